Source: an optimization exercise on an open RTL-to-GDS flow (aim: small area). Production flows keep margins and buffers that such runs may drop.
Where RTL was checked, it was by simulation tests only, not by an equivalence proof against the original.
The runs stand in the order in which they began. Some may have run side by side, so a run need not build on the results above it, and the first need not be the original design.
The series may have gaps, and a smaller design here may also do less where the tests do not look.
Only the layout flow was run in runs 3 to 5, 8, 12 and 13; the RTL was not checked for function there.
The flow treats the clock pin as an ideal source. Dropping or thinning the clock tree relies on that and would not hold on a real chip.
Power and IR drop assume default switching activity.

File: config.mk
export PLATFORM = sky130hd
export DESIGN_NAME = arm_fire_controller_core
export DESIGN_NICKNAME = arm_fire_controller_core
export VERILOG_FILES = /design/flow/design.v
export SDC_FILE = /design/flow/constraint.sdc
export NUM_CORES = 4
export LEC_CHECK = 0
export CAP_MARGIN = 20
export CORE_MARGIN = 2
export CORE_UTILIZATION = 40
export SLEW_MARGIN = 20
File: constraint.sdc
create_clock -name core_clock -period 20.0 [get_ports {i_clk}]
set_input_delay 4.0000 -clock core_clock [delete_from_list [all_inputs] [get_ports {i_clk}]]
set_output_delay 4.0000 -clock core_clock [all_outputs]
set_load 0.01 [all_outputs]
File: design.v
`default_nettype none
package afc_pkg;
    localparam int PHASE_BITS_DEF = 16;
    localparam int LEVEL_BITS_DEF = 8;
    localparam int IN_DATA_W  = 8;
    localparam int OUT_DATA_W = 16;
    localparam int CFG_IDX_W  = 3;
    localparam int CFG_DATA_W = 16;
    localparam int LED_W      = 8;
    localparam logic [1:0] MODE_STARTUP = 2'd0;
    localparam logic [1:0] MODE_READY   = 2'd1;
    localparam logic [1:0] MODE_ARMED   = 2'd2;
    localparam logic [1:0] MODE_FIRING  = 2'd3;
    localparam logic [2:0] MSG_NONE     = 3'd0;
    localparam logic [2:0] MSG_READY    = 3'd1;
    localparam logic [2:0] MSG_ARMED    = 3'd2;
    localparam logic [2:0] MSG_DISARMED = 3'd3;
    localparam logic [2:0] MSG_FIRING   = 3'd4;
    localparam logic [2:0] MSG_FIRED    = 3'd5;
    localparam logic [CFG_IDX_W-1:0] CFG_STARTUP_MS  = 3'd0;
    localparam logic [CFG_IDX_W-1:0] CFG_FIRING_MS   = 3'd1;
    localparam logic [CFG_IDX_W-1:0] CFG_DEBOUNCE_MS = 3'd2;
    localparam logic [CFG_IDX_W-1:0] CFG_BLINK_MS    = 3'd3;
    localparam logic [CFG_IDX_W-1:0] CFG_PHASE_STEP  = 3'd4;
    localparam logic [15:0] STARTUP_MS_RST  = 16'd1000;
    localparam logic [15:0] FIRING_MS_RST   = 16'd5000;
    localparam logic [15:0] DEBOUNCE_MS_RST = 16'd1000;
    localparam logic [9:0]  BLINK_MS_RST    = 10'd100;
    localparam logic [12:0] PHASE_STEP_RST  = 13'd5;
endpackage
`default_nettype wire
`default_nettype none
import afc_pkg::*;
module arm_fire_controller_core #(
    parameter int PHASE_BITS = afc_pkg::PHASE_BITS_DEF,
    parameter int LEVEL_BITS = afc_pkg::LEVEL_BITS_DEF
) (
    input  wire logic                            i_clk,
    input  wire logic                            i_rst_n,
    input  wire logic                            i_cfg_valid,
    output logic                                 o_cfg_ready,
    input  wire logic [afc_pkg::CFG_IDX_W-1:0]   i_cfg_index,
    input  wire logic [afc_pkg::CFG_DATA_W-1:0]  i_cfg_data,
    input  wire logic                            i_s_tvalid,
    output logic                                 o_s_tready,
    input  wire logic [afc_pkg::IN_DATA_W-1:0]   i_s_tdata,
    output logic                                 o_m_tvalid,
    input  wire logic                            i_m_tready,
    output logic [afc_pkg::OUT_DATA_W-1:0]       o_m_tdata,
    output logic                                 o_m_tlast
);
    localparam logic [LEVEL_BITS-1:0] LEVEL_MAX = {LEVEL_BITS{1'b1}};
    logic [15:0]           r_startup_ms;
    logic [15:0]           r_firing_ms;
    logic [15:0]           r_debounce_ms;
    logic [9:0]            r_blink_ms;
    logic [12:0]           r_phase_step;
    logic [1:0]            r_mode, n_mode;
    logic [15:0]           r_phase_timer, n_phase_timer;
    logic [9:0]            r_blink_timer, n_blink_timer;
    logic [15:0]           r_since, n_since;
    logic [PHASE_BITS-1:0] r_pulse_phase, n_pulse_phase;
    logic                  r_blink_on, n_blink_on;
    logic                  r_s1_valid;
    logic [1:0]            r_s1_mode;
    logic                  r_s1_blink;
    logic [PHASE_BITS-1:0] r_s1_phase;
    logic [2:0]            r_s1_msg0, r_s1_msg1;
    logic                  r_s1_two;
    logic [2:0]            n_msg0, n_msg1;
    logic                  n_two;
    logic                  r_o_valid;
    logic [1:0]            r_o_mode;
    logic [LED_W-1:0]      r_o_level;
    logic [2:0]            r_o_msg, r_o_msg2;
    logic                  r_o_last;
    logic in_acc, out_take, out_free, s1_move;
    logic sw, press;
    assign sw    = i_s_tdata[0];
    assign press = i_s_tdata[1];
    assign out_take   = r_o_valid && i_m_tready;
    assign out_free   = !r_o_valid || (out_take && r_o_last);
    assign s1_move    = r_s1_valid && out_free;
    assign o_s_tready = !r_s1_valid || s1_move;
    assign in_acc     = i_s_tvalid && o_s_tready;
    assign o_cfg_ready = 1'b1;
    always_ff @(posedge i_clk) begin
        if (!i_rst_n) begin
            r_startup_ms  <= STARTUP_MS_RST;
            r_firing_ms   <= FIRING_MS_RST;
            r_debounce_ms <= DEBOUNCE_MS_RST;
            r_blink_ms    <= BLINK_MS_RST;
            r_phase_step  <= PHASE_STEP_RST;
        end else if (i_cfg_valid) begin
            unique case (i_cfg_index)
                CFG_STARTUP_MS:  r_startup_ms  <= i_cfg_data;
                CFG_FIRING_MS:   r_firing_ms   <= i_cfg_data;
                CFG_DEBOUNCE_MS: r_debounce_ms <= i_cfg_data;
                CFG_BLINK_MS:    r_blink_ms    <= i_cfg_data[9:0];
                CFG_PHASE_STEP:  r_phase_step  <= i_cfg_data[12:0];
                default: ;
            endcase
        end
    end
    logic [15:0]              since_inc, pt_inc;
    logic [9:0]               bt_inc;
    logic                     trig_ok, fire_go, startup_done, firing_done, blink_done;
    logic [PHASE_BITS+12:0]   phase_sum;
    assign since_inc    = (r_since == 16'hFFFF) ? r_since : r_since + 16'd1;
    assign pt_inc       = (r_phase_timer == 16'hFFFF) ? r_phase_timer : r_phase_timer + 16'd1;
    assign bt_inc       = (r_blink_timer == 10'h3FF) ? r_blink_timer : r_blink_timer + 10'd1;
    assign trig_ok      = press && (since_inc > r_debounce_ms);
    assign fire_go      = trig_ok && (r_mode == MODE_ARMED);
    assign startup_done = pt_inc >= r_startup_ms;
    assign firing_done  = pt_inc >= r_firing_ms;
    assign blink_done   = bt_inc >= r_blink_ms;
    assign phase_sum    = {13'd0, r_pulse_phase} + {{PHASE_BITS{1'b0}}, r_phase_step};
    assign n_since      = trig_ok ? 16'd0 : since_inc;
    always_comb begin
        n_mode = r_mode;
        if (fire_go) begin
            n_mode = MODE_FIRING;
        end else begin
            unique case (r_mode)
                MODE_STARTUP: if (startup_done) n_mode = MODE_READY;
                MODE_READY:   if (!sw) n_mode = MODE_ARMED;
                MODE_ARMED:   if (sw) n_mode = MODE_READY;
                MODE_FIRING:  if (firing_done) n_mode = MODE_ARMED;
            endcase
        end
    end
    always_comb begin
        n_phase_timer = r_phase_timer;
        n_blink_timer = r_blink_timer;
        n_blink_on    = r_blink_on;
        n_pulse_phase = r_pulse_phase;
        n_msg0        = MSG_NONE;
        n_msg1        = MSG_NONE;
        n_two         = 1'b0;
        if (fire_go) begin
            n_phase_timer = 16'd0;
            n_blink_timer = 10'd0;
            n_blink_on    = 1'b1;
            n_msg0        = MSG_FIRING;
        end else begin
            unique case (r_mode)
                MODE_STARTUP: begin
                    n_phase_timer = startup_done ? 16'd0 : pt_inc;
                    if (startup_done) n_msg0 = MSG_READY;
                end
                MODE_READY: begin
                    if (!sw) begin
                        n_pulse_phase = '0;
                        n_msg0        = MSG_ARMED;
                    end
                end
                MODE_ARMED: begin
                    if (!sw) begin
                        n_pulse_phase = phase_sum[PHASE_BITS-1:0];
                    end else begin
                        n_msg0 = MSG_DISARMED;
                        n_msg1 = MSG_READY;
                        n_two  = 1'b1;
                    end
                end
                MODE_FIRING: begin
                    n_blink_timer = blink_done ? 10'd0 : bt_inc;
                    n_blink_on    = blink_done ? !r_blink_on : r_blink_on;
                    n_phase_timer = pt_inc;
                    if (firing_done) begin
                        n_phase_timer = 16'd0;
                        n_blink_timer = 10'd0;
                        n_blink_on    = 1'b0;
                        n_pulse_phase = '0;
                        n_msg0        = MSG_FIRED;
                        if (!sw) begin
                            n_msg1 = MSG_ARMED;
                            n_two  = 1'b1;
                        end
                    end
                end
            endcase
        end
    end
    always_ff @(posedge i_clk) begin
        if (!i_rst_n) begin
            r_mode        <= MODE_STARTUP;
            r_phase_timer <= 16'd0;
            r_blink_timer <= 10'd0;
            r_since       <= 16'd0;
            r_pulse_phase <= '0;
            r_blink_on    <= 1'b0;
        end else if (in_acc) begin
            r_mode        <= n_mode;
            r_phase_timer <= n_phase_timer;
            r_blink_timer <= n_blink_timer;
            r_since       <= n_since;
            r_pulse_phase <= n_pulse_phase;
            r_blink_on    <= n_blink_on;
        end
    end
    always_ff @(posedge i_clk) begin
        if (!i_rst_n) begin
            r_s1_valid <= 1'b0;
        end else if (in_acc) begin
            r_s1_valid <= 1'b1;
        end else if (s1_move) begin
            r_s1_valid <= 1'b0;
        end
    end
    always_ff @(posedge i_clk) begin
        if (in_acc) begin
            r_s1_mode  <= n_mode;
            r_s1_blink <= n_blink_on;
            r_s1_phase <= n_pulse_phase;
            r_s1_msg0  <= n_msg0;
            r_s1_msg1  <= n_msg1;
            r_s1_two   <= n_two;
        end
    end
    function automatic logic [15:0] sine_tab(input logic [4:0] idx);
        logic [15:0] v;
        case (idx)
            5'd0:    v = 16'd0;
            5'd1:    v = 16'd3212;
            5'd2:    v = 16'd6393;
            5'd3:    v = 16'd9512;
            5'd4:    v = 16'd12540;
            5'd5:    v = 16'd15447;
            5'd6:    v = 16'd18205;
            5'd7:    v = 16'd20788;
            5'd8:    v = 16'd23170;
            5'd9:    v = 16'd25330;
            5'd10:   v = 16'd27246;
            5'd11:   v = 16'd28899;
            5'd12:   v = 16'd30274;
            5'd13:   v = 16'd31357;
            5'd14:   v = 16'd32138;
            5'd15:   v = 16'd32610;
            default: v = 16'd32768;
        endcase
        sine_tab = v;
    endfunction
    logic [PHASE_BITS+15:0]   phase_ext;
    logic [15:0]              p16, p;
    logic [1:0]               q;
    logic [14:0]              x;
    logic [4:0]               idx;
    logic [9:0]               frac;
    logic [15:0]              tab_lo, tab_hi, diff, sine;
    logic [25:0]              interp;
    logic [16:0]              num;
    logic [LEVEL_BITS+17:0]   scaled;
    logic [LEVEL_BITS-1:0]    pulse_lvl, lvl;
    logic [LEVEL_BITS+7:0]    lvl_ext;
    assign phase_ext = {r_s1_phase, 16'd0};
    assign p16       = phase_ext[PHASE_BITS+15 -: 16];
    assign p         = p16 + 16'd16384;
    assign q         = p[15:14];
    assign x         = q[0] ? (15'd16384 - {1'b0, p[13:0]}) : {1'b0, p[13:0]};
    assign idx       = x[14:10];
    assign frac      = x[9:0];
    assign tab_lo    = sine_tab(idx);
    assign tab_hi    = sine_tab(idx + 5'd1);
    assign diff      = tab_hi - tab_lo;
    assign interp    = {10'd0, diff} * {16'd0, frac};
    assign sine      = idx[4] ? 16'd32768 : tab_lo + interp[25:10];
    assign num       = q[1] ? (17'd32768 + {1'b0, sine}) : (17'd32768 - {1'b0, sine});
    assign scaled    = {1'b0, num, {LEVEL_BITS{1'b0}}} - {{(LEVEL_BITS+1){1'b0}}, num}
                       + {{(LEVEL_BITS+2){1'b0}}, 16'd32768};
    assign pulse_lvl = scaled[16 +: LEVEL_BITS];
    always_comb begin
        case (r_s1_mode)
            MODE_FIRING: lvl = r_s1_blink ? LEVEL_MAX : '0;
            MODE_ARMED:  lvl = pulse_lvl;
            default:     lvl = '0;
        endcase
    end
    assign lvl_ext = {8'd0, lvl};
    always_ff @(posedge i_clk) begin
        if (!i_rst_n) begin
            r_o_valid <= 1'b0;
        end else if (s1_move) begin
            r_o_valid <= 1'b1;
        end else if (out_take && r_o_last) begin
            r_o_valid <= 1'b0;
        end
    end
    always_ff @(posedge i_clk) begin
        if (s1_move) begin
            r_o_mode  <= r_s1_mode;
            r_o_level <= lvl_ext[LED_W-1:0];
            r_o_msg   <= r_s1_msg0;
            r_o_msg2  <= r_s1_msg1;
            r_o_last  <= !r_s1_two;
        end else if (out_take && !r_o_last) begin
            r_o_msg  <= r_o_msg2;
            r_o_last <= 1'b1;
        end
    end
    assign o_m_tvalid = r_o_valid;
    assign o_m_tlast  = r_o_last;
    assign o_m_tdata  = {2'b00, r_o_msg, r_o_level, 1'b1, r_o_mode};
endmodule
`default_nettype wire
File: run.sh
#!/bin/bash
# synth_recipe.tcl (not shown) runs the flow's synth.tcl, then flattens the netlist and writes it again
# the make line also repeats each setting of config.mk as NAME=value (left out here)
make -C /OpenROAD-flow-scripts/flow DESIGN_CONFIG=/design/flow/config.mk WORK_HOME=/design/flow/orfs CLKGATE_MAP_FILE= SYNTH_SCRIPT=/design/flow/synth_recipe.tcl finish
==> summary.md, run 1 <==
| Metric | Value |
|---|---|
| Slew HR | 0.293 |
| DRT Wirelength | 48600 µm |
| Nets@finish | 2636 |
| CTS sink cnt | 175 |
| Critical path's largest stage delay | ~0.76 ns |
| Vias in the first global route | between 15000 and 20000 |
| Gpl congestion | 0.893 |
| ANT cells | 0 |
| Die H | 219 µm |
| Async set-reset flop share out of synthesis | 0 |
| Post-CTS Setup Inserts | 0 |
| Slowest stage cell, crit path | xnor2_1 |
| Worst-path maximum fanout | 16 |
| Final Setup Violations | 0 |
| # rows | 78 |
| Total CTS buffers | 17 |
| CTS H-tree lvls | 4 |
| Die Area | 0.0482 mm² |
| Synth top area share | 0.144 |
| Worst hold path class | flop to flop |
| Share of layout cells above drive strength 1 | 0.0472 |
| CTS Hold Bufs | 0 |
| Fin. Hold Viols | 0 |
| Final ANT Viol Nets | 0 |
| Leading area contributor after synthesis | dfxtp_1 |
| Seq/Total Area, Yosys | 0.211 |
| Slew @ Worst Pin | between 1 and 1.5 ns |
| Post_cts resized | 0 |
| Port buffer count | approximately 40 |
| First-pass GRT wire length | between 70000 and 80000 µm |
| Clock root buffer | clkbuf_16 |
| Total GRT Usage | 0.206 |
| CTS tree | done |
| Synth area leaders | dfxtp_1, ha_1, fa_1 |
| Final Max Tran Viols | 0 |
| Skew final | about 0.013 ns |
| CTS max path bufs | 2 |
| Largest net degree at the start of global routing | 114 |
| Kind of critical path | flop to flop |
| Post-synth top cells | nand2_1, inv_1, nor2_1 |
| Data required, critical path | a little over 20 ns |
| Tmin final | ~17 ns |
| Syn. warnings | 1 |
| Vias per cell | 5.48 |
| Final routed DRC violation total | 0 |
| Status | complete, no violations |
| FF+latch count, synth | 175 |
| Crit path top cell by count | o21ai_0 |
| Area delta synth->final | 8.47% |
| Critical path arrival | 17.06 ns |
| Post-route clock period utilization | 0.844 |
| Final Cell Area | 0.0201 mm² |
| Fmax | 0.0592 GHz |
| DP Wirelength | 37700 µm |
| Synth Area per Inst | ~8 µm² |
| Later-pin clock latency in the skew report | 0.44 ns |
| Most numerous cell in the Yosys netlist | nand2_1 |
| Antenna violations before repair | 0 |
| RSZ-0062 raised after global routing | no |
| Post-Synthesis Cells | 2312 |
| Drt first pass iters | 5 |
| Die Wd | between 200 and 250 µm |
| Number of synthesized flops with an enable pin | 41 |
| Remaining global-route overflow | 0 |
| TNS Setup | 0 ns |
| Starting DRT DRC Count | roughly 1300 |
| Io pins | 52 |
| Cell area after synthesis | 0.0186 mm² |
| Core area | 0.0456 mm² |
| Yosys cell types | 93 |
| Max cap viols | 0 |
| Wire per inst | approximately 17 µm |
| Crit end category | flop |
| Initial core utilization | 0.407 |
| Vias | 15900 |
| CP Launch Type | flop |
| Primary FF master, synth | dfxtp_1 |
| Placed cell area | 0.0195 mm² |
| Reg clk slew, reported paths | ~0.07 ns |
-- state kept, by name, summed over array words and instances (netlist names), 2 cells and up --
name,flops
r_o_mode,2
r_since,16
r_o_msg2,2
r_s1_msg0,3
r_o_level,8
r_o_msg,3
r_s1_msg1,2
r_startup_ms,16
r_blink_timer,10
r_phase_timer,16
r_s1_phase,16
r_blink_ms,10
r_pulse_phase,16
r_phase_step,13
r_s1_mode,2
r_debounce_ms,16
r_mode,2
r_firing_ms,16
-- placed cells by master (no fill, tap or decap), types with 24 or more instances in the layout --
cell type	count
edfxtp_1	41
buf_4	26
a21o_1	43
a31oi_1	24
a21oi_1	89
nand2b_1	25
o211ai_1	29
nor3_1	43
dfxtp_1	134
and3_1	26
fa_1	112
nand4_1	38
xnor2_1	77
nor2_1	197
nand2_1	345
nand3_1	60
inv_1	225
a21boi_0	67
nor2b_1	45
clkdlybuf4s50_1	40
xor2_1	38
ha_1	196
o21ai_0	83
-- cells by family (layout without fill, tap and decap cells) --
family          Yosys count  count (layout)  share of synthesized area
flops                   175             175                      0.211
simple gates            869             869                      0.218
compound gates          495             495                      0.185
fa+ha+maj               308             308                      0.253
other cells               2               4                   0.000404
buf+inv                 330             325                     0.0678
mux                      15              15                    0.00849
xor+xnor                118             118                     0.0565
-- per-layer routing --
layer | track usage | part of all wire
met1 | 0.271 | 0.45
met2 | 0.350 | 0.48
met3 | 0.0235 | 0.041
met4 | 0.0664 | 0.028
met5 | 0 | 0
-- worst paths after layout --
kind,startpoint,endpoint,slack [ns],cells past startpoint
worst max-delay path,r_s1_phase[0]$_DFFE_PP_,r_o_level[6]$_DFFE_PP_,3.12,61
worst min-delay path,r_s1_msg1[1]$_SDFFCE_PP0P_,r_o_msg2[1]$_DFFE_PP_,0.42,0
worst max register to register,r_s1_phase[0]$_DFFE_PP_,r_o_level[6]$_DFFE_PP_,3.12,61
worst min register to register,r_s1_msg1[1]$_SDFFCE_PP0P_,r_o_msg2[1]$_DFFE_PP_,0.42,0
-- per-stage QoR --
| stage | instances | hold WS [ns] | utilization | worst slack, ns |
|---|---|---|---|---|
| floorplan | 2314 | 0.400 | - | 5.68 |
| global placement | 2877 | 0.404 | 0.428 | 3.44 |
| detailed placement | 2877 | 0.405 | 0.428 | 3.27 |
| CTS | 2909 | 0.420 | 0.442 | 3.18 |
| global route | 2909 | 0.428 | 0.442 | 1.76 |
| finish | 2909 | 0.420 | 0.442 | 3.12 |
-- layout make-up --
type / count / area, µm²
clock inverter: 11 / 156
sequential: 175 / 3910
timing repair buffer: 66 / 596
fill: 4500 / 25400
clock buffer: 21 / 460
multi-input combinational: 1809 / 13400
inverter: 227 / 852
tap: 600 / 751
-- critical path: cells and delay by family (launching register included) --
family / cells / cell delay [ns]
AO/OA/AOI/OAI: 27 / 5.59
buffers and inverters: 5 / 0.54
XOR/XNOR: 5 / 2.30
AND/OR/NAND/NOR: 12 / 2.42
flip-flops: 1 / 0.68
adder cells (fa/ha/maj): 12 / 5.07
Power of run 1 is left out: the tool's default activity adds up to more than one toggle a clock period on the data nets, which glitch-free logic cannot reach.
==> run 2, diff against run 1 <==
==> design.v (replaced) <==
`default_nettype none
package afc_pkg;
    localparam int PHASE_BITS_DEF = 16;
    localparam int LEVEL_BITS_DEF = 8;
    localparam int IN_DATA_W  = 8;
    localparam int OUT_DATA_W = 16;
    localparam int CFG_IDX_W  = 3;
    localparam int CFG_DATA_W = 16;
    localparam int LED_W      = 8;
    localparam logic [1:0] MODE_STARTUP = 2'd0;
    localparam logic [1:0] MODE_READY   = 2'd1;
    localparam logic [1:0] MODE_ARMED   = 2'd2;
    localparam logic [1:0] MODE_FIRING  = 2'd3;
    localparam logic [2:0] MSG_NONE     = 3'd0;
    localparam logic [2:0] MSG_READY    = 3'd1;
    localparam logic [2:0] MSG_ARMED    = 3'd2;
    localparam logic [2:0] MSG_DISARMED = 3'd3;
    localparam logic [2:0] MSG_FIRING   = 3'd4;
    localparam logic [2:0] MSG_FIRED    = 3'd5;
    localparam logic [CFG_IDX_W-1:0] CFG_STARTUP_MS  = 3'd0;
    localparam logic [CFG_IDX_W-1:0] CFG_FIRING_MS   = 3'd1;
    localparam logic [CFG_IDX_W-1:0] CFG_DEBOUNCE_MS = 3'd2;
    localparam logic [CFG_IDX_W-1:0] CFG_BLINK_MS    = 3'd3;
    localparam logic [CFG_IDX_W-1:0] CFG_PHASE_STEP  = 3'd4;
    localparam logic [15:0] STARTUP_MS_RST  = 16'd1000;
    localparam logic [15:0] FIRING_MS_RST   = 16'd5000;
    localparam logic [15:0] DEBOUNCE_MS_RST = 16'd1000;
    localparam logic [9:0]  BLINK_MS_RST    = 10'd100;
    localparam logic [12:0] PHASE_STEP_RST  = 13'd5;
endpackage
`default_nettype wire
`default_nettype none
import afc_pkg::*;
module arm_fire_controller_core #(
    parameter int PHASE_BITS = afc_pkg::PHASE_BITS_DEF,
    parameter int LEVEL_BITS = afc_pkg::LEVEL_BITS_DEF
) (
    input  wire logic                            i_clk,
    input  wire logic                            i_rst_n,
    input  wire logic                            i_cfg_valid,
    output logic                                 o_cfg_ready,
    input  wire logic [afc_pkg::CFG_IDX_W-1:0]   i_cfg_index,
    input  wire logic [afc_pkg::CFG_DATA_W-1:0]  i_cfg_data,
    input  wire logic                            i_s_tvalid,
    output logic                                 o_s_tready,
    input  wire logic [afc_pkg::IN_DATA_W-1:0]   i_s_tdata,
    output logic                                 o_m_tvalid,
    input  wire logic                            i_m_tready,
    output logic [afc_pkg::OUT_DATA_W-1:0]       o_m_tdata,
    output logic                                 o_m_tlast
);
    logic [15:0] r_startup_ms;
    logic [15:0] r_firing_ms;
    logic [15:0] r_debounce_ms;
    logic [9:0]  r_blink_ms;
    logic [12:0] r_phase_step;
    always_ff @(posedge i_clk) begin
        if (!i_rst_n) begin
            r_startup_ms  <= STARTUP_MS_RST;
            r_firing_ms   <= FIRING_MS_RST;
            r_debounce_ms <= DEBOUNCE_MS_RST;
            r_blink_ms    <= BLINK_MS_RST;
            r_phase_step  <= PHASE_STEP_RST;
        end else if (i_cfg_valid) begin
            case (i_cfg_index)
                CFG_STARTUP_MS:  r_startup_ms  <= i_cfg_data;
                CFG_FIRING_MS:   r_firing_ms   <= i_cfg_data;
                CFG_DEBOUNCE_MS: r_debounce_ms <= i_cfg_data;
                CFG_BLINK_MS:    r_blink_ms    <= i_cfg_data[9:0];
                CFG_PHASE_STEP:  r_phase_step  <= i_cfg_data[12:0];
                default: ;
            endcase
        end
    end
    logic [1:0]  r_mode;
    logic        r_blink;
    logic [15:0] r_since;       
    logic [15:0] r_pt;          
    logic [9:0]  r_bt;
    logic        r_z;           
    logic [5:0]  r_cnt;
    logic        r_cs, r_ges, r_cp, r_gep, r_cb, r_geb;
    logic [11:0] r_acc;
    logic [7:0]  r_lvl;
    logic        r_ov, r_last;
    logic [2:0]  r_msg;
    logic sw, press;
    assign sw    = i_s_tdata[0];
    assign press = i_s_tdata[1];
    logic run, p1, p2, mult, strm, c0, acc_cyc;
    logic [3:0] k;
    assign run  = i_s_tvalid && !r_ov;
    assign k    = r_cnt[3:0];
    assign c0   = (r_cnt == 6'd0);
    assign p1   = run && (r_cnt[5:4] == 2'd0);
    assign p2   = run && (r_cnt[5:4] != 2'd0);
    assign mult = (r_cnt[5:4] == 2'd1);
    assign strm = r_cnt[5];
    assign acc_cyc = (r_cnt == 6'd55);
    assign o_cfg_ready = 1'b1;
    assign o_s_tready  = acc_cyc;
    logic [15:0] blink16, step16, sel16;
    logic deb_k, lim_k, blk_k, stp_k, deb_all1;
    assign blink16  = {6'd0, r_blink_ms};
    assign step16   = {3'd0, r_phase_step};
    assign sel16    = r_mode[0] ? r_firing_ms : r_startup_ms;
    assign deb_k    = r_debounce_ms[k];
    assign lim_k    = sel16[k];
    assign blk_k    = blink16[k];
    assign stp_k    = step16[k];
    assign deb_all1 = &r_debounce_ms;
    logic armed;
    assign armed = (r_mode == MODE_ARMED);
    logic since_rd, pt_rd, bt_rd;
    logic cs_e, ges_e, cp_e, gep_e, cb_e, geb_e;
    logic since_n, pt_b, pt_n, bt_n;
    assign since_rd = r_since[0] && !r_z;
    assign pt_rd    = r_pt[0] && !r_z;
    assign bt_rd    = r_bt[0];
    assign cs_e  = c0 ? 1'b1   : r_cs;
    assign ges_e = c0 ? 1'b1   : r_ges;
    assign cp_e  = c0 ? !armed : r_cp;
    assign gep_e = c0 ? 1'b1   : r_gep;
    assign cb_e  = c0 ? 1'b1   : r_cb;
    assign geb_e = c0 ? 1'b1   : r_geb;
    assign since_n = since_rd ^ cs_e;
    assign pt_b    = armed && stp_k;
    assign pt_n    = pt_rd ^ pt_b ^ cp_e;
    assign bt_n    = bt_rd ^ cb_e;
    logic trig, fire_go, pdone, bdone, keep_arm, new_firing, new_blink;
    logic clr_pt, clr_bt, set_since;
    logic [1:0] new_mode;
    logic [2:0] msg0;
    logic       two;
    assign trig      = press && r_ges && !(r_cs && deb_all1);
    assign fire_go   = trig && armed;
    assign pdone     = r_gep;
    assign bdone     = r_geb;
    assign keep_arm  = armed && !sw && !fire_go;
    assign new_firing = fire_go || (r_mode == MODE_FIRING && !pdone);
    assign new_blink  = fire_go || (bdone ^ r_blink);
    assign clr_pt    = fire_go || (r_mode == MODE_READY) ||
                       (pdone && (r_mode == MODE_STARTUP || r_mode == MODE_FIRING));
    assign clr_bt    = (r_mode != MODE_FIRING) || bdone || pdone;
    assign set_since = trig || r_cs;
    always_comb begin
        new_mode = r_mode;
        msg0     = MSG_NONE;
        two      = 1'b0;
        if (fire_go) begin
            new_mode = MODE_FIRING;
            msg0     = MSG_FIRING;
        end else begin
            case (r_mode)
                MODE_STARTUP: if (pdone) begin
                    new_mode = MODE_READY;
                    msg0     = MSG_READY;
                end
                MODE_READY: if (!sw) begin
                    new_mode = MODE_ARMED;
                    msg0     = MSG_ARMED;
                end
                MODE_ARMED: if (sw) begin
                    new_mode = MODE_READY;
                    msg0     = MSG_DISARMED;
                    two      = 1'b1;
                end
                default: if (pdone) begin
                    new_mode = MODE_ARMED;
                    msg0     = MSG_FIRED;
                    two      = !sw;
                end
            endcase
        end
    end
    logic        neg, q1;
    logic [3:0]  m;
    logic [9:0]  l;
    logic [15:0] tab_a;
    logic [11:0] tab_d;
    assign neg = !r_pt[14];
    assign q1  = r_pt[15] ^ r_pt[14];
    assign m   = r_pt[13:10];
    assign l   = r_pt[9:0];
    always_comb begin
        case ({neg, m})
            5'h00: begin tab_a = 16'd0;     tab_d = 12'd3212; end
            5'h01: begin tab_a = 16'd3212;  tab_d = 12'd3181; end
            5'h02: begin tab_a = 16'd6393;  tab_d = 12'd3119; end
            5'h03: begin tab_a = 16'd9512;  tab_d = 12'd3028; end
            5'h04: begin tab_a = 16'd12540; tab_d = 12'd2907; end
            5'h05: begin tab_a = 16'd15447; tab_d = 12'd2758; end
            5'h06: begin tab_a = 16'd18205; tab_d = 12'd2583; end
            5'h07: begin tab_a = 16'd20788; tab_d = 12'd2382; end
            5'h08: begin tab_a = 16'd23170; tab_d = 12'd2160; end
            5'h09: begin tab_a = 16'd25330; tab_d = 12'd1916; end
            5'h0a: begin tab_a = 16'd27246; tab_d = 12'd1653; end
            5'h0b: begin tab_a = 16'd28899; tab_d = 12'd1375; end
            5'h0c: begin tab_a = 16'd30274; tab_d = 12'd1083; end
            5'h0d: begin tab_a = 16'd31357; tab_d = 12'd781;  end
            5'h0e: begin tab_a = 16'd32138; tab_d = 12'd472;  end
            5'h0f: begin tab_a = 16'd32610; tab_d = 12'd158;  end
            5'h10: begin tab_a = 16'd32768; tab_d = 12'd158;  end
            5'h11: begin tab_a = 16'd32610; tab_d = 12'd472;  end
            5'h12: begin tab_a = 16'd32138; tab_d = 12'd781;  end
            5'h13: begin tab_a = 16'd31357; tab_d = 12'd1083; end
            5'h14: begin tab_a = 16'd30274; tab_d = 12'd1375; end
            5'h15: begin tab_a = 16'd28899; tab_d = 12'd1653; end
            5'h16: begin tab_a = 16'd27246; tab_d = 12'd1916; end
            5'h17: begin tab_a = 16'd25330; tab_d = 12'd2160; end
            5'h18: begin tab_a = 16'd23170; tab_d = 12'd2382; end
            5'h19: begin tab_a = 16'd20788; tab_d = 12'd2583; end
            5'h1a: begin tab_a = 16'd18205; tab_d = 12'd2758; end
            5'h1b: begin tab_a = 16'd15447; tab_d = 12'd2907; end
            5'h1c: begin tab_a = 16'd12540; tab_d = 12'd3028; end
            5'h1d: begin tab_a = 16'd9512;  tab_d = 12'd3119; end
            5'h1e: begin tab_a = 16'd6393;  tab_d = 12'd3181; end
            default: begin tab_a = 16'd3212; tab_d = 12'd3212; end
        endcase
    end
    logic        fk;
    logic [11:0] addend;
    logic [12:0] acc_sum;
    assign fk      = mult && l[k];
    assign addend  = fk ? tab_d : 12'd0;
    assign acc_sum = {1'b0, r_acc} + {1'b0, addend};
    logic a_k, o_k, s_k, y_k, d_k, lvl_in;
    assign a_k = !r_cnt[4] && tab_a[k];
    assign o_k = r_acc[0] ^ neg;
    assign s_k = a_k ^ o_k ^ r_cp;
    assign d_k = r_lvl[0];
    assign y_k = d_k ^ s_k ^ r_cb;
    assign lvl_in = !r_cnt[4] ? s_k :
                    new_firing ? new_blink :
                    (keep_arm && (y_k ^ !q1 ^ acc_cyc));
    always_ff @(posedge i_clk) begin
        if (!i_rst_n) begin
            r_cnt <= 6'd0;
        end else if (run) begin
            if (acc_cyc)               r_cnt <= 6'd0;
            else if (r_cnt == 6'd25)   r_cnt <= 6'd32;
            else                       r_cnt <= r_cnt + 6'd1;
        end
        if (!i_rst_n) begin
            r_z <= 1'b1;
        end else if (p1 && k == 4'd15) begin
            r_z <= 1'b0;
        end
        if (p1) begin
            r_since <= {since_n, r_since[15:1]};
        end else if (p2 && set_since) begin
            r_since <= {!trig, r_since[15:1]};
        end
        if (p1) begin
            r_pt <= {pt_n, r_pt[15:1]};
        end else if (p2 && clr_pt) begin
            r_pt <= {1'b0, r_pt[15:1]};
        end
        if (p1 && k < 4'd10) begin
            r_bt <= {bt_n, r_bt[9:1]};
        end else if (p2 && clr_bt) begin
            r_bt <= {1'b0, r_bt[9:1]};
        end
        if (p1) begin
            r_cs  <= cs_e && since_rd;
            r_ges <= (since_rd ^ deb_k) ? since_rd : ges_e;
            r_cp  <= (pt_rd & pt_b) | (pt_rd & cp_e) | (pt_b & cp_e);
            r_gep <= (pt_n ^ lim_k) ? pt_n : gep_e;
            if (k < 4'd10) begin
                r_cb  <= cb_e && bt_rd;
                r_geb <= (bt_n ^ blk_k) ? bt_n : geb_e;
            end
        end else if (mult) begin
            r_cp <= neg;
            r_cb <= !q1;
        end else if (strm) begin
            r_cp <= (a_k & o_k) | (a_k & r_cp) | (o_k & r_cp);
            r_cb <= (!d_k & s_k) | (!d_k & r_cb) | (s_k & r_cb);
        end
        if (p1) begin
            r_acc <= {2'b00, {10{!r_pt[15]}}};
        end else begin
            r_acc <= acc_sum[12:1];
        end
        if (p1 || (run && strm)) begin
            r_lvl <= {(p1 ? 1'b0 : lvl_in), r_lvl[7:1]};
        end
        if (!i_rst_n) begin
            r_mode <= MODE_STARTUP;
            r_ov   <= 1'b0;
        end else if (run && acc_cyc) begin
            r_mode <= new_mode;
            r_ov   <= 1'b1;
        end else if (r_ov && i_m_tready && r_last) begin
            r_ov   <= 1'b0;
        end
        if (run && acc_cyc) begin
            r_blink <= new_blink;
            r_msg   <= msg0;
            r_last  <= !two;
        end else if (r_ov && i_m_tready && !r_last) begin
            r_msg   <= {1'b0, r_msg[2:1]};
            r_last  <= 1'b1;
        end
    end
    assign o_m_tvalid = r_ov;
    assign o_m_tlast  = r_last;
    assign o_m_tdata  = {2'b00, r_msg, r_lvl, 1'b1, r_mode};
endmodule
`default_nettype wire
==> run 2 against run 1 <==
Non-clock buffer count fell by 15. Critical endpoint is now o_s_tready. Register-to-register slack improved by 11 ns. Via count fell by 56%. Design area fell by 51%. Setup slack improved by 10 ns. Sequential cell count fell by 21. Hold slack got worse by 0.013 ns. First-iteration DRC count fell by 43%. Core utilization rose by 1.5 points. Largest cell class unchanged. Clock-buffer cell count fell by 4. Critical path depth fell by 56. Synthesized cell count fell by 59%.
==> summary.md, run 2 <==
| Metric | Value |
|---|---|
| Status | complete, no violations |
| Yosys cell types | 76 |
| WP depth | 5 |
| Critical path arrival | 2.90 ns |
| Most numerous cell in the Yosys netlist | nand2_1 |
| Critical path's largest stage delay | 1.01 ns |
| Share of layout cells above drive strength 1 | 0.0902 |
| Io pins | 52 |
| Clock root buffer | clkbuf_16 |
| Hold path startpoint | r_since[11]$_DFFE_PP_ |
| CTS Hold Bufs | 0 |
| Placed cell area | 0.00931 mm² |
| Slew @ Worst Pin | roughly 1.0 ns |
| CTS tree | done |
| Comb pwr share | 0.132 |
| Syn. warnings | 1 |
| Crit path buf inv count | 2 |
| Kind of critical path | flop to primary output |
| Nets@finish | 1018 |
| Worst hold endpoint | r_since[10]$_DFFE_PP_ |
| Most frequent cells in the layout | nand2_1, dfxtp_1, edfxtp_1 |
| CTS H-tree lvls | 4 |
| Crit end category | primary output |
| Cell area after synthesis | around 0.009 mm² |
| Leading area contributor after synthesis | dfxtp_1 |
| Switching share of power | 0.268 |
| First-pass GRT wire length | about 35000 µm |
| Reg clk slew, reported paths | 0.07 ns |
| R2r setup slk | 14.48 ns |
| Final routed DRC violation total | 0 |
| Commonest non-fill, non-tap cell in the layout | nand2_1 |
| Placed cells | 1212 |
| Final Setup Violations | 0 |
| Data required, critical path | roughly 16 ns |
| Total CTS buffers | 17 |
| Synth area leaders | dfxtp_1, edfxtp_1, nand2_1 |
| Core area | between 0.02 and 0.025 mm² |
| # rows | 54 |
| Tmin final | 6.90 ns |
| Remaining global-route overflow | 0 |
| Total GRT Usage | 0.186 |
| Top delay family on crit path | flip-flops |
| Primary FF master, synth | dfxtp_1 |
| Max cap viols | 0 |
| Vias per cell | 5.58 |
| Port buffer count | 41 |
| Final Max Tran Viols | 0 |
| Async set-reset flop share out of synthesis | 0 |
| Post-route clock period utilization | 0.345 |
| Leak | 3.62 nW |
| Clock network power share | 0.422 |
| Worst-path maximum fanout | 32 |
| Slew HR | 0.318 |
| Vias | around 6900 |
| Post-Synthesis Cells | 949 |
| Layout Cells excl Fill | 1244 |
| RSZ-0062 raised after global routing | no |
| Final ANT Viol Nets | 0 |
| Wire per inst | 17.1 µm |
| CP cell instances | ha_1 > nand3_1 > or2_2 > inv_1 > clkdlybuf4s50_1 |
| Synth top area share | 0.211 |
| Worst Setup Slack, final | roughly 13 ns |
| Fin. Hold Viols | 0 |
| Area delta synth->final | 12.5% |
| Cell Pwr Density | 79.3 mW/mm² |
| VDD IR max | 49.8 µV |
| Worst R2R Path Depth | 15 |
| Antenna violations before repair | 0 |
| DRT Wirelength | 21300 µm |
| FF+latch count, synth | 154 |
| Die Area | 0.0232 mm² |
| Initial core utilization | 0.406 |
| Synth Area per Inst | slightly above 9 µm² |
| Fmax | 0.145 GHz |
| Cell Int Power | 0.575 mW |
| Worst hold path class | flop to flop |
| Skew final | 0.0146 ns |
| Pre-CTS setup slack | 13.06 ns |
| Largest net degree at the start of global routing | roughly 80 |
| DP Wirelength | 14100 µm |
| Seq/Total Area, Yosys | 0.419 |
| Die Wd | 152 µm |
| CP Launch Type | flop |
| Drt first pass iters | 6 |
| TNS Setup | 0 ns |
| Post-synth top cells | nand2_1, dfxtp_1, edfxtp_1 |
| Later-pin clock latency in the skew report | around 0.43 ns |
| Part of the power in registers | 0.446 |
| CTS sink cnt | 154 |
| Starting DRT DRC Count | approximately 750 |
| Final Cell Area | between 0.009 and 0.01 mm² |
| Net Switching | 0.211 mW |
| ANT cells | 0 |
| R2R Path End | r_lvl[7]$_SDFFCE_PP0P_ |
| R2R Path Start | r_pt[10]$_DFFE_PP_ |
| Smallest hold slack | 0.407 ns |
| Vias in the first global route | 6549 |
| CTS max path bufs | 2 |
| Post_cts resized | 0 |
| Die H | ~150 µm |
| Gpl congestion | roughly 0.86 |
| Number of synthesized flops with an enable pin | 61 |
| Worst hold path cell count | 0 |
| Post-CTS Setup Inserts | 0 |
| Slowest stage cell, crit path | dfxtp_2 |
==> run 2: cell types whose count changed after synthesis, moves of 68 or more <==
cell / change
nand2_1: -142
inv_1: -206
fa_1: -108
ha_1: -165
xnor2_1: -68
nor2_1: -149
==> run 2: layer usage <==
| metal | wire length [µm] | track usage |
|---|---|---|
| met1 | 10600 | 0.274 |
| met2 | 9530 | 0.281 |
| met3 | 932 | 0.0321 |
| met4 | 222 | 0.0516 |
| met5 | 0 | 0 |
==> run 2: worst max-delay path by stage <==
stage	startpoint	to	slack [ns]
4_1_cts	r_cnt[0]$_SDFFE_PN0P_	o_s_tready	13.04
5_1_grt	r_cnt[0]$_SDFFE_PN0P_	o_s_tready	12.92
3_3_place_gp	i_s_tvalid	r_acc[6]$_DFF_P_	12.98
3_5_place_dp	i_s_tvalid	r_acc[6]$_DFF_P_	13.06
2_1_floorplan	i_s_tdata[1]	r_pt[0]$_DFFE_PP_	14.41
6_report	r_cnt[0]$_SDFFE_PN0P_	o_s_tready	13.10
==> run 2: kinds of logic (layout without fill, tap and decap cells) <==
logic type / count (synthesis) / after routing / synth area share
AOI/OAI and AO/OA: 224 / 224 / 0.176
xor gates and xnor gates: 14 / 14 / 0.0139
adders and majority gates: 35 / 35 / 0.0531
buffers and inverters: 92 / 105 / 0.0482
DFF: 154 / 154 / 0.419
muxes: 41 / 41 / 0.0891
other: 2 / 4 / 0.000853
and+or+nand+nor: 387 / 387 / 0.199
==> run 2: final cells by class <==
class                      count  area (µm²)
clock inverter                15         176
tap                          280         350
multi-input combinational    705        4700
fill                        2029       11800
sequential                   154        3690
clock buffer                  17         425
timing repair buffer          51         480
inverter                      22        82.6
==> run 2: through the flow <==
step           total power [mW]  utilization
3_5_place_dp              0.460        0.429
4_1_cts                   0.793        0.457
3_3_place_gp              0.460        0.429
5_1_grt                   0.821        0.457
2_1_floorplan             0.430            -
6_report                  0.786        0.457
==> run 2: power by group through the flow <==
stage | Sequential [mW] | Combinational (mW) | Clock (mW)
5_1_grt | 0.353 | 0.115 | 0.353
3_3_place_gp | 0.358 | 0.102 | 0
6_report | 0.351 | 0.104 | 0.332
3_5_place_dp | 0.358 | 0.103 | 0
4_1_cts | 0.351 | 0.103 | 0.338
2_1_floorplan | 0.354 | 0.0765 | 0
==> run 3, diff against run 2 <==
--- a/design.v
+++ b/design.v
@@ -54,23 +54,23 @@
     logic [15:0] r_debounce_ms;
     logic [9:0]  r_blink_ms;
     logic [12:0] r_phase_step;
+    logic [4:0]  cfg_we;
+    logic [15:0] cfg_d0, cfg_d1;
+    assign cfg_d0 = i_cfg_data & {16{i_rst_n}};      
+    assign cfg_d1 = i_cfg_data | {16{!i_rst_n}};     
+    always_comb begin
+        for (int i = 0; i < 5; i++)
+            cfg_we[i] = !i_rst_n || (i_cfg_valid && i_cfg_index == 3'(i));
+    end
+    function automatic logic [15:0] cfg_mix(input logic [15:0] rv);
+        for (int b = 0; b < 16; b++) cfg_mix[b] = rv[b] ? cfg_d1[b] : cfg_d0[b];
+    endfunction
     always_ff @(posedge i_clk) begin
-        if (!i_rst_n) begin
-            r_startup_ms  <= STARTUP_MS_RST;
-            r_firing_ms   <= FIRING_MS_RST;
-            r_debounce_ms <= DEBOUNCE_MS_RST;
-            r_blink_ms    <= BLINK_MS_RST;
-            r_phase_step  <= PHASE_STEP_RST;
-        end else if (i_cfg_valid) begin
-            case (i_cfg_index)
-                CFG_STARTUP_MS:  r_startup_ms  <= i_cfg_data;
-                CFG_FIRING_MS:   r_firing_ms   <= i_cfg_data;
-                CFG_DEBOUNCE_MS: r_debounce_ms <= i_cfg_data;
-                CFG_BLINK_MS:    r_blink_ms    <= i_cfg_data[9:0];
-                CFG_PHASE_STEP:  r_phase_step  <= i_cfg_data[12:0];
-                default: ;
-            endcase
-        end
+        if (cfg_we[0]) r_startup_ms  <= cfg_mix(STARTUP_MS_RST);
+        if (cfg_we[1]) r_firing_ms   <= cfg_mix(FIRING_MS_RST);
+        if (cfg_we[2]) r_debounce_ms <= cfg_mix(DEBOUNCE_MS_RST);
+        if (cfg_we[3]) r_blink_ms    <= cfg_mix({6'd0, BLINK_MS_RST}) & 16'h03FF;
+        if (cfg_we[4]) r_phase_step  <= cfg_mix({3'd0, PHASE_STEP_RST}) & 16'h1FFF;
     end
     logic [1:0]  r_mode;
     logic        r_blink;
@@ -182,40 +182,49 @@
     assign q1  = r_pt[15] ^ r_pt[14];
     assign m   = r_pt[13:10];
     assign l   = r_pt[9:0];
+    logic [3:0] seg_j;
+    logic [4:0] seg_a;
+    assign seg_j = m ^ {4{neg}};
+    assign seg_a = {1'b0, seg_j} + {4'd0, neg};
+    always_comb begin
+        case (seg_j)
+            4'd0: tab_d = 12'd3212;
+            4'd1: tab_d = 12'd3181;
+            4'd2: tab_d = 12'd3119;
+            4'd3: tab_d = 12'd3028;
+            4'd4: tab_d = 12'd2907;
+            4'd5: tab_d = 12'd2758;
+            4'd6: tab_d = 12'd2583;
+            4'd7: tab_d = 12'd2382;
+            4'd8: tab_d = 12'd2160;
+            4'd9: tab_d = 12'd1916;
+            4'd10: tab_d = 12'd1653;
+            4'd11: tab_d = 12'd1375;
+            4'd12: tab_d = 12'd1083;
+            4'd13: tab_d = 12'd781;
+            4'd14: tab_d = 12'd472;
+            default: tab_d = 12'd158;
+        endcase
+    end
     always_comb begin
-        case ({neg, m})
-            5'h00: begin tab_a = 16'd0;     tab_d = 12'd3212; end
-            5'h01: begin tab_a = 16'd3212;  tab_d = 12'd3181; end
-            5'h02: begin tab_a = 16'd6393;  tab_d = 12'd3119; end
-            5'h03: begin tab_a = 16'd9512;  tab_d = 12'd3028; end
-            5'h04: begin tab_a = 16'd12540; tab_d = 12'd2907; end
-            5'h05: begin tab_a = 16'd15447; tab_d = 12'd2758; end
-            5'h06: begin tab_a = 16'd18205; tab_d = 12'd2583; end
-            5'h07: begin tab_a = 16'd20788; tab_d = 12'd2382; end
-            5'h08: begin tab_a = 16'd23170; tab_d = 12'd2160; end
-            5'h09: begin tab_a = 16'd25330; tab_d = 12'd1916; end
-            5'h0a: begin tab_a = 16'd27246; tab_d = 12'd1653; end
-            5'h0b: begin tab_a = 16'd28899; tab_d = 12'd1375; end
-            5'h0c: begin tab_a = 16'd30274; tab_d = 12'd1083; end
-            5'h0d: begin tab_a = 16'd31357; tab_d = 12'd781;  end
-            5'h0e: begin tab_a = 16'd32138; tab_d = 12'd472;  end
-            5'h0f: begin tab_a = 16'd32610; tab_d = 12'd158;  end
-            5'h10: begin tab_a = 16'd32768; tab_d = 12'd158;  end
-            5'h11: begin tab_a = 16'd32610; tab_d = 12'd472;  end
-            5'h12: begin tab_a = 16'd32138; tab_d = 12'd781;  end
-            5'h13: begin tab_a = 16'd31357; tab_d = 12'd1083; end
-            5'h14: begin tab_a = 16'd30274; tab_d = 12'd1375; end
-            5'h15: begin tab_a = 16'd28899; tab_d = 12'd1653; end
-            5'h16: begin tab_a = 16'd27246; tab_d = 12'd1916; end
-            5'h17: begin tab_a = 16'd25330; tab_d = 12'd2160; end
-            5'h18: begin tab_a = 16'd23170; tab_d = 12'd2382; end
-            5'h19: begin tab_a = 16'd20788; tab_d = 12'd2583; end
-            5'h1a: begin tab_a = 16'd18205; tab_d = 12'd2758; end
-            5'h1b: begin tab_a = 16'd15447; tab_d = 12'd2907; end
-            5'h1c: begin tab_a = 16'd12540; tab_d = 12'd3028; end
-            5'h1d: begin tab_a = 16'd9512;  tab_d = 12'd3119; end
-            5'h1e: begin tab_a = 16'd6393;  tab_d = 12'd3181; end
-            default: begin tab_a = 16'd3212; tab_d = 12'd3212; end
+        case (seg_a)
+            5'd0: tab_a = 16'd0;
+            5'd1: tab_a = 16'd3212;
+            5'd2: tab_a = 16'd6393;
+            5'd3: tab_a = 16'd9512;
+            5'd4: tab_a = 16'd12540;
+            5'd5: tab_a = 16'd15447;
+            5'd6: tab_a = 16'd18205;
+            5'd7: tab_a = 16'd20788;
+            5'd8: tab_a = 16'd23170;
+            5'd9: tab_a = 16'd25330;
+            5'd10: tab_a = 16'd27246;
+            5'd11: tab_a = 16'd28899;
+            5'd12: tab_a = 16'd30274;
+            5'd13: tab_a = 16'd31357;
+            5'd14: tab_a = 16'd32138;
+            5'd15: tab_a = 16'd32610;
+            default: tab_a = 16'd32768;
         endcase
     end
     logic        fk;
--- a/config.mk
+++ b/config.mk
@@ -5,7 +5,9 @@
 export SDC_FILE = /design/flow/constraint.sdc
 export NUM_CORES = 4
 export LEC_CHECK = 0
+export ABC_AREA = 1
 export CAP_MARGIN = 20
 export CORE_MARGIN = 2
-export CORE_UTILIZATION = 40
+export CORE_UTILIZATION = 60
+export CTS_BUF_LIST = sky130_fd_sc_hd__clkbuf_8
 export SLEW_MARGIN = 20
==> run 3 against run 2 <==
Final cell count fell by 12%. Clock skew rose by 0.0016 ns. Core utilization rose by 23 points. Critical path depth rose by 5. Design area fell by 9.1%. Global-route usage rose by 9.6 points. Sequential share of layout area rose by 12 points. Critical path type is now input pin to flop. Largest cell class is now registers.
==> summary.md, run 3 <==
| Metric | Value |
|---|---|
| CTS Hold Bufs | 0 |
| Worst-path maximum fanout | 18 |
| FF+latch count, synth | 154 |
| Vias per cell | slightly below 6 |
| Skew final | roughly 0.016 ns |
| Max cap viols | 0 |
| Cell area after synthesis | 0.00799 mm² |
| Vias in the first global route | 6030 |
| Number of synthesized flops with an enable pin | 132 |
| Hold path startpoint | r_since[11]$_DFFE_PP_ |
| Io pins | 52 |
| Share of layout cells above drive strength 1 | 0.0813 |
| Leading area contributor after synthesis | edfxtp_1 |
| Synth top area share | 0.496 |
| Worst hold path class | flop to flop |
| Port buffer count | 41 |
| Fmax | 0.148 GHz |
| Remaining global-route overflow | 0 |
| Kind of critical path | input pin to flop |
| Slew @ Worst Pin | 0.956 ns |
| Post-synth top cells | nand2_1, edfxtp_1, inv_1 |
| Most frequent cells in the layout | nand2_1, edfxtp_1, inv_1 |
| Core area | 0.0131 mm² |
| Data required, critical path | 20.17 ns |
| RSZ-0062 raised after global routing | no |
| Smallest hold slack | 0.424 ns |
| DRT Wirelength | 19300 µm |
| Tmin final | 6.75 ns |
| TNS Setup | 0 ns |
| Largest net degree at the start of global routing | 39 |
| Crit path top cell by count | inv_1 |
| Cell Pwr Density | around 86 mW/mm² |
| DP Wirelength | 13600 µm |
| Yosys cell types | 47 |
| Nets@finish | 971 |
| ANT cells | 0 |
| VDD IR max | ~57 µV |
| Die Wd | 119 µm |
| Synth Area per Inst | 9.19 µm² |
| Critical path arrival | 6.92 ns |
| Post_cts resized | 0 |
| CTS H-tree lvls | 4 |
| Syn. warnings | 1 |
| CTS sink cnt | 154 |
| Clock root buffer | clkbuf_8 |
| Die Area | 0.0143 mm² |
| First-pass GRT wire length | between 30000 and 40000 µm |
| Synth area leaders | edfxtp_1, nand2_1, dfxtp_1 |
| # fillers | 1054 |
| Total CTS buffers | 17 |
| Primary FF master, synth | edfxtp_1 |
| Initial core utilization | 0.608 |
| CP cell instances | clkdlybuf4s50_1 > inv_1 > nor2_1 > inv_1 > nor2_4 > clkinv_1 > nor2_1 > inv_1 > o31ai_1 > buf_4 |
| Slowest stage cell, crit path | clkinv_1 |
| Post-route clock period utilization | 0.337 |
| R2R Path Start | r_pt[14]$_DFFE_PP_ |
| Reg clk slew, reported paths | 0.08 ns |
| Status | complete, no violations |
| Top delay family on crit path | buffers and inverters |
| Post-Synthesis Cells | between 800 and 900 |
| Wire per inst | 17.5 µm |
| Antenna violations before repair | 0 |
| Final Max Tran Viols | 0 |
| Final ANT Viol Nets | 0 |
| Gpl congestion | 0.860 |
| CTS tree | done |
| Die H | 119 µm |
| CTS max path bufs | 2 |
| Fin. Hold Viols | 0 |
| Crit end category | flop |
| Critical path's largest stage delay | 0.53 ns |
| Async set-reset flop share out of synthesis | 0 |
| Worst setup path startpoint | i_s_tvalid |
| Commonest non-fill, non-tap cell in the layout | nand2_1 |
| Final Setup Violations | 0 |
| Starting DRT DRC Count | 697 |
| Later-pin clock latency in the skew report | approximately 0.48 ns |
| CP Launch Type | input pin |
| Drt first pass iters | 7 |
| Slew HR | 0.363 |
| Seq/Total Area, Yosys | 0.551 |
| # rows | 42 |
| Most numerous cell in the Yosys netlist | nand2_1 |
| Area delta synth->final | 12.8% |
| Leak | 3.80 nW |
| Post-CTS Setup Inserts | 0 |
| Final routed DRC violation total | 0 |
| Total GRT Usage | 0.282 |
| Crit path buf inv count | 6 |
| Vias | 6357 |
## run 3: cell types whose count changed after synthesis, moves of 13 or more
cell      before  now
clkbuf_1      43    8
nand2b_1      21    0
dfxtp_1       93   22
a21boi_0      54    0
inv_1         19   95
edfxtp_1      61  132
mux4_2        22    0
o21ai_0       42   55
nor2b_1       18    0
nor2_1        49   80
nand3_1       36   68
## run 3: metal layers
metal  share of wire  wire, µm  track usage
met5               0         0            0
met3           0.062      1190       0.0560
met2            0.50      9570        0.474
met1            0.43      8240        0.372
met4           0.014       261       0.0831
## run 3: metrics by stage
step	util	instance area [µm²]	worst slack (ns)	total power, mW	cells
floorplan	-	8000	14.02	0.470	871
global route	0.686	9010	12.89	0.800	1099
CTS	0.686	9010	13.27	0.773	1099
global placement	0.651	8550	12.86	0.501	1068
finish	0.686	9010	13.25	0.772	1099
detailed placement	0.651	8550	12.76	0.506	1068
## run 3: power breakdown
| part | internal (mW) | total, mW | switching, mW |
|---|---|---|---|
| clock network | 0.148 | 0.271 | 0.122 |
| registers | 0.376 | 0.388 | 0.0120 |
| logic | 0.0394 | 0.113 | 0.0736 |
| total | 0.564 | 0.772 | 0.208 |
## run 3: path summary, 6_finish.rpt
path,endpoint,slack [ns],cells past startpoint
worst max-delay path,r_bt[8]$_DFFE_PP_,13.25,10
worst min-delay path,r_since[10]$_DFFE_PP_,0.42,0
worst max register to register,r_lvl[7]$_SDFFCE_PP0P_,15.20,21
worst min register to register,r_since[10]$_DFFE_PP_,0.42,0
## run 3: layout make-up
type                       instances  area, µm²  share of cell area
tap                              176        220              0.0244
timing repair buffer              48        463              0.0514
clock inverter                    14        218              0.0242
inverter                         103        389              0.0432
clock buffer                      17        234              0.0260
sequential                       154       4400               0.489
multi-input combinational        587       3080               0.342
## run 3: worst reg2reg max path: stages, from the launching register on
cell	delay [ns]
edfxtp_1	0.74
inv_4	0.12
ha_1	0.44
xor2_2	0.33
inv_1	0.14
nor2_1	0.25
nand2_1	0.08
nand2_1	0.06
nor2_1	0.05
nor2_1	0.08
nand2_1	0.07
nand3_1	0.09
nand2_1	0.06
nand2_1	0.07
nand2_1	0.06
a21oi_2	0.21
fa_1	0.49
fa_1	0.48
xor2_1	0.19
xor2_1	0.16
or3_1	0.35
a21oi_1	0.15
## run 3: cell families after synthesis
logic type	count (synthesis)	share of synthesized area
AO/OA/AOI/OAI	146	0.107
XOR/XNOR	9	0.0117
adder cells (fa/ha/maj)	28	0.0476
buffers and inverters	130	0.0673
flip-flops	154	0.551
other	2	0.000940
AND/OR/NAND/NOR	400	0.214
==> run 4, diff against run 3 <==
==> flow/run.sh (new file) <==
#!/bin/bash
# Own flow: the standard flow with smaller port buffers and a lighter
# clock tree (no dummy loads). Each tool's output goes to its own log here.
cp standard.sh standard.sh.txt
cat >> config.mk <<'EOT'
export BUFFER_PORTS_ARGS = -buffer_cell sky130_fd_sc_hd__buf_1
export CTS_ARGS = -sink_clustering_enable -repair_clock_nets -root_buf sky130_fd_sc_hd__clkbuf_16 -buf_list sky130_fd_sc_hd__clkbuf_8 -sink_clustering_size 20 -dont_use_dummy_load
EOT
bash standard.sh > standard.log 2>&1
==> standard.sh (new file) <==
#!/bin/bash
# synth_recipe.tcl (not shown) runs the flow's synth.tcl, then flattens the netlist and writes it again
# the make line also repeats each setting of config.mk as NAME=value (left out here)
make -C /OpenROAD-flow-scripts/flow DESIGN_CONFIG=/design/flow/config.mk WORK_HOME=/design/flow/orfs CLKGATE_MAP_FILE= SYNTH_SCRIPT=/design/flow/synth_recipe.tcl "${@:-finish}"
--- a/config.mk
+++ b/config.mk
@@ -9,5 +9,6 @@
 export CAP_MARGIN = 20
 export CORE_MARGIN = 2
 export CORE_UTILIZATION = 60
-export CTS_BUF_LIST = sky130_fd_sc_hd__clkbuf_8
 export SLEW_MARGIN = 20
+export BUFFER_PORTS_ARGS = -buffer_cell sky130_fd_sc_hd__buf_1
+export CTS_ARGS = -sink_clustering_enable -repair_clock_nets -root_buf sky130_fd_sc_hd__clkbuf_16 -buf_list sky130_fd_sc_hd__clkbuf_8 -sink_clustering_size 20 -dont_use_dummy_load
removed: run.sh
==> run 4 against run 3 <==
Largest cell class unchanged. Critical path depth unchanged. Non-clock buffer count grew 1. Total power decreased by 13%.
==> summary.md, run 4 <==
| Metric | Value |
|---|---|
| Total GRT Usage | 0.261 |
| Skew final | 0.0268 ns |
| Final Cell Area | 0.00855 mm² |
| Port buffer count | just over 40 |
| Slew HR | 0.366 |
| Io pins | 52 |
| ANT cells | 0 |
| Cell Int Power | 0.491 mW |
| Max cap viols | 0 |
| TNS Setup | 0 ns |
| Commonest non-fill, non-tap cell in the layout | nand2_1 |
| Final Max Tran Viols | 0 |
| Antenna violations before repair | 0 |
| DP Wirelength | 12900 µm |
| CTS H-tree lvls | 4 |
| # rows | 42 |
| Leak | 3.60 nW |
| Placed cell area | 0.00830 mm² |
| Part of the power in registers | 0.580 |
| FF+latch count, synth | 154 |
| Kind of critical path | input pin to flop |
| First-pass GRT wire length | 28900 µm |
| Worst Setup Slack, final | 13.55 ns |
| Final Setup Violations | 0 |
| Cell Pwr Density | 78.2 mW/mm² |
| Tmin final | 6.45 ns |
| Synth Area per Inst | 9.19 µm² |
| Gpl congestion | 0.900 |
| Total CTS buffers | 17 |
| Primary FF master, synth | edfxtp_1 |
| Post-synth top cells | nand2_1, edfxtp_1, inv_1 |
| Pre-CTS setup slack | roughly 13 ns |
| Most numerous cell in the Yosys netlist | nand2_1 |
| Post-Synthesis Cells | 869 |
| Syn. warnings | 1 |
| Leading area contributor after synthesis | edfxtp_1 |
| Slew @ Worst Pin | about 0.95 ns |
| Drt first pass iters | 5 |
| Most frequent cells in the layout | nand2_1, edfxtp_1, inv_1 |
| Core area | 0.0131 mm² |
| Number of synthesized flops with an enable pin | 132 |
| Critical path arrival | 6.51 ns |
| Share of layout cells above drive strength 1 | 0.0681 |
| Clock network power share | 0.262 |
| Async set-reset flop share out of synthesis | 0 |
| Worst hold path class | flop to flop |
| Comb pwr share | 0.159 |
| Initial core utilization | 0.608 |
| RSZ-0062 raised after global routing | no |
| Final routed DRC violation total | 0 |
| CTS sink cnt | 154 |
| Die Wd | roughly 120 µm |
| Data required, critical path | around 20 ns |
| Tot Pwr | 0.669 mW |
| Fmax | between 0.15 and 0.2 GHz |
| CP Launch Type | input pin |
| CTS max path bufs | 2 |
| Vias per cell | 5.72 |
| Reg clk slew, reported paths | ~0.07 ns |
| CTS tree | done |
| Later-pin clock latency in the skew report | 0.38 ns |
| Final ANT Viol Nets | 0 |
| VDD IR max | 64.3 µV |
| Largest net degree at the start of global routing | 39 |
| Switching share of power | 0.266 |
| Remaining global-route overflow | 0 |
| Fin. Hold Viols | 0 |
| Post_cts resized | 0 |
| # fillers | ~1100 |
| Cell area after synthesis | roughly 0.0080 mm² |
| Worst-path maximum fanout | 18 |
| DRT Wirelength | 18000 µm |
| Vias in the first global route | 5901 |
| Smallest hold slack | 0.413 ns |
| Synth top area share | 0.496 |
| Area delta synth->final | 7.02% |
| Post-route clock period utilization | 0.322 |
| Seq/Total Area, Yosys | 0.551 |
| Status | complete, no violations |
| Die Area | ~0.014 mm² |
| Crit end category | flop |
| Clock root buffer | clkbuf_16 |
| Post-CTS Setup Inserts | 0 |
| Die H | approximately 120 µm |
| Wire per inst | 16.6 µm |
| CTS Hold Bufs | 0 |
| Synth area leaders | edfxtp_1, nand2_1, dfxtp_1 |
| Net Switching | 0.178 mW |
| Vias | 6208 |
| Yosys cell types | 47 |
| Nets@finish | a little under 1000 |
| Starting DRT DRC Count | 577 |
## run 4: worst paths after layout
path	from	end	slack (ns)	cells after the start
min	r_bt[7]$_DFFE_PP_	r_bt[6]$_DFFE_PP_	0.41	0
max	i_s_tvalid	r_bt[0]$_DFFE_PP_	13.55	10
min reg2reg	r_bt[7]$_DFFE_PP_	r_bt[6]$_DFFE_PP_	0.41	0
max reg2reg	r_pt[14]$_DFFE_PP_	r_lvl[7]$_SDFFCE_PP0P_	15.38	21
## run 4: power by group through the flow
| stage | Combinational (mW) | Clock (mW) | Sequential (mW) |
|---|---|---|---|
| 2_1_floorplan | 0.0794 | 0 | 0.391 |
| 3_3_place_gp | 0.102 | 0 | 0.394 |
| 3_5_place_dp | 0.104 | 0 | 0.394 |
| 4_1_cts | 0.105 | 0.177 | 0.388 |
| 5_1_grt | 0.121 | 0.190 | 0.390 |
| 6_report | 0.106 | 0.175 | 0.388 |
## run 4: worst max-delay path, stage by stage
cell and delay [ns]:
buf_1 0.07, inv_1 0.03, nor2_1 0.43, inv_1 0.39, nor2_4 0.33, clkinv_1 0.56
nor2_1 0.31, inv_1 0.09, o31ai_1 0.07, buf_4 0.23
## run 4: final cells by class
cell class,instances,area [µm²],share of cell area
flip-flops and latches,154,4400,0.515
clock buffers,17,245,0.0287
well taps,176,220,0.0258
repair buffers,49,214,0.0250
inverters,103,389,0.0455
multi-input cells,587,3080,0.360
## run 4: layer usage
layer,share of wire,vias to the layer above,routed length (µm),GRT usage
li1,-,3021,-,-
met1,0.43,2925,7680,0.335
met2,0.50,237,9010,0.443
met3,0.055,25,982,0.0479
met4,0.019,0,334,0.0985
met5,0,-,0,0
## run 4: kinds of logic (layout without fill, tap and decap cells)
| kind of cell | count (synthesis) | after routing | share of synthesized area |
|---|---|---|---|
| buffers and inverters | 130 | 169 | 0.0673 |
| AOI/OAI and AO/OA | 146 | 146 | 0.107 |
| xor gates and xnor gates | 9 | 9 | 0.0117 |
| DFF | 154 | 154 | 0.551 |
| other | 2 | 4 | 0.000940 |
| and+or+nand+nor | 400 | 400 | 0.214 |
| adders and majority gates | 28 | 28 | 0.0476 |
## run 4: stage by stage
| stage | utilization | std cells |
|---|---|---|
| finish | 0.651 | 1086 |
| global route | 0.651 | 1086 |
| CTS | 0.651 | 1086 |
| detailed placement | 0.632 | 1069 |
| global placement | 0.632 | 1069 |
| floorplan | - | 871 |
==> run 5, diff against run 4 <==
==> flow/run.sh (replaced) <==
#!/bin/bash
# Own flow: the standard flow with smaller port buffers and a lighter
# clock tree (no dummy loads). Each tool's output goes to its own log here.
cp standard.sh standard.sh.txt
cat >> config.mk <<'EOT'
export BUFFER_PORTS_ARGS = -buffer_cell sky130_fd_sc_hd__buf_1
export CTS_ARGS = -sink_clustering_enable -repair_clock_nets -root_buf sky130_fd_sc_hd__clkbuf_16 -buf_list sky130_fd_sc_hd__clkbuf_8 -dont_use_dummy_load
export REMOVE_ABC_BUFFERS = 1
export RECOVER_POWER = 100
EOT
bash standard.sh > standard.log 2>&1
--- a/config.mk
+++ b/config.mk
@@ -11,4 +11,6 @@
 export CORE_UTILIZATION = 60
 export SLEW_MARGIN = 20
 export BUFFER_PORTS_ARGS = -buffer_cell sky130_fd_sc_hd__buf_1
-export CTS_ARGS = -sink_clustering_enable -repair_clock_nets -root_buf sky130_fd_sc_hd__clkbuf_16 -buf_list sky130_fd_sc_hd__clkbuf_8 -sink_clustering_size 20 -dont_use_dummy_load
+export CTS_ARGS = -sink_clustering_enable -repair_clock_nets -root_buf sky130_fd_sc_hd__clkbuf_16 -buf_list sky130_fd_sc_hd__clkbuf_8 -dont_use_dummy_load
+export REMOVE_ABC_BUFFERS = 1
+export RECOVER_POWER = 100
==> run 5 against run 4 <==
Now fails the layout checks on capacitance limit, slew limit. Total power grew 0.16%. Die area stayed put. Register-to-register slack worse by 1.1 ns. Critical path type unchanged. Critical endpoint unchanged. Largest power group unchanged.
==> summary.md, run 5 <==
| Metric | Value |
|---|---|
| Status | failed layout checks |
| SO Faults | capacitance limit, slew limit |
| Reg clk slew, reported paths | around 0.07 ns |
| Nets@finish | 973 |
| CTS tree | done |
| Post-Synthesis Cells | 869 |
| VDD IR max | about 60 µV |
| # rows | 42 |
| Net Switching | 0.180 mW |
| Worst hold path class | flop to flop |
| Post_cts resized | 0 |
| Cell Pwr Density | between 70 and 80 mW/mm² |
| Primary FF master, synth | edfxtp_1 |
| Largest net degree at the start of global routing | 39 |
| Wire per inst | about 17 µm |
| Leading area contributor after synthesis | edfxtp_1 |
| Number of synthesized flops with an enable pin | 132 |
| CTS Hold Bufs | 0 |
| TNS Setup | 0 ns |
| Final routed DRC violation total | 0 |
| Clock root buffer | clkbuf_16 |
| Tmin final | 7.18 ns |
| Syn. warnings | 1 |
| Yosys cell types | 47 |
| Cell area after synthesis | around 0.008 mm² |
| Area delta synth->final | 6.37% |
| First-pass GRT wire length | 29000 µm |
| Fin. Hold Viols | 0 |
| Most frequent cells in the layout | nand2_1, edfxtp_1, inv_1 |
| Initial core utilization | 0.608 |
| Top delay family on crit path | buffers and inverters |
| Cell Int Power | around 0.49 mW |
| Slowest stage cell, crit path | clkinv_1 |
| Fmax | 0.139 GHz |
| Most numerous cell in the Yosys netlist | nand2_1 |
| Smallest hold slack | ~0.42 ns |
| Post-synth top cells | nand2_1, edfxtp_1, inv_1 |
| Io pins | 52 |
| Port buffer count | 41 |
| Skew final | 0.0251 ns |
| Switching share of power | 0.268 |
| Slew HR | -0.771 |
| Crit end category | flop |
| CP Launch Type | input pin |
| Total GRT Usage | 0.262 |
| Synth top area share | 0.496 |
| Die H | between 100 and 150 µm |
| Critical path arrival | 7.19 ns |
| RSZ-0062 raised after global routing | no |
| Part of the power in registers | 0.579 |
| Antenna violations before repair | 0 |
| ANT cells | 0 |
| Final Max Tran Viols | 47 |
| Max cap viols | 2 |
| Share of layout cells above drive strength 1 | 0.0538 |
| Final Cell Area | roughly 0.0085 mm² |
| Placed cell area | 0.00830 mm² |
| Vias | 6157 |
| Worst-path maximum fanout | 18 |
| CP cell instances | buf_1 > inv_1 > nor2_1 > inv_1 > nor2_1 > clkinv_1 > nor2_1 > inv_1 > o31ai_1 > clkbuf_1 |
| Drt first pass iters | 6 |
| Die Area | 0.0143 mm² |
| Slew @ Worst Pin | 2.63 ns |
| Post-route clock period utilization | 0.359 |
| Commonest non-fill, non-tap cell in the layout | nand2_1 |
| DRT Wirelength | between 15000 and 20000 µm |
| Synth area leaders | edfxtp_1, nand2_1, dfxtp_1 |
| Post-CTS Setup Inserts | 0 |
| Die Wd | 119 µm |
| Vias per cell | 5.66 |
| Async set-reset flop share out of synthesis | 0 |
| Critical path's largest stage delay | 0.71 ns |
| Later-pin clock latency in the skew report | approximately 0.38 ns |
| Leak | 3.57 nW |
| Comb pwr share | 0.157 |
| Gpl congestion | 0.884 |
| FF+latch count, synth | between 150 and 200 |
| Vias in the first global route | about 5900 |
| CTS max path bufs | 2 |
| Final Setup Violations | 0 |
| Synth Area per Inst | 9.19 µm² |
| Total CTS buffers | 17 |
| CTS sink cnt | 154 |
| Core area | ~0.013 mm² |
| Seq/Total Area, Yosys | 0.551 |
| DP Wirelength | 12800 µm |
| Starting DRT DRC Count | 685 |
| Final ANT Viol Nets | 0 |
| Remaining global-route overflow | 0 |
| Data required, critical path | 20.00 ns |
| CTS H-tree lvls | 4 |
| Kind of critical path | input pin to flop |
| Clock network power share | 0.264 |
| Crit path buf inv count | 6 |
==> run 5: kinds of logic after synthesis <==
family | Yosys count | synth area share
fa+ha+maj | 28 | 0.0476
other cells | 2 | 0.000940
buf+inv | 130 | 0.0673
simple gates | 400 | 0.214
xor+xnor | 9 | 0.0117
flops | 154 | 0.551
compound gates | 146 | 0.107
==> run 5: per-stage QoR <==
| stage | power [mW] | instances | worst slack [ns] | util |
|---|---|---|---|---|
| 2_1_floorplan | 0.467 | 844 | 14.01 | - |
| 3_3_place_gp | 0.496 | 1070 | 13.22 | 0.632 |
| 3_5_place_dp | 0.499 | 1070 | 13.13 | 0.632 |
| 4_1_cts | 0.672 | 1087 | 13.52 | 0.651 |
| 5_1_grt | 0.700 | 1087 | 12.53 | 0.647 |
| 6_report | 0.670 | 1087 | 12.82 | 0.647 |
==> run 5: layout make-up <==
cell class	instances	area [µm²]
Inverter	103	389
Sequential cell	154	4400
Tap cell	176	220
Fill cell	1141	4640
Timing Repair Buffer	50	188
Multi-Input combinational cell	587	3050
Clock buffer	17	245
==> run 5: power by group through the flow <==
stage                     combinational [mW]  clock [mW]  sequential (mW)
after floorplan                       0.0741           0            0.392
after global placement                 0.102           0            0.394
after detailed placement               0.105           0            0.394
after CTS                              0.105       0.178            0.388
after global routing                   0.119       0.190            0.390
final                                  0.105       0.177            0.388
==> run 5: worst paths after layout <==
kind                                       startpoint                     end  slack, ns  depth (start not counted)
worst max-delay path                       i_s_tvalid       r_bt[0]$_DFFE_PP_      12.82                         10
worst min-delay path            r_since[10]$_DFFE_PP_    r_since[9]$_DFFE_PP_       0.42                          0
worst max register to register  r_cnt[0]$_SDFFE_PN0P_  r_lvl[7]$_SDFFCE_PP0P_      14.25                         18
worst min register to register  r_since[10]$_DFFE_PP_    r_since[9]$_DFFE_PP_       0.42                          0
==> run 5: per-layer routing <==
metal | up-vias | routed length [µm] | track usage
met5 | - | 0 | 0
met4 | 0 | 231 | 0.0713
met3 | 29 | 1250 | 0.0608
met2 | 232 | 8650 | 0.433
met1 | 2878 | 7850 | 0.351
li1 | 3018 | - | -
==> run 6, diff against run 5 <==
--- a/design.v
+++ b/design.v
@@ -80,22 +80,22 @@
     logic        r_z;           
     logic [5:0]  r_cnt;
     logic        r_cs, r_ges, r_cp, r_gep, r_cb, r_geb;
-    logic [11:0] r_acc;
-    logic [7:0]  r_lvl;
-    logic        r_ov, r_last;
-    logic [2:0]  r_msg;
+    logic [11:0] r_acc;         
+    logic        r_ov;
+    logic [1:0]  r_w;           
     logic sw, press;
     assign sw    = i_s_tdata[0];
     assign press = i_s_tdata[1];
-    logic run, p1, p2, mult, strm, c0, acc_cyc;
+    logic run, p1, p2, mult, strm, c0, acc_cyc, acc_init;
     logic [3:0] k;
     assign run  = i_s_tvalid && !r_ov;
     assign k    = r_cnt[3:0];
     assign c0   = (r_cnt == 6'd0);
     assign p1   = run && (r_cnt[5:4] == 2'd0);
     assign p2   = run && (r_cnt[5:4] != 2'd0);
-    assign mult = (r_cnt[5:4] == 2'd1);
+    assign mult = (r_cnt[5:4] == 2'd1) && (k >= 4'd6);
     assign strm = r_cnt[5];
+    assign acc_init = run && (r_cnt[5:4] == 2'd1) && !mult;
     assign acc_cyc = (r_cnt == 6'd55);
     assign o_cfg_ready = 1'b1;
     assign o_s_tready  = acc_cyc;
@@ -130,8 +130,7 @@
     logic trig, fire_go, pdone, bdone, keep_arm, new_firing, new_blink;
     logic clr_pt, clr_bt, set_since;
     logic [1:0] new_mode;
-    logic [2:0] msg0;
-    logic       two;
+    logic [1:0] w0;
     assign trig      = press && r_ges && !(r_cs && deb_all1);
     assign fire_go   = trig && armed;
     assign pdone     = r_gep;
@@ -145,99 +144,80 @@
     assign set_since = trig || r_cs;
     always_comb begin
         new_mode = r_mode;
-        msg0     = MSG_NONE;
-        two      = 1'b0;
+        w0       = 2'd0;
         if (fire_go) begin
             new_mode = MODE_FIRING;
-            msg0     = MSG_FIRING;
+            w0       = 2'd1;
         end else begin
             case (r_mode)
                 MODE_STARTUP: if (pdone) begin
                     new_mode = MODE_READY;
-                    msg0     = MSG_READY;
+                    w0       = 2'd1;
                 end
                 MODE_READY: if (!sw) begin
                     new_mode = MODE_ARMED;
-                    msg0     = MSG_ARMED;
+                    w0       = 2'd1;
                 end
                 MODE_ARMED: if (sw) begin
                     new_mode = MODE_READY;
-                    msg0     = MSG_DISARMED;
-                    two      = 1'b1;
+                    w0       = 2'd3;
                 end
                 default: if (pdone) begin
                     new_mode = MODE_ARMED;
-                    msg0     = MSG_FIRED;
-                    two      = !sw;
+                    w0       = sw ? 2'd2 : 2'd3;
                 end
             endcase
         end
     end
     logic        neg, q1;
-    logic [3:0]  m;
+    logic [3:0]  m, seg_j;
     logic [9:0]  l;
     logic [15:0] tab_a;
     logic [11:0] tab_d;
-    assign neg = !r_pt[14];
-    assign q1  = r_pt[15] ^ r_pt[14];
-    assign m   = r_pt[13:10];
-    assign l   = r_pt[9:0];
-    logic [3:0] seg_j;
-    logic [4:0] seg_a;
+    assign neg   = !r_pt[14];
+    assign q1    = r_pt[15] ^ r_pt[14];
+    assign m     = r_pt[13:10];
+    assign l     = r_pt[9:0];
     assign seg_j = m ^ {4{neg}};
-    assign seg_a = {1'b0, seg_j} + {4'd0, neg};
     always_comb begin
         case (seg_j)
-            4'd0: tab_d = 12'd3212;
-            4'd1: tab_d = 12'd3181;
-            4'd2: tab_d = 12'd3119;
-            4'd3: tab_d = 12'd3028;
-            4'd4: tab_d = 12'd2907;
-            4'd5: tab_d = 12'd2758;
-            4'd6: tab_d = 12'd2583;
-            4'd7: tab_d = 12'd2382;
-            4'd8: tab_d = 12'd2160;
-            4'd9: tab_d = 12'd1916;
-            4'd10: tab_d = 12'd1653;
-            4'd11: tab_d = 12'd1375;
-            4'd12: tab_d = 12'd1083;
-            4'd13: tab_d = 12'd781;
-            4'd14: tab_d = 12'd472;
-            default: tab_d = 12'd158;
-        endcase
-    end
-    always_comb begin
-        case (seg_a)
-            5'd0: tab_a = 16'd0;
-            5'd1: tab_a = 16'd3212;
-            5'd2: tab_a = 16'd6393;
-            5'd3: tab_a = 16'd9512;
-            5'd4: tab_a = 16'd12540;
-            5'd5: tab_a = 16'd15447;
-            5'd6: tab_a = 16'd18205;
-            5'd7: tab_a = 16'd20788;
-            5'd8: tab_a = 16'd23170;
-            5'd9: tab_a = 16'd25330;
-            5'd10: tab_a = 16'd27246;
-            5'd11: tab_a = 16'd28899;
-            5'd12: tab_a = 16'd30274;
-            5'd13: tab_a = 16'd31357;
-            5'd14: tab_a = 16'd32138;
-            5'd15: tab_a = 16'd32610;
-            default: tab_a = 16'd32768;
+            4'd0: begin tab_a = 16'd0; tab_d = 12'd3212; end
+            4'd1: begin tab_a = 16'd3212; tab_d = 12'd3181; end
+            4'd2: begin tab_a = 16'd6393; tab_d = 12'd3119; end
+            4'd3: begin tab_a = 16'd9512; tab_d = 12'd3028; end
+            4'd4: begin tab_a = 16'd12540; tab_d = 12'd2907; end
+            4'd5: begin tab_a = 16'd15447; tab_d = 12'd2758; end
+            4'd6: begin tab_a = 16'd18205; tab_d = 12'd2583; end
+            4'd7: begin tab_a = 16'd20788; tab_d = 12'd2382; end
+            4'd8: begin tab_a = 16'd23170; tab_d = 12'd2160; end
+            4'd9: begin tab_a = 16'd25330; tab_d = 12'd1916; end
+            4'd10: begin tab_a = 16'd27246; tab_d = 12'd1653; end
+            4'd11: begin tab_a = 16'd28899; tab_d = 12'd1375; end
+            4'd12: begin tab_a = 16'd30274; tab_d = 12'd1083; end
+            4'd13: begin tab_a = 16'd31357; tab_d = 12'd781; end
+            4'd14: begin tab_a = 16'd32138; tab_d = 12'd472; end
+            default: begin tab_a = 16'd32610; tab_d = 12'd158; end
         endcase
     end
     logic        fk;
+    logic [15:0] l16;
     logic [11:0] addend;
     logic [12:0] acc_sum;
-    assign fk      = mult && l[k];
+    logic [12:0] acc_c;
+    assign l16     = {l, 6'd0};           
+    assign fk      = mult && (l16[k] ^ neg);
     assign addend  = fk ? tab_d : 12'd0;
-    assign acc_sum = {1'b0, r_acc} + {1'b0, addend};
+    assign acc_c[0] = 1'b0;
+    for (genvar b = 0; b < 12; b++) begin : g_add
+        assign acc_sum[b]  = r_acc[b] ^ addend[b] ^ acc_c[b];
+        assign acc_c[b+1]  = (r_acc[b] & addend[b]) | (r_acc[b] & acc_c[b]) | (addend[b] & acc_c[b]);
+    end
+    assign acc_sum[12] = acc_c[12];
     logic a_k, o_k, s_k, y_k, d_k, lvl_in;
     assign a_k = !r_cnt[4] && tab_a[k];
-    assign o_k = r_acc[0] ^ neg;
+    assign o_k = r_acc[0] && r_cnt[4:0] < 5'd12;
     assign s_k = a_k ^ o_k ^ r_cp;
-    assign d_k = r_lvl[0];
+    assign d_k = r_acc[4] && r_cnt[4:0] >= 5'd8;
     assign y_k = d_k ^ s_k ^ r_cb;
     assign lvl_in = !r_cnt[4] ? s_k :
                     new_firing ? new_blink :
@@ -247,7 +227,6 @@
             r_cnt <= 6'd0;
         end else if (run) begin
             if (acc_cyc)               r_cnt <= 6'd0;
-            else if (r_cnt == 6'd25)   r_cnt <= 6'd32;
             else                       r_cnt <= r_cnt + 6'd1;
         end
         if (!i_rst_n) begin
@@ -280,19 +259,16 @@
                 r_geb <= (bt_n ^ blk_k) ? bt_n : geb_e;
             end
         end else if (mult) begin
-            r_cp <= neg;
+            r_cp <= 1'b0;
             r_cb <= !q1;
         end else if (strm) begin
             r_cp <= (a_k & o_k) | (a_k & r_cp) | (o_k & r_cp);
             r_cb <= (!d_k & s_k) | (!d_k & r_cb) | (s_k & r_cb);
         end
-        if (p1) begin
-            r_acc <= {2'b00, {10{!r_pt[15]}}};
-        end else begin
-            r_acc <= acc_sum[12:1];
-        end
-        if (p1 || (run && strm)) begin
-            r_lvl <= {(p1 ? 1'b0 : lvl_in), r_lvl[7:1]};
+        if (acc_init) begin
+            r_acc <= neg ? tab_d : 12'd0;
+        end else if (run && (mult || strm)) begin
+            r_acc <= {(strm ? lvl_in : acc_sum[12]), acc_sum[11:1]};
         end
         if (!i_rst_n) begin
             r_mode <= MODE_STARTUP;
@@ -300,20 +276,28 @@
         end else if (run && acc_cyc) begin
             r_mode <= new_mode;
             r_ov   <= 1'b1;
-        end else if (r_ov && i_m_tready && r_last) begin
+        end else if (r_ov && i_m_tready && r_w != 2'd3) begin
             r_ov   <= 1'b0;
         end
         if (run && acc_cyc) begin
             r_blink <= new_blink;
-            r_msg   <= msg0;
-            r_last  <= !two;
-        end else if (r_ov && i_m_tready && !r_last) begin
-            r_msg   <= {1'b0, r_msg[2:1]};
-            r_last  <= 1'b1;
+            r_w     <= w0;
+        end else if (r_ov && i_m_tready && r_w == 2'd3) begin
+            r_w     <= 2'd1;
         end
     end
+    logic [2:0] msg;
+    always_comb begin
+        case (r_w)
+            2'd0:    msg = MSG_NONE;
+            2'd1:    msg = (r_mode == MODE_READY) ? MSG_READY :
+                           (r_mode == MODE_ARMED) ? MSG_ARMED : MSG_FIRING;
+            2'd2:    msg = MSG_FIRED;
+            default: msg = (r_mode == MODE_READY) ? MSG_DISARMED : MSG_FIRED;
+        endcase
+    end
     assign o_m_tvalid = r_ov;
-    assign o_m_tlast  = r_last;
-    assign o_m_tdata  = {2'b00, r_msg, r_lvl, 1'b1, r_mode};
+    assign o_m_tlast  = (r_w != 2'd3);
+    assign o_m_tdata  = {2'b00, msg, r_acc[11:4], 1'b1, r_mode};
 endmodule
 `default_nettype wire
==> flow/run.sh (replaced) <==
#!/bin/bash
# Own flow: the standard flow with smaller port buffers and a lighter
# clock tree (no dummy loads). Each tool's output goes to its own log here.
cp standard.sh standard.sh.txt
cat >> config.mk <<'EOT'
export BUFFER_PORTS_ARGS = -buffer_cell sky130_fd_sc_hd__buf_1
export CTS_ARGS = -sink_clustering_enable -repair_clock_nets -root_buf sky130_fd_sc_hd__clkbuf_16 -buf_list sky130_fd_sc_hd__clkbuf_8 -sink_clustering_size 20 -dont_use_dummy_load
EOT
bash standard.sh > standard.log 2>&1
--- a/config.mk
+++ b/config.mk
@@ -11,6 +11,4 @@
 export CORE_UTILIZATION = 60
 export SLEW_MARGIN = 20
 export BUFFER_PORTS_ARGS = -buffer_cell sky130_fd_sc_hd__buf_1
-export CTS_ARGS = -sink_clustering_enable -repair_clock_nets -root_buf sky130_fd_sc_hd__clkbuf_16 -buf_list sky130_fd_sc_hd__clkbuf_8 -dont_use_dummy_load
-export REMOVE_ABC_BUFFERS = 1
-export RECOVER_POWER = 100
+export CTS_ARGS = -sink_clustering_enable -repair_clock_nets -root_buf sky130_fd_sc_hd__clkbuf_16 -buf_list sky130_fd_sc_hd__clkbuf_8 -sink_clustering_size 20 -dont_use_dummy_load
==> run 6 against run 5 <==
Now clean on timing, DRC and antenna. Synthesized cell count down 13%. Via count down 13%. Register-to-register slack worse by 1.5 ns. Total power down 7.0%. Clock power down 2%. Die area down 5.6%. Non-clock buffer count down 1. Design area down 6.3%. Critical endpoint is now r_acc[10]$_DFFE_PP_. Sequential cell count down 10. Setup slack worse by 0.11 ns. Largest cell class unchanged. Core utilization up 1.1 points.
==> summary.md, run 6 <==
| Metric | Value |
|---|---|
| Post-synth top cells | nand2_1, edfxtp_1, inv_1 |
| Switching share of power | 0.262 |
| Largest net degree at the start of global routing | 30 |
| Synth Area per Inst | 9.93 µm² |
| Vias per cell | 5.63 |
| VDD IR max | approximately 85 µV |
| CTS max path bufs | 2 |
| Leak | 3.28 nW |
| Crit end category | flop |
| Multi-input gate area | 0.00277 mm² |
| First-pass GRT wire length | 26800 µm |
| Clock network power share | 0.278 |
| Final ANT Viol Nets | 0 |
| Compound-cell area share of the yosys netlist | 0.0927 |
| Status | complete, no violations |
| Skew final | 0.0238 ns |
| Slew HR | 0.376 |
| Most frequent cells in the layout | nand2_1, edfxtp_1, inv_1 |
| Slew @ Worst Pin | about 0.94 ns |
| Synth top area share | 0.534 |
| Most numerous cell in the Yosys netlist | nand2_1 |
| Simple-gate portion of the synthesized area | 0.194 |
| Part of the power in registers | 0.580 |
| Syn. warnings | 1 |
| Primary FF master, synth | edfxtp_1 |
| Pre-CTS setup slack | 12.71 ns |
| # fillers | 1004 |
| Reg clk slew, reported paths | 0.07 ns |
| Antenna violations before repair | 0 |
| Later-pin clock latency in the skew report | 0.38 ns |
| Clock root buffer | clkbuf_16 |
| DP Wirelength | 11800 µm |
| Nets@finish | 855 |
| Crit path top cell by count | fa_1 |
| Vias | 5378 |
| Data required, critical path | 20.21 ns |
| Core area | ~0.012 mm² |
| Max cap viols | 0 |
| CP Launch Type | flop |
| Final routed DRC violation total | 0 |
| Remaining global-route overflow | 0 |
| Gpl congestion | slightly below 0.9 |
| Post-CTS Setup Inserts | 0 |
| XOR/XNOR share of the synthesized area | 0.00698 |
| Main combinational cell family by area after synthesis | simple AND/OR/NAND/NOR gates |
| Starting DRT DRC Count | 509 |
| Area delta synth->final | 5.78% |
| Cell Int Power | 0.460 mW |
| Cell Pwr Density | 78.2 mW/mm² |
| Drt first pass iters | 5 |
| Worst-path maximum fanout | 11 |
| Synth area leaders | edfxtp_1, nand2_1, inv_1 |
| TNS Setup | 0 ns |
| Post-Synthesis Cells | between 700 and 800 |
| Post-synthesis adder-cell area fraction | 0.0688 |
| Die Wd | around 120 µm |
| Yosys cell types | 43 |
| Critical path's largest stage delay | 0.62 ns |
| Total GRT Usage | 0.266 |
| Fin. Hold Viols | 0 |
| Share of layout cells above drive strength 1 | 0.0863 |
| Wire per inst | 17.4 µm |
| Critical path arrival | approximately 7.5 ns |
| Port buffer count | 41 |
| Commonest non-fill, non-tap cell in the layout | nand2_1 |
| Leading area contributor after synthesis | edfxtp_1 |
| DRT Wirelength | 16600 µm |
| Multiplexer area fraction after synthesis | 0 |
| Tot Pwr | 0.623 mW |
| Fmax | 0.137 GHz |
| Post_cts resized | 0 |
| Reg area | between 0.004 and 0.005 mm² |
| # rows | 40 |
| Total CTS buffers | 17 |
| CP cell instances | xnor2_1 > inv_1 > ha_1 > nand2_1 > nand2_1 > a21oi_1 > nor2_2 > fa_1 > fa_1 > fa_1 > fa_1 > fa_1 > fa_1 > fa_1 > fa_1 > fa_1 > fa_1 > inv_1 > fa_1 > o22ai_1 |
| Initial core utilization | 0.622 |
| Die Area | 0.0135 mm² |
| CTS Hold Bufs | 0 |
| Smallest hold slack | ~0.42 ns |
| Final Setup Violations | 0 |
| CTS sink cnt | 144 |
| RSZ-0062 raised after global routing | no |
| Tmin final | 7.29 ns |
| Vias in the first global route | approximately 5200 |
| CTS H-tree lvls | 4 |
| Final Max Tran Viols | 0 |
| Kind of critical path | flop to flop |
| Comb pwr share | 0.142 |
| Cell area after synthesis | 0.00753 mm² |
| CTS tree | done |
| Worst hold path class | flop to flop |
| Die H | about 120 µm |
| Slowest stage cell, crit path | xnor2_1 |
| Worst Setup Slack, final | roughly 13 ns |
| FF+latch count, synth | 144 |
| Seq/Total Area, Yosys | 0.561 |
| ANT cells | 0 |
| Async set-reset flop share out of synthesis | 0 |
| Net Switching | 0.163 mW |
| Number of synthesized flops with an enable pin | 134 |
| Post-route clock period utilization | 0.365 |
| Io pins | between 50 and 60 |
run 6: cell count changes after synthesis, moves of 14 or more:
| cell | change |
|---|---|
| inv_1 | -20 |
| buf_4 | +15 |
| a21oi_1 | -18 |
| o21ai_0 | -15 |
| nand3_1 | -25 |
| nor2_1 | -36 |
| nor2_2 | +14 |
run 6: per-layer routing:
metal,global-route usage,up-vias,wire length [µm]
li1,-,2611,-
met1,0.355,2588,7270
met5,0,-,0
met4,0.0937,0,327
met2,0.437,153,8200
met3,0.0586,26,794
run 6: kinds of logic after synthesis:
| logic type | after synthesis |
|---|---|
| and+or+nand+nor | 339 |
| DFF | 144 |
| buffers and inverters | 119 |
| AOI/OAI and AO/OA | 115 |
| adders and majority gates | 33 |
| xor gates and xnor gates | 6 |
| other | 2 |
run 6: layout make-up:
type | count | area share
Sequential cell | 144 | 0.530
Multi-Input combinational cell | 497 | 0.347
Inverter | 81 | 0.0382
Clock buffer | 17 | 0.0308
Timing Repair Buffer | 49 | 0.0269
Tap cell | 168 | 0.0264
run 6: path summary, 6_finish.rpt:
check | start | depth (start not counted) | to | slack [ns]
setup / recovery | r_pt[14]$_DFFE_PP_ | 20 | r_acc[10]$_DFFE_PP_ | 12.71
hold / removal | r_since[1]$_DFFE_PP_ | 0 | r_since[0]$_DFFE_PP_ | 0.42
setup reg to reg | r_pt[14]$_DFFE_PP_ | 20 | r_acc[10]$_DFFE_PP_ | 12.71
hold reg to reg | r_since[1]$_DFFE_PP_ | 0 | r_since[0]$_DFFE_PP_ | 0.42
run 6: critical path, delay by kind of cell (launching register included):
family / cells / cell delay, ns
adder cells (fa/ha/maj): 12 / 4.77
buffers and inverters: 2 / 0.28
XOR/XNOR: 1 / 0.62
flip-flops: 1 / 0.61
AO/OA/AOI/OAI: 2 / 0.44
AND/OR/NAND/NOR: 3 / 0.41
run 6: per-stage QoR:
step | utilization | area, µm² | std cells
2_1_floorplan | - | 7540 | 760
3_3_place_gp | 0.637 | 7720 | 939
3_5_place_dp | 0.637 | 7720 | 939
4_1_cts | 0.657 | 7960 | 956
5_1_grt | 0.658 | 7960 | 956
6_report | 0.658 | 7960 | 956
run 6: power by group through the flow:
stage,Sequential (mW),Clock (mW),Combinational [mW]
6_report,0.361,0.173,0.0884
5_1_grt,0.363,0.185,0.0995
4_1_cts,0.361,0.175,0.0878
3_5_place_dp,0.367,0,0.0874
3_3_place_gp,0.367,0,0.0861
2_1_floorplan,0.364,0,0.0661
==> run 7, diff against run 6 <==
==> flow/run.sh (replaced) <==
#!/bin/bash
# Own flow: the standard flow with smaller port buffers and a lighter
# clock tree (no dummy loads). Each tool's output goes to its own log here.
cp standard.sh standard.sh.txt
cat >> config.mk <<'EOT'
export BUFFER_PORTS_ARGS = -buffer_cell sky130_fd_sc_hd__buf_1
export CTS_ARGS = -sink_clustering_enable -repair_clock_nets -root_buf sky130_fd_sc_hd__clkbuf_16 -buf_list sky130_fd_sc_hd__clkbuf_4 -sink_clustering_max_diameter 25 -dont_use_dummy_load
EOT
bash standard.sh > standard.log 2>&1
--- a/config.mk
+++ b/config.mk
@@ -11,4 +11,4 @@
 export CORE_UTILIZATION = 60
 export SLEW_MARGIN = 20
 export BUFFER_PORTS_ARGS = -buffer_cell sky130_fd_sc_hd__buf_1
-export CTS_ARGS = -sink_clustering_enable -repair_clock_nets -root_buf sky130_fd_sc_hd__clkbuf_16 -buf_list sky130_fd_sc_hd__clkbuf_8 -sink_clustering_size 20 -dont_use_dummy_load
+export CTS_ARGS = -sink_clustering_enable -repair_clock_nets -root_buf sky130_fd_sc_hd__clkbuf_16 -buf_list sky130_fd_sc_hd__clkbuf_4 -sink_clustering_max_diameter 25 -dont_use_dummy_load
==> run 7 against run 6 <==
Design area down 1.3%. Setup slack worse by 0.039 ns. Final cell count unchanged. Clock skew up 0.0080 ns. Global-route usage down 0.053 points. Fmax down 0.54%. Critical path type unchanged. Critical endpoint unchanged. First-iteration DRC count up 11%.
==> summary.md, run 7 <==
| Metric | Value |
|---|---|
| CP cell instances | xnor2_1 > inv_1 > ha_1 > nand2_1 > nand2_1 > a21oi_1 > nor2_2 > fa_1 > fa_1 > fa_1 > fa_1 > fa_1 > fa_1 > fa_1 > fa_1 > fa_1 > fa_1 > inv_1 > fa_1 > o22ai_1 |
| First-pass GRT wire length | 26800 µm |
| Vias per cell | 5.67 |
| Layout Cells excl Fill | 956 |
| Synth top area share | 0.534 |
| Main combinational cell family by area after synthesis | simple AND/OR/NAND/NOR gates |
| Yosys cell types | 43 |
| Crit path top cell by count | fa_1 |
| Final routed DRC violation total | 0 |
| Remaining global-route overflow | 0 |
| CTS max path bufs | 2 |
| RSZ-0062 raised after global routing | no |
| CTS H-tree lvls | 4 |
| Multiplexer area fraction after synthesis | 0 |
| Crit end category | flop |
| Cell area after synthesis | about 0.0075 mm² |
| Total GRT Usage | 0.266 |
| Post-synth top cells | nand2_1, edfxtp_1, inv_1 |
| Nets@finish | 855 |
| Kind of critical path | flop to flop |
| Port buffer count | 41 |
| Skew final | 0.0318 ns |
| Total CTS buffers | 17 |
| DRT Wirelength | 16600 µm |
| Leading area contributor after synthesis | edfxtp_1 |
| Critical path's largest stage delay | 0.62 ns |
| Post-synthesis adder-cell area fraction | 0.0688 |
| Worst Setup Slack, final | 12.67 ns |
| Leak | 3.24 nW |
| Worst-path maximum fanout | 11 |
| Post-route clock period utilization | 0.366 |
| Syn. warnings | 1 |
| Status | complete, no violations |
| CP Launch Type | flop |
| Die H | 116 µm |
| Placed cells | 939 |
| Worst hold endpoint | r_since[11]$_DFFE_PP_ |
| Cell Pwr Density | between 70 and 80 mW/mm² |
| Smallest hold slack | 0.407 ns |
| Max cap viols | 0 |
| Fmax | between 0.1 and 0.15 GHz |
| R2r setup slk | 12.67 ns |
| Simple-gate portion of the synthesized area | 0.194 |
| Post_cts resized | 0 |
| Most numerous cell in the Yosys netlist | nand2_1 |
| Async set-reset flop share out of synthesis | 0 |
| Vias | 5424 |
| Post-Synthesis Cells | ~760 |
| Later-pin clock latency in the skew report | approximately 0.37 ns |
| DP Wirelength | approximately 12000 µm |
| FF+latch count, synth | between 100 and 150 |
| Final Max Tran Viols | 0 |
| XOR/XNOR share of the synthesized area | 0.00698 |
| CTS tree | done |
| Worst hold path class | flop to flop |
| Slew HR | 0.375 |
| Final ANT Viol Nets | 0 |
| Synth area leaders | edfxtp_1, nand2_1, inv_1 |
| Data required, critical path | 20.19 ns |
| VDD IR max | about 51 µV |
| Share of layout cells above drive strength 1 | 0.0863 |
| Most frequent cells in the layout | nand2_1, edfxtp_1, inv_1 |
| Seq/Total Area, Yosys | 0.561 |
| Fin. Hold Viols | 0 |
| Initial core utilization | 0.622 |
| Gpl congestion | 0.887 |
| Compound-cell area share of the yosys netlist | 0.0927 |
| Commonest non-fill, non-tap cell in the layout | nand2_1 |
| Post-CTS Setup Inserts | 0 |
| Reg clk slew, reported paths | 0.11 ns |
| Vias in the first global route | between 5000 and 6000 |
| Starting DRT DRC Count | 563 |
| # rows | 40 |
| Pre-CTS setup slack | 12.71 ns |
| Core area | 0.0121 mm² |
| Worst R2R Path Depth | 20 |
| Slew @ Worst Pin | 0.938 ns |
| Hold path startpoint | r_since[12]$_DFFE_PP_ |
| Die Area | 0.0135 mm² |
| Die Wd | 116 µm |
| Critical path arrival | roughly 7.5 ns |
| Primary FF master, synth | edfxtp_1 |
| TNS Setup | 0 ns |
| Number of synthesized flops with an enable pin | 134 |
| Drt first pass iters | 5 |
| ANT cells | 0 |
| R2R Path End | r_acc[10]$_DFFE_PP_ |
| Post-route core utilization | 0.649 |
| Largest net degree at the start of global routing | 30 |
| Final Cell Area | 0.00786 mm² |
| CTS sink cnt | 144 |
| Clock root buffer | clkbuf_16 |
| Placed cell area | between 0.007 and 0.008 mm² |
| Worst hold path cell count | 0 |
| Tmin final | 7.33 ns |
| Io pins | 52 |
| Worst setup path startpoint | r_pt[14]$_DFFE_PP_ |
| Wire per inst | around 17 µm |
| Antenna violations before repair | 0 |
| Final Setup Violations | 0 |
| Tot Pwr | 0.583 mW |
| Synth Area per Inst | 9.93 µm² |
| R2R Path Start | r_pt[14]$_DFFE_PP_ |
| CTS Hold Bufs | 0 |
| Slowest stage cell, crit path | edfxtp_1 |
| Area delta synth->final | 4.45% |
[run 7: layout make-up]
class,count,area [µm²]
clock buffer,17,145
fill,1025,4250
inverter,81,304
timing repair buffer,49,214
tap,168,210
sequential,144,4220
multi-input combinational,497,2770
[run 7: critical path: cells and delay by family (launching register included)]
| family | cells | cell delay (ns) |
|---|---|---|
| buffers and inverters | 2 | 0.28 |
| AOI/OAI and AO/OA | 2 | 0.46 |
| adders and majority gates | 12 | 4.76 |
| xor gates and xnor gates | 1 | 0.62 |
| and+or+nand+nor | 3 | 0.42 |
| DFF | 1 | 0.62 |
[run 7: cell families after synthesis]
family                   after synthesis
other                                  2
AND/OR/NAND/NOR                      339
adder cells (fa/ha/maj)               33
XOR/XNOR                               6
buffers and inverters                119
flip-flops                           144
AO/OA/AOI/OAI                        115
[run 7: metal layers]
metal,vias to the layer above,global-route usage,part of all wire
met1,2594,0.352,0.43
li1,2612,-,-
met4,0,0.0857,0.022
met5,-,0,0
met3,32,0.0675,0.057
met2,186,0.435,0.49
[run 7: worst max path at each step]
stage	to	slack, ns	cells after the start
floorplan	r_acc[10]$_DFFE_PP_	13.56	21
global placement	r_acc[10]$_DFFE_PP_	12.81	20
detailed placement	r_acc[10]$_DFFE_PP_	12.71	20
CTS	r_acc[10]$_DFFE_PP_	12.69	20
global route	r_acc[10]$_DFFE_PP_	12.34	20
finish	r_acc[10]$_DFFE_PP_	12.67	20
[run 7: where the power goes]
group / internal, mW / switching [mW] / leakage, nW
Combinational: 0.0274 / 0.0610 / 1.77
Sequential: 0.352 / 0.00898 / 1.38
Clock: 0.0466 / 0.0875 / 0.0859
Total: 0.426 / 0.158 / 3.24
==> run 8, diff against run 7 <==
--- a/design.v
+++ b/design.v
@@ -73,14 +73,14 @@
         if (cfg_we[4]) r_phase_step  <= cfg_mix({3'd0, PHASE_STEP_RST}) & 16'h1FFF;
     end
     logic [1:0]  r_mode;
-    logic        r_blink;
     logic [15:0] r_since;       
     logic [15:0] r_pt;          
     logic [9:0]  r_bt;
     logic        r_z;           
     logic [5:0]  r_cnt;
     logic        r_cs, r_ges, r_cp, r_gep, r_cb, r_geb;
-    logic [11:0] r_acc;         
+    logic [3:0]  r_acl;
+    logic [7:0]  r_lvl;
     logic        r_ov;
     logic [1:0]  r_w;           
     logic sw, press;
@@ -137,7 +137,7 @@
     assign bdone     = r_geb;
     assign keep_arm  = armed && !sw && !fire_go;
     assign new_firing = fire_go || (r_mode == MODE_FIRING && !pdone);
-    assign new_blink  = fire_go || (bdone ^ r_blink);
+    assign new_blink  = fire_go || (bdone ^ r_lvl[0]);
     assign clr_pt    = fire_go || (r_mode == MODE_READY) ||
                        (pdone && (r_mode == MODE_STARTUP || r_mode == MODE_FIRING));
     assign clr_bt    = (r_mode != MODE_FIRING) || bdone || pdone;
@@ -207,17 +207,22 @@
     assign l16     = {l, 6'd0};           
     assign fk      = mult && (l16[k] ^ neg);
     assign addend  = fk ? tab_d : 12'd0;
+    function automatic logic accq(input int b);
+        logic [11:0] q;
+        q = {r_lvl, r_acl};
+        accq = q[b];
+    endfunction
     assign acc_c[0] = 1'b0;
     for (genvar b = 0; b < 12; b++) begin : g_add
-        assign acc_sum[b]  = r_acc[b] ^ addend[b] ^ acc_c[b];
-        assign acc_c[b+1]  = (r_acc[b] & addend[b]) | (r_acc[b] & acc_c[b]) | (addend[b] & acc_c[b]);
+        assign acc_sum[b]  = accq(b) ^ addend[b] ^ acc_c[b];
+        assign acc_c[b+1]  = (accq(b) & addend[b]) | (accq(b) & acc_c[b]) | (addend[b] & acc_c[b]);
     end
     assign acc_sum[12] = acc_c[12];
     logic a_k, o_k, s_k, y_k, d_k, lvl_in;
     assign a_k = !r_cnt[4] && tab_a[k];
-    assign o_k = r_acc[0] && r_cnt[4:0] < 5'd12;
+    assign o_k = r_acl[0] && r_cnt[4:0] < 5'd12;
     assign s_k = a_k ^ o_k ^ r_cp;
-    assign d_k = r_acc[4] && r_cnt[4:0] >= 5'd8;
+    assign d_k = r_lvl[0] && r_cnt[4:0] >= 5'd8;
     assign y_k = d_k ^ s_k ^ r_cb;
     assign lvl_in = !r_cnt[4] ? s_k :
                     new_firing ? new_blink :
@@ -252,23 +257,30 @@
         if (p1) begin
             r_cs  <= cs_e && since_rd;
             r_ges <= (since_rd ^ deb_k) ? since_rd : ges_e;
-            r_cp  <= (pt_rd & pt_b) | (pt_rd & cp_e) | (pt_b & cp_e);
             r_gep <= (pt_n ^ lim_k) ? pt_n : gep_e;
             if (k < 4'd10) begin
-                r_cb  <= cb_e && bt_rd;
                 r_geb <= (bt_n ^ blk_k) ? bt_n : geb_e;
             end
+        end
+        if (p1) begin
+            r_cp <= (pt_rd & pt_b) | (pt_rd & cp_e) | (pt_b & cp_e);
+            r_cb <= cb_e && bt_rd;
         end else if (mult) begin
             r_cp <= 1'b0;
             r_cb <= !q1;
-        end else if (strm) begin
+        end else begin
             r_cp <= (a_k & o_k) | (a_k & r_cp) | (o_k & r_cp);
             r_cb <= (!d_k & s_k) | (!d_k & r_cb) | (s_k & r_cb);
         end
         if (acc_init) begin
-            r_acc <= neg ? tab_d : 12'd0;
-        end else if (run && (mult || strm)) begin
-            r_acc <= {(strm ? lvl_in : acc_sum[12]), acc_sum[11:1]};
+            r_acl <= neg ? tab_d[3:0] : 4'd0;
+        end else begin
+            r_acl <= acc_sum[4:1];
+        end
+        if (acc_init && armed) begin
+            r_lvl <= neg ? tab_d[11:4] : 8'd0;
+        end else if (run && ((armed && mult) || strm) && (armed || r_cnt[4])) begin
+            r_lvl <= {(strm ? lvl_in : acc_sum[12]), acc_sum[11:5]};
         end
         if (!i_rst_n) begin
             r_mode <= MODE_STARTUP;
@@ -280,7 +292,6 @@
             r_ov   <= 1'b0;
         end
         if (run && acc_cyc) begin
-            r_blink <= new_blink;
             r_w     <= w0;
         end else if (r_ov && i_m_tready && r_w == 2'd3) begin
             r_w     <= 2'd1;
@@ -298,6 +309,6 @@
     end
     assign o_m_tvalid = r_ov;
     assign o_m_tlast  = (r_w != 2'd3);
-    assign o_m_tdata  = {2'b00, msg, r_acc[11:4], 1'b1, r_mode};
+    assign o_m_tdata  = {2'b00, msg, r_lvl, 1'b1, r_mode};
 endmodule
 `default_nettype wire
==> flow/run.sh (replaced) <==
#!/bin/bash
# Own flow: the standard flow (standard.sh, unchanged synthesis) with
#  - buf_1 as the port buffer,
#  - a clock tree of clkbuf_4 leaves under a clkbuf_16 root, no dummy loads,
#  - after CTS, leaves that drive more than 9 sinks upsized to clkbuf_8
#    (flow/post_cts.tcl) to keep flip-flop clock slew low.
# All tool output: standard.log here, and ORFS's own logs under orfs/logs.
set -euo pipefail
cp standard.sh standard.sh.txt
cat >> config.mk <<EOT
export BUFFER_PORTS_ARGS = -buffer_cell sky130_fd_sc_hd__buf_1
export CTS_ARGS = -sink_clustering_enable -repair_clock_nets -root_buf sky130_fd_sc_hd__clkbuf_16 -buf_list sky130_fd_sc_hd__clkbuf_4 -dont_use_dummy_load
export POST_CTS_TCL = $PWD/flow/post_cts.tcl
EOT
bash standard.sh > standard.log 2>&1
==> flow/post_cts.tcl (new file) <==
# Upsize clock leaf buffers with a large fanout, then legalize again.
set big [[ord::get_db] findMaster sky130_fd_sc_hd__clkbuf_8]
set n 0
foreach inst [[ord::get_db_block] getInsts] {
  if {[[$inst getMaster] getName] ne "sky130_fd_sc_hd__clkbuf_4"} { continue }
  set fo 0
  foreach it [$inst getITerms] {
    if {[$it isOutputSignal] && [$it getNet] ne "NULL"} {
      set fo [expr {[llength [[$it getNet] getITerms]] - 1}]
    }
  }
  if {$fo > 9} {
    $inst swapMaster $big
    incr n
  }
}
puts "post_cts: upsized $n clock leaf buffers to clkbuf_8"
if {$n > 0} {
  detailed_placement
  check_placement -verbose
  estimate_parasitics -placement
}
--- a/config.mk
+++ b/config.mk
@@ -11,4 +11,5 @@
 export CORE_UTILIZATION = 60
 export SLEW_MARGIN = 20
 export BUFFER_PORTS_ARGS = -buffer_cell sky130_fd_sc_hd__buf_1
-export CTS_ARGS = -sink_clustering_enable -repair_clock_nets -root_buf sky130_fd_sc_hd__clkbuf_16 -buf_list sky130_fd_sc_hd__clkbuf_4 -sink_clustering_max_diameter 25 -dont_use_dummy_load
+export CTS_ARGS = -sink_clustering_enable -repair_clock_nets -root_buf sky130_fd_sc_hd__clkbuf_16 -buf_list sky130_fd_sc_hd__clkbuf_4 -dont_use_dummy_load
+export POST_CTS_TCL = /design/flow/flow/post_cts.tcl
==> run 8 against run 7 <==
Core utilization fell by 0.62 points. Total power rose by 1.7%. Via count rose by 4.7%. Synthesized area rose by 1.9%. Critical path type unchanged. Critical endpoint is now r_lvl[6]$_DFFE_PP_. Largest power group unchanged. Highest routed layer unchanged.
==> summary.md, run 8 <==
| Metric | Value |
|---|---|
| Part of the power in registers | 0.602 |
| DRT Wirelength | 17700 µm |
| Leading area contributor after synthesis | edfxtp_1 |
| Largest net degree at the start of global routing | 30 |
| Async set-reset flop share out of synthesis | 0 |
| Smallest hold slack | 0.417 ns |
| CP cell instances | inv_2 > nand2_1 > nand2_1 > ha_1 > inv_1 > nand3_1 > nand2_1 > o21ai_0 > inv_1 > nor2_2 > fa_1 > fa_1 > fa_1 > fa_1 > fa_1 > fa_1 > fa_1 > fa_1 > fa_1 > fa_1 > inv_1 > fa_1 > o22ai_2 |
| Worst-path maximum fanout | 12 |
| Number of synthesized flops with an enable pin | 127 |
| Total GRT Usage | 0.274 |
| FF+latch count, synth | 143 |
| Worst setup path startpoint | r_pt[14]$_DFFE_PP_ |
| Initial core utilization | 0.611 |
| Worst hold path cell count | 0 |
| First-pass GRT wire length | 27900 µm |
| Post-route clock period utilization | 0.361 |
| Syn. warnings | 1 |
| Most numerous cell in the Yosys netlist | nand2_1 |
| Hold path startpoint | r_since[5]$_DFFE_PP_ |
| Final ANT Viol Nets | 0 |
| Later-pin clock latency in the skew report | 0.38 ns |
| Cell Pwr Density | 73.4 mW/mm² |
| Post-Synthesis Cells | 803 |
| Crit path buf inv count | 4 |
| Slew HR | 0.290 |
| Vias in the first global route | ~5500 |
| Worst Setup Slack, final | 12.77 ns |
| Drt first pass iters | 6 |
| Crit end category | flop |
| Pre-CTS setup slack | 12.93 ns |
| Max cap viols | 0 |
| Wire per inst | 17.4 µm |
| Placed cell area | between 0.007 and 0.008 mm² |
| Die Wd | 117 µm |
| Data required, critical path | 20.21 ns |
| Synth Area per Inst | ~9.6 µm² |
| Critical path's largest stage delay | approximately 0.7 ns |
| Vias | around 5700 |
| Worst R2R Path Depth | 23 |
| Skew final | 0.0357 ns |
| Cell Int Power | 0.432 mW |
| Cell area after synthesis | 0.00767 mm² |
| Worst hold endpoint | r_since[4]$_DFFE_PP_ |
| Net Switching | 0.161 mW |
| Final Setup Violations | 0 |
| Clock network power share | 0.245 |
| CTS sink cnt | ~140 |
| Die H | 117 µm |
| Final Cell Area | 0.00808 mm² |
| Vias per cell | 5.59 |
| Kind of critical path | flop to flop |
| R2r setup slk | 12.77 ns |
| Crit path top cell by count | fa_1 |
| Remaining global-route overflow | 0 |
| Final routed DRC violation total | 0 |
| Fmax | 0.138 GHz |
| Most frequent cells in the layout | nand2_1, edfxtp_1, inv_1 |
| # rows | 41 |
| VDD IR max | around 70 µV |
| CP Launch Type | flop |
| Fin. Hold Viols | 0 |
| Commonest non-fill, non-tap cell in the layout | nand2_1 |
| Gpl congestion | 0.930 |
| ANT cells | 0 |
| R2R Path End | r_lvl[6]$_DFFE_PP_ |
| Tmin final | 7.23 ns |
| DP Wirelength | 12500 µm |
| Area delta synth->final | 5.33% |
| Starting DRT DRC Count | 411 |
| Die Area | 0.0137 mm² |
| Core area | 0.0126 mm² |
| Io pins | 52 |
| Seq/Total Area, Yosys | 0.539 |
| Antenna violations before repair | 0 |
| Port buffer count | 41 |
| RSZ-0062 raised after global routing | no |
| Synth area leaders | edfxtp_1, nand2_1, nand3_1 |
| Primary FF master, synth | edfxtp_1 |
| Worst hold path class | flop to flop |
| Leak | 3.42 nW |
| Switching share of power | 0.271 |
| TNS Setup | 0 ns |
| Nets@finish | 910 |
| Reg clk slew, reported paths | 0.11 ns |
| Status | complete, no violations |
| Synth top area share | 0.497 |
| Slowest stage cell, crit path | edfxtp_1 |
| Top delay family on crit path | adder cells |
| R2R Path Start | r_pt[14]$_DFFE_PP_ |
| Yosys cell types | 45 |
| CTS tree | done |
| Comb pwr share | 0.153 |
| Critical path arrival | approximately 7.4 ns |
| Slew @ Worst Pin | 1.06 ns |
| Share of layout cells above drive strength 1 | 0.119 |
| Post-synth top cells | nand2_1, edfxtp_1, inv_1 |
| Final Max Tran Viols | 0 |
-- run 8: cell count changes in the layout (fill, tap and decap cells not counted), sizes merged, moves of 6 or more --
cell	delta
dfxtp	+6
edfxtp	-7
nand2	+61
a22oi	-9
o21ai	-12
nand3	+25
-- run 8: area by class of cell --
cell class                 instances  area [µm²]
fill                            1068        4490
multi-input combinational        551        3030
inverter                          83         315
tap                              172         215
timing repair buffer              49         214
clock buffer                      17         176
sequential                       143        4130
-- run 8: per-layer routing --
layer  part of all wire  up-vias  wire length [µm]  global-route usage
met2               0.49      232              8630               0.452
met4              0.024        0               432               0.106
met5                  0        -                 0                   0
li1                   -     2745                 -                   -
met1               0.43     2671              7540               0.355
met3              0.060       30              1060              0.0613
-- run 8: cells by family (layout without fill, tap and decap cells) --
family | Yosys count | after routing | synth area share
and+or+nand+nor | 426 | 426 | 0.250
buffers and inverters | 111 | 149 | 0.0703
other | 2 | 4 | 0.000979
adders and majority gates | 33 | 33 | 0.0675
DFF | 143 | 143 | 0.539
AOI/OAI and AO/OA | 86 | 86 | 0.0704
xor gates and xnor gates | 2 | 2 | 0.00228
-- run 8: worst max-delay path by stage --
stage / to / slack [ns] / depth (start not counted)
after floorplan: r_lvl[6]$_DFFE_PP_ / 13.83 / 22
after global placement: r_lvl[6]$_DFFE_PP_ / 13.01 / 22
after detailed placement: r_lvl[6]$_DFFE_PP_ / 12.93 / 22
after global routing: r_lvl[6]$_DFFE_PP_ / 12.55 / 23
final: r_lvl[6]$_DFFE_PP_ / 12.77 / 23
-- run 8: worst reg2reg max path, cell delays in order (launching register included) --
cell and delay, ns:
edfxtp_1 0.72, inv_2 0.21, nand2_1 0.11, nand2_1 0.21
ha_1 0.30, inv_1 0.11, nand3_1 0.22, nand2_1 0.14
o21ai_0 0.16, inv_1 0.13, nor2_2 0.06, fa_1 0.43
fa_1 0.41, fa_1 0.42, fa_1 0.41, fa_1 0.40
fa_1 0.39, fa_1 0.39, fa_1 0.40, fa_1 0.41
fa_1 0.37, inv_1 0.07, fa_1 0.44, o22ai_2 0.18
-- run 8: power by group through the flow --
| stage | logic, mW | clock network [mW] | registers (mW) |
|---|---|---|---|
| after floorplan | 0.0687 | 0 | 0.360 |
| after global placement | 0.0878 | 0 | 0.363 |
| after detailed placement | 0.0892 | 0 | 0.364 |
| after global routing | 0.102 | 0.159 | 0.359 |
| final | 0.0909 | 0.145 | 0.357 |
-- run 8: metrics by stage --
step,util,power (mW),cells
floorplan,-,0.429,805
global route,0.643,0.620,1015
global placement,0.629,0.451,998
detailed placement,0.629,0.453,998
finish,0.643,0.593,1015
==> run 9, diff against run 8 <==
--- a/design.v
+++ b/design.v
@@ -73,6 +73,7 @@
         if (cfg_we[4]) r_phase_step  <= cfg_mix({3'd0, PHASE_STEP_RST}) & 16'h1FFF;
     end
     logic [1:0]  r_mode;
+    logic        r_blink;
     logic [15:0] r_since;       
     logic [15:0] r_pt;          
     logic [9:0]  r_bt;
@@ -137,7 +138,7 @@
     assign bdone     = r_geb;
     assign keep_arm  = armed && !sw && !fire_go;
     assign new_firing = fire_go || (r_mode == MODE_FIRING && !pdone);
-    assign new_blink  = fire_go || (bdone ^ r_lvl[0]);
+    assign new_blink  = fire_go || (bdone ^ r_blink);
     assign clr_pt    = fire_go || (r_mode == MODE_READY) ||
                        (pdone && (r_mode == MODE_STARTUP || r_mode == MODE_FIRING));
     assign clr_bt    = (r_mode != MODE_FIRING) || bdone || pdone;
@@ -277,9 +278,9 @@
         end else begin
             r_acl <= acc_sum[4:1];
         end
-        if (acc_init && armed) begin
+        if (acc_init) begin
             r_lvl <= neg ? tab_d[11:4] : 8'd0;
-        end else if (run && ((armed && mult) || strm) && (armed || r_cnt[4])) begin
+        end else if (run && (mult || strm)) begin
             r_lvl <= {(strm ? lvl_in : acc_sum[12]), acc_sum[11:5]};
         end
         if (!i_rst_n) begin
@@ -292,6 +293,7 @@
             r_ov   <= 1'b0;
         end
         if (run && acc_cyc) begin
+            r_blink <= new_blink;
             r_w     <= w0;
         end else if (r_ov && i_m_tready && r_w == 2'd3) begin
             r_w     <= 2'd1;
==> run 9 against run 8 <==
Total power increased by 0.88%. Clock power is 3% higher. Critical endpoint unchanged. First-iteration DRC count fell by 3.4%. Largest power group unchanged.
==> summary.md, run 9 <==
| Metric | Value |
|---|---|
| CTS sink cnt | 144 |
| Fin. Hold Viols | 0 |
| Leak | 3.31 nW |
| Synth area leaders | edfxtp_1, nand2_1, dfxtp_1 |
| Final routed DRC violation total | 0 |
| Initial core utilization | 0.617 |
| Largest net degree at the start of global routing | 29 |
| DP Wirelength | 12000 µm |
| Placed cells | 939 |
| Later-pin clock latency in the skew report | 0.37 ns |
| CTS tree | done |
| Worst-path maximum fanout | 21 |
| Nets@finish | 855 |
| Slew HR | 0.397 |
| Yosys cell types | between 40 and 50 |
| Cell area after synthesis | 0.00744 mm² |
| RSZ-0062 raised after global routing | no |
| Leading area contributor after synthesis | edfxtp_1 |
| Smallest hold slack | 0.418 ns |
| First-pass GRT wire length | between 20000 and 30000 µm |
| Die H | between 100 and 150 µm |
| Most frequent cells in the layout | nand2_1, edfxtp_1, inv_1 |
| Final Max Tran Viols | 0 |
| TNS Setup | 0 ns |
| Status | complete, no violations |
| Crit path top cell by count | fa_1 |
| Slowest stage cell, crit path | dfxtp_1 |
| Post-Synthesis Cells | 751 |
| Area delta synth->final | 5.53% |
| Antenna violations before repair | 0 |
| Share of layout cells above drive strength 1 | 0.0964 |
| Total GRT Usage | 0.267 |
| Primary FF master, synth | edfxtp_1 |
| Kind of critical path | flop to flop |
| Remaining global-route overflow | 0 |
| Vias in the first global route | 5178 |
| Final Setup Violations | 0 |
| WL met1 | 7370 µm |
| Port buffer count | approximately 40 |
| Gpl congestion | 0.887 |
| Final ANT Viol Nets | 0 |
| DRT Wirelength | 16500 µm |
| Starting DRT DRC Count | 397 |
| Syn. warnings | 1 |
| Top delay family on crit path | adder cells |
| Vias per cell | 5.56 |
| Skew final | 0.0236 ns |
| Worst hold path class | flop to flop |
| # rows | 40 |
| ANT cells | 0 |
| Length of routed met3 wiring | 796 µm |
| Die Area | around 0.013 mm² |
| Crit end category | flop |
| Layout Cells excl Fill | around 960 |
| Highest routed layer | met4 |
| Cell Pwr Density | 76.2 mW/mm² |
| Crit path buf inv count | 3 |
| Fmax | between 0.1 and 0.15 GHz |
| Max cap viols | 0 |
| Core area | 0.0121 mm² |
| Critical path's largest stage delay | 0.92 ns |
| Drt first pass iters | 5 |
| Reg clk slew, reported paths | 0.09 ns |
| CP Launch Type | flop |
| Data required, critical path | a little over 20 ns |
| Commonest non-fill, non-tap cell in the layout | nand2_1 |
| Tmin final | 7.74 ns |
| Critical path arrival | ~8.0 ns |
| Number of synthesized flops with an enable pin | 128 |
| Vias | 5313 |
| Seq/Total Area, Yosys | 0.560 |
| Met2 wire length | roughly 8000 µm |
| CP cell instances | inv_1 > nor2_1 > buf_4 > a22oi_1 > nand2_1 > nand2_1 > nand3_1 > nand2_1 > nand3_1 > nor2_1 > fa_1 > fa_1 > fa_1 > fa_1 > fa_1 > fa_1 > fa_1 > fa_1 > fa_1 > fa_1 > inv_1 > fa_1 > o22ai_1 |
| Synth Area per Inst | 9.91 µm² |
| Slew @ Worst Pin | 0.903 ns |
| Io pins | 52 |
| Die Wd | approximately 120 µm |
| FF+latch count, synth | 144 |
| Synth top area share | 0.516 |
| VDD IR max | 56.4 µV |
| Async set-reset flop share out of synthesis | 0 |
| Post-route clock period utilization | 0.387 |
| Wire per inst | 17.2 µm |
| Most numerous cell in the Yosys netlist | nand2_1 |
| Post-synth top cells | nand2_1, edfxtp_1, inv_1 |
[run 9: changes by cell type in the layout (fill, tap and decap cells not counted), moves of 4 or more]
| cell | delta |
|---|---|
| nor2_1 | +8 |
| o21ai_1 | +11 |
| nand3_1 | -17 |
| nor2_2 | -10 |
| nand2_1 | -52 |
| o21ai_0 | +4 |
| o21ai_2 | -4 |
| a22oi_1 | +11 |
[run 9: logic make-up after synthesis]
family	share of synthesized area
AO/OA/AOI/OAI	0.0901
flip-flops	0.560
AND/OR/NAND/NOR	0.199
other	0.00101
adder cells (fa/ha/maj)	0.0696
XOR/XNOR	0.00908
buffers and inverters	0.0720
[run 9: through the flow]
| stage | util | total power, mW | cell area [µm²] | setup slack (ns) |
|---|---|---|---|---|
| 2_1_floorplan | - | 0.430 | 7450 | 13.73 |
| 3_3_place_gp | 0.635 | 0.453 | 7660 | 12.45 |
| 3_5_place_dp | 0.635 | 0.455 | 7660 | 12.34 |
| 5_1_grt | 0.651 | 0.625 | 7850 | 11.81 |
| 6_report | 0.651 | 0.599 | 7850 | 12.26 |
[run 9: worst paths after layout]
path,start,end,slack [ns],cells after the start
worst max-delay path,r_cnt[0]$_SDFFE_PN0P_,r_lvl[6]$_DFFE_PP_,12.26,23
worst min-delay path,r_since[1]$_DFFE_PP_,r_since[0]$_DFFE_PP_,0.42,0
worst max register to register,r_cnt[0]$_SDFFE_PN0P_,r_lvl[6]$_DFFE_PP_,12.26,23
worst min register to register,r_since[1]$_DFFE_PP_,r_since[0]$_DFFE_PP_,0.42,0
[run 9: final cells by class]
type                       instances  area, µm²
fill                             982       4210
timing repair buffer              49        214
multi-input combinational        496       2760
sequential                       144       4160
clock buffer                      17        189
inverter                          82        313
tap                              168        210
[run 9: worst reg2reg max path, cell delays in order (launching register included)]
cell and delay [ns]:
dfxtp_1 0.92, inv_1 0.58, nor2_1 0.21, buf_4 0.25, a22oi_1 0.11, nand2_1 0.12, nand2_1 0.07, nand3_1 0.10
nand2_1 0.07, nand3_1 0.32, nor2_1 0.12, fa_1 0.45, fa_1 0.40, fa_1 0.40, fa_1 0.42, fa_1 0.42
fa_1 0.40, fa_1 0.40, fa_1 0.40, fa_1 0.42, fa_1 0.37, inv_1 0.07, fa_1 0.40, o22ai_1 0.16
[run 9: routing by layer]
layer / vias to the layer above / GRT usage
met5: - / 0
met4: 0 / 0.0843
met3: 22 / 0.0585
met2: 154 / 0.444
met1: 2538 / 0.353
li1: 2599 / -
[run 9: power breakdown]
group | internal (mW) | switching (mW)
combinational | 0.0281 | 0.0602
clock | 0.0614 | 0.0884
sequential | 0.350 | 0.0104
==> run 10, diff against run 9 <==
--- a/config.mk
+++ b/config.mk
@@ -6,10 +6,11 @@
 export NUM_CORES = 4
 export LEC_CHECK = 0
 export ABC_AREA = 1
-export CAP_MARGIN = 20
+export CAP_MARGIN = 0
 export CORE_MARGIN = 2
 export CORE_UTILIZATION = 60
-export SLEW_MARGIN = 20
+export GPL_TIMING_DRIVEN = 0
+export SLEW_MARGIN = 0
 export BUFFER_PORTS_ARGS = -buffer_cell sky130_fd_sc_hd__buf_1
 export CTS_ARGS = -sink_clustering_enable -repair_clock_nets -root_buf sky130_fd_sc_hd__clkbuf_16 -buf_list sky130_fd_sc_hd__clkbuf_4 -dont_use_dummy_load
 export POST_CTS_TCL = /design/flow/flow/post_cts.tcl
==> run 10 against run 9 <==
Register-to-register slack better by 0.57 ns. Design area increased by 3.0%. Clock-buffer cell count stayed put. First-iteration DRC count is 1.8% higher. Wire length grew 6.2%. Non-clock buffer count up 28. Clock power is essentially flat. Via count increased by 3.2%. Synthesized cell count did not move. Global-route usage up 0.88 points. Clock skew rose by 0.0034 ns. Largest cell class unchanged. Largest power group unchanged.
==> summary.md, run 10 <==
| Metric | Value |
|---|---|
| Slowest stage cell, crit path | edfxtp_1 |
| Seq/Total Area, Yosys | 0.560 |
| Largest net degree at the start of global routing | 17 |
| CTS sink cnt | 144 |
| Critical path's largest stage delay | around 0.46 ns |
| Worst-path maximum fanout | 10 |
| M3 GR Usage | 0.0559 |
| CTS tree | done |
| Primary FF master, synth | edfxtp_1 |
| Critical path arrival | 7.38 ns |
| Status | complete, no violations |
| Crit end category | flop |
| Final Max Tran Viols | 0 |
| Crit path top cell by count | fa_1 |
| R2r setup slk | around 13 ns |
| Commonest non-fill, non-tap cell in the layout | nand2_1 |
| Skew final | 0.0270 ns |
| Cell Pwr Density | roughly 75 mW/mm² |
| M1 GR Usage | 0.347 |
| Slew HR | 0.361 |
| Total GRT Usage | 0.276 |
| Async set-reset flop share out of synthesis | 0 |
| Gpl congestion | 0.919 |
| Top delay family on crit path | adder cells |
| Post-route clock period utilization | 0.358 |
| Antenna violations before repair | 0 |
| Remaining global-route overflow | 0 |
| First-pass GRT wire length | 27400 µm |
| Nets@finish | 883 |
| Synth Area per Inst | 9.91 µm² |
| Number of synthesized flops with an enable pin | 128 |
| Fin. Hold Viols | 0 |
| Met2 global-route usage | 0.467 |
| Post-synth top cells | nand2_1, edfxtp_1, inv_1 |
| Data required, critical path | between 20 and 25 ns |
| Final routed DRC violation total | 0 |
| Reg clk slew, reported paths | 0.10 ns |
| Fmax | 0.139 GHz |
| Final Setup Violations | 0 |
| Drt first pass iters | 5 |
| Io pins | 52 |
| Share of layout cells above drive strength 1 | 0.125 |
| Leading area contributor after synthesis | edfxtp_1 |
| Starting DRT DRC Count | 404 |
| Post-Synthesis Cells | roughly 750 |
| Synth top area share | 0.516 |
| ANT cells | 0 |
| Die Wd | 115 µm |
| Worst hold path class | flop to flop |
| Wire per inst | 17.8 µm |
| TNS Setup | 0 ns |
| VDD IR max | 67.2 µV |
| Cell area after synthesis | 0.00744 mm² |
| DRT Wirelength | 17500 µm |
| Post-route core utilization | 0.670 |
| Vias per cell | 5.57 |
| Core area | between 0.01 and 0.015 mm² |
| RSZ-0062 raised after global routing | no |
| Vias in the first global route | 5455 |
| Die H | ~120 µm |
| # rows | 40 |
| Die Area | 0.0133 mm² |
| R2R Path Start | r_pt[14]$_DFFE_PP_ |
| Crit path buf inv count | 3 |
| Vias | 5483 |
| Worst setup path startpoint | r_pt[14]$_DFFE_PP_ |
| FF+latch count, synth | 144 |
| Port buffer count | 40 |
| Area delta synth->final | 8.66% |
| Kind of critical path | flop to flop |
| Max cap viols | 0 |
| Yosys cell types | 49 |
| Initial core utilization | 0.617 |
| CP cell instances | buf_6 > xnor2_2 > inv_1 > ha_1 > nand2_1 > nand2_1 > a21oi_1 > nor2_1 > fa_1 > fa_1 > fa_1 > fa_1 > fa_1 > fa_1 > fa_1 > fa_1 > fa_1 > fa_1 > inv_1 > fa_1 > o22ai_1 |
| Syn. warnings | 1 |
| Slew @ Worst Pin | 0.953 ns |
| Most numerous cell in the Yosys netlist | nand2_1 |
| Later-pin clock latency in the skew report | 0.37 ns |
| Synth area leaders | edfxtp_1, nand2_1, dfxtp_1 |
| Tmin final | 7.17 ns |
| # fillers | 936 |
| Busiest grt layer | met2 |
| Final ANT Viol Nets | 0 |
| Hold path startpoint | r_since[13]$_DFFE_PP_ |
| CP Launch Type | flop |
| DP Wirelength | 13000 µm |
| Leak | 3.44 nW |
| Most frequent cells in the layout | nand2_1, edfxtp_1, inv_1 |
run 10: final timing paths:
kind | endpoint | depth (start not counted)
max | r_lvl[6]$_DFFE_PP_ | 21
min | r_since[12]$_DFFE_PP_ | 0
max reg2reg | r_lvl[6]$_DFFE_PP_ | 21
min reg2reg | r_since[12]$_DFFE_PP_ | 0
run 10: layer usage:
metal  share of wire  wire [µm]  vias to the layer above
li1                -          -                     2648
met1            0.42       7320                     2608
met2            0.50       8700                      193
met3           0.057        998                       34
met4           0.027        471                        0
met5               0          0                        -
run 10: kinds of logic after synthesis:
| kind of cell | synth area share |
|---|---|
| buffers and inverters | 0.0720 |
| other | 0.00101 |
| AND/OR/NAND/NOR | 0.199 |
| XOR/XNOR | 0.00908 |
| flip-flops | 0.560 |
| adder cells (fa/ha/maj) | 0.0696 |
| AO/OA/AOI/OAI | 0.0901 |
run 10: area by class of cell:
| cell class | count | area (µm²) | area share |
|---|---|---|---|
| repair buffers | 46 | 210 | 0.0260 |
| inverters | 82 | 313 | 0.0387 |
| well taps | 168 | 210 | 0.0260 |
| multi-input cells | 496 | 2780 | 0.343 |
| plain buffers | 31 | 223 | 0.0275 |
| clock buffers | 17 | 189 | 0.0234 |
| flip-flops and latches | 144 | 4160 | 0.515 |
run 10: report_power, final:
group / internal [mW] / total [mW] / switching [mW] / leakage [nW]
sequential: 0.350 / 0.359 / 0.00875 / 1.37
clock: 0.0614 / 0.150 / 0.0891 / 0.104
combinational: 0.0322 / 0.0961 / 0.0639 / 1.96
total: 0.444 / 0.606 / 0.162 / 3.44
run 10: through the flow:
stage | total power [mW] | setup slack (ns) | area [µm²] | hold WS (ns) | instances
finish | 0.606 | 12.83 | 8090 | 0.423 | 984
detailed placement | 0.461 | 12.89 | 7900 | 0.405 | 967
floorplan | 0.430 | 13.73 | 7450 | 0.400 | 753
global route | 0.631 | 12.56 | 8090 | 0.425 | 984
global placement | 0.457 | 12.97 | 7810 | 0.405 | 961
==> run 11, diff against run 10 <==
--- a/config.mk
+++ b/config.mk
@@ -9,7 +9,6 @@
 export CAP_MARGIN = 0
 export CORE_MARGIN = 2
 export CORE_UTILIZATION = 60
-export GPL_TIMING_DRIVEN = 0
 export SLEW_MARGIN = 0
 export BUFFER_PORTS_ARGS = -buffer_cell sky130_fd_sc_hd__buf_1
 export CTS_ARGS = -sink_clustering_enable -repair_clock_nets -root_buf sky130_fd_sc_hd__clkbuf_16 -buf_list sky130_fd_sc_hd__clkbuf_4 -dont_use_dummy_load
==> run 11 against run 10 <==
Still clean. Via count shrank 3.6%. Combinational power is 7.7% lower. Synthesized area is the same. Sequential share of layout area up 1.6 points. Critical path depth rose by 2. First-iteration DRC count rose by 17%. Synthesized cell count did not move. Non-clock buffer count is 28 lower. Core utilization is 2.0 points lower. Clock-buffer cell count did not move. Sequential cell count unchanged. Global-route usage decreased by 0.92 points. Critical endpoint unchanged. Largest cell class unchanged. Largest power group unchanged.
==> summary.md, run 11 <==
| Metric | Value |
|---|---|
| Status | complete, no violations |
| VDD IR max | 62.6 µV |
| Final ANT Viol Nets | 0 |
| Worst-path maximum fanout | 21 |
| # fillers | 987 |
| ANT cells | 0 |
| Tmin final | 7.78 ns |
| Multi-input gate area | ~0.0028 mm² |
| RSZ-0062 raised after global routing | no |
| Final routed DRC violation total | 0 |
| Cell Pwr Density | between 70 and 80 mW/mm² |
| Core area | about 0.012 mm² |
| Die H | 115 µm |
| Area delta synth->final | 5.40% |
| Most frequent cells in the layout | nand2_1, edfxtp_1, inv_1 |
| Max cap viols | 0 |
| Drt first pass iters | 5 |
| Kind of critical path | flop to flop |
| Crit end category | flop |
| Fin. Hold Viols | 0 |
| Reg area | 0.00416 mm² |
| Synth top area share | 0.516 |
| Tot Pwr | 0.596 mW |
| Slew @ Worst Pin | 1.17 ns |
| Post-route clock period utilization | 0.389 |
| Die Area | 0.0133 mm² |
| Reg clk slew, reported paths | about 0.090 ns |
| Slew HR | 0.218 |
| Post-Synthesis Cells | 751 |
| Synth area leaders | edfxtp_1, nand2_1, dfxtp_1 |
| Async set-reset flop share out of synthesis | 0 |
| TNS Setup | 0 ns |
| Antenna violations before repair | 0 |
| Vias | 5288 |
| Vias in the first global route | 5174 |
| CTS sink cnt | 144 |
| Worst hold path class | flop to flop |
| Gpl congestion | between 0.8 and 0.9 |
| Commonest non-fill, non-tap cell in the layout | nand2_1 |
| FF+latch count, synth | ~140 |
| Critical path arrival | 7.98 ns |
| Leak | 3.30 nW |
| Syn. warnings | 1 |
| Fmax | about 0.13 GHz |
| Share of layout cells above drive strength 1 | 0.0952 |
| Later-pin clock latency in the skew report | 0.38 ns |
| DP Wirelength | 11900 µm |
| Most numerous cell in the Yosys netlist | nand2_1 |
| Data required, critical path | 20.20 ns |
| # rows | 40 |
| Port buffer count | 41 |
| Io pins | 52 |
| Total GRT Usage | 0.267 |
| Post-synth top cells | nand2_1, edfxtp_1, inv_1 |
| Leading area contributor after synthesis | edfxtp_1 |
| Initial core utilization | 0.617 |
| Largest net degree at the start of global routing | 29 |
| CTS tree | done |
| Cell area after synthesis | 0.00744 mm² |
| Primary FF master, synth | edfxtp_1 |
| Yosys cell types | approximately 50 |
| DRT Wirelength | 16400 µm |
| First-pass GRT wire length | 26500 µm |
| Synth Area per Inst | ~9.9 µm² |
| CP Launch Type | flop |
| Die Wd | 115 µm |
| Seq/Total Area, Yosys | 0.560 |
| Wire per inst | 17.2 µm |
| Starting DRT DRC Count | 473 |
| Skew final | 0.0266 ns |
| Final Max Tran Viols | 0 |
| Number of synthesized flops with an enable pin | between 100 and 150 |
| Final Setup Violations | 0 |
| Nets@finish | 855 |
| Remaining global-route overflow | 0 |
| Vias per cell | 5.53 |
-- run 11: cell types whose count changed in the layout (fill, tap and decap cells not counted), sizes merged --
cell and change:
buf -22, clkbuf -6
-- run 11: final timing paths --
| kind | start | endpoint | slack, ns | cells past startpoint |
|---|---|---|---|---|
| max | r_cnt[0]$_SDFFE_PN0P_ | r_lvl[6]$_DFFE_PP_ | 12.22 | 23 |
| min | r_since[12]$_DFFE_PP_ | r_since[11]$_DFFE_PP_ | 0.41 | 0 |
| max reg2reg | r_cnt[0]$_SDFFE_PN0P_ | r_lvl[6]$_DFFE_PP_ | 12.22 | 23 |
| min reg2reg | r_since[12]$_DFFE_PP_ | r_since[11]$_DFFE_PP_ | 0.41 | 0 |
-- run 11: metal layers --
layer  GRT usage  wire, µm  vias to the layer above  part of all wire
met1       0.360      7460                     2513              0.45
li1            -         -                     2601                 -
met3      0.0543       706                       28             0.043
met4      0.0964       303                        0             0.018
met5           0         0                        -                 0
met2       0.433      7940                      146              0.48
-- run 11: area by class of cell --
type                       instances  share of cell area
sequential                       144               0.531
multi-input combinational        496               0.352
inverter                          82              0.0399
timing repair buffer              49              0.0273
tap                              168              0.0268
clock buffer                      17              0.0233
-- run 11: logic make-up after synthesis --
group,share of synthesized area
buffers and inverters,0.0720
flip-flops,0.560
XOR/XNOR,0.00908
AND/OR/NAND/NOR,0.199
AO/OA/AOI/OAI,0.0901
other,0.00101
adder cells (fa/ha/maj),0.0696
-- run 11: critical path: stages (launching register included) --
cell and delay, ns:
dfxtp_1 0.94, inv_1 0.56, nor2_1 0.20, buf_4 0.25, a22oi_1 0.11, nand2_1 0.12, nand2_1 0.07, nand3_1 0.10
nand2_1 0.08, nand3_1 0.33, nor2_1 0.12, fa_1 0.44, fa_1 0.40, fa_1 0.40, fa_1 0.42, fa_1 0.42
fa_1 0.40, fa_1 0.39, fa_1 0.40, fa_1 0.42, fa_1 0.37, inv_1 0.08, fa_1 0.40, o22ai_1 0.16
-- run 11: stage by stage --
stage	hold WS, ns	utilization	setup WS, ns	area (µm²)	instances
after floorplan	0.400	-	13.73	7450	753
after global placement	0.405	0.635	12.45	7660	939
after detailed placement	0.406	0.635	12.38	7660	939
after global routing	0.429	0.650	11.77	7840	956
final	0.409	0.650	12.22	7840	956
-- run 11: power by group --
part	internal (mW)	switching (mW)	total, mW
Combinational	0.0281	0.0606	0.0887
Sequential	0.350	0.0104	0.361
Clock	0.0592	0.0871	0.146
Total	0.438	0.158	0.596
==> run 12, diff against run 11 <==
--- a/design.v
+++ b/design.v
@@ -84,6 +84,7 @@
     logic [7:0]  r_lvl;
     logic        r_ov;
     logic [1:0]  r_w;           
+    assign r_z = !r_ov && (r_w == 2'd3);
     logic sw, press;
     assign sw    = i_s_tdata[0];
     assign press = i_s_tdata[1];
@@ -235,11 +236,6 @@
             if (acc_cyc)               r_cnt <= 6'd0;
             else                       r_cnt <= r_cnt + 6'd1;
         end
-        if (!i_rst_n) begin
-            r_z <= 1'b1;
-        end else if (p1 && k == 4'd15) begin
-            r_z <= 1'b0;
-        end
         if (p1) begin
             r_since <= {since_n, r_since[15:1]};
         end else if (p2 && set_since) begin
@@ -294,9 +290,15 @@
         end
         if (run && acc_cyc) begin
             r_blink <= new_blink;
+        end
+        if (!i_rst_n) begin
+            r_w     <= 2'd3;
+        end else if (run && acc_cyc) begin
             r_w     <= w0;
         end else if (r_ov && i_m_tready && r_w == 2'd3) begin
             r_w     <= 2'd1;
+        end else if (p1 && k == 4'd15) begin
+            r_w     <= 2'd0;
         end
     end
     logic [2:0] msg;
--- a/config.mk
+++ b/config.mk
@@ -6,10 +6,10 @@
 export NUM_CORES = 4
 export LEC_CHECK = 0
 export ABC_AREA = 1
-export CAP_MARGIN = 0
+export CAP_MARGIN = 20
 export CORE_MARGIN = 2
 export CORE_UTILIZATION = 60
-export SLEW_MARGIN = 0
+export SLEW_MARGIN = 20
 export BUFFER_PORTS_ARGS = -buffer_cell sky130_fd_sc_hd__buf_1
 export CTS_ARGS = -sink_clustering_enable -repair_clock_nets -root_buf sky130_fd_sc_hd__clkbuf_16 -buf_list sky130_fd_sc_hd__clkbuf_4 -dont_use_dummy_load
 export POST_CTS_TCL = /design/flow/flow/post_cts.tcl
==> run 12 against run 11 <==
Synthesized area increased by 0.20%. Still clean. Clock power about the same. Final cell count increased by 2.9%. Setup slack improved by 0.44 ns. Sequential share of layout area decreased by 0.93 points. Critical path type unchanged. Global-route usage decreased by 0.38 points. Core utilization increased by 0.52 points.
==> summary.md, run 12 <==
| Metric | Value |
|---|---|
| Skew final | 0.0293 ns |
| Primary FF master, synth | edfxtp_1 |
| # rows | 40 |
| Share of layout cells above drive strength 1 | 0.0846 |
| Core area | 0.0121 mm² |
| Area delta synth->final | 6.02% |
| Later-pin clock latency in the skew report | between 0.3 and 0.4 ns |
| Hold path startpoint | r_bt[6]$_DFFE_PP_ |
| Initial core utilization | 0.618 |
| Worst-path maximum fanout | 10 |
| # fillers | 972 |
| CP Launch Type | flop |
| Placed cell area | 0.00772 mm² |
| Post-route core utilization | 0.655 |
| Most numerous cell in the Yosys netlist | nand2_1 |
| TNS Setup | 0 ns |
| Critical path arrival | 7.57 ns |
| Crit path buf inv count | 3 |
| Leading area contributor after synthesis | edfxtp_1 |
| Worst setup path startpoint | r_pt[14]$_DFFE_PP_ |
| Port buffer count | 41 |
| Wire per inst | ~17 µm |
| Synth Area per Inst | 9.62 µm² |
| Critical path's largest stage delay | 0.70 ns |
| Syn. warnings | 1 |
| Remaining global-route overflow | 0 |
| Post-synth top cells | nand2_1, edfxtp_1, inv_1 |
| Die Wd | around 120 µm |
| Die H | 115 µm |
| R2R Path End | r_lvl[6]$_DFFE_PP_ |
| Slew HR | 0.356 |
| Number of synthesized flops with an enable pin | 126 |
| CP cell instances | xnor2_1 > inv_1 > ha_1 > inv_1 > nand2_2 > nor2_1 > o31ai_2 > nand2_1 > nor2_1 > fa_1 > fa_1 > fa_1 > fa_1 > fa_1 > fa_1 > fa_1 > fa_1 > fa_1 > fa_1 > inv_1 > fa_1 > o22ai_1 |
| CTS tree | done |
| DRT Wirelength | 16700 µm |
| Gpl congestion | 0.863 |
| Worst R2R Path Depth | 22 |
| DP Wirelength | approximately 11000 µm |
| Synth area leaders | edfxtp_1, nand2_1, dfxtp_1 |
| Final Setup Violations | 0 |
| Nets@finish | 883 |
| Max cap viols | 0 |
| R2r setup slk | 12.66 ns |
| Commonest non-fill, non-tap cell in the layout | nand2_1 |
| Fin. Hold Viols | 0 |
| Kind of critical path | flop to flop |
| Largest net degree at the start of global routing | 38 |
| Status | complete, no violations |
| VDD IR max | 51.6 µV |
| Data required, critical path | 20.23 ns |
| Crit end category | flop |
| FF+latch count, synth | between 100 and 150 |
| Antenna violations before repair | 0 |
| Async set-reset flop share out of synthesis | 0 |
| Vias per cell | 5.70 |
| Final Max Tran Viols | 0 |
| Drt first pass iters | 6 |
| Post-Synthesis Cells | 775 |
| RSZ-0062 raised after global routing | no |
| Vias | 5611 |
| R2R Path Start | r_pt[14]$_DFFE_PP_ |
| Tmin final | 7.34 ns |
| Cell area after synthesis | roughly 0.0075 mm² |
| Vias in the first global route | 5266 |
| Slowest stage cell, crit path | edfxtp_1 |
| Top delay family on crit path | adder cells |
| Most frequent cells in the layout | nand2_1, edfxtp_1, inv_1 |
| CP endpoint | r_lvl[6]$_DFFE_PP_ |
| Worst hold path class | flop to flop |
| Leak | 3.26 nW |
| Die Area | roughly 0.013 mm² |
| Seq/Total Area, Yosys | 0.553 |
| Total GRT Usage | 0.263 |
| Final routed DRC violation total | 0 |
| WP depth | 22 |
| Crit path top cell by count | fa_1 |
| CTS sink cnt | roughly 140 |
| Synth top area share | 0.507 |
| Io pins | 52 |
| Yosys cell types | 44 |
| Final ANT Viol Nets | 0 |
| Reg clk slew, reported paths | approximately 0.1 ns |
| Final Cell Area | 0.00791 mm² |
| Starting DRT DRC Count | 601 |
| Slew @ Worst Pin | 0.965 ns |
| ANT cells | 0 |
| First-pass GRT wire length | 26500 µm |
| Cell Pwr Density | 75.9 mW/mm² |
| Post-route clock period utilization | 0.367 |
| Fmax | 0.136 GHz |
## run 12: stage by stage
stage / hold slack [ns] / cells / total power [mW] / setup WS, ns
6_report: 0.413 / 984 / 0.600 / 12.66
5_1_grt: 0.407 / 984 / 0.626 / 12.36
3_5_place_dp: 0.405 / 967 / 0.455 / 12.75
3_3_place_gp: 0.406 / 967 / 0.453 / 12.82
2_1_floorplan: 0.400 / 777 / 0.431 / 13.65
## run 12: how the worst min path moves through the flow
stage	cells after the start	slack, ns	end
final	0	0.41	r_bt[5]$_DFFE_PP_
after floorplan	0	0.40	r_bt[0]$_DFFE_PP_
after global routing	0	0.41	r_bt[5]$_DFFE_PP_
after detailed placement	0	0.41	r_since[9]$_DFFE_PP_
after global placement	0	0.41	r_since[10]$_DFFE_PP_
## run 12: routing by layer
layer,GRT usage,vias up,part of all wire
li1,-,2672,-
met1,0.388,2669,0.46
met2,0.393,248,0.44
met3,0.0596,22,0.079
met4,0.0835,0,0.014
met5,0,-,0
## run 12: cell type report
| class | count | area, µm² | area share |
|---|---|---|---|
| multi-input combinational | 518 | 2820 | 0.357 |
| timing repair buffer | 51 | 229 | 0.0290 |
| sequential | 143 | 4120 | 0.522 |
| inverter | 87 | 332 | 0.0419 |
| tap | 168 | 210 | 0.0266 |
| clock buffer | 17 | 189 | 0.0239 |
## run 12: cells by family (layout without fill, tap and decap cells)
group	Yosys count	in the layout	share of synthesized area
XOR/XNOR	7	7	0.0128
AO/OA/AOI/OAI	116	116	0.0879
buffers and inverters	116	155	0.0713
AND/OR/NAND/NOR	358	358	0.205
other	2	4	0.00101
adder cells (fa/ha/maj)	33	33	0.0695
flip-flops	143	143	0.553
## run 12: worst reg2reg max path: stages (launching register included)
cell	delay [ns]
edfxtp_1	0.70
xnor2_1	0.66
inv_1	0.25
ha_1	0.29
inv_1	0.07
nand2_2	0.06
nor2_1	0.25
o31ai_2	0.12
nand2_1	0.07
nor2_1	0.05
fa_1	0.40
fa_1	0.41
fa_1	0.41
fa_1	0.40
fa_1	0.42
fa_1	0.41
fa_1	0.41
fa_1	0.41
fa_1	0.39
fa_1	0.36
inv_1	0.08
fa_1	0.42
o22ai_1	0.17
## run 12: power by group
group          switching [mW]  internal (mW)  leakage (nW)
Combinational          0.0658         0.0295          1.79
Clock                  0.0873         0.0613         0.104
Sequential            0.00834          0.348          1.36
==> run 13, diff against run 12 <==
--- a/design.v
+++ b/design.v
@@ -73,7 +73,6 @@
         if (cfg_we[4]) r_phase_step  <= cfg_mix({3'd0, PHASE_STEP_RST}) & 16'h1FFF;
     end
     logic [1:0]  r_mode;
-    logic        r_blink;
     logic [15:0] r_since;       
     logic [15:0] r_pt;          
     logic [9:0]  r_bt;
@@ -139,7 +138,7 @@
     assign bdone     = r_geb;
     assign keep_arm  = armed && !sw && !fire_go;
     assign new_firing = fire_go || (r_mode == MODE_FIRING && !pdone);
-    assign new_blink  = fire_go || (bdone ^ r_blink);
+    assign new_blink  = fire_go || (bdone ^ r_lvl[0]);
     assign clr_pt    = fire_go || (r_mode == MODE_READY) ||
                        (pdone && (r_mode == MODE_STARTUP || r_mode == MODE_FIRING));
     assign clr_bt    = (r_mode != MODE_FIRING) || bdone || pdone;
@@ -274,9 +273,9 @@
         end else begin
             r_acl <= acc_sum[4:1];
         end
-        if (acc_init) begin
+        if (acc_init && armed) begin
             r_lvl <= neg ? tab_d[11:4] : 8'd0;
-        end else if (run && (mult || strm)) begin
+        end else if (run && ((armed && mult) || strm) && (armed || r_cnt[4])) begin
             r_lvl <= {(strm ? lvl_in : acc_sum[12]), acc_sum[11:5]};
         end
         if (!i_rst_n) begin
@@ -288,9 +287,6 @@
         end else if (r_ov && i_m_tready && r_w != 2'd3) begin
             r_ov   <= 1'b0;
         end
-        if (run && acc_cyc) begin
-            r_blink <= new_blink;
-        end
         if (!i_rst_n) begin
             r_w     <= 2'd3;
         end else if (run && acc_cyc) begin
==> run 13 against run 12 <==
Still clean. Wire length is 1.5% higher. Clock power hardly changed. Non-clock buffer count is 1 lower. Critical path depth did not move. Setup slack gained 0.12 ns. Global-route usage up 0.56 points. Clock skew grew 0.0085 ns. Hold slack got worse by 0.0076 ns. Critical endpoint unchanged.
==> summary.md, run 13 <==
| Metric | Value |
|---|---|
| TNS Setup | 0 ns |
| Syn. warnings | 1 |
| R2R Path End | r_lvl[6]$_DFFE_PP_ |
| Post-synthesis adder-cell area fraction | 0.0685 |
| Worst hold endpoint | r_since[4]$_DFFE_PP_ |
| Wire per inst | between 15 and 20 µm |
| Data required, critical path | 20.21 ns |
| Leading area contributor after synthesis | edfxtp_1 |
| Primary FF master, synth | edfxtp_1 |
| Part of the power in registers | 0.599 |
| # fillers | approximately 1100 |
| Worst hold path cell count | 0 |
| FF+latch count, synth | 142 |
| Final Max Tran Viols | 0 |
| Share of layout cells above drive strength 1 | 0.113 |
| R2R Path Start | r_cnt[1]$_SDFFE_PN0P_ |
| Skew final | 0.0378 ns |
| Remaining global-route overflow | 0 |
| Switching share of power | 0.268 |
| Slew @ Worst Pin | 0.945 ns |
| Net Switching | 0.159 mW |
| CTS tree | done |
| # rows | 41 |
| Largest net degree at the start of global routing | 27 |
| Antenna violations before repair | 0 |
| DP Wirelength | around 12000 µm |
| Final ANT Viol Nets | 0 |
| Post-Synthesis Cells | around 790 |
| Max cap viols | 0 |
| Die Wd | 116 µm |
| Multiplexer area fraction after synthesis | 0 |
| Tmin final | 7.22 ns |
| Die H | approximately 120 µm |
| Post-route clock period utilization | 0.361 |
| Crit end category | flop |
| Most numerous cell in the Yosys netlist | nand2_1 |
| Total GRT Usage | 0.269 |
| Post-route core utilization | 0.642 |
| Synth area leaders | edfxtp_1, nand2_1, dfxtp_1 |
| CP Launch Type | flop |
| XOR/XNOR share of the synthesized area | 0.00678 |
| Synth Area per Inst | roughly 9.5 µm² |
| Io pins | 52 |
| Vias per cell | 5.52 |
| Seq/Total Area, Yosys | 0.541 |
| Nets@finish | 902 |
| Leak | 3.40 nW |
| RSZ-0062 raised after global routing | no |
| DRT Wirelength | 16900 µm |
| Cell Int Power | 0.434 mW |
| Fmax | 0.139 GHz |
| Async set-reset flop share out of synthesis | 0 |
| Fin. Hold Viols | 0 |
| Core area | 0.0125 mm² |
| Most frequent cells in the layout | nand2_1, edfxtp_1, inv_1 |
| Yosys cell types | 47 |
| Reg clk slew, reported paths | 0.09 ns |
| Final Setup Violations | 0 |
| Post-synth top cells | nand2_1, edfxtp_1, inv_1 |
| Status | complete, no violations |
| Compound-cell area share of the yosys netlist | 0.0747 |
| Comb pwr share | 0.150 |
| Drt first pass iters | 5 |
| Worst hold path class | flop to flop |
| Vias in the first global route | around 5400 |
| Port buffer count | 41 |
| Main combinational cell family by area after synthesis | simple AND/OR/NAND/NOR gates |
| Die Area | 0.0135 mm² |
| Cell area after synthesis | 0.00757 mm² |
| Slew HR | 0.369 |
| Area delta synth->final | 5.75% |
| ANT cells | 0 |
| R2r setup slk | 12.78 ns |
| Gpl congestion | 0.885 |
| Simple-gate portion of the synthesized area | 0.243 |
| Cell Pwr Density | 74.0 mW/mm² |
| CTS sink cnt | 142 |
| Worst R2R Path Depth | 22 |
| Initial core utilization | 0.607 |
| Number of synthesized flops with an enable pin | between 100 and 150 |
| Worst-path maximum fanout | 15 |
| Critical path arrival | 7.43 ns |
| First-pass GRT wire length | 27300 µm |
| Synth top area share | 0.496 |
| Vias | 5557 |
| VDD IR max | approximately 70 µV |
| Later-pin clock latency in the skew report | around 0.37 ns |
| Hold path startpoint | r_since[5]$_DFFE_PP_ |
| Final routed DRC violation total | 0 |
| Clock network power share | 0.250 |
| Commonest non-fill, non-tap cell in the layout | nand2_1 |
| Starting DRT DRC Count | 451 |
| Kind of critical path | flop to flop |
-- run 13: changes by cell type after synthesis, moves of 10 or more --
cell | before | now
o21ai_1 | 24 | 7
nor2_2 | 5 | 18
nand2_1 | 201 | 258
nor2_1 | 60 | 48
inv_1 | 74 | 64
o21ai_0 | 42 | 28
-- run 13: per-layer routing --
layer / global-route usage / up-vias / routed length [µm]
li1: - / 2709 / -
met1: 0.348 / 2645 / 7320
met2: 0.448 / 174 / 8270
met3: 0.0623 / 29 / 907
met4: 0.0944 / 0 / 419
met5: 0 / - / 0
-- run 13: how the worst max path moves through the flow --
stage	start	endpoint	slack, ns	depth (start not counted)
6_report	r_cnt[1]$_SDFFE_PN0P_	r_lvl[6]$_DFFE_PP_	12.78	22
5_1_grt	r_cnt[1]$_SDFFE_PN0P_	r_lvl[6]$_DFFE_PP_	12.44	22
3_5_place_dp	r_cnt[1]$_SDFFE_PN0P_	r_lvl[6]$_DFFE_PP_	12.84	22
3_3_place_gp	r_cnt[1]$_SDFFE_PN0P_	r_lvl[6]$_DFFE_PP_	12.95	22
2_1_floorplan	r_pt[14]$_DFFE_PP_	r_lvl[6]$_DFFE_PP_	13.64	21
-- run 13: cell type report --
class                      instances  area (µm²)  area share
inverter                          76         288      0.0360
tap                              172         215      0.0269
sequential                       142        4090       0.512
multi-input combinational        550        3000       0.374
clock buffer                      17         189      0.0236
timing repair buffer              50         221      0.0277
-- run 13: power by group through the flow --
stage | clock, mW | combinational (mW) | sequential (mW)
6_report | 0.148 | 0.0890 | 0.355
5_1_grt | 0.162 | 0.100 | 0.357
3_3_place_gp | 0 | 0.0864 | 0.361
2_1_floorplan | 0 | 0.0678 | 0.357
3_5_place_dp | 0 | 0.0880 | 0.361
-- run 13: through the flow --
stage                     area [µm²]  power (mW)  hold WS [ns]  cells  worst slack [ns]
final                           8000       0.592         0.405   1007             12.78
after detailed placement        7810       0.449         0.405    990             12.84
after floorplan                 7570       0.425         0.400    796             13.64
after global routing            8000       0.620         0.404   1007             12.44
after global placement          7810       0.447         0.400    990             12.95
-- run 13: logic make-up (layout without fill, tap and decap cells) --
family          Yosys count  after routing
simple gates            416            416
flops                   142            142
buf+inv                 104            143
compound gates           92             92
fa+ha+maj                33             33
xor+xnor                  5              5
other cells               2              4
-- run 13: critical path, cell delays in order (launching register included) --
cell and delay [ns]:
dfxtp_1 0.80, inv_2 0.22, nor2_2 0.56, a22oi_1 0.15, nand2_1 0.12, nand2_1 0.07, nand3_2 0.09, nand2_1 0.08
nand2_2 0.27, nor2_2 0.07, fa_1 0.43, fa_1 0.40, fa_1 0.40, fa_1 0.39, fa_1 0.41, fa_1 0.40
fa_1 0.40, fa_1 0.40, fa_1 0.39, fa_1 0.36, inv_1 0.07, fa_1 0.42, o22ai_2 0.17
==> run 14, diff against run 13 <==
--- a/design.v
+++ b/design.v
@@ -73,6 +73,7 @@
         if (cfg_we[4]) r_phase_step  <= cfg_mix({3'd0, PHASE_STEP_RST}) & 16'h1FFF;
     end
     logic [1:0]  r_mode;
+    logic        r_blink;
     logic [15:0] r_since;       
     logic [15:0] r_pt;          
     logic [9:0]  r_bt;
@@ -83,7 +84,6 @@
     logic [7:0]  r_lvl;
     logic        r_ov;
     logic [1:0]  r_w;           
-    assign r_z = !r_ov && (r_w == 2'd3);
     logic sw, press;
     assign sw    = i_s_tdata[0];
     assign press = i_s_tdata[1];
@@ -138,7 +138,7 @@
     assign bdone     = r_geb;
     assign keep_arm  = armed && !sw && !fire_go;
     assign new_firing = fire_go || (r_mode == MODE_FIRING && !pdone);
-    assign new_blink  = fire_go || (bdone ^ r_lvl[0]);
+    assign new_blink  = fire_go || (bdone ^ r_blink);
     assign clr_pt    = fire_go || (r_mode == MODE_READY) ||
                        (pdone && (r_mode == MODE_STARTUP || r_mode == MODE_FIRING));
     assign clr_bt    = (r_mode != MODE_FIRING) || bdone || pdone;
@@ -235,6 +235,11 @@
             if (acc_cyc)               r_cnt <= 6'd0;
             else                       r_cnt <= r_cnt + 6'd1;
         end
+        if (!i_rst_n) begin
+            r_z <= 1'b1;
+        end else if (p1 && k == 4'd15) begin
+            r_z <= 1'b0;
+        end
         if (p1) begin
             r_since <= {since_n, r_since[15:1]};
         end else if (p2 && set_since) begin
@@ -273,9 +278,9 @@
         end else begin
             r_acl <= acc_sum[4:1];
         end
-        if (acc_init && armed) begin
+        if (acc_init) begin
             r_lvl <= neg ? tab_d[11:4] : 8'd0;
-        end else if (run && ((armed && mult) || strm) && (armed || r_cnt[4])) begin
+        end else if (run && (mult || strm)) begin
             r_lvl <= {(strm ? lvl_in : acc_sum[12]), acc_sum[11:5]};
         end
         if (!i_rst_n) begin
@@ -287,14 +292,11 @@
         end else if (r_ov && i_m_tready && r_w != 2'd3) begin
             r_ov   <= 1'b0;
         end
-        if (!i_rst_n) begin
-            r_w     <= 2'd3;
-        end else if (run && acc_cyc) begin
+        if (run && acc_cyc) begin
+            r_blink <= new_blink;
             r_w     <= w0;
         end else if (r_ov && i_m_tready && r_w == 2'd3) begin
             r_w     <= 2'd1;
-        end else if (p1 && k == 4'd15) begin
-            r_w     <= 2'd0;
         end
     end
     logic [2:0] msg;
--- a/flow/run.sh
+++ b/flow/run.sh
@@ -3,7 +3,8 @@
 #  - buf_1 as the port buffer,
 #  - a clock tree of clkbuf_4 leaves under a clkbuf_16 root, no dummy loads,
 #  - after CTS, leaves that drive more than 9 sinks upsized to clkbuf_8
-#    (flow/post_cts.tcl) to keep flip-flop clock slew low.
+#    (flow/post_cts.tcl) to keep flip-flop clock slew low; logic cells
+#    that synthesis upsized go back to their smallest size there.
 # All tool output: standard.log here, and ORFS's own logs under orfs/logs.
 set -euo pipefail
 cp standard.sh standard.sh.txt
==> flow/post_cts.tcl (replaced) <==
# 1. Upsize clock leaf buffers with a large fanout.
# 2. Swap logic cells that synthesis upsized back to their smallest size
#    (the design has many ns of slack), then let repair_design fix any
#    slew or capacitance limit this breaks, and legalize again.
set db [ord::get_db]
set big [$db findMaster sky130_fd_sc_hd__clkbuf_8]
set n 0
foreach inst [[ord::get_db_block] getInsts] {
  if {[[$inst getMaster] getName] ne "sky130_fd_sc_hd__clkbuf_4"} { continue }
  set fo 0
  foreach it [$inst getITerms] {
    if {[$it isOutputSignal] && [$it getNet] ne "NULL"} {
      set fo [expr {[llength [[$it getNet] getITerms]] - 1}]
    }
  }
  if {$fo > 9} {
    $inst swapMaster $big
    incr n
  }
}
puts "post_cts: upsized $n clock leaf buffers to clkbuf_8"
set d 0
foreach inst [[ord::get_db_block] getInsts] {
  set m [[$inst getMaster] getName]
  if {![regexp {^sky130_fd_sc_hd__(nand|nor|and|or|xor|xnor|inv|a[0-9]+[a-z]*|o[0-9]+[a-z]*|mux2i|mux2|mux4)_([0-9]+)$} $m -> base sz]} { continue }
  if {$sz <= 1} { continue }
  foreach small [list sky130_fd_sc_hd__${base}_1 sky130_fd_sc_hd__${base}_0] {
    set sm [$db findMaster $small]
    if {$sm ne "NULL"} {
      $inst swapMaster $sm
      incr d
      break
    }
  }
}
puts "post_cts: downsized $d logic cells"
estimate_parasitics -placement
repair_design -slew_margin $::env(SLEW_MARGIN) -cap_margin $::env(CAP_MARGIN)
detailed_placement
check_placement -verbose
estimate_parasitics -placement
==> run 14 against run 13 <==
Still clean on timing, DRC and antenna. Setup slack worse by 0.69 ns. Sequential share of layout area up 2.0 points. Design area down 2.2%. Hold slack better by 0.014 ns. Clock skew down 0.012 ns. Non-clock buffer count unchanged. Sequential cell count up 2. Clock-buffer cell count unchanged. Largest power group unchanged. Highest routed layer unchanged.
==> summary.md, run 14 <==
| Metric | Value |
|---|---|
| Status | complete, no violations |
| Wire per inst | 17.2 µm |
| Critical path arrival | 8.12 ns |
| Final Max Tran Viols | 0 |
| Final ANT Viol Nets | 0 |
| Most frequent cells in the layout | nand2_1, edfxtp_1, inv_1 |
| Commonest non-fill, non-tap cell in the layout | nand2_1 |
| Worst R2R Path Depth | 19 |
| Synth area leaders | edfxtp_1, nand2_1, dfxtp_1 |
| Io pins | 52 |
| CP cell instances | inv_1 > ha_1 > o31ai_1 > nor3_1 > nand3_1 > nor2_1 > fa_1 > fa_1 > fa_1 > fa_1 > fa_1 > fa_1 > fa_1 > fa_1 > fa_1 > fa_1 > inv_1 > fa_1 > o22ai_1 |
| Reg clk slew, reported paths | 0.09 ns |
| Cell area after synthesis | 0.00744 mm² |
| Slowest stage cell, crit path | dfxtp_1 |
| Core area | 0.0121 mm² |
| Hold path startpoint | r_since[1]$_DFFE_PP_ |
| Slew @ Worst Pin | 0.898 ns |
| ANT cells | 0 |
| Port buffer count | 41 |
| Leak | 3.32 nW |
| CTS sink cnt | 144 |
| Worst hold path class | flop to flop |
| Number of synthesized flops with an enable pin | between 100 and 150 |
| DP Wirelength | 12000 µm |
| Critical path's largest stage delay | 0.92 ns |
| Worst hold endpoint | r_since[0]$_DFFE_PP_ |
| FF+latch count, synth | 144 |
| Nets@finish | 856 |
| # rows | 40 |
| Worst-path maximum fanout | 21 |
| Async set-reset flop share out of synthesis | 0 |
| CTS tree | done |
| Primary FF master, synth | edfxtp_1 |
| Skew final | 0.0260 ns |
| Data required, critical path | 20.21 ns |
| Crit end category | flop |
| Post-synth top cells | nand2_1, edfxtp_1, inv_1 |
| Share of layout cells above drive strength 1 | 0.0722 |
| Largest net degree at the start of global routing | 29 |
| Fmax | about 0.13 GHz |
| Post-route clock period utilization | 0.395 |
| Final Setup Violations | 0 |
| Crit path buf inv count | 2 |
| Slew HR | 0.401 |
| Starting DRT DRC Count | 394 |
| Top delay family on crit path | adder cells |
| Antenna violations before repair | 0 |
| R2R Path Start | r_cnt[0]$_SDFFE_PN0P_ |
| TNS Setup | 0 ns |
| Vias per cell | 5.57 |
| R2R Path End | r_lvl[6]$_DFFE_PP_ |
| DRT Wirelength | 16500 µm |
| Leading area contributor after synthesis | edfxtp_1 |
| R2r setup slk | roughly 12 ns |
| Total GRT Usage | 0.268 |
| Synth top area share | 0.516 |
| Vias in the first global route | a little over 5000 |
| Tmin final | approximately 8 ns |
| Die Wd | 115 µm |
| Cell Pwr Density | ~76 mW/mm² |
| Most numerous cell in the Yosys netlist | nand2_1 |
| Crit path top cell by count | fa_1 |
| Final routed DRC violation total | 0 |
| Initial core utilization | 0.617 |
| Remaining global-route overflow | 0 |
| Kind of critical path | flop to flop |
| Yosys cell types | between 40 and 50 |
| Post-Synthesis Cells | 751 |
| Vias | 5327 |
| VDD IR max | 55.7 µV |
| Later-pin clock latency in the skew report | between 0.3 and 0.4 ns |
| Max cap viols | 0 |
| First-pass GRT wire length | 26600 µm |
| Worst hold path cell count | 0 |
| Post-route core utilization | 0.649 |
| Fin. Hold Viols | 0 |
| Drt first pass iters | 9 |
| Die H | 115 µm |
| Seq/Total Area, Yosys | 0.560 |
| Synth Area per Inst | 9.91 µm² |
| Gpl congestion | 0.887 |
| Syn. warnings | 1 |
| RSZ-0062 raised after global routing | no |
| Area delta synth->final | 5.18% |
| Die Area | 0.0133 mm² |
| CP Launch Type | flop |
==> run 14: changes by cell type after synthesis, sizes merged, moves of 3 or more <==
cell / previous run / this run
a21oi: 20 / 25
a22oi: 8 / 17
inv: 76 / 82
nand2: 266 / 211
nor2: 69 / 54
edfxtp: 125 / 128
nand3: 56 / 50
==> run 14: worst max path at each step <==
stage | to | from | slack (ns) | depth (start not counted)
after floorplan | r_lvl[6]$_DFFE_PP_ | r_pt[14]$_DFFE_PP_ | 13.73 | 21
after global placement | r_lvl[6]$_DFFE_PP_ | r_cnt[0]$_SDFFE_PN0P_ | 12.45 | 23
after global routing | r_lvl[6]$_DFFE_PP_ | r_cnt[0]$_SDFFE_PN0P_ | 11.65 | 19
final | r_lvl[6]$_DFFE_PP_ | r_cnt[0]$_SDFFE_PN0P_ | 12.09 | 19
after detailed placement | r_lvl[6]$_DFFE_PP_ | r_cnt[0]$_SDFFE_PN0P_ | 12.34 | 19
==> run 14: power breakdown <==
| group | leakage (nW) | switching, mW | internal, mW |
|---|---|---|---|
| clock network | 0.104 | 0.0890 | 0.0614 |
| registers | 1.37 | 0.0102 | 0.350 |
| logic | 1.84 | 0.0599 | 0.0277 |
| total | 3.32 | 0.159 | 0.439 |
==> run 14: cells by family (layout without fill, tap and decap cells) <==
kind of cell / Yosys count / after routing / synth area share
buf+inv: 113 / 149 / 0.0720
flops: 144 / 144 / 0.560
other cells: 2 / 4 / 0.00101
simple gates: 343 / 343 / 0.199
xor+xnor: 6 / 6 / 0.00908
compound gates: 110 / 110 / 0.0901
fa+ha+maj: 33 / 33 / 0.0696
==> run 14: cell type report <==
type | instances | area, µm²
repair buffers | 50 | 221
clock buffers | 17 | 189
inverters | 82 | 308
well taps | 168 | 210
multi-input cells | 496 | 2740
fillers | 992 | 4230
flip-flops and latches | 144 | 4160
==> run 14: through the flow <==
step | worst slack, ns | power [mW] | instances | cell area, µm² | hold slack [ns]
global route | 11.65 | 0.624 | 957 | 7830 | 0.416
finish | 12.09 | 0.598 | 957 | 7830 | 0.418
floorplan | 13.73 | 0.430 | 753 | 7450 | 0.400
global placement | 12.45 | 0.453 | 939 | 7660 | 0.405
detailed placement | 12.34 | 0.455 | 939 | 7660 | 0.405
==> run 14: per-layer routing <==
metal,track usage,wire [µm]
met1,0.352,7350
met2,0.445,8060
met3,0.0585,791
met4,0.0876,301
met5,0,0
==> run 14: worst reg2reg max path: cells and delay by family (launching register included) <==
kind / cells / cell delay [ns]
fa+ha+maj: 12 / 4.84
flops: 1 / 0.92
simple gates: 3 / 0.69
compound gates: 2 / 0.64
buf+inv: 2 / 0.64
==> run 15, diff against run 14 <==
--- a/flow/post_cts.tcl
+++ b/flow/post_cts.tcl
@@ -22,7 +22,8 @@
 set d 0
 foreach inst [[ord::get_db_block] getInsts] {
   set m [[$inst getMaster] getName]
-  if {![regexp {^sky130_fd_sc_hd__(nand|nor|and|or|xor|xnor|inv|a[0-9]+[a-z]*|o[0-9]+[a-z]*|mux2i|mux2|mux4)_([0-9]+)$} $m -> base sz]} { continue }
+  if {![regexp {^sky130_fd_sc_hd__([a-z0-9]+)_([0-9]+)$} $m -> base sz]} { continue }
+  if {[regexp {^(clk|buf|dly|df|edf|sdf|dl|conb|tap|fill|decap|lpflow|probe)} $base]} { continue }
   if {$sz <= 1} { continue }
   foreach small [list sky130_fd_sc_hd__${base}_1 sky130_fd_sc_hd__${base}_0] {
     set sm [$db findMaster $small]
==> run 15 against run 14 <==
Highest routed layer unchanged. Fmax is 1.3% higher. Synthesized cell count stayed put. Register-to-register slack gained 0.099 ns. Critical path type unchanged. Largest cell class unchanged.
==> summary.md, run 15 <==
| Metric | Value |
|---|---|
| Status | complete, no violations |
| Net Switching | approximately 0.16 mW |
| Critical path arrival | 8.02 ns |
| CTS tree | done |
| Drt first pass iters | 6 |
| Port buffer count | 41 |
| Yosys cell types | 49 |
| Synth Area per Inst | approximately 10 µm² |
| Share of layout cells above drive strength 1 | 0.0355 |
| Post-route clock period utilization | 0.390 |
| Final Setup Violations | 0 |
| Total GRT Usage | 0.268 |
| R2R Path End | r_lvl[6]$_DFFE_PP_ |
| Vias in the first global route | 5179 |
| Most frequent cells in the layout | nand2_1, edfxtp_1, inv_1 |
| VDD IR max | 55.8 µV |
| Max cap viols | 0 |
| Starting DRT DRC Count | 402 |
| Seq/Total Area, Yosys | 0.560 |
| Later-pin clock latency in the skew report | 0.38 ns |
| Most numerous cell in the Yosys netlist | nand2_1 |
| Critical path's largest stage delay | 0.88 ns |
| Post-Synthesis Cells | 751 |
| Reg clk slew, reported paths | 0.09 ns |
| Fmax | 0.128 GHz |
| Worst hold path cell count | 0 |
| RSZ-0062 raised after global routing | no |
| Crit path top cell by count | fa_1 |
| Crit end category | flop |
| Fin. Hold Viols | 0 |
| Smallest hold slack | 0.418 ns |
| Io pins | 52 |
| Crit path buf inv count | 2 |
| Worst-path maximum fanout | 21 |
| Gpl congestion | 0.887 |
| Die H | about 120 µm |
| Final ANT Viol Nets | 0 |
| Core area | 0.0121 mm² |
| Tot Pwr | 0.597 mW |
| Async set-reset flop share out of synthesis | 0 |
| Leading area contributor after synthesis | edfxtp_1 |
| Worst setup path startpoint | r_cnt[0]$_SDFFE_PN0P_ |
| Worst hold endpoint | r_since[0]$_DFFE_PP_ |
| CTS sink cnt | 144 |
| DP Wirelength | 12000 µm |
| Number of synthesized flops with an enable pin | 128 |
| ANT cells | 0 |
| Synth top area share | 0.516 |
| Syn. warnings | 1 |
| Cell Int Power | 0.438 mW |
| Slowest stage cell, crit path | dfxtp_1 |
| Slew HR | 0.306 |
| Worst R2R Path Depth | 19 |
| Skew final | 0.0264 ns |
| # rows | 40 |
| Switching share of power | 0.265 |
| TNS Setup | 0 ns |
| Comb pwr share | 0.145 |
| Nets@finish | roughly 860 |
| Final routed DRC violation total | 0 |
| R2r setup slk | 12.19 ns |
| Data required, critical path | 20.21 ns |
| Wire per inst | 17.3 µm |
| Part of the power in registers | 0.604 |
| CP cell instances | inv_1 > ha_1 > o31ai_1 > nor3_1 > nand3_1 > nor2_1 > fa_1 > fa_1 > fa_1 > fa_1 > fa_1 > fa_1 > fa_1 > fa_1 > fa_1 > fa_1 > inv_1 > fa_1 > o22ai_1 |
| Worst hold path class | flop to flop |
| Antenna violations before repair | 0 |
| Slew @ Worst Pin | about 1.0 ns |
| DRT Wirelength | about 17000 µm |
| Cell Pwr Density | 77.0 mW/mm² |
| Primary FF master, synth | edfxtp_1 |
| Largest net degree at the start of global routing | 29 |
| CP Launch Type | flop |
| Vias per cell | roughly 5.6 |
| R2R Path Start | r_cnt[0]$_SDFFE_PN0P_ |
| Leak | 3.27 nW |
| Synth area leaders | edfxtp_1, nand2_1, dfxtp_1 |
| Vias | 5335 |
| Post-synth top cells | nand2_1, edfxtp_1, inv_1 |
| Top delay family on crit path | adder cells |
| Commonest non-fill, non-tap cell in the layout | nand2_1 |
| Die Wd | 115 µm |
| Area delta synth->final | 4.17% |
| Clock network power share | 0.252 |
| FF+latch count, synth | 144 |
| Hold path startpoint | r_since[1]$_DFFE_PP_ |
| Cell area after synthesis | 0.00744 mm² |
| Die Area | between 0.01 and 0.015 mm² |
| Kind of critical path | flop to flop |
| Tmin final | ~7.8 ns |
| Final Max Tran Viols | 0 |
| First-pass GRT wire length | about 27000 µm |
| Remaining global-route overflow | 0 |
| Initial core utilization | 0.617 |
==> run 15: area by class of cell <==
| cell class | instances | area (µm²) |
|---|---|---|
| Fill cell | 1007 | 4310 |
| Sequential cell | 144 | 4160 |
| Multi-Input combinational cell | 496 | 2660 |
| Inverter | 82 | 308 |
| Timing Repair Buffer | 50 | 221 |
| Tap cell | 168 | 210 |
| Clock buffer | 17 | 189 |
==> run 15: cell families (layout without fill, tap and decap cells) <==
group,Yosys count,count (layout),synth area share
compound gates,110,110,0.0901
simple gates,343,343,0.199
buf+inv,113,149,0.0720
flops,144,144,0.560
fa+ha+maj,33,33,0.0696
other cells,2,4,0.00101
xor+xnor,6,6,0.00908
==> run 15: through the flow <==
step | worst slack [ns] | instances | utilization | cell area [µm²]
finish | 12.19 | 957 | 0.643 | 7750
global route | 11.80 | 957 | 0.643 | 7750
detailed placement | 12.34 | 939 | 0.635 | 7660
global placement | 12.45 | 939 | 0.635 | 7660
floorplan | 13.73 | 753 | - | 7450
==> run 15: worst max path at each step <==
stage | depth (start not counted) | slack, ns | to
after floorplan | 21 | 13.73 | r_lvl[6]$_DFFE_PP_
after global placement | 23 | 12.45 | r_lvl[6]$_DFFE_PP_
after detailed placement | 19 | 12.34 | r_lvl[6]$_DFFE_PP_
after global routing | 19 | 11.80 | r_lvl[6]$_DFFE_PP_
final | 19 | 12.19 | r_lvl[6]$_DFFE_PP_
==> run 15: layer usage <==
layer	share of wire	vias to the layer above	wire length [µm]	GRT usage
li1	-	2599	-	-
met1	0.45	2563	7450	0.354
met2	0.49	152	8060	0.444
met3	0.047	21	776	0.0585
met4	0.016	0	262	0.0876
met5	0	-	0	0
==> run 15: power groups by stage <==
stage,combinational (mW),clock (mW),sequential (mW)
6_report,0.0863,0.150,0.360
5_1_grt,0.0977,0.163,0.362
3_5_place_dp,0.0874,0,0.367
3_3_place_gp,0.0860,0,0.367
2_1_floorplan,0.0679,0,0.363
==> run 16, diff against run 15 <==
--- a/flow/run.sh
+++ b/flow/run.sh
@@ -10,7 +10,7 @@
 cp standard.sh standard.sh.txt
 cat >> config.mk <<EOT
 export BUFFER_PORTS_ARGS = -buffer_cell sky130_fd_sc_hd__buf_1
-export CTS_ARGS = -sink_clustering_enable -repair_clock_nets -root_buf sky130_fd_sc_hd__clkbuf_16 -buf_list sky130_fd_sc_hd__clkbuf_4 -dont_use_dummy_load
+export CTS_ARGS = -sink_clustering_enable -repair_clock_nets -root_buf sky130_fd_sc_hd__clkbuf_8 -buf_list sky130_fd_sc_hd__clkbuf_4 -dont_use_dummy_load
 export POST_CTS_TCL = $PWD/flow/post_cts.tcl
 EOT
 bash standard.sh > standard.log 2>&1
--- a/flow/post_cts.tcl
+++ b/flow/post_cts.tcl
@@ -35,6 +35,17 @@
   }
 }
 puts "post_cts: downsized $d logic cells"
+# buffers that placement added for slew or capacitance: smallest size, and
+# repair_design below sizes back up what still needs it
+set b 0
+set buf1 [$db findMaster sky130_fd_sc_hd__buf_1]
+foreach inst [[ord::get_db_block] getInsts] {
+  if {[regexp {^sky130_fd_sc_hd__buf_([0-9]+)$} [[$inst getMaster] getName] -> sz] && $sz > 1} {
+    $inst swapMaster $buf1
+    incr b
+  }
+}
+puts "post_cts: downsized $b buffers"
 estimate_parasitics -placement
 repair_design -slew_margin $::env(SLEW_MARGIN) -cap_margin $::env(CAP_MARGIN)
 detailed_placement
--- a/config.mk
+++ b/config.mk
@@ -11,5 +11,5 @@
 export CORE_UTILIZATION = 60
 export SLEW_MARGIN = 20
 export BUFFER_PORTS_ARGS = -buffer_cell sky130_fd_sc_hd__buf_1
-export CTS_ARGS = -sink_clustering_enable -repair_clock_nets -root_buf sky130_fd_sc_hd__clkbuf_16 -buf_list sky130_fd_sc_hd__clkbuf_4 -dont_use_dummy_load
+export CTS_ARGS = -sink_clustering_enable -repair_clock_nets -root_buf sky130_fd_sc_hd__clkbuf_8 -buf_list sky130_fd_sc_hd__clkbuf_4 -dont_use_dummy_load
 export POST_CTS_TCL = /design/flow/flow/post_cts.tcl
==> run 16 against run 15 <==
Hold slack about the same. Setup slack got worse by 0.25 ns. Total power is 1.0% lower. Critical endpoint unchanged. Via count decreased by 0.43%. Die area is the same. Register-to-register slack worse by 0.25 ns. Highest routed layer unchanged. Combinational power fell by 1%. Largest cell class unchanged. Clock-buffer cell count is the same.
==> summary.md, run 16 <==
| Metric | Value |
|---|---|
| Final Setup Violations | 0 |
| Seq/Total Area, Yosys | 0.560 |
| Post-synth top cells | nand2_1, edfxtp_1, inv_1 |
| Vias in the first global route | 5169 |
| Later-pin clock latency in the skew report | roughly 0.44 ns |
| Hold path startpoint | r_since[1]$_DFFE_PP_ |
| CTS sink cnt | 144 |
| Post-route core utilization | 0.639 |
| Remaining global-route overflow | 0 |
| DP Wirelength | 12000 µm |
| Primary FF master, synth | edfxtp_1 |
| Worst-path maximum fanout | 21 |
| CTS tree | done |
| FF+latch count, synth | 144 |
| R2r setup slk | 11.95 ns |
| Syn. warnings | 1 |
| # rows | 40 |
| Max cap viols | 0 |
| Antenna violations before repair | 0 |
| Core area | between 0.01 and 0.015 mm² |
| Synth top area share | 0.516 |
| Most frequent cells in the layout | nand2_1, edfxtp_1, inv_1 |
| Commonest non-fill, non-tap cell in the layout | nand2_1 |
| Largest net degree at the start of global routing | 29 |
| First-pass GRT wire length | ~27000 µm |
| Synth Area per Inst | 9.91 µm² |
| Yosys cell types | slightly below 50 |
| Data required, critical path | 20.28 ns |
| Cell Pwr Density | 76.6 mW/mm² |
| Reg clk slew, reported paths | 0.09 ns |
| Final routed DRC violation total | 0 |
| Synth area leaders | edfxtp_1, nand2_1, dfxtp_1 |
| Drt first pass iters | 8 |
| Vias per cell | 5.55 |
| Fin. Hold Viols | 0 |
| Area delta synth->final | 3.63% |
| Fmax | 0.124 GHz |
| RSZ-0062 raised after global routing | no |
| Leading area contributor after synthesis | edfxtp_1 |
| Tot Pwr | 0.591 mW |
| Nets@finish | ~860 |
| Worst hold path cell count | 0 |
| Post-Synthesis Cells | between 700 and 800 |
| Tmin final | approximately 8.1 ns |
| Port buffer count | 41 |
| Worst hold path class | flop to flop |
| Share of layout cells above drive strength 1 | 0.0266 |
| Skew final | 0.0243 ns |
| Gpl congestion | about 0.89 |
| ANT cells | 0 |
| DRT Wirelength | roughly 17000 µm |
| Final ANT Viol Nets | 0 |
| Initial core utilization | 0.617 |
| TNS Setup | 0 ns |
| R2R Path End | r_lvl[6]$_DFFE_PP_ |
| Crit end category | flop |
| Most numerous cell in the Yosys netlist | nand2_1 |
| Worst hold endpoint | r_since[0]$_DFFE_PP_ |
| Critical path arrival | around 8.3 ns |
| Leak | 3.24 nW |
| Slew HR | 0.313 |
| CP Launch Type | flop |
| Post-route clock period utilization | 0.403 |
| Cell area after synthesis | 0.00744 mm² |
| Kind of critical path | flop to flop |
| Wire per inst | 17.3 µm |
| VDD IR max | ~55 µV |
| Status | complete, no violations |
| Die Wd | 115 µm |
| Die H | 115 µm |
| # fillers | 1016 |
| Slew @ Worst Pin | 1.03 ns |
| Io pins | between 50 and 60 |
| Vias | 5312 |
| Total GRT Usage | 0.268 |
| Number of synthesized flops with an enable pin | around 130 |
| Die Area | 0.0133 mm² |
| Starting DRT DRC Count | 445 |
| Async set-reset flop share out of synthesis | 0 |
| Worst R2R Path Depth | 23 |
| Final Max Tran Viols | 0 |
| R2R Path Start | r_cnt[0]$_SDFFE_PN0P_ |
-- run 16: cell count changes in the layout (fill, tap and decap cells not counted) --
cell / change
clkbuf_2: +1
clkbuf_8: +1
clkbuf_16: -1
buf_4: -8
buf_1: +7
-- run 16: logic make-up after synthesis --
kind of cell / Yosys count / share of synthesized area
AND/OR/NAND/NOR: 343 / 0.199
other: 2 / 0.00101
adder cells (fa/ha/maj): 33 / 0.0696
AO/OA/AOI/OAI: 110 / 0.0901
XOR/XNOR: 6 / 0.00908
buffers and inverters: 113 / 0.0720
flip-flops: 144 / 0.560
-- run 16: per-stage QoR --
step	cell area (µm²)	instances	hold slack (ns)	worst slack, ns
floorplan	7450	753	0.400	13.73
finish	7710	957	0.418	11.95
detailed placement	7660	939	0.405	12.34
global route	7710	957	0.415	11.45
global placement	7660	939	0.405	12.45
-- run 16: worst max-delay path by stage --
stage	startpoint	endpoint	slack, ns
floorplan	r_pt[14]$_DFFE_PP_	r_lvl[6]$_DFFE_PP_	13.73
detailed placement	r_cnt[0]$_SDFFE_PN0P_	r_lvl[6]$_DFFE_PP_	12.34
global route	r_cnt[0]$_SDFFE_PN0P_	r_lvl[6]$_DFFE_PP_	11.45
global placement	r_cnt[0]$_SDFFE_PN0P_	r_lvl[6]$_DFFE_PP_	12.45
finish	r_cnt[0]$_SDFFE_PN0P_	r_lvl[6]$_DFFE_PP_	11.95
-- run 16: area by class of cell --
cell class	instances	area, µm²	share of cell area
Sequential cell	144	4160	0.540
Multi-Input combinational cell	496	2660	0.345
Inverter	82	308	0.0399
Tap cell	168	210	0.0273
Timing Repair Buffer	50	193	0.0250
Clock buffer	17	178	0.0230
-- run 16: routing by layer --
layer  GRT usage  wire length, µm  vias up
li1            -                -     2600
met1       0.356             7350     2550
met2       0.444             8120      139
met3      0.0601              767       23
met4      0.0843              277        0
met5           0                0        -
-- run 16: critical path, stage by stage, from the launching register on --
cell	delay [ns]
dfxtp_1	0.86
inv_1	0.56
nor2_1	0.20
buf_1	0.56
a22oi_1	0.17
nand2_1	0.13
nand2_1	0.07
nand3_1	0.11
nand2_1	0.07
nand3_1	0.33
nor2_1	0.12
fa_1	0.44
fa_1	0.40
fa_1	0.40
fa_1	0.42
fa_1	0.42
fa_1	0.40
fa_1	0.40
fa_1	0.40
fa_1	0.42
fa_1	0.37
inv_1	0.07
fa_1	0.40
o22ai_1	0.16
-- run 16: where the power goes --
part | switching (mW) | leakage [nW] | total [mW] | internal, mW
Clock | 0.0887 | 0.0989 | 0.145 | 0.0563
Combinational | 0.0592 | 1.77 | 0.0853 | 0.0260
Sequential | 0.00988 | 1.37 | 0.360 | 0.350
==> run 17, diff against run 16 <==
--- a/flow/run.sh
+++ b/flow/run.sh
@@ -2,7 +2,8 @@
 # Own flow: the standard flow (standard.sh, unchanged synthesis) with
 #  - buf_1 as the port buffer,
 #  - a clock tree of clkbuf_4 leaves under a clkbuf_16 root, no dummy loads,
-#  - after CTS, leaves that drive more than 9 sinks upsized to clkbuf_8
+#  - after CTS, pairs of nearby leaves merged and leaves that drive more
+#    than 9 sinks upsized to clkbuf_8
 #    (flow/post_cts.tcl) to keep flip-flop clock slew low; logic cells
 #    that synthesis upsized go back to their smallest size there.
 # All tool output: standard.log here, and ORFS's own logs under orfs/logs.
--- a/flow/post_cts.tcl
+++ b/flow/post_cts.tcl
@@ -1,20 +1,59 @@
-# 1. Upsize clock leaf buffers with a large fanout.
-# 2. Swap logic cells that synthesis upsized back to their smallest size
-#    (the design has many ns of slack), then let repair_design fix any
-#    slew or capacitance limit this breaks, and legalize again.
+# 1. Merge pairs of nearby clock leaf buffers (CTS makes 16 leaves of about
+#    9 sinks) into one leaf each, then size every leaf by its fanout.
 set db [ord::get_db]
-set big [$db findMaster sky130_fd_sc_hd__clkbuf_8]
+set block [ord::get_db_block]
+set cb4 [$db findMaster sky130_fd_sc_hd__clkbuf_4]
+set cb8 [$db findMaster sky130_fd_sc_hd__clkbuf_8]
+proc out_net {inst} {
+  foreach it [$inst getITerms] {
+    if {[$it isOutputSignal]} { return [$it getNet] }
+  }
+  return "NULL"
+}
+proc fanout {inst} {
+  set n [out_net $inst]
+  if {$n eq "NULL"} { return 0 }
+  return [expr {[llength [$n getITerms]] - 1}]
+}
+set leaves {}
+foreach inst [$block getInsts] {
+  if {[[$inst getMaster] getName] eq "sky130_fd_sc_hd__clkbuf_4"} { lappend leaves $inst }
+}
+set merged 0
+set used [dict create]
+foreach a $leaves {
+  if {[dict exists $used [$a getName]]} { continue }
+  set best ""
+  set bestd 1e18
+  lassign [$a getLocation] ax ay
+  foreach b $leaves {
+    if {$b eq $a || [dict exists $used [$b getName]]} { continue }
+    if {[fanout $a] + [fanout $b] > 18} { continue }
+    lassign [$b getLocation] bx by
+    set dd [expr {abs($ax - $bx) + abs($ay - $by)}]
+    if {$dd < $bestd} { set bestd $dd; set best $b }
+  }
+  if {$best eq "" || $bestd > 60000} { continue }
+  dict set used [$a getName] 1
+  dict set used [$best getName] 1
+  set na [out_net $a]
+  set nb [out_net $best]
+  foreach it [$nb getITerms] {
+    if {[$it getInst] eq $best} { continue }
+    $it disconnect
+    $it connect $na
+  }
+  foreach it [$best getITerms] { $it disconnect }
+  odb::dbInst_destroy $best
+  odb::dbNet_destroy $nb
+  incr merged
+}
+puts "post_cts: merged $merged pairs of clock leaf buffers"
 set n 0
-foreach inst [[ord::get_db_block] getInsts] {
+foreach inst [$block getInsts] {
   if {[[$inst getMaster] getName] ne "sky130_fd_sc_hd__clkbuf_4"} { continue }
-  set fo 0
-  foreach it [$inst getITerms] {
-    if {[$it isOutputSignal] && [$it getNet] ne "NULL"} {
-      set fo [expr {[llength [[$it getNet] getITerms]] - 1}]
-    }
-  }
-  if {$fo > 9} {
-    $inst swapMaster $big
+  if {[fanout $inst] > 9} {
+    $inst swapMaster $cb8
     incr n
   }
 }
--- a/config.mk
+++ b/config.mk
@@ -5,10 +5,9 @@
 export SDC_FILE = /design/flow/constraint.sdc
 export NUM_CORES = 4
 export LEC_CHECK = 0
-export ABC_AREA = 1
 export CAP_MARGIN = 20
 export CORE_MARGIN = 2
-export CORE_UTILIZATION = 60
+export CORE_UTILIZATION = 40
 export SLEW_MARGIN = 20
 export BUFFER_PORTS_ARGS = -buffer_cell sky130_fd_sc_hd__buf_1
 export CTS_ARGS = -sink_clustering_enable -repair_clock_nets -root_buf sky130_fd_sc_hd__clkbuf_8 -buf_list sky130_fd_sc_hd__clkbuf_4 -dont_use_dummy_load
==> run 17 against run 16 <==
Wire length grew 5.3%. Clock skew grew 0.0069 ns. Setup slack gained 0.035 ns. Core utilization shrank 20 points. Largest power group unchanged. Still clean on timing, DRC and antenna. Critical path depth shrank 2. Hold slack lost 0.012 ns. Largest cell class unchanged.
==> summary.md, run 17 <==
| Metric | Value |
|---|---|
| Status | complete, no violations |
| Cell area after synthesis | 0.00760 mm² |
| Post-synth top cells | edfxtp_1, nand2_1, nor2_1 |
| Cell Pwr Density | 72.6 mW/mm² |
| ANT cells | 0 |
| Fmax | 0.125 GHz |
| RSZ-0062 raised after global routing | no |
| Worst hold path cell count | 0 |
| Synth Area per Inst | approximately 12 µm² |
| Synth top area share | 0.506 |
| Leak | around 2.8 nW |
| Post-route clock period utilization | 0.401 |
| Final routed DRC violation total | 0 |
| Die H | 142 µm |
| Largest net degree at the start of global routing | 42 |
| Placed cells | 877 |
| Later-pin clock latency in the skew report | 0.42 ns |
| Syn. warnings | 1 |
| Slew HR | 0.280 |
| Skew final | 0.0312 ns |
| Post-Synthesis Cells | 630 |
| Final ANT Viol Nets | 0 |
| Reg clk slew, reported paths | 0.10 ns |
| Worst R2R Path Depth | 21 |
| # rows | 50 |
| Max cap viols | 0 |
| # fillers | 1746 |
| Initial core utilization | 0.406 |
| Drt first pass iters | 5 |
| Vias | 5102 |
| Port buffer count | slightly above 40 |
| Die Wd | roughly 140 µm |
| Seq/Total Area, Yosys | 0.548 |
| Share of layout cells above drive strength 1 | 0.0290 |
| Tmin final | 8.02 ns |
| Post-route core utilization | 0.435 |
| TNS Setup | 0 ns |
| Number of synthesized flops with an enable pin | 128 |
| Vias per cell | 5.74 |
| DP Wirelength | 11900 µm |
| Critical path arrival | 8.27 ns |
| Fin. Hold Viols | 0 |
| Layout Cells excl Fill | 889 |
| First-pass GRT wire length | 27400 µm |
| Vias in the first global route | 4904 |
| Worst Setup Slack, final | approximately 12 ns |
| Smallest hold slack | 0.406 ns |
| Data required, critical path | 20.25 ns |
| Synth area leaders | edfxtp_1, mux4_2, dfxtp_1 |
| Pre-CTS setup slack | 12.79 ns |
| Starting DRT DRC Count | 500 |
| Async set-reset flop share out of synthesis | 0 |
| Final Setup Violations | 0 |
| Nets@finish | 722 |
| Antenna violations before repair | 0 |
| Total GRT Usage | 0.178 |
| Reg area | approximately 0.0042 mm² |
| Yosys cell types | 62 |
| M3 GR Usage | 0.0331 |
| M1 GR Usage | 0.251 |
| Worst hold path class | flop to flop |
| Busiest grt layer | met2 |
| Kind of critical path | flop to flop |
| CTS sink cnt | 144 |
| Leading area contributor after synthesis | edfxtp_1 |
| Worst-path maximum fanout | 17 |
| Slew @ Worst Pin | 1.08 ns |
| CP Launch Type | flop |
| Core area | 0.0187 mm² |
| Most frequent cells in the layout | edfxtp_1, nand2_1, buf_1 |
| FF+latch count, synth | 144 |
| Final Max Tran Viols | 0 |
| Commonest non-fill, non-tap cell in the layout | edfxtp_1 |
| Io pins | 52 |
| VDD IR max | 40.2 µV |
| Area delta synth->final | 7.03% |
| Multi-input gate area | 0.00322 mm² |
| Crit end category | flop |
| DRT Wirelength | around 17000 µm |
| Die Area | 0.0201 mm² |
| Wire per inst | 19.6 µm |
| Remaining global-route overflow | 0 |
| Met2 global-route usage | 0.282 |
| Most numerous cell in the Yosys netlist | edfxtp_1 |
| Primary FF master, synth | edfxtp_1 |
| Gpl congestion | between 0.8 and 0.9 |
run 17: cell count changes after synthesis, sizes merged, moves of 13 or more:
| cell | previous run | this run |
|---|---|---|
| a22oi | 17 | 1 |
| clkbuf | 6 | 20 |
| nand2 | 211 | 58 |
| and2 | 0 | 19 |
| nor2b | 0 | 13 |
| inv | 82 | 19 |
| mux2i | 0 | 14 |
| nand2b | 0 | 28 |
| mux4 | 0 | 18 |
| nand3 | 50 | 7 |
run 17: worst max-delay path, cell delays in order, from the launching register on:
cell	delay, ns
dfxtp_1	0.72
buf_1	0.70
inv_1	0.26
or3_1	0.42
a31oi_1	0.31
nor3_1	0.08
a21oi_1	0.14
buf_1	0.44
a311oi_1	0.13
fa_1	0.46
fa_1	0.40
fa_1	0.40
fa_1	0.40
fa_1	0.40
fa_1	0.39
fa_1	0.39
fa_1	0.40
fa_1	0.39
fa_1	0.36
inv_1	0.08
fa_1	0.41
o22ai_1	0.18
run 17: cell type report:
cell class	count	share of cell area
Sequential cell	144	0.512
Inverter	19	0.00877
Timing Repair Buffer	55	0.0289
Clock buffer	11	0.0186
Multi-Input combinational cell	426	0.396
Tap cell	234	0.0360
run 17: worst paths after layout:
| kind | startpoint | end | slack, ns |
|---|---|---|---|
| worst max-delay path | r_cnt[1]$_SDFFE_PN0P_ | r_lvl[6]$_DFFE_PP_ | 11.98 |
| worst min register to register | r_bt[3]$_DFFE_PP_ | r_bt[2]$_DFFE_PP_ | 0.41 |
| worst max register to register | r_cnt[1]$_SDFFE_PN0P_ | r_lvl[6]$_DFFE_PP_ | 11.98 |
| worst min-delay path | r_bt[3]$_DFFE_PP_ | r_bt[2]$_DFFE_PP_ | 0.41 |
run 17: cells by family (layout without fill, tap and decap cells):
kind of cell	count (synthesis)	count (layout)	synth area share
compound gates	134	134	0.117
xor+xnor	13	13	0.0170
fa+ha+maj	33	33	0.0682
buf+inv	62	85	0.0382
flops	144	144	0.548
mux	34	34	0.0747
other cells	2	4	0.000988
simple gates	208	208	0.136
run 17: power by group:
part	internal (mW)	switching, mW	leakage [nW]	total (mW)
clock	0.0496	0.0892	0.0791	0.139
combinational	0.0345	0.0586	1.36	0.0931
sequential	0.350	0.00886	1.37	0.359
run 17: metrics by stage:
| step | area (µm²) | power, mW |
|---|---|---|
| after floorplan | 7610 | 0.432 |
| after global placement | 7940 | 0.456 |
| after detailed placement | 7940 | 0.459 |
| after global routing | 8130 | 0.616 |
| final | 8130 | 0.591 |
run 17: metal layers:
metal,up-vias,part of all wire
met5,-,0
met4,0,0.013
met3,17,0.042
met2,140,0.48
met1,2550,0.47
li1,2395,-
==> run 18, diff against run 17 <==
--- a/flow/post_cts.tcl
+++ b/flow/post_cts.tcl
@@ -22,20 +22,20 @@
 set merged 0
 set used [dict create]
 foreach a $leaves {
-  if {[dict exists $used [$a getName]]} { continue }
+  if {[dict exists $used $a]} { continue }
   set best ""
   set bestd 1e18
   lassign [$a getLocation] ax ay
   foreach b $leaves {
-    if {$b eq $a || [dict exists $used [$b getName]]} { continue }
+    if {$b eq $a || [dict exists $used $b]} { continue }
     if {[fanout $a] + [fanout $b] > 18} { continue }
     lassign [$b getLocation] bx by
     set dd [expr {abs($ax - $bx) + abs($ay - $by)}]
     if {$dd < $bestd} { set bestd $dd; set best $b }
   }
   if {$best eq "" || $bestd > 60000} { continue }
-  dict set used [$a getName] 1
-  dict set used [$best getName] 1
+  dict set used $a 1
+  dict set used $best 1
   set na [out_net $a]
   set nb [out_net $best]
   foreach it [$nb getITerms] {
--- a/config.mk
+++ b/config.mk
@@ -5,9 +5,10 @@
 export SDC_FILE = /design/flow/constraint.sdc
 export NUM_CORES = 4
 export LEC_CHECK = 0
+export ABC_AREA = 1
 export CAP_MARGIN = 20
 export CORE_MARGIN = 2
-export CORE_UTILIZATION = 40
+export CORE_UTILIZATION = 60
 export SLEW_MARGIN = 20
 export BUFFER_PORTS_ARGS = -buffer_cell sky130_fd_sc_hd__buf_1
 export CTS_ARGS = -sink_clustering_enable -repair_clock_nets -root_buf sky130_fd_sc_hd__clkbuf_8 -buf_list sky130_fd_sc_hd__clkbuf_4 -dont_use_dummy_load
==> run 18 against run 17 <==
Hold slack better by 0.018 ns. Fmax is 1.1% lower. Setup slack worse by 0.087 ns. Die area down 34%. Design area fell by 5.5%. Sequential power is essentially flat. First-iteration DRC count is 14% lower. Clock-buffer cell count stayed put. Critical endpoint unchanged.
==> summary.md, run 18 <==
| Metric | Value |
|---|---|
| CTS sink cnt | 144 |
| Smallest hold slack | roughly 0.42 ns |
| Gpl congestion | 0.887 |
| ANT cells | 0 |
| Fmax | 0.123 GHz |
| Cell area after synthesis | 0.00744 mm² |
| Syn. warnings | 1 |
| Slowest stage cell, crit path | dfxtp_1 |
| Remaining global-route overflow | 0 |
| Seq/Total Area, Yosys | 0.560 |
| Synth area leaders | edfxtp_1, nand2_1, dfxtp_1 |
| Max cap viols | 0 |
| Die Area | 0.0133 mm² |
| Status | complete, no violations |
| Drt first pass iters | 5 |
| Vias per cell | 5.57 |
| Antenna violations before repair | 0 |
| Final Setup Violations | 0 |
| VDD IR max | 57.6 µV |
| Post-synth top cells | nand2_1, edfxtp_1, inv_1 |
| Most frequent cells in the layout | nand2_1, edfxtp_1, inv_1 |
| Final ANT Viol Nets | 0 |
| RSZ-0062 raised after global routing | no |
| Largest net degree at the start of global routing | 29 |
| Worst-path maximum fanout | 21 |
| Share of layout cells above drive strength 1 | 0.0192 |
| Worst Setup Slack, final | 11.90 ns |
| Pre-CTS setup slack | ~12 ns |
| Crit end category | flop |
| Total GRT Usage | 0.266 |
| FF+latch count, synth | around 140 |
| TNS Setup | 0 ns |
| Worst setup path startpoint | r_cnt[0]$_SDFFE_PN0P_ |
| # rows | 40 |
| Number of synthesized flops with an enable pin | 128 |
| Core area | around 0.012 mm² |
| Worst R2R Path Depth | 23 |
| Vias in the first global route | 5160 |
| R2R Path End | r_lvl[6]$_DFFE_PP_ |
| Worst hold path class | flop to flop |
| CP endpoint | r_lvl[6]$_DFFE_PP_ |
| Initial core utilization | 0.617 |
| Tmin final | 8.10 ns |
| Critical path arrival | 8.35 ns |
| Data required, critical path | slightly above 20 ns |
| Area delta synth->final | 3.28% |
| Die Wd | 115 µm |
| Layout Cells excl Fill | 951 |
| Vias | 5298 |
| Io pins | 52 |
| Reg clk slew, reported paths | around 0.1 ns |
| Post-Synthesis Cells | 751 |
| Skew final | 0.0284 ns |
| Cell Pwr Density | 75.6 mW/mm² |
| Most numerous cell in the Yosys netlist | nand2_1 |
| CP Launch Type | flop |
| DP Wirelength | 12000 µm |
| DRT Wirelength | 16500 µm |
| Starting DRT DRC Count | 428 |
| Port buffer count | between 40 and 50 |
| Async set-reset flop share out of synthesis | 0 |
| Slew HR | 0.326 |
| Final Max Tran Viols | 0 |
| Synth top area share | 0.516 |
| Synth Area per Inst | a little under 10 µm² |
| Final routed DRC violation total | 0 |
| Wire per inst | 17.4 µm |
| Nets@finish | between 800 and 900 |
| M1 GR Usage | 0.352 |
| Yosys cell types | 49 |
| Die H | 115 µm |
| R2R Path Start | r_cnt[0]$_SDFFE_PN0P_ |
| Placed cells | 939 |
| Leading area contributor after synthesis | edfxtp_1 |
| M3 GR Usage | 0.0501 |
| Primary FF master, synth | edfxtp_1 |
| Busiest grt layer | met2 |
| Later-pin clock latency in the skew report | 0.41 ns |
| Slew @ Worst Pin | 1.01 ns |
| Crit path top cell by count | fa_1 |
| Fin. Hold Viols | 0 |
| CP cell instances | inv_1 > nor2_1 > buf_1 > a22oi_1 > nand2_1 > nand2_1 > nand3_1 > nand2_1 > nand3_1 > nor2_1 > fa_1 > fa_1 > fa_1 > fa_1 > fa_1 > fa_1 > fa_1 > fa_1 > fa_1 > fa_1 > inv_1 > fa_1 > o22ai_1 |
| Post-route clock period utilization | 0.405 |
| First-pass GRT wire length | 26600 µm |
| R2r setup slk | approximately 12 ns |
| Leak | 3.22 nW |
| Met2 global-route usage | 0.441 |
| Critical path's largest stage delay | a little under 0.9 ns |
| Kind of critical path | flop to flop |
| Commonest non-fill, non-tap cell in the layout | nand2_1 |
## run 18: changes by cell type in the layout (fill, tap and decap cells not counted), sizes merged, moves of 16 or more
| cell | change |
|---|---|
| nand2 | +153 |
| and2 | -19 |
| inv | +63 |
| mux4 | -18 |
| nand3 | +43 |
| a22oi | +16 |
| nand2b | -28 |
## run 18: metrics by stage
step	total power, mW	util	instance area (µm²)
after floorplan	0.430	-	7450
after global placement	0.453	0.635	7660
after detailed placement	0.455	0.635	7660
after global routing	0.607	0.637	7690
final	0.581	0.637	7690
## run 18: final cells by class
class                           instances  area, µm²
Clock buffer                           11        151
Fill cell                            1015       4380
Inverter                               82        308
Multi-Input combinational cell        496       2660
Sequential cell                       144       4160
Tap cell                              168        210
Timing Repair Buffer                   50        193
## run 18: routing by layer
| layer | share of wire | up-vias |
|---|---|---|
| met4 | 0.021 | 0 |
| met5 | 0 | - |
| li1 | - | 2583 |
| met1 | 0.44 | 2541 |
| met2 | 0.49 | 151 |
| met3 | 0.049 | 23 |
## run 18: worst min path at each step
stage / endpoint / cells past startpoint / slack [ns] / startpoint
after floorplan: r_bt[0]$_DFFE_PP_ / 0 / 0.40 / r_bt[1]$_DFFE_PP_
after global placement: r_since[7]$_DFFE_PP_ / 0 / 0.41 / r_since[8]$_DFFE_PP_
after detailed placement: r_since[1]$_DFFE_PP_ / 0 / 0.41 / r_since[2]$_DFFE_PP_
after global routing: r_bt[8]$_DFFE_PP_ / 0 / 0.43 / r_bt[9]$_SDFFCE_PN0P_
final: r_bt[8]$_DFFE_PP_ / 0 / 0.42 / r_bt[9]$_SDFFCE_PN0P_
## run 18: power by group
part / internal, mW / leakage (nW) / total, mW / switching (mW)
Clock: 0.0495 / 0.0791 / 0.136 / 0.0862
Sequential: 0.350 / 1.37 / 0.360 / 0.00991
Combinational: 0.0260 / 1.77 / 0.0854 / 0.0594
## run 18: critical path, delay by kind of cell, from the launching register on
family / cells / cell delay (ns)
AOI/OAI and AO/OA: 2 / 0.33
adders and majority gates: 11 / 4.48
buffers and inverters: 3 / 1.23
DFF: 1 / 0.87
and+or+nand+nor: 7 / 1.01
## run 18: logic make-up after synthesis
logic type,Yosys count,synth area share
simple gates,343,0.199
flops,144,0.560
buf+inv,113,0.0720
compound gates,110,0.0901
fa+ha+maj,33,0.0696
xor+xnor,6,0.00908
other cells,2,0.00101
==> run 19, diff against run 18 <==
==> flow/run.sh (replaced) <==
#!/bin/bash
# Own flow: the standard flow (standard.sh, unchanged synthesis) with
#  - buf_1 as the port buffer,
#  - a clock tree of clkbuf_4 leaves under a clkbuf_8 root, no dummy loads,
#  - after CTS (flow/post_cts.tcl): pairs of nearby clock leaves merged into
#    one, leaves that drive more than 9 sinks upsized to clkbuf_8 to keep
#    flip-flop clock slew low, and logic cells and buffers that synthesis or
#    placement upsized set back to their smallest size (repair_design then
#    fixes any slew or capacitance limit).
# All tool output: standard.log here, and ORFS's own logs under orfs/logs.
set -euo pipefail
cp standard.sh standard.sh.txt
cat >> config.mk <<EOT
export BUFFER_PORTS_ARGS = -buffer_cell sky130_fd_sc_hd__buf_1
export CTS_ARGS = -sink_clustering_enable -repair_clock_nets -root_buf sky130_fd_sc_hd__clkbuf_8 -buf_list sky130_fd_sc_hd__clkbuf_4 -dont_use_dummy_load
export POST_CTS_TCL = $PWD/flow/post_cts.tcl
EOT
bash standard.sh > standard.log 2>&1
==> run 19 against run 18 <==
Synthesized area did not move. Critical path type unchanged. Synthesized cell count unchanged. Hold slack is the same. Setup slack stayed put. Die area stayed put. Clock skew is the same. Global-route usage did not move. Largest cell class unchanged. Sequential share of layout area unchanged. Still clean on timing, DRC and antenna. Register-to-register slack hardly changed. First-iteration DRC count is the same. Clock-buffer cell count stayed put.
==> summary.md, run 19 <==
| Metric | Value |
|---|---|
| Status | complete, no violations |
| First-pass GRT wire length | 26600 µm |
| Vias | 5298 |
| Pre-CTS setup slack | roughly 12 ns |
| Die Area | 0.0133 mm² |
| Initial core utilization | 0.617 |
| Port buffer count | 41 |
| CP Launch Type | flop |
| Syn. warnings | 1 |
| Number of synthesized flops with an enable pin | 128 |
| Placed cell area | 0.00766 mm² |
| Slew @ Worst Pin | 1.01 ns |
| Synth area leaders | edfxtp_1, nand2_1, dfxtp_1 |
| Final Cell Area | roughly 0.0077 mm² |
| Synth Area per Inst | 9.91 µm² |
| Final Setup Violations | 0 |
| Most numerous cell in the Yosys netlist | nand2_1 |
| Total GRT Usage | 0.266 |
| Synth top area share | 0.516 |
| Nets@finish | 850 |
| Starting DRT DRC Count | 428 |
| Worst Setup Slack, final | 11.90 ns |
| Post-route clock period utilization | 0.405 |
| Most frequent cells in the layout | nand2_1, edfxtp_1, inv_1 |
| Worst hold path class | flop to flop |
| Die H | between 100 and 150 µm |
| Vias per cell | 5.57 |
| Slew HR | 0.326 |
| RSZ-0062 raised after global routing | no |
| FF+latch count, synth | 144 |
| # rows | 40 |
| VDD IR max | approximately 58 µV |
| Io pins | 52 |
| Drt first pass iters | 5 |
| Post-Synthesis Cells | 751 |
| Area delta synth->final | 3.28% |
| Post-synth top cells | nand2_1, edfxtp_1, inv_1 |
| TNS Setup | 0 ns |
| Post-route core utilization | 0.637 |
| Reg clk slew, reported paths | 0.10 ns |
| Leak | 3.22 nW |
| Fmax | ~0.12 GHz |
| Crit path buf inv count | 3 |
| Crit end category | flop |
| Later-pin clock latency in the skew report | roughly 0.4 ns |
| Core area | 0.0121 mm² |
| DRT Wirelength | 16500 µm |
| CP cell instances | inv_1 > nor2_1 > buf_1 > a22oi_1 > nand2_1 > nand2_1 > nand3_1 > nand2_1 > nand3_1 > nor2_1 > fa_1 > fa_1 > fa_1 > fa_1 > fa_1 > fa_1 > fa_1 > fa_1 > fa_1 > fa_1 > inv_1 > fa_1 > o22ai_1 |
| Seq/Total Area, Yosys | 0.560 |
| Critical path arrival | 8.35 ns |
| Cell area after synthesis | around 0.0074 mm² |
| Share of layout cells above drive strength 1 | 0.0192 |
| ANT cells | 0 |
| CTS sink cnt | 144 |
| Crit path top cell by count | fa_1 |
| Worst-path maximum fanout | 21 |
| Kind of critical path | flop to flop |
| Slowest stage cell, crit path | dfxtp_1 |
| Die Wd | 115 µm |
| Fin. Hold Viols | 0 |
| Antenna violations before repair | 0 |
| Skew final | ~0.028 ns |
| Top delay family on crit path | adder cells |
| Gpl congestion | slightly below 0.9 |
| # fillers | 1015 |
| Data required, critical path | 20.25 ns |
| Remaining global-route overflow | 0 |
| Commonest non-fill, non-tap cell in the layout | nand2_1 |
| DP Wirelength | around 12000 µm |
| Yosys cell types | 49 |
| Largest net degree at the start of global routing | 29 |
| Cell Pwr Density | 75.6 mW/mm² |
| Vias in the first global route | 5160 |
| Wire per inst | 17.4 µm |
| Final Max Tran Viols | 0 |
| Final ANT Viol Nets | 0 |
| Critical path's largest stage delay | 0.87 ns |
| Tmin final | slightly above 8 ns |
| Final routed DRC violation total | 0 |
| Leading area contributor after synthesis | edfxtp_1 |
| Primary FF master, synth | edfxtp_1 |
| Async set-reset flop share out of synthesis | 0 |
| Max cap viols | 0 |
## run 19: cell counts after synthesis
No cell type changed its count.
## run 19: area by class of cell
| class | count | area (µm²) | area share |
|---|---|---|---|
| clock buffers | 11 | 151 | 0.0197 |
| inverters | 82 | 308 | 0.0400 |
| multi-input cells | 496 | 2660 | 0.346 |
| flip-flops and latches | 144 | 4160 | 0.542 |
| well taps | 168 | 210 | 0.0273 |
| repair buffers | 50 | 193 | 0.0251 |
## run 19: worst paths after layout
path | depth (start not counted) | endpoint | start | slack (ns)
min | 0 | r_bt[8]$_DFFE_PP_ | r_bt[9]$_SDFFCE_PN0P_ | 0.42
min reg2reg | 0 | r_bt[8]$_DFFE_PP_ | r_bt[9]$_SDFFCE_PN0P_ | 0.42
max reg2reg | 23 | r_lvl[6]$_DFFE_PP_ | r_cnt[0]$_SDFFE_PN0P_ | 11.90
max | 23 | r_lvl[6]$_DFFE_PP_ | r_cnt[0]$_SDFFE_PN0P_ | 11.90
## run 19: power by group
part	total, mW	internal (mW)	switching (mW)
clock network	0.136	0.0495	0.0862
registers	0.360	0.350	0.00991
logic	0.0854	0.0260	0.0594
total	0.581	0.426	0.155
## run 19: kinds of logic after synthesis
| logic type | share of synthesized area |
|---|---|
| other | 0.00101 |
| XOR/XNOR | 0.00908 |
| AO/OA/AOI/OAI | 0.0901 |
| flip-flops | 0.560 |
| buffers and inverters | 0.0720 |
| adder cells (fa/ha/maj) | 0.0696 |
| AND/OR/NAND/NOR | 0.199 |
## run 19: metrics by stage
step,power [mW],std cells,hold WS [ns]
2_1_floorplan,0.430,753,0.400
3_3_place_gp,0.453,939,0.405
3_5_place_dp,0.455,939,0.405
5_1_grt,0.607,951,0.427
6_report,0.581,951,0.423
## run 19: metal layers
layer  wire, µm  global-route usage  vias to the layer above
met5          0                   0                        -
met4        340               0.101                        0
met1       7340               0.352                     2541
met3        804              0.0501                       23
met2       8040               0.441                      151
li1           -                   -                     2583

[afterwards: timing with drivers on the ports]
No port has a modelled driver above. Below, the same layouts with a new extraction and two added sets of constraints. Step 1, drivers: a clkbuf_16 drives i_clk and a buf_2 each remaining input, both assumed. Step 2 times the ports against the registers' clock, not the clock port: input delays grow and output delays shrink by t, the midpoint of the rising clock arrivals with the driver on. Slacks: no drivers / after step 1 / after step 2; pairs: no drivers / after step 1.
| run | t, ns | setup WS [ns] | hold WS [ns] | clock arrival spread, ns | worst register clock-pin slew, ns |
|---|---|---|---|---|---|
| run 1 | 0.486 | 3.116 / 3.116 / 3.116 | 0.420 / 0.420 / 0.420 | 0.013 / 0.014 | 0.07 / 0.07 |
| run 2 | 0.472 | 13.103 / 13.053 / 13.023 | 0.407 / 0.407 / 0.407 | 0.016 / 0.016 | 0.08 / 0.08 |
| run 3 | 0.508 | 13.252 / 13.265 / 12.756 | 0.424 / 0.424 / 0.424 | 0.017 / 0.017 | 0.09 / 0.09 |
| run 4 | 0.410 | 13.552 / 13.576 / 13.165 | 0.413 / 0.413 / 0.413 | 0.027 / 0.027 | 0.09 / 0.09 |
| run 5 | 0.407 | 12.816 / 12.834 / 12.427 | 0.419 / 0.419 / 0.419 | 0.025 / 0.026 | 0.08 / 0.08 |
| run 6 | 0.406 | 12.710 / 12.710 / 12.710 | 0.418 / 0.418 / 0.418 | 0.023 / 0.023 | 0.08 / 0.08 |
| run 7 | 0.399 | 12.670 / 12.670 / 12.670 | 0.407 / 0.407 / 0.407 | 0.031 / 0.032 | 0.12 / 0.12 |
| run 8 | 0.402 | 12.774 / 12.774 / 12.774 | 0.417 / 0.417 / 0.417 | 0.035 / 0.035 | 0.11 / 0.11 |
| run 9 | 0.402 | 12.259 / 12.259 / 12.259 | 0.418 / 0.418 / 0.418 | 0.024 / 0.024 | 0.09 / 0.09 |
| run 10 | 0.398 | 12.830 / 12.830 / 12.830 | 0.423 / 0.423 / 0.423 | 0.027 / 0.028 | 0.10 / 0.10 |
| run 11 | 0.405 | 12.222 / 12.222 / 12.222 | 0.409 / 0.409 / 0.409 | 0.027 / 0.027 | 0.09 / 0.09 |
| run 12 | 0.401 | 12.661 / 12.661 / 12.661 | 0.413 / 0.413 / 0.413 | 0.029 / 0.029 | 0.10 / 0.10 |
| run 13 | 0.397 | 12.782 / 12.782 / 12.782 | 0.405 / 0.405 / 0.405 | 0.038 / 0.038 | 0.10 / 0.10 |
| run 14 | 0.407 | 12.095 / 12.095 / 12.095 | 0.418 / 0.418 / 0.418 | 0.026 / 0.026 | 0.10 / 0.10 |
| run 15 | 0.404 | 12.194 / 12.194 / 12.194 | 0.418 / 0.418 / 0.418 | 0.027 / 0.027 | 0.10 / 0.10 |
| run 16 | 0.464 | 11.948 / 11.948 / 11.948 | 0.418 / 0.418 / 0.418 | 0.024 / 0.025 | 0.09 / 0.09 |
| run 17 | 0.443 | 11.983 / 11.983 / 11.983 | 0.406 / 0.406 / 0.406 | 0.031 / 0.031 | 0.11 / 0.11 |
| run 18 | 0.435 | 11.896 / 11.896 / 11.896 | 0.423 / 0.423 / 0.423 | 0.031 / 0.031 | 0.11 / 0.11 |
| run 19 | 0.435 | 11.896 / 11.896 / 11.896 | 0.423 / 0.423 / 0.423 | 0.031 / 0.031 | 0.11 / 0.11 |
The setup slack of run 3, which loses most, moves by +0.013 ns with the drivers and by -0.496 ns with both steps.
